What follows belongs to an exercise in optimizing a design on an open flow for small area, a short achievable clock period and few clock cycles per item; a production flow would make more cautious choices.
Where RTL was checked, it was by simulation tests only, not by an equivalence proof against the original.
The runs stand in the order in which they began. Some may have run side by side, so a run need not build on the results above it, and the first need not be the original design.
Not every run is shown, and edits may drop behaviour that the tests do not exercise.
The RTL of run 4 was laid out without a check of its function.

## design.v

```verilog
package jam_types_pkg;
	typedef logic [7-1:0] cost_t;
	typedef logic [3-1:0] job_t;
	typedef job_t [8-1:0] perm_t;
	typedef logic [10-1:0] total_t;
	typedef logic [4-1:0] out_job_t;
	typedef cost_t [8-1:0] cost_row_t;
endpackage
package jam_phase_pkg;
	typedef enum logic [1:0] {
		PH_LOAD,
		PH_SEARCH,
		PH_DRAIN,
		PH_OUTPUT
	} phase_t;
endpackage
`timescale 1ns/1ps
module cost_matrix (
	input  logic                      clk,
	input  logic                      rst_n,
	input  logic                      load_en,
	input  jam_types_pkg::cost_t      cost_in,
	output jam_types_pkg::cost_row_t [8-1:0] rows
);
	jam_types_pkg::cost_t [64-1:0] store;
	always_ff @(posedge clk or negedge rst_n) begin
		if (!rst_n) begin
			store <= '0;
		end else if (load_en) begin
			for (int k = 0; k < 64 - 1; k++) begin
				store[k] <= store[k+1];
			end
			store[64-1] <= cost_in;
		end
	end
	assign rows = store;
endmodule
`timescale 1ns/1ps
module perm_walker (
	input  logic                 clk,
	input  logic                 rst_n,
	input  logic                 start,
	output jam_types_pkg::perm_t perm,
	output logic                 perm_valid,
	output logic                 perm_last
);
	localparam jam_types_pkg::perm_t IDENTITY = 24'hFAC688;
	jam_types_pkg::perm_t perm_q;
	jam_types_pkg::perm_t perm_nxt;
	logic                 active;
	logic                 has_ascent;
	always_comb begin
		logic [2:0]  pv;
		logic [2:0]  sw;
		logic [2:0]  pval;
		logic [2:0]  src;
		logic [23:0] cur;
		logic [23:0] swp;
		logic [23:0] nxt;
		cur = perm_q;
		has_ascent = 1'b0;
		pv = 3'd0;
		for (int i = 0; i < 8 - 1; i++) begin
			if (cur[i*3 +: 3] < cur[(i+1)*3 +: 3]) begin
				pv = 3'(i);
				has_ascent = 1'b1;
			end
		end
		pval = cur[pv*3 +: 3];
		sw = 3'(8 - 1);
		for (int j = 0; j < 8; j++) begin
			if (3'(j) > pv && cur[j*3 +: 3] > pval) begin
				sw = 3'(j);
			end
		end
		swp = cur;
		swp[pv*3 +: 3] = cur[sw*3 +: 3];
		swp[sw*3 +: 3] = pval;
		nxt = swp;
		src = 3'd0;
		for (int k = 0; k < 8; k++) begin
			if (3'(k) > pv) begin
				src = 3'(4'(8) + 4'(pv) - 4'(k));
				nxt[k*3 +: 3] = swp[src*3 +: 3];
			end
		end
		perm_nxt = nxt;
	end
	always_ff @(posedge clk or negedge rst_n) begin
		if (!rst_n) begin
			active <= 1'b0;
			perm_q <= IDENTITY;
		end else if (start) begin
			active <= 1'b1;
			perm_q <= IDENTITY;
		end else if (active) begin
			if (!has_ascent) begin
				active <= 1'b0;
			end else begin
				perm_q <= perm_nxt;
			end
		end
	end
	assign perm       = perm_q;
	assign perm_valid = active;
	assign perm_last  = active && !has_ascent;
endmodule
`timescale 1ns/1ps
module assign_cost_eval (
	input  logic                     clk,
	input  logic                     rst_n,
	input  jam_types_pkg::cost_row_t [8-1:0] rows,
	input  jam_types_pkg::perm_t     perm,
	input  logic                     perm_valid,
	input  logic                     perm_last,
	output logic                     cand_valid,
	output jam_types_pkg::perm_t     cand_perm,
	output jam_types_pkg::total_t    cand_total,
	output logic                     cand_last
);
	jam_types_pkg::total_t sum;
	logic [64*7-1:0] rows_flat;
	logic [8*3-1:0]      perm_flat;
	assign rows_flat = rows;
	assign perm_flat = perm;
	always_comb begin
		sum = '0;
		for (int w = 0; w < 8; w++) begin
			sum = sum + jam_types_pkg::total_t'(rows_flat[(w*8 + int'(perm_flat[w*3 +: 3]))*7 +: 7]);
		end
	end
	always_ff @(posedge clk or negedge rst_n) begin
		if (!rst_n) begin
			cand_valid <= 1'b0;
			cand_last  <= 1'b0;
		end else begin
			cand_valid <= perm_valid;
			cand_last  <= perm_valid && perm_last;
		end
	end
	always_ff @(posedge clk) begin
		cand_perm  <= perm;
		cand_total <= sum;
	end
endmodule
`timescale 1ns/1ps
module best_tracker (
	input  logic                  clk,
	input  logic                  rst_n,
	input  logic                  clear,
	input  logic                  cand_valid,
	input  jam_types_pkg::perm_t  cand_perm,
	input  jam_types_pkg::total_t cand_total,
	input  logic                  cand_last,
	output jam_types_pkg::perm_t  best_perm,
	output jam_types_pkg::total_t best_total
);
	logic busy;
	logic take;
	assign take = busy && cand_valid && (cand_total < best_total);
	always_ff @(posedge clk or negedge rst_n) begin
		if (!rst_n) begin
			busy       <= 1'b0;
			best_total <= '1;
		end else if (clear) begin
			busy       <= 1'b1;
			best_total <= '1;
		end else begin
			if (take) begin
				best_total <= cand_total;
			end
			if (cand_valid && cand_last) begin
				busy <= 1'b0;
			end
		end
	end
	always_ff @(posedge clk) begin
		if (take) begin
			best_perm <= cand_perm;
		end
	end
endmodule
`timescale 1ns/1ps
module jam_ctrl (
	input  logic                    clk,
	input  logic                    rst_n,
	input  logic                    in_valid,
	output logic                    load_en,
	output logic                    start,
	output logic                    clear,
	input  logic                    perm_last,
	input  jam_types_pkg::perm_t    best_perm,
	input  jam_types_pkg::total_t   best_total,
	output logic                    out_valid,
	output jam_types_pkg::out_job_t out_job,
	output jam_types_pkg::total_t   out_cost
);
	localparam int CNT_W = $clog2(64);
	jam_phase_pkg::phase_t phase;
	logic [CNT_W-1:0]      cnt;
	logic                  load_done;
	jam_types_pkg::job_t   idx;
	assign load_en   = (phase == jam_phase_pkg::PH_LOAD) && in_valid;
	assign load_done = load_en && (cnt == CNT_W'(64 - 1));
	assign idx       = cnt[3-1:0];
	logic [8*3-1:0] best_perm_flat;
	assign best_perm_flat = best_perm;
	always_ff @(posedge clk or negedge rst_n) begin
		if (!rst_n) begin
			phase <= jam_phase_pkg::PH_LOAD;
			cnt   <= '0;
			start <= 1'b0;
			clear <= 1'b0;
		end else begin
			start <= load_done;
			clear <= load_done;
			case (phase)
				jam_phase_pkg::PH_LOAD: begin
					if (load_done) begin
						phase <= jam_phase_pkg::PH_SEARCH;
						cnt   <= '0;
					end else if (load_en) begin
						cnt <= cnt + 1'b1;
					end
				end
				jam_phase_pkg::PH_SEARCH: begin
					if (perm_last) begin
						phase <= jam_phase_pkg::PH_DRAIN;
					end
				end
				jam_phase_pkg::PH_DRAIN: begin
					if (cnt == CNT_W'(1)) begin
						phase <= jam_phase_pkg::PH_OUTPUT;
						cnt   <= '0;
					end else begin
						cnt <= cnt + 1'b1;
					end
				end
				default: begin
					if (cnt == CNT_W'(8 - 1)) begin
						phase <= jam_phase_pkg::PH_LOAD;
						cnt   <= '0;
					end else begin
						cnt <= cnt + 1'b1;
					end
				end
			endcase
		end
	end
	always_ff @(posedge clk or negedge rst_n) begin
		if (!rst_n) begin
			out_valid <= 1'b0;
			out_job   <= '0;
			out_cost  <= '0;
		end else if (phase == jam_phase_pkg::PH_OUTPUT) begin
			out_valid <= 1'b1;
			out_job   <= jam_types_pkg::out_job_t'(best_perm_flat[idx*3 +: 3]) +
				jam_types_pkg::out_job_t'(1);
			out_cost  <= best_total;
		end else begin
			out_valid <= 1'b0;
			out_job   <= '0;
			out_cost  <= '0;
		end
	end
endmodule
`timescale 1ns/1ps
module jam (
	input  logic                    clk,
	input  logic                    rst_n,
	input  logic                    in_valid,
	input  jam_types_pkg::cost_t    in_cost,
	output logic                    out_valid,
	output jam_types_pkg::out_job_t out_job,
	output jam_types_pkg::total_t   out_cost
);
	logic                     load_en;
	logic                     start;
	logic                     clear;
	jam_types_pkg::cost_row_t [8-1:0] rows;
	jam_types_pkg::perm_t     perm;
	logic                     perm_valid;
	logic                     perm_last;
	jam_types_pkg::perm_t     best_perm;
	jam_types_pkg::total_t    best_total;
	logic                     cand_valid;
	jam_types_pkg::perm_t     cand_perm;
	jam_types_pkg::total_t    cand_total;
	logic                     cand_last;
	cost_matrix cost_matrix_inst (
		.clk     (clk),
		.rst_n   (rst_n),
		.load_en (load_en),
		.cost_in (in_cost),
		.rows    (rows)
	);
	perm_walker perm_walker_inst (
		.clk        (clk),
		.rst_n      (rst_n),
		.start      (start),
		.perm       (perm),
		.perm_valid (perm_valid),
		.perm_last  (perm_last)
	);
	assign_cost_eval assign_cost_eval_inst (
		.clk        (clk),
		.rst_n      (rst_n),
		.rows       (rows),
		.perm       (perm),
		.perm_valid (perm_valid),
		.perm_last  (perm_last),
		.cand_valid (cand_valid),
		.cand_perm  (cand_perm),
		.cand_total (cand_total),
		.cand_last  (cand_last)
	);
	best_tracker best_tracker_inst (
		.clk        (clk),
		.rst_n      (rst_n),
		.clear      (clear),
		.cand_valid (cand_valid),
		.cand_perm  (cand_perm),
		.cand_total (cand_total),
		.cand_last  (cand_last),
		.best_perm  (best_perm),
		.best_total (best_total)
	);
	jam_ctrl jam_ctrl_inst (
		.clk        (clk),
		.rst_n      (rst_n),
		.in_valid   (in_valid),
		.load_en    (load_en),
		.start      (start),
		.clear      (clear),
		.perm_last  (perm_last),
		.best_perm  (best_perm),
		.best_total (best_total),
		.out_valid  (out_valid),
		.out_job    (out_job),
		.out_cost   (out_cost)
	);
endmodule
```

## run.sh

```bash
#!/bin/bash
# synth_recipe.tcl (not shown) runs the flow's synth.tcl, then flattens the netlist and writes it again
# the make line also repeats each setting of config.mk as NAME=value (left out here)
make -C /OpenROAD-flow-scripts/flow DESIGN_CONFIG=/design/flow/config.mk WORK_HOME=/design/flow/orfs CLKGATE_MAP_FILE= SYNTH_SCRIPT=/design/flow/synth_recipe.tcl finish
```

## config.mk

```make
export PLATFORM = sky130hd
export DESIGN_NAME = jam
export DESIGN_NICKNAME = jam
export VERILOG_FILES = /design/flow/design.v
export SDC_FILE = /design/flow/constraint.sdc
export NUM_CORES = 4
export LEC_CHECK = 0
export CAP_MARGIN = 20
export CORE_MARGIN = 2
export CORE_UTILIZATION = 40
export SLEW_MARGIN = 20
```

## constraint.sdc

```tcl
create_clock -name core_clock -period 9.0 [get_ports {clk}]
set_input_delay 1.8000 -clock core_clock [delete_from_list [all_inputs] [get_ports {clk}]]
set_output_delay 1.8000 -clock core_clock [all_outputs]
set_load 0.01 [all_outputs]
```

==> run summary, run 1 <==
outcome=no timing/DRC/antenna violations; CP most frequent cell=fa_1; antenna-violating nets left=0; Post-synth EDFFs=24; slowest CP cell=fa_4; first-pass GRT wire length=about 330 mm; Worst EP required=roughly 9600 ps; share of async-settable or async-resettable flops after synthesis=0.8979; fin crit share=0.9512; Syn Inst Count=approximately 6,500; Initial DRC Count=6,095; total CTS buffers=67; Fmax=approximately 0.12 GHz; Max stage delay on crit path=870 ps; row cnt=~150; RSZ-0062 raised after global routing=no; Layout area overhead=7.542%; Max Transition Viols Final=0; Hold Path Class=register to register; Vert. Die Dim=about 400 um; PortBufs=24; Initial Util=0.4017; final setup vio count=0; Rel. slew slack=0.2873; WS Path Type=register to register; most frequent cells in the layout=mux2_2 (906), nand2_1 (806), mux4_2 (553), mux2i_1 (534), dfrtp_1 (485); Avg WL per Cell=between 20 and 30 um; die width=approximately 400 um; clk buf depth=3; CTS Sinks=568; CTS Hold Bufs=0; gr usage total=0.2595; Tightest Pin Transition=between 1000 and 1500 ps; min Tclk post-route=8561 ps; Max Cap Viol=0; Clock Latency Late Sink=roughly 700 ps; Root Buffer=clkbuf_16; Nets=~6,400; synthesized area=~63,000 um^2; DRC viols=0; top cells by area, synth=mux4_2 (20%), dfrtp_1 (19%), mux2_2 (16%); antenna violations before repair=4; Crit. End Element=register; worst hold start=assign_cost_eval_inst.cand_perm[8]; Synth Area per Inst=9.751 um^2; Yosys warnings=5; hpwl dp=155.1 mm; register area share after synthesis=0.2238; die area=about 160,000 um^2; top_reg_cell synth=dfrtp_1; Setup Buffers After CTS=0; share of cells above drive strength 1=0.3073; worst-case clock skew=37.66 ps; depth of the CTS H-tree=3; drt pass-1 iters=8; wirelength, routed=around 210 mm; GP Congestion=between 0.9 and 1; syn_nets=~6,700; Critical Path AT=between 9000 and 10,000 ps; largest net degree at the start of global routing=approximately 150; area leader, netlist=mux4_2; # IOs=25; GR Overflow Total=0; Crit Path Max Fanout=84; placed insts=~8,200; vias in the first global route=between 50,000 and 60,000; Vias/cell=around 6.4; post-CTS sizing=0; Layout Cells excl Fill=roughly 8,300; Setup TNS=0 ps; share of the synthesized area in the top cell type=0.1964; Yosys cell types=110; detailed-route via count=about 53,000; CP Launch Type=register; Setup crit start=perm_walker_inst.perm_q[3]; Synth Register Bits=about 570; most common cell after layout, fill and taps aside=mux2_2; CTS tree=done; Core ar.=157,800 um^2; Worst-path clk slew=70 ps; r2r startpoint=perm_walker_inst.perm_q[3]; final hold vios=0
[cells in the mapped netlist (all sizes together) (52+ instances only)]
cell and count:
and2 54, o311ai 52, mux2 907, nor2b 71, a211oi 96, a31oi 85
inv 127, clkbuf 486, buf 148, dfrtp 488, ha 119, nand2 808
nand3 65, nor2 427, mux4 553, o21ai 460, fa 57, o211ai 122
mux2i 534, a21oi 426
[cells by family after synthesis]
logic type               after synthesis  share of synthesized area
AO/OA/AOI/OAI                       1460                     0.1427
XOR/XNOR                              26                   0.003591
adder cells (fa/ha/maj)              176                    0.04148
buffers and inverters                765                    0.04631
flip-flops                           568                     0.2238
multiplexers                        1994                     0.4418
AND/OR/NAND/NOR                     1514                     0.1003
[cell type report]
class / instances / area (um^2)
well taps: 2072 / 2592
repair buffers: 227 / 2052
multi-input cells: 5170 / 46530
clock buffers: 88 / 1888
clock inverters: 35 / 406.6
inverters: 131 / 498.0
fillers: 15241 / 89640
flip-flops and latches: 568 / 14220
diodes: 1 / 2.502
[critical path: cells and delay by family, from the launching register on]
family / cells / cell delay [ps]
compound gates: 8 / 1290
mux: 2 / 900
fa+ha+maj: 10 / 4890
buf+inv: 2 / 360
flops: 1 / 490
xor+xnor: 2 / 350
simple gates: 2 / 150
[flip-flops by register name, indices dropped and copies added (netlist names)]
| signal | count |
|---|---|
| jam_ctrl_inst.cnt | 6 |
| assign_cost_eval_inst.cand_valid | 1 |
| assign_cost_eval_inst.cand_total | 10 |
| best_tracker_inst.best_total | 10 |
| assign_cost_eval_inst.cand_perm | 24 |
| assign_cost_eval_inst.cand_last | 1 |
| perm_walker_inst.perm_q | 24 |
| perm_walker_inst.active | 1 |
| jam_ctrl_inst.start | 1 |
| jam_ctrl_inst.out_cost | 10 |
| best_tracker_inst.busy | 1 |
| best_tracker_inst.best_perm | 24 |
| jam_ctrl_inst.phase | 2 |
| cost_matrix_inst.store | 448 |
| jam_ctrl_inst.out_job | 4 |
| jam_ctrl_inst.out_valid | 1 |
[worst paths after layout]
check	endpoint	slack (ps)	cells after the start
setup / recovery	assign_cost_eval_inst.cand_total[9]	440	26
min in group asynchronous	jam_ctrl_inst.cnt[3]	1120	1
max in group asynchronous	cost_matrix_inst.store[183]	6250	3
setup reg to reg	assign_cost_eval_inst.cand_total[9]	440	26
hold reg to reg	best_tracker_inst.best_perm[8]	400	0
hold / removal	best_tracker_inst.best_perm[8]	400	0
[routing by layer]
| metal | global-route usage | share of wire | vias to the layer above |
|---|---|---|---|
| li1 | - | - | 23859 |
| met1 | 0.3625 | 0.43 | 26976 |
| met2 | 0.4118 | 0.46 | 2218 |
| met3 | 0.03680 | 0.071 | 345 |
| met4 | 0.08884 | 0.033 | 0 |
| met5 | 0 | 0 | - |
[metrics by stage]
step                        util  cell area [um^2]  setup slack (ps)  hold slack, ps
final                     0.4320             68190             439.0           402.0
after global routing      0.4320             68190             8.193           405.2
after global placement    0.4174             65890             491.2           386.0
after floorplan                -             63410              1102           345.4
after CTS                 0.4320             68180             454.4           402.7
after detailed placement  0.4174             65890             454.9           388.7
Testbench counts, summed over its fixed seeds: cycles 969,480, items 24.
Power of run 1 is not shown: the default activity estimate is doubtful for this run.
==> inputs of run 2 (changes only) <==
==> design.v (replaced) <==
package jam_types_pkg;
	typedef logic [7-1:0] cost_t;
	typedef logic [3-1:0] job_t;
	typedef job_t [8-1:0] perm_t;
	typedef logic [10-1:0] total_t;
	typedef logic [4-1:0] out_job_t;
	typedef cost_t [8-1:0] cost_row_t;
endpackage
package jam_phase_pkg;
	typedef enum logic [1:0] {
		PH_LOAD,
		PH_SEARCH,
		PH_DRAIN,
		PH_OUTPUT
	} phase_t;
endpackage
`timescale 1ns/1ps
module jam (
	input  logic                    clk,
	input  logic                    rst_n,
	input  logic                    in_valid,
	input  jam_types_pkg::cost_t    in_cost,
	output logic                    out_valid,
	output jam_types_pkg::out_job_t out_job,
	output jam_types_pkg::total_t   out_cost
);
	localparam logic [2:0] E_WAIT = 3'd0;   
	localparam logic [2:0] E_S2   = 3'd1;   
	localparam logic [2:0] E_X    = 3'd2;   
	localparam logic [2:0] E_WALK = 3'd3;   
	localparam logic [2:0] E_TS   = 3'd4;   
	localparam logic [2:0] E_OUT  = 3'd5;   
	logic [5:0]   lcnt;
	logic         ldone;
	logic [447:0] amat;
	logic         load_en;
	assign load_en = in_valid && !ldone;
	for (genvar k = 0; k < 64; k++) begin : g_store
		always_ff @(posedge clk) begin
			if (load_en && lcnt == 6'(k)) begin
				amat[k*7 +: 7] <= in_cost;
			end
		end
	end
	logic [2:0]  est;
	logic [2:0]  ph;        
	logic        first;     
	logic [2:0]  jn;        
	logic [7:0]  D;         
	logic [9:0]  tot;       
	logic [2:0]  jc;        
	logic [6:0]  w    [8];
	logic [6:0]  z    [8];
	logic [2:0]  p    [8];
	logic [7:0]  pv;
	logic [7:0]  d    [8];
	logic [2:0]  way  [8];
	logic [7:0]  wroot;
	logic [7:0]  used;
	logic [7:0]  cand [8];
	logic [3:0]  tcnt;
	logic        v1, v2;
	logic [2:0]  tr1, tr2;
	logic [7:0]  T    [8];
	logic [7:0]  Tv;
	logic [3:0]  k;
	logic [7:0]  dU;
	logic [2:0]  cur  [8];
	logic [7:0]  st;
	logic [2:0]  ocnt;
	logic        row_ready;
	assign row_ready = ldone || (ph < lcnt[5:3]);
	logic        s1_fire;
	logic [2:0]  r1;
	logic [8:0]  K1;
	logic [7:0]  cand_n [8];
	logic [55:0] rowv;
	assign s1_fire = (est == E_WAIT && row_ready) ||
	                 (est == E_X && pv[jn]) ||
	                 (est == E_TS && !tcnt[3]);
	always_comb begin
		case (est)
			E_TS:    r1 = tcnt[2:0];
			E_X:     r1 = p[jn];
			default: r1 = ph;
		endcase
		K1 = (est == E_X) ? (9'(D) - 9'(z[jn])) : 9'd0;
		case (r1)
			3'd0: rowv = amat[  0 +: 56];
			3'd1: rowv = amat[ 56 +: 56];
			3'd2: rowv = amat[112 +: 56];
			3'd3: rowv = amat[168 +: 56];
			3'd4: rowv = amat[224 +: 56];
			3'd5: rowv = amat[280 +: 56];
			3'd6: rowv = amat[336 +: 56];
			default: rowv = amat[392 +: 56];
		endcase
	end
	for (genvar j = 0; j < 8; j++) begin : g_s1
		logic [8:0] s;
		assign s = 9'(rowv[j*7 +: 7]) + 9'(w[j]) + K1;
		assign cand_n[j] = s[8] ? 8'hFF : s[7:0];
	end
	logic        tm;
	logic [7:0]  lt;
	logic [7:0]  nd [8];
	logic [8:0]  key [8];
	logic [8:0]  kmin;
	logic [2:0]  jsel;
	assign tm = (est == E_TS);
	for (genvar j = 0; j < 8; j++) begin : g_s2
		assign lt[j]  = cand[j] < d[j];
		assign nd[j]  = (tm || first || (!used[j] && lt[j])) ? cand[j] : d[j];
		assign key[j] = {!tm && used[j], nd[j]};
	end
	always_comb begin
		logic [8:0] k01, k23, k45, k67, k03, k47;
		logic [2:0] i01, i23, i45, i67, i03, i47;
		if (key[1] < key[0]) begin k01 = key[1]; i01 = 3'd1; end else begin k01 = key[0]; i01 = 3'd0; end
		if (key[3] < key[2]) begin k23 = key[3]; i23 = 3'd3; end else begin k23 = key[2]; i23 = 3'd2; end
		if (key[5] < key[4]) begin k45 = key[5]; i45 = 3'd5; end else begin k45 = key[4]; i45 = 3'd4; end
		if (key[7] < key[6]) begin k67 = key[7]; i67 = 3'd7; end else begin k67 = key[6]; i67 = 3'd6; end
		if (k23 < k01) begin k03 = k23; i03 = i23; end else begin k03 = k01; i03 = i01; end
		if (k67 < k45) begin k47 = k67; i47 = i67; end else begin k47 = k45; i47 = i45; end
		if (k47 < k03) begin kmin = k47; jsel = i47; end else begin kmin = k03; jsel = i03; end
	end
	logic [7:0]  avail;
	logic [7:0]  ok;
	logic [7:0]  rowok;
	logic [7:0]  colok;
	logic [7:0]  colcov;
	logic [2:0]  jj;
	logic        dfs_go;
	logic [2:0]  kk;
	assign kk = k[2:0];
	assign dfs_go = (est == E_TS) && !k[3] && Tv[kk];
	always_comb begin
		logic [7:0] ab;
		logic [7:0] ar;
		ab = st[kk] ? ~((8'd2 << cur[kk]) - 8'd1) : 8'hFF;
		ar = 8'h00;
		avail = T[kk] & ~dU & ab;
		rowok  = 8'hFF;
		colcov = 8'h00;
		for (int r = 0; r < 8; r++) begin
			if (3'(r) > kk) begin
				colcov = colcov | T[r];
				if (Tv[r]) begin
					ar = T[r] & ~dU;
					for (int j = 0; j < 8; j++) begin
						if ((ar & ~(8'd1 << j)) == 8'd0) rowok[j] = 1'b0;
					end
				end
			end
		end
		colok = 8'hFF;
		if (&Tv) begin
			for (int j = 0; j < 8; j++) begin
				for (int c = 0; c < 8; c++) begin
					if (c != j && !dU[c] && !colcov[c]) colok[j] = 1'b0;
				end
			end
		end
		ok = avail & rowok & colok;
		jj = 3'd0;
		for (int j = 7; j >= 0; j--) begin
			if (ok[j]) jj = 3'(j);
		end
	end
	always_ff @(posedge clk or negedge rst_n) begin
		if (!rst_n) begin
			lcnt      <= '0;
			ldone     <= 1'b0;
			est       <= E_WAIT;
			ph        <= '0;
			first     <= 1'b0;
			tcnt      <= '0;
			v1        <= 1'b0;
			v2        <= 1'b0;
			Tv        <= '0;
			k         <= '0;
			ocnt      <= '0;
			out_valid <= 1'b0;
			out_job   <= '0;
			out_cost  <= '0;
		end else begin
			out_valid <= 1'b0;
			out_job   <= '0;
			out_cost  <= '0;
			if (load_en) begin
				lcnt <= lcnt + 6'd1;
				if (lcnt == 6'd63) ldone <= 1'b1;
			end
			case (est)
				E_WAIT: begin
					if (row_ready) begin
						first <= 1'b1;
						est   <= E_S2;
					end
				end
				E_S2: begin
					first <= 1'b0;
					est   <= E_X;
				end
				E_X: begin
					if (pv[jn]) begin
						est <= E_S2;
					end else if (ph == 3'd7) begin
						est  <= E_TS;
						tcnt <= '0;
						v1   <= 1'b0;
						v2   <= 1'b0;
						Tv   <= '0;
						k    <= '0;
					end else begin
						est <= E_WALK;
					end
				end
				E_WALK: begin
					if (wroot[jc]) begin
						ph  <= ph + 3'd1;
						est <= E_WAIT;
					end
				end
				E_TS: begin
					if (!tcnt[3]) tcnt <= tcnt + 4'd1;
					v1 <= !tcnt[3];
					v2 <= v1;
					if (v2) Tv[tr2] <= 1'b1;
					if (dfs_go) begin
						if (|ok) begin
							k <= k + 4'd1;
							if (kk == 3'd7) begin
								est       <= E_OUT;
								ocnt      <= 3'd1;
								out_valid <= 1'b1;
								out_job   <= 4'(cur[0]) + 4'd1;
								out_cost  <= tot;
							end
						end else begin
							k <= k - 4'd1;
						end
					end
				end
				default: begin
					out_valid <= 1'b1;
					out_job   <= 4'(cur[ocnt]) + 4'd1;
					out_cost  <= tot;
					ocnt      <= ocnt + 3'd1;
					if (ocnt == 3'd7) begin
						est   <= E_WAIT;
						ph    <= '0;
						ldone <= 1'b0;
					end
				end
			endcase
		end
	end
	always_ff @(posedge clk) begin
		if (s1_fire) begin
			for (int j = 0; j < 8; j++) cand[j] <= cand_n[j];
			tr1 <= tcnt[2:0];
		end
		case (est)
			E_WAIT: begin
				if (ph == 3'd0) begin
					for (int j = 0; j < 8; j++) w[j] <= '0;
					pv  <= '0;
					tot <= '0;
				end
				used <= '0;
			end
			E_S2: begin
				for (int j = 0; j < 8; j++) begin
					d[j] <= nd[j];
					if (first || (!used[j] && lt[j])) begin
						way[j]   <= jn;
						wroot[j] <= first;
					end
				end
				used[jsel] <= 1'b1;
				jn <= jsel;
				D  <= kmin[7:0];
			end
			E_X: begin
				if (!pv[jn]) begin
					for (int j = 0; j < 8; j++) begin
						if (used[j]) begin
							w[j] <= w[j] + 7'(D - d[j]);
							z[j] <= z[j] + 7'(D - d[j]);
						end
					end
					tot <= tot + 10'(D);
					jc  <= jn;
					dU  <= '0;
					st[0] <= 1'b0;
				end
			end
			E_WALK: begin
				pv[jc] <= 1'b1;
				if (wroot[jc]) begin
					p[jc] <= ph;
					z[jc] <= D[6:0];
				end else begin
					p[jc] <= p[way[jc]];
					z[jc] <= z[way[jc]];
					jc    <= way[jc];
				end
			end
			E_TS: begin
				if (v1) begin
					for (int j = 0; j < 8; j++) d[j] <= cand[j];
					D   <= kmin[7:0];
					tr2 <= tr1;
				end
				if (v2) begin
					for (int j = 0; j < 8; j++) T[tr2][j] <= (d[j] == D);
				end
				if (dfs_go) begin
					if (|ok) begin
						cur[kk] <= jj;
						st[kk]  <= 1'b1;
						dU[jj]  <= 1'b1;
						if (kk != 3'd7) st[kk + 3'd1] <= 1'b0;
					end else begin
						dU[cur[kk - 3'd1]] <= 1'b0;
					end
				end
			end
			default: ;
		endcase
	end
endmodule
==> run summary, run 2 <==
outcome=no timing/DRC/antenna violations; most common cell after layout, fill and taps aside=edfxtp_1; CP Launch Type=register; Post-synth top cells=edfxtp_1 (894), nand2_1 (477), nor2_1 (387); R2R depth=43; Largest register FFs=about 450; row cnt=between 100 and 150; Critical Path AT=8930 ps; worst hold start=tr1[0]; Vert. Die Dim=between 300 and 400 um; # diodes=0; Yosys warnings=8; Avg WL per Cell=25.24 um; final core utilization=0.4511; top cells by area, synth=edfxtp_1 (49%), ha_1 (8.3%), a21oi_1 (3.4%); GP Congestion=0.9891; PortBufs=24; Tightest Pin Transition=1176 ps; hpwl dp=around 130 mm; share of the synthesized area in the top cell type=0.4861; largest reg by FF count=amat; fin crit share=0.9431; die width=between 300 and 400 um; Yosys cell types=110; area leader, netlist=edfxtp_1; CTS Hold Bufs=0; WHS Endpoint=tr2[0]; syn_nets=about 5,300; reg2reg setup slack=between 500 and 600 ps; CP most frequent cell=a21oi_1; drt pass-1 iters=5; Initial Util=0.4022; Syn Inst Count=approximately 4,900; worst-case clock skew=94.45 ps; placed instance area=58,100 um^2; final hold vios=0; die area=between 100,000 and 150,000 um^2; xor-xnor portion of the synthesized cell area=0.03505; register area share after synthesis=0.5098; CTS tree=done; Layout area overhead=12.17%; RR Endpoint=used[4]; most frequent cells in the layout=edfxtp_1 (894), nand2_1 (475), nor2_1 (383), inv_1 (382); WS Path Type=register to register; # IOs=25; wirelength, routed=172.9 mm; gr usage total=0.2417; Synth Area per Inst=approximately 11 um^2; main combinational cell family by area after synthesis=compound AO/OA/AOI/OAI gates; Hold Path Class=register to register; Synth Register Bits=approximately 950; mux share of post-synthesis cell area=0.05165; Fmax=approximately 0.12 GHz; largest net degree at the start of global routing=73; DRC viols=0; Crit Path Max Fanout=10; min Tclk post-route=between 8000 and 9000 ps; vias in the first global route=approximately 38,000; Max Cap Viol=0; # fillers=12,486; Rel. slew slack=0.2134; Initial DRC Count=roughly 3,800; most common cell in the synthesized netlist=edfxtp_1; r2r startpoint=d[4][1]; top_reg_cell synth=edfxtp_1; Vias/cell=~5.8; Worst EP required=~9400 ps; Core ar.=between 100,000 and 150,000 um^2; Worst-path clk slew=about 60 ps; Worst Hold Depth=0; total CTS buffers=about 110; depth of the CTS H-tree=3; simple-gate share of the synthesized area=0.1111; share of cells above drive strength 1=0.1043; synthesized area=about 55,000 um^2; Crit. End Element=register; GR Overflow Total=0; slowest CP cell=a2111oi_1; first-pass GRT wire length=about 250 mm; area fraction in compound gates after synthesis=0.1353; Post-synth EDFFs=894; final instance area=a little over 60,000 um^2; adder-cell share of the synthesized area=0.1157; Clock Latency Late Sink=approximately 780 ps; antenna violations before repair=2; Root Buffer=clkbuf_16; final setup vio count=0; Nets=approximately 5,400; clk buf depth=3; share of async-settable or async-resettable flops after synthesis=0.05280; detailed-route via count=39,401; Max stage delay on crit path=480 ps; Max Transition Viols Final=0; CTS Sinks=between 900 and 1,000; antenna-violating nets left=0
## run 2: changes by cell type after synthesis, moves of 330 or more
cell,previous run,this run
dfrtp_1,488,50
mux2i_1,534,86
edfxtp_1,24,894
mux4_2,553,58
mux2_2,906,56
clkbuf_1,481,141
nand2_1,807,477
## run 2: timing repair
item                       in CTS  in global routing
gates resized for setup         0                 51
setup endpoints to repair       0                 20
setup buffers                   0                 10
## run 2: cells by family after synthesis
logic type,count (synthesis)
flip-flops,947
AO/OA/AOI/OAI,1147
adder cells (fa/ha/maj),456
XOR/XNOR,221
buffers and inverters,584
AND/OR/NAND/NOR,1323
multiplexers,204
## run 2: per-layer routing
layer | up-vias | GRT usage | wire length (um)
met5 | - | 0 | 13
met4 | 2 | 0.09790 | 7640
met3 | 349 | 0.03500 | 11270
met2 | 1469 | 0.3885 | 80030
met1 | 19539 | 0.3287 | 73910
li1 | 18042 | - | -
## run 2: worst max-delay path: cells and delay by family (launching register included)
kind	cells	cell delay [ps]
flip-flops	1	360
multiplexers	1	330
AND/OR/NAND/NOR	12	1380
buffers and inverters	5	750
AO/OA/AOI/OAI	20	3870
adder cells (fa/ha/maj)	5	1490
## run 2: cell type report
type,instances,area (um^2),area share
Multi-Input combinational cell,3351,25190,0.4066
Inverter,387,1453,0.02345
Tap cell,1794,2245,0.03623
Clock inverter,72,827.0,0.01335
Sequential cell,947,28160,0.4546
Timing Repair Buffer,172,1361,0.02197
Clock buffer,126,2716,0.04385
## run 2: stage by stage
step | hold WS (ps) | TNS [ps] | std cells | worst slack [ps]
floorplan | 400.3 | 0 | 4882 | 584.7
global placement | 401.3 | 0 | 6640 | 412.3
detailed placement | 404.5 | 0 | 6641 | 249.4
CTS | 417.6 | 0 | 6839 | 125.6
global route | 436.7 | -486.5 | 6849 | -129.2
finish | 417.3 | 0 | 6849 | 511.8
## run 2: how the worst max path moves through the flow
stage	start	to	slack [ps]	depth (start not counted)
floorplan	cand[2][5]	used[4]	580	46
global placement	cand[2][5]	used[4]	410	46
detailed placement	d[3][5]	used[4]	250	47
CTS	cand[2][5]	used[4]	130	46
global route	d[2][5]	used[4]	-130	49
finish	d[4][1]	used[4]	510	43
Testbench counts for the RTL of run 2, summed over its fixed seeds: cycles 2,503, items 24.
Power of run 2 is left out: the tool's default activity adds up to more than one toggle a clock period on the data nets, which glitch-free logic cannot reach.
==> inputs of run 3 (changes only) <==
==> design.v (replaced) <==
package jam_types_pkg;
	typedef logic [7-1:0] cost_t;
	typedef logic [3-1:0] job_t;
	typedef job_t [8-1:0] perm_t;
	typedef logic [10-1:0] total_t;
	typedef logic [4-1:0] out_job_t;
	typedef cost_t [8-1:0] cost_row_t;
endpackage
package jam_phase_pkg;
	typedef enum logic [1:0] {
		PH_LOAD,
		PH_SEARCH,
		PH_DRAIN,
		PH_OUTPUT
	} phase_t;
endpackage
`timescale 1ns/1ps
module jam (
	input  logic                    clk,
	input  logic                    rst_n,
	input  logic                    in_valid,
	input  jam_types_pkg::cost_t    in_cost,
	output logic                    out_valid,
	output jam_types_pkg::out_job_t out_job,
	output jam_types_pkg::total_t   out_cost
);
	localparam logic [2:0] E_WAIT = 3'd0;   
	localparam logic [2:0] E_S2   = 3'd1;   
	localparam logic [2:0] E_S3   = 3'd2;   
	localparam logic [2:0] E_X    = 3'd3;   
	localparam logic [2:0] E_WALK = 3'd4;   
	localparam logic [2:0] E_TS   = 3'd5;   
	localparam logic [2:0] E_OUT  = 3'd6;   
	function automatic logic [9:0] add10(input logic [9:0] a, input logic [9:0] b, input logic ci);
		logic [9:0]  g;
		logic [9:0]  p;
		logic [10:0] G;
		logic [10:0] P;
		g = a & b;
		p = a ^ b;
		G = {g, ci};
		P = {p, 1'b0};
		for (int lv = 0; lv < 4; lv++) begin
			for (int i = 10; i >= (1 << lv); i--) begin
				G[i] = G[i] | (P[i] & G[i - (1 << lv)]);
				P[i] = P[i] & P[i - (1 << lv)];
			end
		end
		add10 = p ^ G[9:0];
	endfunction
	function automatic logic [19:0] csa10(input logic [9:0] a, input logic [9:0] b, input logic [9:0] c);
		logic [9:0] s;
		logic [9:0] cy;
		s  = a ^ b ^ c;
		cy = (a & b) | (a & c) | (b & c);
		csa10 = {cy[8:0], 1'b0, s};
	endfunction
	function automatic logic lt8(input logic [7:0] a, input logic [7:0] b);
		logic [7:0] g1, l1;
		logic [3:0] g2, l2;
		logic [1:0] g3, l3;
		g1 = ~a & b;
		l1 = a & ~b;
		for (int i = 0; i < 4; i++) begin
			g2[i] = g1[2*i+1] | (~l1[2*i+1] & g1[2*i]);
			l2[i] = l1[2*i+1] | (~g1[2*i+1] & l1[2*i]);
		end
		for (int i = 0; i < 2; i++) begin
			g3[i] = g2[2*i+1] | (~l2[2*i+1] & g2[2*i]);
			l3[i] = l2[2*i+1] | (~g2[2*i+1] & l2[2*i]);
		end
		lt8 = g3[1] | (~l3[1] & g3[0]);
	endfunction
	function automatic logic [2:0] enc8(input logic [7:0] oh);
		enc8[0] = oh[1] | oh[3] | oh[5] | oh[7];
		enc8[1] = oh[2] | oh[3] | oh[6] | oh[7];
		enc8[2] = oh[4] | oh[5] | oh[6] | oh[7];
	endfunction
	logic [5:0]   lcnt;
	logic         ldone;
	logic [447:0] amat;
	logic         load_en;
	logic         iv_q;
	logic [6:0]   ic_q;
	always_ff @(posedge clk or negedge rst_n) begin
		if (!rst_n) iv_q <= 1'b0;
		else        iv_q <= in_valid;
	end
	always_ff @(posedge clk) begin
		ic_q <= in_cost;
	end
	assign load_en = iv_q && !ldone;
	for (genvar k = 0; k < 64; k++) begin : g_store
		always_ff @(posedge clk) begin
			if (load_en && lcnt == 6'(k)) begin
				amat[k*7 +: 7] <= ic_q;
			end
		end
	end
	logic [2:0]  est;
	logic [2:0]  ph;        
	logic        first;     
	logic [7:0]  jn;        
	logic [2:0]  jnb;       
	logic [6:0]  D;         
	logic [9:0]  tot;       
	logic [2:0]  jc;        
	logic [6:0]  w    [8];
	logic [6:0]  z    [8];
	logic [2:0]  p    [8];
	logic [7:0]  pv;
	logic [7:0]  d    [8];
	logic [2:0]  way  [8];
	logic [7:0]  wroot;
	logic [7:0]  used;
	logic [55:0] rowv_q;
	logic [9:0]  K_q;
	logic [3:0]  tcnt;
	logic        v1;
	logic [2:0]  tr1;
	logic [7:0]  T    [8];
	logic [7:0]  Tv;
	logic [7:0]  kv;        
	logic [7:0]  dU;
	logic [2:0]  cur  [8];
	logic [7:0]  st;
	logic [2:0]  ocnt;
	logic        row_ready;
	assign row_ready = ldone || (ph < lcnt[5:3]);
	logic [2:0]  r1;
	logic [9:0]  K1;
	logic [55:0] rowv;
	logic [6:0]  ur;
	logic [2:0]  pj;
	logic [6:0]  zj;
	logic        pvj;
	always_comb begin
		ur = (tcnt[2:0] == ph) ? D : 7'd0;
		pj  = 3'd0;
		zj  = 7'd0;
		for (int j = 0; j < 8; j++) begin
			if (pv[j] && p[j] == tcnt[2:0]) ur = ur | z[j];
			if (jn[j]) begin
				pj = pj | p[j];
				zj = zj | z[j];
			end
		end
		pvj = |(pv & jn);
	end
	always_comb begin
		case (est)
			E_TS:    r1 = tcnt[2:0];
			E_X:     r1 = pj;
			default: r1 = ph;
		endcase
		case (est)
			E_TS:    K1 = add10(10'd0, ~{3'd0, ur}, 1'b1);
			E_X:     K1 = add10({3'd0, D}, ~{3'd0, zj}, 1'b1);
			default: K1 = 10'd0;
		endcase
		case (r1)
			3'd0: rowv = amat[  0 +: 56];
			3'd1: rowv = amat[ 56 +: 56];
			3'd2: rowv = amat[112 +: 56];
			3'd3: rowv = amat[168 +: 56];
			3'd4: rowv = amat[224 +: 56];
			3'd5: rowv = amat[280 +: 56];
			3'd6: rowv = amat[336 +: 56];
			default: rowv = amat[392 +: 56];
		endcase
	end
	always_ff @(posedge clk) begin
		rowv_q <= rowv;
		K_q    <= K1;
		tr1    <= tcnt[2:0];
	end
	logic [9:0]  cand [8];
	logic [7:0]  lt;
	logic [7:0]  tz;
	logic [7:0]  dnew [8];
	for (genvar j = 0; j < 8; j++) begin : g_s2
		logic [19:0] c1;
		logic [19:0] c2;
		logic [9:0]  df;
		assign c1 = csa10({3'd0, rowv_q[j*7 +: 7]}, {3'd0, w[j]}, K_q);
		assign cand[j] = add10(c1[9:0], c1[19:10], 1'b0);
		assign c2 = csa10(c1[9:0], c1[19:10], ~{2'd0, d[j]});
		assign df = add10(c2[9:0], c2[19:10], 1'b1);
		assign lt[j] = df[9];
		assign tz[j] = (cand[j] == 10'd0);
		assign dnew[j] = (cand[j][8] | cand[j][7]) ? 8'h80 : cand[j][7:0];
	end
	logic [7:0]  key [8];
	logic [7:0]  jsel;
	logic [6:0]  kmin;
	for (genvar j = 0; j < 8; j++) begin : g_key
		assign key[j] = {used[j] | d[j][7], d[j][6:0]};
	end
	always_comb begin
		logic [3:0] wl, wh;
		logic [7:0] ml, mh;
		logic       xf;
		wl = 4'hF;
		wh = 4'hF;
		for (int x = 0; x < 4; x++) begin
			for (int y = x + 1; y < 4; y++) begin
				if (lt8(key[y], key[x])) wl[x] = 1'b0;
				else                     wl[y] = 1'b0;
				if (lt8(key[y+4], key[x+4])) wh[x] = 1'b0;
				else                         wh[y] = 1'b0;
			end
		end
		ml = 8'd0;
		mh = 8'd0;
		for (int x = 0; x < 4; x++) begin
			if (wl[x]) ml = ml | key[x];
			if (wh[x]) mh = mh | key[x+4];
		end
		xf   = lt8(mh, ml);
		jsel = xf ? {wh, 4'd0} : {4'd0, wl};
		kmin = xf ? mh[6:0] : ml[6:0];
	end
	logic [7:0]  avail;
	logic [7:0]  ok;
	logic [7:0]  okl;       
	logic [7:0]  rowok;
	logic [7:0]  colok;
	logic [7:0]  colcov;
	logic [7:0]  gtk;       
	logic        tvk;
	logic [2:0]  curk;
	logic [2:0]  prevk;
	logic        dfs_go;
	always_comb begin
		logic [7:0] Tk;
		logic [7:0] ab;
		logic [7:0] ar;
		logic       stk;
		Tk    = 8'd0;
		curk  = 3'd0;
		prevk = 3'd0;
		for (int r = 0; r < 8; r++) begin
			if (kv[r]) begin
				Tk   = Tk | T[r];
				curk = curk | cur[r];
			end
			if (r > 0 && kv[r]) prevk = prevk | cur[r-1];
		end
		stk = |(kv & st);
		tvk = |(kv & Tv);
		gtk[0] = 1'b0;
		for (int r = 1; r < 8; r++) gtk[r] = gtk[r-1] | kv[r-1];
		for (int j = 0; j < 8; j++) ab[j] = !stk || (3'(j) > curk);
		avail = Tk & ~dU & ab;
		rowok  = 8'hFF;
		colcov = 8'h00;
		ar     = 8'h00;
		for (int r = 0; r < 8; r++) begin
			if (gtk[r]) colcov = colcov | T[r];
			ar = T[r] & ~dU;
			for (int j = 0; j < 8; j++) begin
				if (gtk[r] && Tv[r] && (ar & ~(8'd1 << j)) == 8'd0) rowok[j] = 1'b0;
			end
		end
		colok = 8'hFF;
		if (&Tv) begin
			for (int j = 0; j < 8; j++) begin
				for (int c = 0; c < 8; c++) begin
					if (c != j && !dU[c] && !colcov[c]) colok[j] = 1'b0;
				end
			end
		end
		ok = avail & rowok & colok;
		okl = ok & ~{ok[6:0], 1'b0} & ~{ok[5:0], 2'b0} & ~{ok[4:0], 3'b0} & ~{ok[3:0], 4'b0} &
		      ~{ok[2:0], 5'b0} & ~{ok[1:0], 6'b0} & ~{ok[0], 7'b0};
	end
	assign dfs_go = (est == E_TS) && tvk;
	always_ff @(posedge clk or negedge rst_n) begin
		if (!rst_n) begin
			lcnt      <= '0;
			ldone     <= 1'b0;
			est       <= E_WAIT;
			ph        <= '0;
			first     <= 1'b0;
			tcnt      <= '0;
			v1        <= 1'b0;
			Tv        <= '0;
			kv        <= '0;
			ocnt      <= '0;
			out_valid <= 1'b0;
			out_job   <= '0;
			out_cost  <= '0;
		end else begin
			out_valid <= 1'b0;
			out_job   <= '0;
			out_cost  <= '0;
			if (load_en) begin
				lcnt <= lcnt + 6'd1;
				if (lcnt == 6'd63) ldone <= 1'b1;
			end
			case (est)
				E_WAIT: begin
					if (row_ready) begin
						first <= 1'b1;
						est   <= E_S2;
					end
				end
				E_S2: begin
					est <= E_S3;
				end
				E_S3: begin
					first <= 1'b0;
					est   <= E_X;
				end
				E_X: begin
					if (pvj) begin
						est <= E_S2;
					end else if (ph == 3'd7) begin
						est  <= E_TS;
						tcnt <= '0;
						v1   <= 1'b0;
						Tv   <= '0;
						kv   <= 8'd1;
					end else begin
						est <= E_WALK;
					end
				end
				E_WALK: begin
					if (wroot[jc]) begin
						ph  <= ph + 3'd1;
						est <= E_WAIT;
					end
				end
				E_TS: begin
					if (!tcnt[3]) tcnt <= tcnt + 4'd1;
					v1 <= !tcnt[3];
					if (v1) Tv[tr1] <= 1'b1;
					if (dfs_go) begin
						if (|ok) begin
							kv <= {kv[6:0], 1'b0};
							if (kv[7]) begin
								est       <= E_OUT;
								ocnt      <= 3'd1;
								out_valid <= 1'b1;
								out_job   <= 4'(cur[0]) + 4'd1;
								out_cost  <= tot;
							end
						end else begin
							kv <= {1'b0, kv[7:1]};
						end
					end
				end
				default: begin
					out_valid <= 1'b1;
					out_job   <= 4'(cur[ocnt]) + 4'd1;
					out_cost  <= tot;
					ocnt      <= ocnt + 3'd1;
					if (ocnt == 3'd7) begin
						est   <= E_WAIT;
						ph    <= '0;
						ldone <= 1'b0;
					end
				end
			endcase
		end
	end
	always_ff @(posedge clk) begin
		case (est)
			E_WAIT: begin
				if (ph == 3'd0) begin
					for (int j = 0; j < 8; j++) w[j] <= '0;
					pv  <= '0;
					tot <= '0;
				end
				used <= '0;
			end
			E_S2: begin
				for (int j = 0; j < 8; j++) begin
					if (first || (!used[j] && lt[j])) begin
						d[j]     <= dnew[j];
						way[j]   <= jnb;
						wroot[j] <= first;
					end
				end
			end
			E_S3: begin
				used <= used | jsel;
				jn   <= jsel;
				jnb  <= enc8(jsel);
				D    <= kmin;
			end
			E_X: begin
				if (!pvj) begin
					for (int j = 0; j < 8; j++) begin
						if (used[j]) begin
							logic [19:0] cw;
							logic [19:0] cz;
							cw = csa10({3'd0, w[j]}, {3'd0, D}, ~{2'd0, d[j]});
							cz = csa10({3'd0, z[j]}, {3'd0, D}, ~{2'd0, d[j]});
							w[j] <= 7'(add10(cw[9:0], cw[19:10], 1'b1));
							z[j] <= 7'(add10(cz[9:0], cz[19:10], 1'b1));
						end
					end
					tot <= add10(tot, {3'd0, D}, 1'b0);
					jc  <= jnb;
					dU  <= '0;
					st[0] <= 1'b0;
				end
			end
			E_WALK: begin
				pv[jc] <= 1'b1;
				if (wroot[jc]) begin
					p[jc] <= ph;
					z[jc] <= D;
				end else begin
					p[jc] <= p[way[jc]];
					z[jc] <= z[way[jc]];
					jc    <= way[jc];
				end
			end
			E_TS: begin
				if (v1) begin
					for (int j = 0; j < 8; j++) T[tr1][j] <= tz[j];
				end
				if (dfs_go) begin
					if (|ok) begin
						for (int r = 0; r < 8; r++) begin
							if (kv[r]) cur[r] <= enc8(okl);
						end
						st <= (st | kv) & ~{kv[6:0], 1'b0};
						dU <= dU | okl;
					end else begin
						dU[prevk] <= 1'b0;
					end
				end
			end
			default: ;
		endcase
	end
endmodule
--- a/config.mk
+++ b/config.mk
@@ -7,5 +7,6 @@
 export LEC_CHECK = 0
 export CAP_MARGIN = 20
 export CORE_MARGIN = 2
-export CORE_UTILIZATION = 40
+export CORE_UTILIZATION = 45
+export SETUP_SLACK_MARGIN = 5
 export SLEW_MARGIN = 20
==> run summary, run 3 <==
clk buf depth=3; RSZ-0062 raised after global routing=yes; register area share after synthesis=0.4948; Root Buffer=clkbuf_16; final setup vio count=0; fin crit share=0.4525; depth of the CTS H-tree=3; Max stage delay on crit path=540 ps; Vert. Die Dim=about 360 um; placed instance area=about 60,000 um^2; Fmax=between 0.2 and 0.25 GHz; most common cell after layout, fill and taps aside=edfxtp_1; gr usage total=0.2787; antenna-violating nets left=0; GR Overflow Total=0; top cells by area, synth=edfxtp_1 (44%), fa_1 (8.3%), ha_1 (6.0%); Max Cap Viol=0; Crit. End Element=register; CTS tree=done; top_reg_cell synth=edfxtp_1; final hold vios=0; area leader, netlist=edfxtp_1; share of async-settable or async-resettable flops after synthesis=0.05619; Post-synth EDFFs=just over 800; syn_nets=5,684; Rel. slew slack=0.1651; final instance area=about 65,000 um^2; Worst Hold Depth=1; Regs by FF count=amat: 448 flops, T: 64 flops, d: 64 flops; GP Congestion=around 1; # fillers=~11,000; WS Path Type=register to register; Largest register FFs=about 450; outcome=no timing/DRC/antenna violations; CTS Sinks=just under 1,000; min Tclk post-route=a little over 4000 ps; slowest CP cell=or4b_4; Crit Path Max Fanout=6; Vias/cell=approximately 6; Syn Inst Count=5,172; R2R depth=13; Synth Register Bits=around 960; first-pass GRT wire length=264.4 mm; total CTS buffers=about 110; die width=between 300 and 400 um; wirelength, routed=about 180 mm; detailed-route via count=about 42,000; cells along the critical path=nand2b_4, a311oi_2, o211ai_1, a221o_1, or4b_4, a211oi_4, buf_6, a221oi_2, a22oi_1, a21oi_1, o311a_4, or2_4, a22o_1; share of cells above drive strength 1=0.1210; final hold slack=about 460 ps; Core ar.=between 100,000 and 150,000 um^2; Hold Path Class=register to register; synthesized area=roughly 56,000 um^2; Initial Util=0.4542; PortBufs=24; most frequent cells in the layout=edfxtp_1 (831), inv_1 (564), nand2_1 (415), nor2_1 (406), a21oi_1 (316); largest reg by FF count=amat; Layout area overhead=14.79%; Yosys cell types=86; antenna violations before repair=2; Clock Latency Late Sink=770 ps; CP Launch Type=register; drt pass-1 iters=7; Critical Path AT=around 4600 ps; Yosys warnings=8; CTS Hold Bufs=0; Tightest Pin Transition=approximately 1200 ps; row cnt=between 100 and 150; worst-case clock skew=~83 ps; # IOs=25; Setup TNS=0 ps; Max Transition Viols Final=0; final core utilization=0.5214; Worst-path clk slew=~60 ps; Synth Area per Inst=about 11 um^2; share of the synthesized area in the top cell type=0.4438; largest net degree at the start of global routing=about 70; vias in the first global route=40,012; DRC viols=0; Post-synth top cells=edfxtp_1 (831), inv_1 (572), nor2_1 (423); hpwl dp=126.1 mm; die area=around 130,000 um^2; Nets=around 6,000; Worst EP required=approximately 9500 ps; most common cell in the synthesized netlist=edfxtp_1; Avg WL per Cell=roughly 25 um; Initial DRC Count=slightly below 5,000
-- run 3: changes by cell type after synthesis, sizes merged, moves of 34 or more --
cell | before | now
a22oi | 22 | 135
and3 | 49 | 7
dfxtp | 3 | 76
edfxtp | 894 | 831
fa | 91 | 233
ha | 365 | 269
inv | 386 | 573
mux2 | 59 | 24
mux2i | 87 | 26
mux4 | 58 | 2
nand2 | 477 | 420
nand3 | 66 | 163
nor2 | 389 | 423
nor2b | 51 | 125
-- run 3: worst max-delay path: cells and delay by family, from the launching register on --
family	cells	cell delay (ps)
AO/OA/AOI/OAI	9	2150
buffers and inverters	1	160
flip-flops	1	510
AND/OR/NAND/NOR	3	1020
-- run 3: final cells by class --
type                            instances  area (um^2)  area share
Timing Repair Buffer                  280         2376     0.03681
Antenna cell                            4        10.01   0.0001551
Clock inverter                         44        445.4    0.006900
Sequential cell                       961        27850      0.4314
Inverter                              573         2155     0.03338
Tap cell                             1637         2048     0.03173
Clock buffer                          154         3085     0.04780
Multi-Input combinational cell       3457        26580      0.4118
-- run 3: cells by family (layout without fill, tap and decap cells) --
logic type                 count (synthesis)  count (layout)  synth area share
AOI/OAI and AO/OA                       1236            1242            0.1465
and+or+nand+nor                         1421            1424            0.1170
xor gates and xnor gates                 219             219           0.03411
muxes                                     52              52           0.01023
adders and majority gates                520             520            0.1460
buffers and inverters                    763            1051           0.05124
other                                      0               4                 0
DFF                                      961             961            0.4948
-- run 3: per-stage QoR --
step | std cells | setup WS (ps)
4_1_cts | 7038 | 4913
3_5_place_dp | 6724 | 3609
3_3_place_gp | 6722 | 3716
6_report | 7110 | 4927
2_1_floorplan | 5172 | 4983
5_1_grt | 7106 | 4765
-- run 3: layer usage --
metal | share of wire | vias up | track usage
met5 | 0.00022 | - | 0
met4 | 0.029 | 2 | 0.08277
met3 | 0.086 | 326 | 0.05471
met2 | 0.45 | 1920 | 0.4309
met1 | 0.44 | 20636 | 0.3982
li1 | - | 18905 | -
-- run 3: path summary, 6_finish.rpt --
| check | startpoint | to | slack, ps |
|---|---|---|---|
| max | d[5][2] | used[6] | 4930 |
| min | amat[396] | rowv_q[4] | 460 |
| max reg2reg | d[5][2] | used[6] | 4930 |
| min reg2reg | amat[396] | rowv_q[4] | 460 |
| max in group asynchronous | rst_n | kv[6] | 7200 |
| min in group asynchronous | rst_n | out_job[3] | 1200 |
-- run 3: timing repair --
action / CTS / global route
pin swaps: 29 / 77
cloned: 7 / 5
endpoints found under the setup margin: 460 / 383
resized for setup: 114 / 120
setup buffers: 109 / 63
Testbench counts for the RTL of run 3, summed over its fixed seeds: cycles 2,796, items 24.
Power of run 3 is left out for the same reason.
==> inputs of run 4 (changes only) <==
--- a/design.v
+++ b/design.v
@@ -28,7 +28,6 @@
 	localparam logic [2:0] E_S2   = 3'd1;   
 	localparam logic [2:0] E_S3   = 3'd2;   
 	localparam logic [2:0] E_X    = 3'd3;   
-	localparam logic [2:0] E_WALK = 3'd4;   
 	localparam logic [2:0] E_TS   = 3'd5;   
 	localparam logic [2:0] E_OUT  = 3'd6;   
 	function automatic logic [9:0] add10(input logic [9:0] a, input logic [9:0] b, input logic ci);
@@ -105,8 +104,18 @@
 	logic [6:0]  D;         
 	logic [9:0]  tot;       
 	logic [2:0]  jc;        
+	logic        wbusy;     
+	logic [7:0]  wrs;       
+	logic [2:0]  wrow;      
+	logic [6:0]  wD;        
+	logic        wstage;    
+	logic [2:0]  wx;        
+	logic [2:0]  wx2;       
+	logic [2:0]  mrow;      
+	logic [6:0]  mu_u;      
+	logic        mlast;     
 	logic [6:0]  w    [8];
-	logic [6:0]  z    [8];
+	logic [6:0]  mu   [8];
 	logic [2:0]  p    [8];
 	logic [7:0]  pv;
 	logic [7:0]  d    [8];
@@ -126,36 +135,50 @@
 	logic [7:0]  st;
 	logic [2:0]  ocnt;
 	logic        row_ready;
-	assign row_ready = ldone || (ph < lcnt[5:3]);
+	logic        row_ready_n;
+	assign row_ready   = ldone || (ph < lcnt[5:3]);
+	assign row_ready_n = ldone || ((ph + 3'd1) < lcnt[5:3]);
 	logic [2:0]  r1;
 	logic [9:0]  K1;
 	logic [55:0] rowv;
-	logic [6:0]  ur;
+	logic [6:0]  urm;
+	logic [6:0]  urw;
 	logic [2:0]  pj;
-	logic [6:0]  zj;
+	logic [6:0]  mj;
+	logic [6:0]  wj;
 	logic        pvj;
+	logic [19:0] kx;
+	logic [19:0] kt;
 	always_comb begin
-		ur = (tcnt[2:0] == ph) ? D : 7'd0;
+		urm = (tcnt[2:0] == ph) ? D : 7'd0;
+		urw = 7'd0;
 		pj  = 3'd0;
-		zj  = 7'd0;
+		mj  = 7'd0;
+		wj  = 7'd0;
 		for (int j = 0; j < 8; j++) begin
-			if (pv[j] && p[j] == tcnt[2:0]) ur = ur | z[j];
+			if (pv[j] && p[j] == tcnt[2:0]) begin
+				urm = urm | mu[j];
+				urw = urw | w[j];
+			end
 			if (jn[j]) begin
 				pj = pj | p[j];
-				zj = zj | z[j];
+				mj = mj | mu[j];
+				wj = wj | w[j];
 			end
 		end
 		pvj = |(pv & jn);
+		kx = csa10({3'd0, D}, ~{3'd0, mj}, ~{3'd0, wj});
+		kt = csa10(10'd0, ~{3'd0, urm}, ~{3'd0, urw});
 	end
 	always_comb begin
 		case (est)
 			E_TS:    r1 = tcnt[2:0];
-			E_X:     r1 = pj;
+			E_X:     r1 = pvj ? pj : ph + 3'd1;
 			default: r1 = ph;
 		endcase
 		case (est)
-			E_TS:    K1 = add10(10'd0, ~{3'd0, ur}, 1'b1);
-			E_X:     K1 = add10({3'd0, D}, ~{3'd0, zj}, 1'b1);
+			E_TS:    K1 = add10(kt[9:0], kt[19:10] | 10'd1, 1'b1);
+			E_X:     K1 = pvj ? add10(kx[9:0], kx[19:10] | 10'd1, 1'b1) : 10'd0;
 			default: K1 = 10'd0;
 		endcase
 		case (r1)
@@ -287,6 +310,7 @@
 			Tv        <= '0;
 			kv        <= '0;
 			ocnt      <= '0;
+			wbusy     <= 1'b0;
 			out_valid <= 1'b0;
 			out_job   <= '0;
 			out_cost  <= '0;
@@ -294,6 +318,7 @@
 			out_valid <= 1'b0;
 			out_job   <= '0;
 			out_cost  <= '0;
+			if (wbusy && wstage && mlast) wbusy <= 1'b0;
 			if (load_en) begin
 				lcnt <= lcnt + 6'd1;
 				if (lcnt == 6'd63) ldone <= 1'b1;
@@ -313,7 +338,9 @@
 					est   <= E_X;
 				end
 				E_X: begin
-					if (pvj) begin
+					if (wbusy) begin
+						est <= E_X;
+					end else if (pvj) begin
 						est <= E_S2;
 					end else if (ph == 3'd7) begin
 						est  <= E_TS;
@@ -322,13 +349,14 @@
 						Tv   <= '0;
 						kv   <= 8'd1;
 					end else begin
-						est <= E_WALK;
-					end
-				end
-				E_WALK: begin
-					if (wroot[jc]) begin
-						ph  <= ph + 3'd1;
-						est <= E_WAIT;
+						wbusy <= 1'b1;
+						ph    <= ph + 3'd1;
+						if (row_ready_n) begin
+							first <= 1'b1;
+							est   <= E_S2;
+						end else begin
+							est <= E_WAIT;
+						end
 					end
 				end
 				E_TS: begin
@@ -364,6 +392,18 @@
 			endcase
 		end
 	end
+	logic        nroot;
+	logic [2:0]  nrow;
+	logic [6:0]  nu;
+	logic [19:0] mc;
+	always_comb begin
+		logic [2:0] y;
+		y     = wstage ? wx2 : wx;
+		nroot = wstage ? wrs[wx] : wrs[jc];
+		nrow  = nroot ? wrow : p[y];
+		nu    = nroot ? wD : 7'(add10({3'd0, mu[y]}, {3'd0, w[y]}, 1'b0));
+		mc    = csa10({3'd0, mu_u}, 10'd0, ~{3'd0, w[jc]});
+	end
 	always_ff @(posedge clk) begin
 		case (est)
 			E_WAIT: begin
@@ -376,10 +416,13 @@
 			end
 			E_S2: begin
 				for (int j = 0; j < 8; j++) begin
-					if (first || (!used[j] && lt[j])) begin
+					if (first) begin
+						d[j]     <= dnew[j];
+						wroot[j] <= 1'b1;
+					end else if (!used[j] && lt[j]) begin
 						d[j]     <= dnew[j];
 						way[j]   <= jnb;
-						wroot[j] <= first;
+						wroot[j] <= 1'b0;
 					end
 				end
 			end
@@ -390,34 +433,27 @@
 				D    <= kmin;
 			end
 			E_X: begin
-				if (!pvj) begin
+				if (!wbusy && !pvj) begin
 					for (int j = 0; j < 8; j++) begin
 						if (used[j]) begin
 							logic [19:0] cw;
-							logic [19:0] cz;
 							cw = csa10({3'd0, w[j]}, {3'd0, D}, ~{2'd0, d[j]});
-							cz = csa10({3'd0, z[j]}, {3'd0, D}, ~{2'd0, d[j]});
 							w[j] <= 7'(add10(cw[9:0], cw[19:10], 1'b1));
-							z[j] <= 7'(add10(cz[9:0], cz[19:10], 1'b1));
 						end
 					end
-					tot <= add10(tot, {3'd0, D}, 1'b0);
-					jc  <= jnb;
+					tot  <= add10(tot, {3'd0, D}, 1'b0);
+					jc   <= jnb;
+					wx   <= way[jnb];
+					wx2  <= way[way[jnb]];
+					wstage <= 1'b0;
+					wrs  <= wroot;
+					wrow <= ph;
+					wD   <= D;
+					used <= '0;
 					dU  <= '0;
 					st[0] <= 1'b0;
 				end
 			end
-			E_WALK: begin
-				pv[jc] <= 1'b1;
-				if (wroot[jc]) begin
-					p[jc] <= ph;
-					z[jc] <= D;
-				end else begin
-					p[jc] <= p[way[jc]];
-					z[jc] <= z[way[jc]];
-					jc    <= way[jc];
-				end
-			end
 			E_TS: begin
 				if (v1) begin
 					for (int j = 0; j < 8; j++) T[tr1][j] <= tz[j];
@@ -436,5 +472,23 @@
 			end
 			default: ;
 		endcase
+		if (wbusy) begin
+			if (wstage) begin
+				pv[jc] <= 1'b1;
+				p[jc]  <= mrow;
+				mu[jc] <= 7'(add10(mc[9:0], mc[19:10] | 10'd1, 1'b0));
+				jc     <= wx;
+			end
+			if (wstage && !mlast) begin
+				wx  <= wx2;
+				wx2 <= way[wx2];
+			end
+			if (!wstage || !mlast) begin
+				mrow  <= nrow;
+				mu_u  <= nu;
+				mlast <= nroot;
+			end
+			wstage <= 1'b1;
+		end
 	end
 endmodule
--- a/config.mk
+++ b/config.mk
@@ -7,6 +7,9 @@
 export LEC_CHECK = 0
 export CAP_MARGIN = 20
 export CORE_MARGIN = 2
-export CORE_UTILIZATION = 45
+export CORE_UTILIZATION = 50
+export CTS_BUF_LIST = sky130_fd_sc_hd__clkbuf_16
+export CTS_CLUSTER_DIAMETER = 100
+export CTS_CLUSTER_SIZE = 30
 export SETUP_SLACK_MARGIN = 5
 export SLEW_MARGIN = 20
==> run summary, run 4 <==
# IOs=25; CTS tree=done; row cnt=~120; final hold vios=0; Worst-path clk slew=~120 ps; min Tclk post-route=between 4000 and 5000 ps; area leader, netlist=edfxtp_1; die width=~340 um; Max Cap Viol=0; Post-synth EDFFs=849; Vias/cell=between 6 and 7; final setup vio count=0; Bufs and invs on worst path=3; Largest register FFs=around 450; Synth Area per Inst=11.03 um^2; outcome=no timing/DRC/antenna violations; Clock Latency Late Sink=700 ps; Yosys warnings=8; Rel. slew slack=0.2576; Initial DRC Count=around 5,500; top_reg_cell synth=edfxtp_1; slowest CP cell=edfxtp_1; delay-heaviest family, CP=adder cells; top cells by area, synth=edfxtp_1 (45%), fa_1 (6.5%), ha_1 (5.5%); clk buf depth=3; share of cells above drive strength 1=0.1430; die area=between 100,000 and 150,000 um^2; Regs by FF count=amat: 448 flops, T: 64 flops, d: 64 flops; antenna-violating nets left=0; Crit. End Element=register; wirelength, routed=between 150 and 200 mm; total CTS buffers=45; Hold Path Class=register to register; synthesized area=roughly 57,000 um^2; most common cell after layout, fill and taps aside=edfxtp_1; Yosys cell types=100; detailed-route via count=43,627; gr usage total=0.3291; share of the synthesized area in the top cell type=0.4469; antenna violations before repair=11; drt pass-1 iters=9; Max Transition Viols Final=0; Crit Path Max Fanout=3; GP Congestion=1.041; worst-case clock skew=a little over 60 ps; Setup TNS=0 ps; Initial Util=0.5057; most common cell in the synthesized netlist=edfxtp_1; Core ar.=~110,000 um^2; Vert. Die Dim=about 340 um; Root Buffer=clkbuf_16; syn_nets=between 5,000 and 6,000; CP most frequent cell=a21o_1; share of async-settable or async-resettable flops after synthesis=0.05511; WS Path Type=register to register; Nets=5,829; depth of the CTS H-tree=2; cells along the critical path=fa_1, inv_1, fa_1, inv_1, ha_1, a21o_1, a21o_1, a21o_1, a21o_1, a21o_1, a21o_1, a21o_1, a21oi_2, xnor2_2, buf_12, nor3_4; GR Overflow Total=0; largest net degree at the start of global routing=121; Fmax=about 0.24 GHz; DRC viols=0; hpwl dp=135.5 mm; CTS Sinks=between 900 and 1,000; vias in the first global route=between 40,000 and 50,000; Synth Register Bits=around 1,000; Post-synth top cells=edfxtp_1 (849), inv_1 (497), nand2_1 (454); Avg WL per Cell=approximately 28 um; first-pass GRT wire length=283.1 mm; CP Launch Type=register; Max stage delay on crit path=between 500 and 600 ps; Syn Inst Count=between 5,000 and 6,000; largest reg by FF count=amat; most frequent cells in the layout=edfxtp_1 (849), inv_1 (513), nand2_1 (448), nor2_1 (398), buf_4 (309); register area share after synthesis=0.5040; Worst EP required=about 9400 ps; Layout area overhead=13.25%; PortBufs=24; RSZ-0062 raised after global routing=yes; Tightest Pin Transition=1111 ps; Critical Path AT=about 4600 ps; fin crit share=0.4625; # fillers=approximately 9,600
[run 4: cell families after synthesis]
group / Yosys count / synth area share
buf+inv: 727 / 0.04926
mux: 98 / 0.02432
simple gates: 1483 / 0.1212
flops: 998 / 0.5040
xor+xnor: 178 / 0.02733
compound gates: 1231 / 0.1495
fa+ha+maj: 459 / 0.1243
[run 4: final cells by class]
cell class	count	area [um^2]	area share
clock buffer	46	1151	0.01782
inverter	498	1873	0.02899
tap	1500	1877	0.02905
antenna	2	5.005	0.00007747
multi-input combinational	3461	27250	0.4218
timing repair buffer	379	3279	0.05076
sequential	998	28810	0.4460
clock inverter	38	360.3	0.005578
[run 4: repair_timing]
action,in CTS,in global routing
resized for setup,177,186
gates cloned,12,5
setup buffers,102,156
setup endpoints to repair,383,360
hold buffers,0,0
pin swaps,119,110
[run 4: final timing paths]
| check | start | end | slack, ps | depth (start not counted) |
|---|---|---|---|---|
| max | w[0][1] | way[0][1] | 4840 | 16 |
| max reg2reg | w[0][1] | way[0][1] | 4840 | 16 |
| min | amat[400] | rowv_q[8] | 470 | 1 |
| max in group asynchronous | rst_n | tcnt[2] | 7080 | 2 |
| min reg2reg | amat[400] | rowv_q[8] | 470 | 1 |
| min in group asynchronous | rst_n | iv_q | 1270 | 2 |
[run 4: stage by stage]
stage / instance area, um^2 / hold slack, ps / util / setup slack, ps / instances
floorplan: 57040 / 400.3 / - / 5013 / 5174
CTS: 62330 / 474.2 / 0.5525 / 4757 / 6759
finish: 64600 / 472.1 / 0.5727 / 4838 / 6922
global route: 64600 / 495.0 / 0.5726 / 4659 / 6920
global placement: 59090 / 445.5 / 0.5239 / 3634 / 6560
detailed placement: 59100 / 448.0 / 0.5239 / 3526 / 6561
[run 4: metal layers]
metal  up-vias  track usage  share of wire
met3       462      0.04594          0.087
met2      2135       0.5194           0.46
li1      19250            -              -
met1     21774       0.4657           0.41
met4         6       0.1194          0.043
met5         -            0        0.00024
Power of run 4 is left out for the same reason.
==> inputs of run 5 (changes only) <==
--- a/design.v
+++ b/design.v
@@ -79,20 +79,11 @@
 	logic         ldone;
 	logic [447:0] amat;
 	logic         load_en;
-	logic         iv_q;
-	logic [6:0]   ic_q;
-	always_ff @(posedge clk or negedge rst_n) begin
-		if (!rst_n) iv_q <= 1'b0;
-		else        iv_q <= in_valid;
-	end
-	always_ff @(posedge clk) begin
-		ic_q <= in_cost;
-	end
-	assign load_en = iv_q && !ldone;
+	assign load_en = in_valid && !ldone;
 	for (genvar k = 0; k < 64; k++) begin : g_store
 		always_ff @(posedge clk) begin
 			if (load_en && lcnt == 6'(k)) begin
-				amat[k*7 +: 7] <= ic_q;
+				amat[k*7 +: 7] <= in_cost;
 			end
 		end
 	end
@@ -108,14 +99,8 @@
 	logic [7:0]  wrs;       
 	logic [2:0]  wrow;      
 	logic [6:0]  wD;        
-	logic        wstage;    
-	logic [2:0]  wx;        
-	logic [2:0]  wx2;       
-	logic [2:0]  mrow;      
-	logic [6:0]  mu_u;      
-	logic        mlast;     
 	logic [6:0]  w    [8];
-	logic [6:0]  mu   [8];
+	logic [6:0]  z    [8];
 	logic [2:0]  p    [8];
 	logic [7:0]  pv;
 	logic [7:0]  d    [8];
@@ -136,49 +121,55 @@
 	logic [2:0]  ocnt;
 	logic        row_ready;
 	logic        row_ready_n;
-	assign row_ready   = ldone || (ph < lcnt[5:3]);
-	assign row_ready_n = ldone || ((ph + 3'd1) < lcnt[5:3]);
+	logic        lastin;
+	assign lastin      = load_en && (lcnt[2:0] == 3'd7);
+	assign row_ready   = ldone || (ph < lcnt[5:3]) || (lastin && ph == lcnt[5:3]);
+	assign row_ready_n = ldone || ((ph + 3'd1) < lcnt[5:3]) || (lastin && (ph + 3'd1) == lcnt[5:3]);
 	logic [2:0]  r1;
 	logic [9:0]  K1;
 	logic [55:0] rowv;
-	logic [6:0]  urm;
-	logic [6:0]  urw;
+	logic [6:0]  ur;
 	logic [2:0]  pj;
-	logic [6:0]  mj;
-	logic [6:0]  wj;
+	logic [6:0]  zj;
 	logic        pvj;
-	logic [19:0] kx;
-	logic [19:0] kt;
+	logic [6:0]  z0;
+	logic [6:0]  d0;
+	logic        u0;
+	logic [19:0] k0;
 	always_comb begin
-		urm = (tcnt[2:0] == ph) ? D : 7'd0;
-		urw = 7'd0;
+		ur = (tcnt[2:0] == ph) ? D : 7'd0;
 		pj  = 3'd0;
-		mj  = 7'd0;
-		wj  = 7'd0;
+		zj  = 7'd0;
 		for (int j = 0; j < 8; j++) begin
-			if (pv[j] && p[j] == tcnt[2:0]) begin
-				urm = urm | mu[j];
-				urw = urw | w[j];
-			end
+			if (pv[j] && p[j] == tcnt[2:0]) ur = ur | z[j];
 			if (jn[j]) begin
 				pj = pj | p[j];
-				mj = mj | mu[j];
-				wj = wj | w[j];
+				zj = zj | z[j];
 			end
 		end
 		pvj = |(pv & jn);
-		kx = csa10({3'd0, D}, ~{3'd0, mj}, ~{3'd0, wj});
-		kt = csa10(10'd0, ~{3'd0, urm}, ~{3'd0, urw});
+		z0 = 7'd0;
+		d0 = 7'd0;
+		u0 = 1'b0;
+		for (int j = 0; j < 8; j++) begin
+			if (pv[j] && p[j] == 3'd0) begin
+				z0 = z0 | z[j];
+				d0 = d0 | d[j][6:0];
+				u0 = u0 | used[j];
+			end
+		end
+		k0 = csa10(u0 ? {3'd0, d0} : 10'd0, ~{3'd0, z0}, u0 ? ~{3'd0, D} : 10'h3FF);
 	end
 	always_comb begin
 		case (est)
 			E_TS:    r1 = tcnt[2:0];
-			E_X:     r1 = pvj ? pj : ph + 3'd1;
+			E_X:     r1 = pvj ? pj : (ph == 3'd7) ? 3'd0 : ph + 3'd1;
 			default: r1 = ph;
 		endcase
 		case (est)
-			E_TS:    K1 = add10(kt[9:0], kt[19:10] | 10'd1, 1'b1);
-			E_X:     K1 = pvj ? add10(kx[9:0], kx[19:10] | 10'd1, 1'b1) : 10'd0;
+			E_TS:    K1 = add10(10'd0, ~{3'd0, ur}, 1'b1);
+			E_X:     K1 = pvj ? add10({3'd0, D}, ~{3'd0, zj}, 1'b1) :
+			              (ph == 3'd7) ? add10(k0[9:0], k0[19:10] | 10'd1, 1'b1) : 10'd0;
 			default: K1 = 10'd0;
 		endcase
 		case (r1)
@@ -191,11 +182,12 @@
 			3'd6: rowv = amat[336 +: 56];
 			default: rowv = amat[392 +: 56];
 		endcase
+		if (lastin && r1 == lcnt[5:3]) rowv[55:49] = in_cost;
 	end
 	always_ff @(posedge clk) begin
 		rowv_q <= rowv;
 		K_q    <= K1;
-		tr1    <= tcnt[2:0];
+		tr1    <= (est == E_TS) ? tcnt[2:0] : 3'd0;
 	end
 	logic [9:0]  cand [8];
 	logic [7:0]  lt;
@@ -318,7 +310,7 @@
 			out_valid <= 1'b0;
 			out_job   <= '0;
 			out_cost  <= '0;
-			if (wbusy && wstage && mlast) wbusy <= 1'b0;
+			if (wbusy && wrs[jc]) wbusy <= 1'b0;
 			if (load_en) begin
 				lcnt <= lcnt + 6'd1;
 				if (lcnt == 6'd63) ldone <= 1'b1;
@@ -344,8 +336,8 @@
 						est <= E_S2;
 					end else if (ph == 3'd7) begin
 						est  <= E_TS;
-						tcnt <= '0;
-						v1   <= 1'b0;
+						tcnt <= 4'd1;
+						v1   <= 1'b1;
 						Tv   <= '0;
 						kv   <= 8'd1;
 					end else begin
@@ -392,18 +384,6 @@
 			endcase
 		end
 	end
-	logic        nroot;
-	logic [2:0]  nrow;
-	logic [6:0]  nu;
-	logic [19:0] mc;
-	always_comb begin
-		logic [2:0] y;
-		y     = wstage ? wx2 : wx;
-		nroot = wstage ? wrs[wx] : wrs[jc];
-		nrow  = nroot ? wrow : p[y];
-		nu    = nroot ? wD : 7'(add10({3'd0, mu[y]}, {3'd0, w[y]}, 1'b0));
-		mc    = csa10({3'd0, mu_u}, 10'd0, ~{3'd0, w[jc]});
-	end
 	always_ff @(posedge clk) begin
 		case (est)
 			E_WAIT: begin
@@ -437,15 +417,15 @@
 					for (int j = 0; j < 8; j++) begin
 						if (used[j]) begin
 							logic [19:0] cw;
+							logic [19:0] cz;
 							cw = csa10({3'd0, w[j]}, {3'd0, D}, ~{2'd0, d[j]});
+							cz = csa10({3'd0, z[j]}, {3'd0, D}, ~{2'd0, d[j]});
 							w[j] <= 7'(add10(cw[9:0], cw[19:10], 1'b1));
+							z[j] <= 7'(add10(cz[9:0], cz[19:10], 1'b1));
 						end
 					end
 					tot  <= add10(tot, {3'd0, D}, 1'b0);
 					jc   <= jnb;
-					wx   <= way[jnb];
-					wx2  <= way[way[jnb]];
-					wstage <= 1'b0;
 					wrs  <= wroot;
 					wrow <= ph;
 					wD   <= D;
@@ -473,22 +453,15 @@
 			default: ;
 		endcase
 		if (wbusy) begin
-			if (wstage) begin
-				pv[jc] <= 1'b1;
-				p[jc]  <= mrow;
-				mu[jc] <= 7'(add10(mc[9:0], mc[19:10] | 10'd1, 1'b0));
-				jc     <= wx;
-			end
-			if (wstage && !mlast) begin
-				wx  <= wx2;
-				wx2 <= way[wx2];
-			end
-			if (!wstage || !mlast) begin
-				mrow  <= nrow;
-				mu_u  <= nu;
-				mlast <= nroot;
+			pv[jc] <= 1'b1;
+			if (wrs[jc]) begin
+				p[jc] <= wrow;
+				z[jc] <= wD;
+			end else begin
+				p[jc] <= p[way[jc]];
+				z[jc] <= z[way[jc]];
+				jc    <= way[jc];
 			end
-			wstage <= 1'b1;
 		end
 	end
 endmodule
==> config.mk (replaced) <==
export PLATFORM = sky130hd
export DESIGN_NAME = jam
export DESIGN_NICKNAME = jam
export VERILOG_FILES = /design/flow/design.v
export SDC_FILE = /design/flow/constraint.sdc
export NUM_CORES = 4
export LEC_CHECK = 0
export CAP_MARGIN = 20
export CORE_MARGIN = 2
export CORE_UTILIZATION = 45
export SETUP_SLACK_MARGIN = 5
export SLEW_MARGIN = 20
==> run summary, run 5 <==
DRC viols=0; Rel. slew slack=0.1671; Synth Register Bits=approximately 1,000; synthesized area=about 58,000 um^2; GP Congestion=between 1 and 1.5; CTS Sinks=just under 1,000; Layout area overhead=17.68%; register area share after synthesis=0.4835; most common cell in the synthesized netlist=edfxtp_1; final setup vio count=0; Vert. Die Dim=363.5 um; WS Path Type=register to register; gr usage total=0.3043; Fmax=roughly 0.24 GHz; worst-case clock skew=35.20 ps; detailed-route via count=between 40,000 and 50,000; row cnt=131; largest reg by FF count=amat; # IOs=25; Regs by FF count=amat: 448 flops, T: 64 flops, d: 64 flops; Post-synth EDFFs=838; WL met3=19.59 mm; most common cell after layout, fill and taps aside=edfxtp_1; Crit. End Element=register; die area=~130,000 um^2; share of async-settable or async-resettable flops after synthesis=0.05556; RSZ-0062 raised after global routing=yes; antenna violations before repair=2; GR Overflow Total=0; Initial Util=0.4548; CP Launch Type=register; Tightest Pin Transition=1249 ps; Yosys cell types=approximately 100; Critical Path AT=between 4000 and 5000 ps; Worst-path clk slew=~60 ps; Initial DRC Count=6,067; Setup TNS=0 ps; largest net degree at the start of global routing=between 60 and 70; DR WL met2=89.99 mm; CTS tree=done; Avg WL per Cell=around 28 um; Yosys warnings=8; Nets=approximately 6,200; fin crit share=0.4570; Post-synth top cells=edfxtp_1 (838), inv_1 (539), nand2_1 (427); Core ar.=127,800 um^2; area leader, netlist=edfxtp_1; Max Cap Viol=0; most frequent cells in the layout=edfxtp_1 (838), inv_1 (528), nand2_1 (425), buf_4 (370), nor2_1 (352); Largest register FFs=roughly 450; Crit Path Max Fanout=6; wl on met1=82.90 mm; drt pass-1 iters=10; share of the synthesized area in the top cell type=0.4327; Hold Path Class=register to register; syn_nets=5,839; Synth Area per Inst=~11 um^2; Worst EP required=roughly 9400 ps; outcome=no timing/DRC/antenna violations; PortBufs=24; first-pass GRT wire length=slightly below 300 mm; total CTS buffers=between 100 and 150; min Tclk post-route=4113 ps; Syn Inst Count=5,307; antenna-violating nets left=0; top_reg_cell synth=edfxtp_1; Max Transition Viols Final=0; vias in the first global route=about 43,000; Root Buffer=clkbuf_16; uppermost layer routed=met5; share of cells above drive strength 1=0.1631; wirelength, routed=about 200 mm; hpwl dp=about 140 mm; clk buf depth=3; die width=around 360 um; final hold vios=0; top cells by area, synth=edfxtp_1 (43%), fa_1 (8.3%), ha_1 (6.1%); depth of the CTS H-tree=3; Clock Latency Late Sink=between 700 and 800 ps; Vias/cell=~6.1
## run 5: cell count changes in the layout (fill, tap and decap cells not counted), moves of 41 or more
cell and delta:
buf_4 +61, clkbuf_16 +59, fa_1 +55, nand3_1 -53
nor2_1 -46, nor2b_1 +46, o21ai_0 +75, xor2_1 +41
## run 5: path summary, 6_finish.rpt
| kind | start | end | slack [ps] | cells past startpoint |
|---|---|---|---|---|
| hold / removal | wroot[3] | wrs[3] | 420 | 0 |
| hold reg to reg | wroot[3] | wrs[3] | 420 | 0 |
| setup reg to reg | K_q[1] | way[4][2] | 4890 | 19 |
| max in group asynchronous | rst_n | kv[2] | 7100 | 1 |
| min in group asynchronous | rst_n | out_cost[5] | 1150 | 1 |
| setup / recovery | K_q[1] | way[4][2] | 4890 | 19 |
## run 5: cell type report
cell class | count | area, um^2
diodes | 1 | 2.502
clock buffers | 142 | 2912
clock inverters | 62 | 726.9
fillers | 11052 | 59420
inverters | 543 | 2064
multi-input cells | 3591 | 28730
flip-flops and latches | 972 | 28150
well taps | 1662 | 2079
repair buffers | 441 | 3762
repair inverters | 1 | 8.758
## run 5: per-layer routing
layer,global-route usage,up-vias
li1,-,19851
met1,0.4194,22481
met2,0.4637,2605
met3,0.05377,606
met4,0.1513,2
met5,0,-
## run 5: critical path, stage by stage (launching register included)
cell      delay, ps
dfxtp_4         400
buf_4           150
fa_1            500
inv_1            60
fa_1            490
inv_1            40
ha_1            280
a21o_1          170
a21oi_2         120
nor2b_1          50
o21ai_1         140
nand2b_1         90
a21oi_2         130
nor2b_1          60
o21ai_1         120
nand2b_1        110
a21oi_4         230
xor2_2          140
buf_4           170
nor3_4          320
## run 5: stage by stage
step / hold slack, ps / cells / area, um^2 / util / worst slack (ps)
floorplan: 400.3 / 5307 / 58150 / - / 5066
global placement: 404.7 / 6865 / 60380 / 0.4722 / 3436
finish: 421.6 / 7415 / 68430 / 0.5352 / 4887
CTS: 406.8 / 7299 / 66760 / 0.5222 / 4862
global route: 416.8 / 7414 / 68430 / 0.5352 / 4752
detailed placement: 408.0 / 6865 / 60390 / 0.4724 / 3384
## run 5: repair_timing
action | in CTS | in global routing
setup buffers | 219 | 110
resized for setup | 199 | 195
pin swaps | 64 | 106
hold buffers | 0 | 0
setup endpoints to repair | 677 | 519
gates cloned | 11 | 5
## run 5: kinds of logic (layout without fill, tap and decap cells)
| group | after synthesis | after routing | share of synthesized area |
|---|---|---|---|
| other | 0 | 1 | 0 |
| AO/OA/AOI/OAI | 1286 | 1293 | 0.1465 |
| AND/OR/NAND/NOR | 1445 | 1451 | 0.1192 |
| flip-flops | 972 | 972 | 0.4835 |
| XOR/XNOR | 228 | 228 | 0.03434 |
| multiplexers | 77 | 77 | 0.01941 |
| adder cells (fa/ha/maj) | 542 | 542 | 0.1468 |
| buffers and inverters | 757 | 1189 | 0.05026 |
Testbench counts for the RTL of run 5, summed over its fixed seeds: cycles 2,608, items 24.
Power of run 5 is left out for the same reason.
==> inputs of run 6 (changes only) <==
--- a/config.mk
+++ b/config.mk
@@ -10,3 +10,4 @@
 export CORE_UTILIZATION = 45
 export SETUP_SLACK_MARGIN = 5
 export SLEW_MARGIN = 20
+export TNS_END_PERCENT = 10
==> run summary, run 6 <==
cells along the critical path=buf_4, nor2b_1, o2111ai_1, a31oi_1, nor3_2, o2111ai_2, nor2_4, a21oi_1, a21o_1, maj3_2, o21ai_2, o2111ai_2, a31o_4, buf_4, nor3_1; CP Launch Type=register; drt pass-1 iters=11; WS Path Type=register to register; Max stage delay on crit path=a little under 400 ps; PortBufs=24; worst setup margin=between 4000 and 5000 ps; CTS Sinks=between 900 and 1,000; Vias/cell=roughly 6.1; Avg WL per Cell=27.52 um; largest reg by FF count=amat; share of cells above drive strength 1=0.1471; row cnt=131; depth of the CTS H-tree=3; Yosys warnings=8; share of async-settable or async-resettable flops after synthesis=0.05556; Synth Area per Inst=around 11 um^2; final hold vios=0; Rel. slew slack=-0.2450; area leader, netlist=edfxtp_1; slowest CP cell=edfxtp_1; most frequent cells in the layout=edfxtp_1 (838), inv_1 (530), nand2_1 (425), nor2_1 (361), buf_4 (322); Max Transition Viols Final=14; first-pass GRT wire length=slightly below 300 mm; antenna violations before repair=4; uppermost layer routed=met5; top cells by area, synth=edfxtp_1 (43%), fa_1 (8.3%), ha_1 (6.1%); RSZ-0062 raised after global routing=yes; Initial DRC Count=between 5,000 and 6,000; CTS Hold Bufs=0; syn_nets=5,839; hpwl dp=about 140 mm; Largest register FFs=approximately 450; delay-heaviest family, CP=compound AO/OA/AOI/OAI gates; fin crit share=0.4691; simple-gate share of the synthesized area=0.1192; Clock Latency Late Sink=770 ps; Synth Register Bits=between 900 and 1,000; GR Overflow Total=0; top_reg_cell synth=edfxtp_1; Bufs and invs on worst path=2; die area=around 130,000 um^2; Tightest Pin Transition=1861 ps; total CTS buffers=~110; Yosys cell types=101; Crit Path Max Fanout=9; most common cell after layout, fill and taps aside=edfxtp_1; gr usage total=0.3012; xor-xnor portion of the synthesized cell area=0.03434; share of the synthesized area in the top cell type=0.4327; min Tclk post-route=about 4200 ps; wirelength, routed=around 200 mm; Max Cap Viol=1; synthesized area=58,150 um^2; Initial Util=0.4548; die width=between 300 and 400 um; CTS tree=done; mux share of post-synthesis cell area=0.01941; Regs by FF count=amat: 448 flops, T: 64 flops, d: 64 flops; main combinational cell family by area after synthesis=adder cells; Crit. End Element=register; Layout area overhead=16.30%; area fraction in compound gates after synthesis=0.1465; largest net degree at the start of global routing=68; vias in the first global route=around 43,000; Core ar.=about 130,000 um^2; outcome=failed layout checks; final instance area=between 60,000 and 70,000 um^2; # fillers=11,129; Nets=just over 6,000; adder-cell share of the synthesized area=0.1468; worst-case clock skew=38.98 ps; antenna-violating nets left=0; final core utilization=0.5290; wl on met1=between 80 and 90 mm; DRC viols=0; Worst EP required=9490 ps; most common cell in the synthesized netlist=edfxtp_1; Root Buffer=clkbuf_16; detailed-route via count=between 40,000 and 50,000; final setup vio count=0; DR WL met2=89.76 mm; # IOs=25; DP Worst Slack=3384 ps; Vert. Die Dim=about 360 um; Post-synth EDFFs=roughly 840; Syn Inst Count=5,307; Violated Checks=max-capacitance violations, max-slew violations; clk buf depth=3; Post-synth top cells=edfxtp_1 (838), inv_1 (539), nand2_1 (427); Worst-path clk slew=60 ps; Setup TNS=0 ps; register area share after synthesis=0.4835; placed instance area=about 60,000 um^2; WL met3=18.66 mm; Fmax=0.2369 GHz; GP Congestion=around 1; Hold Path Class=register to register; Critical Path AT=approximately 4700 ps
[run 6: cell counts after synthesis]
No cell type changed its count.
[run 6: path summary, 6_finish.rpt]
| kind | cells after the start | to | start | slack [ps] |
|---|---|---|---|---|
| worst max-delay path | 15 | jn[6] | d[0][0] | 4780 |
| worst min-delay path | 0 | wrs[2] | wroot[2] | 420 |
| worst max register to register | 15 | jn[6] | d[0][0] | 4780 |
| worst min register to register | 0 | wrs[2] | wroot[2] | 420 |
| max in group asynchronous | 1 | kv[2] | rst_n | 7130 |
| min in group asynchronous | 1 | out_cost[6] | rst_n | 1130 |
[run 6: routing by layer]
metal | GRT usage | vias to the layer above
li1 | - | 19720
met1 | 0.4162 | 22249
met2 | 0.4625 | 2512
met3 | 0.05377 | 585
met4 | 0.1389 | 6
met5 | 0 | -
[run 6: cells by family after synthesis]
group                    Yosys count
AO/OA/AOI/OAI                   1286
XOR/XNOR                         228
adder cells (fa/ha/maj)          542
buffers and inverters            757
flip-flops                       972
multiplexers                      77
AND/OR/NAND/NOR                 1445
[run 6: cell type report]
cell class,instances,area (um^2),area share
diodes,1,2.502,0.00003700
inverters,543,2061,0.03047
clock inverters,62,726.9,0.01075
well taps,1662,2079,0.03075
flip-flops and latches,972,28140,0.4161
clock buffers,142,2912,0.04305
multi-input cells,3589,28440,0.4205
repair buffers,386,3254,0.04812
repair inverters,1,8.758,0.0001295
[run 6: what timing repair did]
action	4_1_cts	5_1_grt
pin swaps	24	82
endpoints found under the hold margin	0	0
resized for setup	102	209
endpoints found under the setup margin	677	737
setup buffers	155	119
cloned	8	6
[run 6: per-stage QoR]
stage / std cells / hold WS (ps)
after global placement: 6865 / 404.7
final: 7358 / 421.5
after CTS: 7232 / 406.8
after floorplan: 5307 / 400.3
after global routing: 7357 / 416.6
after detailed placement: 6865 / 408.0
Power of run 6 is left out for the same reason.
==> inputs of run 7 (changes only) <==
--- a/design.v
+++ b/design.v
@@ -79,11 +79,20 @@
 	logic         ldone;
 	logic [447:0] amat;
 	logic         load_en;
-	assign load_en = in_valid && !ldone;
+	logic         iv_q;
+	logic [6:0]   ic_q;
+	always_ff @(posedge clk or negedge rst_n) begin
+		if (!rst_n) iv_q <= 1'b0;
+		else        iv_q <= in_valid;
+	end
+	always_ff @(posedge clk) begin
+		ic_q <= in_cost;
+	end
+	assign load_en = iv_q && !ldone;
 	for (genvar k = 0; k < 64; k++) begin : g_store
 		always_ff @(posedge clk) begin
 			if (load_en && lcnt == 6'(k)) begin
-				amat[k*7 +: 7] <= in_cost;
+				amat[k*7 +: 7] <= ic_q;
 			end
 		end
 	end
@@ -182,7 +191,7 @@
 			3'd6: rowv = amat[336 +: 56];
 			default: rowv = amat[392 +: 56];
 		endcase
-		if (lastin && r1 == lcnt[5:3]) rowv[55:49] = in_cost;
+		if (lastin && r1 == lcnt[5:3]) rowv[55:49] = ic_q;
 	end
 	always_ff @(posedge clk) begin
 		rowv_q <= rowv;
--- a/config.mk
+++ b/config.mk
@@ -10,4 +10,3 @@
 export CORE_UTILIZATION = 45
 export SETUP_SLACK_MARGIN = 5
 export SLEW_MARGIN = 20
-export TNS_END_PERCENT = 10
==> run summary, run 7 <==
outcome=no timing/DRC/antenna violations; Setup TNS=0 ps; Max Transition Viols Final=0; Vias/cell=6.015; Regs by FF count=amat: 448 flops, T: 64 flops, d: 64 flops; die width=roughly 360 um; Top Usage Layer GRT=met2; Syn Inst Count=between 5,000 and 6,000; syn_nets=6,000; depth of the CTS H-tree=3; Yosys cell types=96; RSZ-0062 raised after global routing=yes; register area share after synthesis=0.4832; Core ar.=~130,000 um^2; min Tclk post-route=around 4200 ps; Hold Path Class=register to register; share of async-settable or async-resettable flops after synthesis=0.05612; final hold vios=0; final instance area=around 68,000 um^2; area fraction in compound gates after synthesis=0.1482; most common cell after layout, fill and taps aside=edfxtp_1; Initial Util=0.4526; GP Congestion=about 1.0; clk buf depth=3; placed instance area=between 60,000 and 70,000 um^2; multi-input logic area=28,530 um^2; top cells by area, synth=edfxtp_1 (43%), fa_1 (8.2%), ha_1 (6.0%); simple-gate share of the synthesized area=0.1282; Avg WL per Cell=approximately 27 um; # fillers=around 11,000; Vert. Die Dim=between 300 and 400 um; Synth Area per Inst=about 11 um^2; Worst EP required=between 9000 and 10,000 ps; Worst-path clk slew=around 60 ps; first-pass GRT wire length=slightly below 300 mm; wirelength, routed=between 200 and 250 mm; register area=roughly 28,000 um^2; mux share of post-synthesis cell area=0.01270; Initial DRC Count=around 6,000; Largest register FFs=448; Yosys warnings=8; antenna violations before repair=4; synthesized area=about 59,000 um^2; final hold slack=428.1 ps; share of cells above drive strength 1=0.1342; fin crit share=0.4640; CP Launch Type=register; Tightest Pin Transition=~1100 ps; die area=approximately 130,000 um^2; WS Path Type=register to register; Layout area overhead=15.97%; largest reg by FF count=amat; top_reg_cell synth=edfxtp_1; Clock Latency Late Sink=between 700 and 800 ps; met1 usage in global routing=0.4229; vias in the first global route=between 40,000 and 50,000; Max Cap Viol=0; final setup vio count=0; Fmax=roughly 0.24 GHz; Root Buffer=clkbuf_16; antenna-violating nets left=0; hpwl dp=roughly 140 mm; gr usage total=0.3019; adder-cell share of the synthesized area=0.1455; DRC viols=0; Crit. End Element=register; Post-synth EDFFs=~840; most frequent cells in the layout=edfxtp_1 (838), inv_1 (525), nand2_1 (495), nor2_1 (444), buf_4 (313); area leader, netlist=edfxtp_1; CTS Sinks=980; detailed-route via count=approximately 46,000; met2 Track Usage GR=0.4583; CTS tree=done; most common cell in the synthesized netlist=edfxtp_1; Post-synth top cells=edfxtp_1 (838), inv_1 (538), nand2_1 (501); Rel. slew slack=0.2374; main combinational cell family by area after synthesis=compound AO/OA/AOI/OAI gates; drt pass-1 iters=10; PortBufs=24; Crit Path Max Fanout=3; Synth Register Bits=between 900 and 1,000; xor-xnor portion of the synthesized cell area=0.03262; total CTS buffers=around 110; Nets=6,275; Critical Path AT=approximately 4600 ps; worst-case clock skew=between 50 and 60 ps; met3 global-route usage=0.06162; GR Overflow Total=0; # IOs=25; share of the synthesized area in the top cell type=0.4299; largest net degree at the start of global routing=113; row cnt=about 130
==> run 7: cell types whose count changed after synthesis, moves of 19 or more <==
cell	change
nand2b_1	-25
a21o_1	+38
a31oi_1	-19
mux4_2	-25
mux2i_1	+20
nand3_1	+34
nand2_1	+74
nor2_1	+73
o21ai_0	-28
==> run 7: repair_timing <==
action                                  in CTS  in global routing
endpoints found under the setup margin     410                394
gates resized for setup                    165                108
setup buffers                              192                 69
hold buffers                                 0                  0
pin swaps                                  111                 42
hold endpoints to repair                     0                  0
gates cloned                                12                  2
==> run 7: layout make-up <==
cell class	instances	area share
flip-flops and latches	980	0.4171
diodes	2	0.00007373
clock inverters	65	0.01143
well taps	1742	0.03211
inverters	543	0.03043
repair buffers	373	0.04608
multi-input cells	3738	0.4202
clock buffers	136	0.04254
==> run 7: critical path, cell delays in order, from the launching register on <==
cell,delay [ps]
edfxtp_1,490
fa_1,590
inv_1,60
fa_1,470
inv_1,40
ha_1,260
a21o_1,160
a21o_1,160
a21o_1,150
a21o_1,150
a21o_1,190
a21o_1,160
a21o_1,150
a21oi_2,190
xor2_2,100
buf_4,180
nor3_4,300
==> run 7: path summary, 6_finish.rpt <==
path,from,to,slack (ps),cells past startpoint
setup / recovery,w[4][1],way[4][0],4820,16
hold / removal,wroot[7],wrs[7],430,0
min in group asynchronous,rst_n,out_job[3],1220,2
setup reg to reg,w[4][1],way[4][0],4820,16
hold reg to reg,wroot[7],wrs[7],430,0
max in group asynchronous,rst_n,ph[2],7230,2
==> run 7: cell families after synthesis <==
group,count (synthesis)
and+or+nand+nor,1610
AOI/OAI and AO/OA,1288
DFF,980
buffers and inverters,763
adders and majority gates,540
xor gates and xnor gates,218
muxes,69
==> run 7: stage by stage <==
stage | cells | worst slack (ps) | utilization
2_1_floorplan | 5468 | 5010 | -
5_1_grt | 7577 | 4697 | 0.5249
6_report | 7579 | 4824 | 0.5249
3_3_place_gp | 7101 | 3848 | 0.4709
4_1_cts | 7506 | 4817 | 0.5167
3_5_place_dp | 7101 | 3835 | 0.4710
==> run 7: routing by layer <==
| metal | wire length, um | part of all wire | vias up |
|---|---|---|---|
| met5 | 11 | 0.000054 | - |
| met1 | 84590 | 0.42 | 22397 |
| met2 | 88710 | 0.44 | 2503 |
| met3 | 20710 | 0.10 | 532 |
| li1 | - | - | 20152 |
| met4 | 9387 | 0.046 | 2 |
Testbench counts for the RTL of run 7, summed over its fixed seeds: cycles 2,632, items 24.
Power of run 7 is left out for the same reason.
==> inputs of run 8 (changes only) <==
--- a/config.mk
+++ b/config.mk
@@ -5,6 +5,7 @@
 export SDC_FILE = /design/flow/constraint.sdc
 export NUM_CORES = 4
 export LEC_CHECK = 0
+export ABC_AREA = 1
 export CAP_MARGIN = 20
 export CORE_MARGIN = 2
 export CORE_UTILIZATION = 45
==> run summary, run 8 <==
worst setup margin=approximately 5000 ps; WS Path Type=register to register; synthesized area=~60,000 um^2; Post-synth top cells=inv_1 (1,258), nand2_1 (1,075), edfxtp_1 (838); Regs by FF count=amat: 448 flops, T: 64 flops, d: 64 flops; CTS tree=done; Crit. End Element=register; Synth Register Bits=980; Layout area overhead=13.97%; RSZ-0062 raised after global routing=yes; final setup vio count=0; largest reg by FF count=amat; # diodes=0; placed insts=8,319; placed instance area=about 62,000 um^2; Initial DRC Count=between 4,000 and 5,000; antenna violations before repair=4; Clock Latency Late Sink=770 ps; Post-synth EDFFs=838; Avg WL per Cell=between 20 and 25 um; DP Worst Slack=around 3800 ps; register area share after synthesis=0.4732; reg2reg setup slack=approximately 5000 ps; Hold Path Class=register to register; PortBufs=24; syn_nets=roughly 7,100; Synth Area per Inst=around 9.1 um^2; total CTS buffers=approximately 110; top_reg_cell synth=edfxtp_1; first-pass GRT wire length=297.2 mm; Crit Path Max Fanout=8; top cells by area, synth=edfxtp_1 (42%), fa_1 (8.0%), inv_1 (7.9%); min Tclk post-route=between 3000 and 4000 ps; Largest register FFs=448; CTS Sinks=between 900 and 1,000; DRC viols=0; Max Transition Viols Final=0; Critical Path AT=about 4600 ps; clk buf depth=3; # IOs=25; Fmax=about 0.25 GHz; share of async-settable or async-resettable flops after synthesis=0.05612; Yosys warnings=8; antenna-violating nets left=0; hpwl dp=around 150 mm; Setup TNS=0 ps; vias in the first global route=between 40,000 and 50,000; # fillers=12,067; Rel. slew slack=0.2412; Vert. Die Dim=about 370 um; Tightest Pin Transition=roughly 1100 ps; row cnt=133; drt pass-1 iters=7; share of cells above drive strength 1=0.08642; Layout Cells excl Fill=about 8,700; Vias/cell=around 5.5; die width=about 370 um; die area=between 100,000 and 150,000 um^2; Yosys cell types=66; GP Congestion=1.011; Worst-path clk slew=60 ps; final instance area=68,120 um^2; detailed-route via count=about 48,000; share of the synthesized area in the top cell type=0.4210; depth of the CTS H-tree=3; most frequent cells in the layout=inv_1 (1,230), nand2_1 (1,070), edfxtp_1 (838), nor2_1 (775), o21ai_0 (411); CTS Hold Bufs=0; final hold vios=0; area leader, netlist=edfxtp_1; Root Buffer=clkbuf_16; Core ar.=around 130,000 um^2; Nets=about 7,300; wirelength, routed=between 200 and 250 mm; fin crit share=0.4406; CP Launch Type=register; worst-case clock skew=about 54 ps; outcome=no timing/DRC/antenna violations; Initial Util=0.4541; Syn Inst Count=about 6,600; Worst EP required=around 9600 ps; most common cell in the synthesized netlist=inv_1; largest net degree at the start of global routing=roughly 70; gr usage total=0.2949; GR Overflow Total=0; Max Cap Viol=0; most common cell after layout, fill and taps aside=inv_1
run 8: final cells by class:
| cell class | instances | area (um^2) | area share |
|---|---|---|---|
| clock buffers | 148 | 2995 | 0.04397 |
| clock inverters | 55 | 699.4 | 0.01027 |
| inverters | 1274 | 4847 | 0.07116 |
| multi-input cells | 4213 | 26920 | 0.3951 |
| flip-flops and latches | 980 | 28320 | 0.4158 |
| well taps | 1755 | 2196 | 0.03224 |
| repair buffers | 238 | 2141 | 0.03143 |
run 8: through the flow:
stage	hold slack, ps	util
global placement	401.6	0.4735
CTS	422.6	0.5085
detailed placement	409.8	0.4735
floorplan	400.3	-
finish	428.3	0.5175
global route	439.5	0.5175
run 8: cell families (layout without fill, tap and decap cells):
group,after synthesis,after routing,share of synthesized area
and+or+nand+nor,2393,2396,0.1662
DFF,980,980,0.4732
adders and majority gates,522,522,0.1394
buffers and inverters,1414,1715,0.09006
AOI/OAI and AO/OA,1137,1138,0.1081
xor gates and xnor gates,157,157,0.02301
run 8: timing repair:
action,4_1_cts,5_1_grt
resized for setup,142,98
setup buffers,40,96
hold endpoints to repair,0,0
pin swaps,19,38
setup endpoints to repair,413,364
cloned,3,2
run 8: layer usage:
layer  part of all wire  wire length, um  GRT usage  vias up
met4              0.045             9070     0.1199        0
met2               0.45            90290     0.4610     2138
met3              0.080            16200    0.04597      486
met1               0.43            86180     0.4106    22956
met5                  0                0          0        -
li1                   -                -          -    22261
run 8: path summary, 6_finish.rpt:
check	from	endpoint	depth (start not counted)
max in group asynchronous	rst_n	kv[2]	1
worst min-delay path	wroot[3]	wrs[3]	0
worst max-delay path	p[2][0]	K_q[9]	23
worst max register to register	p[2][0]	K_q[9]	23
min in group asynchronous	rst_n	out_cost[8]	1
worst min register to register	wroot[3]	wrs[3]	0
run 8: critical path, cell delays in order (launching register included):
cell        delay [ps]
edfxtp_1           410
nor4_2             330
buf_6              230
clkinvlp_4         230
o221ai_4           250
a221oi_1           130
o21ai_0            190
a21oi_1             60
o21ai_0             90
nand2_1            120
fa_1               550
inv_1               50
ha_1               270
inv_1               80
nor2_4             130
nor2_2              50
nor2_1             110
nor2_1              60
o21bai_1           150
nand2_1             90
nand2_2            100
nand2_1             60
nand2_1             50
nand2_1             60
Power of run 8 is left out for the same reason.
==> inputs of run 9 (changes only) <==
--- a/design.v
+++ b/design.v
@@ -79,20 +79,11 @@
 	logic         ldone;
 	logic [447:0] amat;
 	logic         load_en;
-	logic         iv_q;
-	logic [6:0]   ic_q;
-	always_ff @(posedge clk or negedge rst_n) begin
-		if (!rst_n) iv_q <= 1'b0;
-		else        iv_q <= in_valid;
-	end
-	always_ff @(posedge clk) begin
-		ic_q <= in_cost;
-	end
-	assign load_en = iv_q && !ldone;
+	assign load_en = in_valid && !ldone;
 	for (genvar k = 0; k < 64; k++) begin : g_store
 		always_ff @(posedge clk) begin
 			if (load_en && lcnt == 6'(k)) begin
-				amat[k*7 +: 7] <= ic_q;
+				amat[k*7 +: 7] <= in_cost;
 			end
 		end
 	end
@@ -191,7 +182,7 @@
 			3'd6: rowv = amat[336 +: 56];
 			default: rowv = amat[392 +: 56];
 		endcase
-		if (lastin && r1 == lcnt[5:3]) rowv[55:49] = ic_q;
+		if (lastin && r1 == lcnt[5:3]) rowv[55:49] = in_cost;
 	end
 	always_ff @(posedge clk) begin
 		rowv_q <= rowv;
==> run summary, run 9 <==
Fmax=about 0.25 GHz; simple-gate share of the synthesized area=0.1698; Max Transition Viols Final=0; CP Launch Type=register; total CTS buffers=107; syn_nets=between 7,000 and 8,000; Vert. Die Dim=about 370 um; Worst EP required=just under 10,000 ps; # diodes=0; mux share of post-synthesis cell area=0; largest net degree at the start of global routing=66; DRC viols=0; Synth Area per Inst=just over 9 um^2; final hold vios=0; xor-xnor portion of the synthesized cell area=0.02299; register area share after synthesis=0.4732; main combinational cell family by area after synthesis=simple AND/OR/NAND/NOR gates; most common cell after layout, fill and taps aside=nand2_1; antenna violations before repair=0; clk buf depth=3; RR Endpoint=K_q[7]; most common cell in the synthesized netlist=nand2_1; fin crit share=0.4461; Setup TNS=0 ps; GP Congestion=around 1; Syn Inst Count=about 6,500; share of cells above drive strength 1=0.09212; r2r startpoint=p[2][1]; area fraction in compound gates after synthesis=0.1122; Crit Path Max Fanout=7; row cnt=133; CP endpoint=K_q[7]; gr usage total=0.2940; area leader, netlist=edfxtp_1; outcome=no timing/DRC/antenna violations; antenna-violating nets left=0; Core ar.=roughly 130,000 um^2; most frequent cells in the layout=nand2_1 (1,187), inv_1 (1,052), edfxtp_1 (838), nor2_1 (679), o21ai_0 (463); Initial DRC Count=about 5,200; Yosys cell types=76; reg2reg setup slack=4990 ps; Largest register FFs=approximately 450; first-pass GRT wire length=between 200 and 300 mm; final setup vio count=0; Post-synth EDFFs=838; depth of the CTS H-tree=3; Hold Path Class=register to register; die area=~130,000 um^2; share of the synthesized area in the top cell type=0.4235; wirelength, routed=about 200 mm; top cells by area, synth=edfxtp_1 (42%), fa_1 (8.1%), nand2_1 (7.5%); R2R depth=24; GR Overflow Total=0; Nets=just over 7,000; Setup crit start=p[2][1]; CTS Sinks=roughly 970; die width=367.4 um; # IOs=25; Avg WL per Cell=around 24 um; Clock Latency Late Sink=slightly below 800 ps; drt pass-1 iters=9; detailed-route via count=~47,000; Max Cap Viol=0; min Tclk post-route=roughly 4000 ps; uppermost layer routed=met4; PortBufs=24; Worst-path clk slew=70 ps; CTS Hold Bufs=0; synthesized area=~60,000 um^2; adder-cell share of the synthesized area=0.1402; Yosys warnings=8; Crit. End Element=register; CTS tree=done; Root Buffer=clkbuf_16; Layout area overhead=12.69%; DR WL met2=slightly below 90 mm; largest reg by FF count=amat; RSZ-0062 raised after global routing=yes; Critical Path AT=4720 ps; wl on met1=approximately 85 mm; hpwl dp=147.9 mm; Tightest Pin Transition=1144 ps; Initial Util=0.4526; vias in the first global route=45,127; top_reg_cell synth=edfxtp_1; share of async-settable or async-resettable flops after synthesis=0.05556; Synth Register Bits=972; WL met3=between 15 and 20 mm; Rel. slew slack=0.2291; Post-synth top cells=nand2_1 (1,192), inv_1 (1,074), edfxtp_1 (838); worst-case clock skew=roughly 95 ps; Vias/cell=5.554; Regs by FF count=amat: 448 flops, T: 64 flops, d: 64 flops; WS Path Type=register to register
run 9: worst min-delay path by stage:
stage	from	to	slack [ps]	cells after the start
after CTS	amat[40]	rowv_q[40]	440	2
final	amat[40]	rowv_q[40]	440	2
after detailed placement	wroot[1]	wrs[1]	440	0
after floorplan	wroot[0]	wrs[0]	400	0
after global routing	amat[431]	rowv_q[39]	460	2
after global placement	wroot[7]	wrs[7]	430	0
run 9: stage by stage:
stage	hold WS [ps]	setup WS, ps	utilization	cells	instance area (um^2)
after floorplan	400.3	5023	-	6484	59430
after global placement	426.0	4115	0.4705	8197	61770
after detailed placement	443.1	3950	0.4705	8197	61770
after CTS	435.9	4955	0.5020	8436	65920
after global routing	456.6	4862	0.5100	8496	66960
final	441.0	4985	0.5100	8496	66960
run 9: metal layers:
layer	global-route usage	vias up
li1	-	21806
met5	0	-
met4	0.1125	0
met3	0.05141	479
met1	0.4106	22750
met2	0.4567	2155
run 9: layout make-up:
cell class,instances,area [um^2]
tap,1755,2196
multi-input combinational,4256,27100
timing repair buffer,185,1688
clock buffer,149,2978
clock inverter,54,578.1
inverter,1124,4273
timing repair inverter,1,7.507
fill,12151,64330
sequential,972,28140
run 9: critical path, cell delays in order (launching register included):
cell and delay [ps]:
edfxtp_1 410, nor4_2 310, buf_4 290, a221oi_4 120, o21ai_4 90, a21oi_2 40, o21ai_1 110, a21oi_2 60
o21ai_4 170, o41ai_4 160, fa_1 610, inv_2 60, ha_4 220, o21ai_2 100, nand2_1 80, a21o_1 200
nand2_2 70, nand2_2 60, a21oi_2 110, nor2_1 60, nor2_1 130, nor2_2 70, o31ai_1 230, nand3_1 100
nand2_1 70
run 9: repair_timing:
item | in CTS | in global routing
setup endpoints to repair | 303 | 334
gates cloned | 1 | 2
pin swaps | 10 | 41
resized for setup | 76 | 109
setup buffers | 35 | 58
run 9: kinds of logic after synthesis:
logic type | count (synthesis)
flops | 972
xor+xnor | 156
simple gates | 2395
fa+ha+maj | 522
compound gates | 1183
buf+inv | 1256
Testbench counts for the RTL of run 9, summed over its fixed seeds: cycles 2,608, items 24.
Power of run 9 is not shown: the default activity estimate is doubtful for this run.
==> inputs of run 10 (changes only) <==
--- a/design.v
+++ b/design.v
@@ -79,11 +79,20 @@
 	logic         ldone;
 	logic [447:0] amat;
 	logic         load_en;
-	assign load_en = in_valid && !ldone;
+	logic         iv_q;
+	logic [6:0]   ic_q;
+	always_ff @(posedge clk or negedge rst_n) begin
+		if (!rst_n) iv_q <= 1'b0;
+		else        iv_q <= in_valid;
+	end
+	always_ff @(posedge clk) begin
+		ic_q <= in_cost;
+	end
+	assign load_en = iv_q && !ldone;
 	for (genvar k = 0; k < 64; k++) begin : g_store
 		always_ff @(posedge clk) begin
 			if (load_en && lcnt == 6'(k)) begin
-				amat[k*7 +: 7] <= in_cost;
+				amat[k*7 +: 7] <= ic_q;
 			end
 		end
 	end
@@ -182,7 +191,7 @@
 			3'd6: rowv = amat[336 +: 56];
 			default: rowv = amat[392 +: 56];
 		endcase
-		if (lastin && r1 == lcnt[5:3]) rowv[55:49] = in_cost;
+		if (lastin && r1 == lcnt[5:3]) rowv[55:49] = ic_q;
 	end
 	always_ff @(posedge clk) begin
 		rowv_q <= rowv;
--- a/config.mk
+++ b/config.mk
@@ -9,5 +9,8 @@
 export CAP_MARGIN = 20
 export CORE_MARGIN = 2
 export CORE_UTILIZATION = 45
+export CTS_BUF_LIST = sky130_fd_sc_hd__clkbuf_16
+export CTS_CLUSTER_DIAMETER = 80
+export CTS_CLUSTER_SIZE = 20
 export SETUP_SLACK_MARGIN = 5
 export SLEW_MARGIN = 20
==> run summary, run 10 <==
die area=approximately 140,000 um^2; gr usage total=0.2934; Rel. slew slack=0.2167; CTS Sinks=980; most common cell after layout, fill and taps aside=inv_1; Core ar.=131,600 um^2; Clock Latency Late Sink=about 700 ps; Worst EP required=between 9000 and 10,000 ps; Crit Path Max Fanout=6; final hold vios=0; Syn Inst Count=between 6,000 and 7,000; Avg WL per Cell=around 23 um; mux share of post-synthesis cell area=0; CP Launch Type=register; area fraction in compound gates after synthesis=0.1081; Post-synth top cells=inv_1 (1,258), nand2_1 (1,075), edfxtp_1 (838); CTS tree=done; GP Congestion=approximately 1.0; area leader, netlist=edfxtp_1; Initial Util=0.4541; # IOs=25; RSZ-0062 raised after global routing=yes; Root Buffer=clkbuf_16; clk buf depth=3; final setup vio count=0; antenna violations before repair=6; Regs by FF count=amat: 448 flops, T: 64 flops, d: 64 flops; CTS Hold Bufs=0; Yosys warnings=8; Fmax=0.2447 GHz; wirelength, routed=201.1 mm; PortBufs=24; GR Overflow Total=0; Synth Area per Inst=about 9 um^2; share of cells above drive strength 1=0.07578; top cells by area, synth=edfxtp_1 (42%), fa_1 (8.0%), inv_1 (7.9%); most common cell in the synthesized netlist=inv_1; Yosys cell types=between 60 and 70; first-pass GRT wire length=between 200 and 300 mm; largest net degree at the start of global routing=71; Largest register FFs=approximately 450; Layout Cells excl Fill=~8,600; WS Path Type=register to register; placed insts=~8,300; Initial DRC Count=between 5,000 and 6,000; # fillers=around 12,000; most frequent cells in the layout=inv_1 (1,252), nand2_1 (1,069), edfxtp_1 (838), nor2_1 (777), o21ai_0 (408); worst-case clock skew=around 38 ps; register area=roughly 28,000 um^2; Max Transition Viols Final=0; Vert. Die Dim=between 300 and 400 um; Layout area overhead=11.50%; fin crit share=0.4540; vias in the first global route=~45,000; share of async-settable or async-resettable flops after synthesis=0.05612; largest reg by FF count=amat; min Tclk post-route=4086 ps; Tightest Pin Transition=approximately 1100 ps; detailed-route via count=47,560; simple-gate share of the synthesized area=0.1662; Nets=approximately 7,300; Vias/cell=about 5.5; syn_nets=~7,100; adder-cell share of the synthesized area=0.1394; Max Cap Viol=0; row cnt=133; die width=between 300 and 400 um; synthesized area=about 60,000 um^2; total CTS buffers=between 70 and 80; xor-xnor portion of the synthesized cell area=0.02301; DRC viols=0; drt pass-1 iters=8; top_reg_cell synth=edfxtp_1; antenna-violating nets left=0; Synth Register Bits=between 900 and 1,000; main combinational cell family by area after synthesis=simple AND/OR/NAND/NOR gates; Critical Path AT=about 4700 ps; depth of the CTS H-tree=3; Post-synth EDFFs=about 840; register area share after synthesis=0.4732; Hold Path Class=register to register; outcome=no timing/DRC/antenna violations; Worst-path clk slew=~80 ps; Crit. End Element=register; multi-input logic area=roughly 27,000 um^2; share of the synthesized area in the top cell type=0.4210; Setup TNS=0 ps; hpwl dp=147.1 mm
run 10: worst paths after layout:
check / from / endpoint / slack, ps / depth (start not counted)
max reg2reg: p[2][0] / K_q[7] / 4910 / 26
min reg2reg: wroot[3] / wrs[3] / 430 / 0
min: wroot[3] / wrs[3] / 430 / 0
max: p[2][0] / K_q[7] / 4910 / 26
min in group asynchronous: rst_n / out_cost[0] / 1160 / 1
max in group asynchronous: rst_n / kv[2] / 7130 / 1
run 10: logic make-up (layout without fill, tap and decap cells):
logic type | after synthesis | after routing
compound gates | 1137 | 1138
xor+xnor | 157 | 157
fa+ha+maj | 522 | 522
buf+inv | 1414 | 1629
flops | 980 | 980
other cells | 0 | 1
simple gates | 2393 | 2396
run 10: per-stage QoR:
stage | util | hold WS [ps] | setup slack (ps) | area [um^2]
after floorplan | - | 400.3 | 5087 | 59780
after global placement | 0.4735 | 401.6 | 3772 | 62320
after detailed placement | 0.4735 | 409.8 | 3758 | 62330
after CTS | 0.4986 | 425.6 | 4982 | 65640
after global routing | 0.5063 | 443.1 | 4776 | 66640
final | 0.5063 | 426.3 | 4914 | 66640
run 10: area by class of cell:
type	instances	area share
inverters	1274	0.07269
flip-flops and latches	980	0.4250
multi-input cells	4213	0.4032
diodes	1	0.00003755
repair buffers	225	0.02996
clock inverters	55	0.008054
well taps	1755	0.03295
clock buffers	75	0.02816
run 10: what timing repair did:
item                                   in CTS  in global routing
setup buffers                              44                 80
pin swaps                                   9                 30
setup endpoints to repair                 414                385
endpoints found under the hold margin       0                  0
resized for setup                         128                 99
gates cloned                                3                  1
run 10: critical path: stages (launching register included):
cell and delay (ps):
edfxtp_1 420, nor4_2 290, buf_4 260, clkinvlp_4 220, o221ai_1 410, a221oi_2 80, o21ai_0 150, a21oi_1 60
o21ai_0 130, nand2_1 100, inv_1 120, fa_2 250, ha_4 210, o21ai_2 100, nand2_1 90, a21o_1 190
inv_2 80, nor2_4 40, nor2_2 110, nor2_1 60, nor2_1 110, o21bai_1 90, nand2_1 90, nand2_2 70
o21ai_2 130, nand2_1 50, nand2_1 80
run 10: per-layer routing:
| layer | part of all wire | vias to the layer above | GRT usage | wire (um) |
|---|---|---|---|---|
| met1 | 0.43 | 22966 | 0.4094 | 85770 |
| met5 | 0 | - | 0 | 0 |
| met2 | 0.45 | 2040 | 0.4601 | 90020 |
| li1 | - | 22116 | - | - |
| met3 | 0.080 | 438 | 0.04188 | 16160 |
| met4 | 0.045 | 0 | 0.1204 | 9135 |
Testbench counts for the RTL of run 10, summed over its fixed seeds: cycles 2,632, items 24.
Power of run 10 is not shown: default switching activity piles up to over one toggle a cycle in this logic, so the estimate is an artifact.
==> inputs of run 11 (changes only) <==
--- a/design.v
+++ b/design.v
@@ -79,20 +79,11 @@
 	logic         ldone;
 	logic [447:0] amat;
 	logic         load_en;
-	logic         iv_q;
-	logic [6:0]   ic_q;
-	always_ff @(posedge clk or negedge rst_n) begin
-		if (!rst_n) iv_q <= 1'b0;
-		else        iv_q <= in_valid;
-	end
-	always_ff @(posedge clk) begin
-		ic_q <= in_cost;
-	end
-	assign load_en = iv_q && !ldone;
+	assign load_en = in_valid && !ldone;
 	for (genvar k = 0; k < 64; k++) begin : g_store
 		always_ff @(posedge clk) begin
 			if (load_en && lcnt == 6'(k)) begin
-				amat[k*7 +: 7] <= ic_q;
+				amat[k*7 +: 7] <= in_cost;
 			end
 		end
 	end
@@ -191,7 +182,7 @@
 			3'd6: rowv = amat[336 +: 56];
 			default: rowv = amat[392 +: 56];
 		endcase
-		if (lastin && r1 == lcnt[5:3]) rowv[55:49] = ic_q;
+		if (lastin && r1 == lcnt[5:3]) rowv[55:49] = in_cost;
 	end
 	always_ff @(posedge clk) begin
 		rowv_q <= rowv;
@@ -425,15 +416,13 @@
 				if (!wbusy && !pvj) begin
 					for (int j = 0; j < 8; j++) begin
 						if (used[j]) begin
-							logic [19:0] cw;
-							logic [19:0] cz;
-							cw = csa10({3'd0, w[j]}, {3'd0, D}, ~{2'd0, d[j]});
-							cz = csa10({3'd0, z[j]}, {3'd0, D}, ~{2'd0, d[j]});
-							w[j] <= 7'(add10(cw[9:0], cw[19:10], 1'b1));
-							z[j] <= 7'(add10(cz[9:0], cz[19:10], 1'b1));
+							logic [6:0] dl;
+							dl = 7'(D - d[j][6:0]);
+							w[j] <= w[j] + dl;
+							z[j] <= z[j] + dl;
 						end
 					end
-					tot  <= add10(tot, {3'd0, D}, 1'b0);
+					tot  <= tot + 10'(D);
 					jc   <= jnb;
 					wrs  <= wroot;
 					wrow <= ph;
--- a/config.mk
+++ b/config.mk
@@ -9,8 +9,5 @@
 export CAP_MARGIN = 20
 export CORE_MARGIN = 2
 export CORE_UTILIZATION = 45
-export CTS_BUF_LIST = sky130_fd_sc_hd__clkbuf_16
-export CTS_CLUSTER_DIAMETER = 80
-export CTS_CLUSTER_SIZE = 20
 export SETUP_SLACK_MARGIN = 5
 export SLEW_MARGIN = 20
==> run summary, run 11 <==
area fraction in compound gates after synthesis=0.1211; final hold vios=0; r2r startpoint=jn[7]; total CTS buffers=105; share of async-settable or async-resettable flops after synthesis=0.05556; Vert. Die Dim=~360 um; PortBufs=24; detailed-route via count=46,395; Post-synth top cells=nand2_1 (1,026), inv_1 (976), edfxtp_1 (838); share of cells above drive strength 1=0.08321; xor-xnor portion of the synthesized cell area=0.02442; Setup crit start=in_valid; final setup vio count=0; Clock Latency Late Sink=770 ps; # fillers=11,773; Synth Register Bits=between 900 and 1,000; Regs by FF count=amat: 448 flops, T: 64 flops, d: 64 flops; Worst EP required=9370 ps; RSZ-0062 raised after global routing=yes; row cnt=around 130; fin crit share=0.4487; # IOs=25; most common cell in the synthesized netlist=nand2_1; Post-synth EDFFs=838; depth of the CTS H-tree=3; wirelength, routed=approximately 200 mm; GP Congestion=~1.0; die area=131,800 um^2; Initial Util=0.4543; simple-gate share of the synthesized area=0.1690; largest net degree at the start of global routing=66; Yosys cell types=78; antenna-violating nets left=0; Hold Path Class=register to register; DP Worst Slack=approximately 4400 ps; largest reg by FF count=amat; Root Buffer=clkbuf_16; Vias/cell=roughly 5.7; adder-cell share of the synthesized area=0.1236; reg2reg setup slack=approximately 5000 ps; Avg WL per Cell=24.23 um; Critical Path AT=roughly 4400 ps; register area=around 28,000 um^2; multi-input logic area=roughly 26,000 um^2; register area share after synthesis=0.4848; Fmax=between 0.2 and 0.25 GHz; Max Transition Viols Final=0; Initial DRC Count=5,182; RR Endpoint=z[5][6]; Tightest Pin Transition=roughly 1100 ps; vias in the first global route=between 40,000 and 50,000; Yosys warnings=8; most common cell after layout, fill and taps aside=nand2_1; worst-case clock skew=71.42 ps; die width=around 360 um; Largest register FFs=approximately 450; area leader, netlist=edfxtp_1; top cells by area, synth=edfxtp_1 (43%), ha_1 (7.1%), nand2_1 (6.6%); Rel. slew slack=0.2336; Crit Path Max Fanout=15; share of the synthesized area in the top cell type=0.4339; most frequent cells in the layout=nand2_1 (1,021), inv_1 (963), edfxtp_1 (838), nor2_1 (717), a21oi_1 (388); CP Launch Type=input pin; antenna violations before repair=3; final core utilization=0.5079; outcome=no timing/DRC/antenna violations; Worst-path clk slew=60 ps; drt pass-1 iters=6; syn_nets=6,780; GR Overflow Total=0; DRC viols=0; Layout area overhead=11.81%; hpwl dp=147.9 mm; worst setup margin=a little under 5000 ps; Crit. End Element=register; Max Cap Viol=0; first-pass GRT wire length=about 290 mm; WS Path Type=input pin to register; clk buf depth=3; Syn Inst Count=6,288; top_reg_cell synth=edfxtp_1; synthesized area=58,000 um^2; Core ar.=approximately 130,000 um^2; mux share of post-synthesis cell area=0; Nets=approximately 6,900; min Tclk post-route=approximately 4000 ps; CTS tree=done; main combinational cell family by area after synthesis=simple AND/OR/NAND/NOR gates; CTS Hold Bufs=0; gr usage total=0.2974; Synth Area per Inst=between 9 and 10 um^2; R2R depth=10; CP endpoint=amat[87]; CTS Sinks=between 900 and 1,000; Setup TNS=0 ps
## run 11: routing by layer
layer / part of all wire / track usage / vias up
met1: 0.42 / 0.4089 / 22315
met3: 0.085 / 0.05854 / 454
met2: 0.45 / 0.4603 / 2086
met4: 0.045 / 0.1228 / 0
li1: - / - / 21540
met5: 0 / 0 / -
## run 11: logic make-up after synthesis
logic type / count (synthesis)
AO/OA/AOI/OAI: 1214
XOR/XNOR: 160
adder cells (fa/ha/maj): 482
buffers and inverters: 1153
flip-flops: 972
AND/OR/NAND/NOR: 2307
## run 11: what timing repair did
| action | CTS | global route |
|---|---|---|
| setup buffers | 17 | 32 |
| gates resized for setup | 60 | 87 |
| pin swaps | 4 | 12 |
| endpoints found under the setup margin | 312 | 432 |
## run 11: per-stage QoR
| stage | instance area (um^2) | std cells | hold slack (ps) |
|---|---|---|---|
| detailed placement | 60280 | 7917 | 446.2 |
| finish | 64850 | 8165 | 432.9 |
| global route | 64850 | 8164 | 456.6 |
| global placement | 60270 | 7916 | 441.1 |
| floorplan | 58010 | 6288 | 400.3 |
| CTS | 64240 | 8132 | 423.2 |
## run 11: final cells by class
cell class / instances / area share
tap: 1662 / 0.03207
inverter: 1026 / 0.06041
clock inverter: 61 / 0.01075
multi-input combinational: 4163 / 0.3998
timing repair buffer: 143 / 0.01812
clock buffer: 137 / 0.04495
antenna: 1 / 0.00003859
sequential: 972 / 0.4339
## run 11: worst min-delay path by stage
stage                     slack [ps]  cells after the start  startpoint    endpoint
after floorplan                  400                      0    wroot[0]      wrs[0]
after global routing             460                      2   amat[422]  rowv_q[30]
after detailed placement         450                      2   amat[399]   rowv_q[7]
after global placement           440                      2   amat[401]   rowv_q[9]
final                            430                      2   amat[401]   rowv_q[9]
after CTS                        420                      2   amat[401]   rowv_q[9]
## run 11: worst max-delay path, cell delays in order
cell,delay (ps)
clkdlybuf4s50_1,540
nand2_1,370
nor2_1,290
nand2_1,660
nor2_1,720
Testbench counts for the RTL of run 11, summed over its fixed seeds: cycles 2,608, items 24.
Power of run 11 is left out for the same reason.
==> inputs of run 12 (changes only) <==
--- a/config.mk
+++ b/config.mk
@@ -9,5 +9,6 @@
 export CAP_MARGIN = 20
 export CORE_MARGIN = 2
 export CORE_UTILIZATION = 45
+export PLACE_DENSITY = 0.75
 export SETUP_SLACK_MARGIN = 5
 export SLEW_MARGIN = 20
==> run summary, run 12 <==
Crit. End Element=register; top_reg_cell synth=edfxtp_1; Setup TNS=0 ps; CP Launch Type=register; # IOs=25; area leader, netlist=edfxtp_1; Layout area overhead=11.73%; clk buf depth=3; worst-case clock skew=83.12 ps; Max Cap Viol=0; Yosys warnings=8; Vias/cell=between 5 and 6; antenna-violating nets left=0; depth of the CTS H-tree=3; worst hold start=amat[394]; Fmax=around 0.25 GHz; most common cell after layout, fill and taps aside=nand2_1; largest net degree at the start of global routing=66; Max Transition Viols Final=0; PortBufs=24; Post-synth EDFFs=around 840; RR Endpoint=way[2][0]; GP Congestion=about 1.1; outcome=no timing/DRC/antenna violations; Core ar.=approximately 130,000 um^2; Hold Path Class=register to register; most frequent cells in the layout=nand2_1 (1,020), inv_1 (959), edfxtp_1 (838), nor2_1 (723), a21oi_1 (389); Critical Path AT=about 4300 ps; CTS tree=done; vias in the first global route=between 40,000 and 50,000; DRC viols=0; final setup vio count=0; Initial Util=0.4543; cells along the critical path=fa_1, inv_1, fa_1, inv_1, ha_1, nand3_1, a21boi_0, o21a_1, o21ai_0, nand2_1, a21oi_1, o21ai_0, or2_2, nand3_1, nor2_2; RSZ-0062 raised after global routing=yes; # fillers=roughly 11,000; R2R depth=15; hpwl dp=145.8 mm; antenna violations before repair=5; detailed-route via count=between 40,000 and 50,000; Root Buffer=clkbuf_16; WS Path Type=register to register; largest reg by FF count=amat; final instance area=roughly 65,000 um^2; top cells by area, synth=edfxtp_1 (43%), ha_1 (7.1%), nand2_1 (6.6%); Clock Latency Late Sink=780 ps; Regs by FF count=amat: 448 flops, T: 64 flops, d: 64 flops; GR Overflow Total=0; total CTS buffers=~100; Bufs and invs on worst path=2; register area share after synthesis=0.4848; Avg WL per Cell=24.00 um; Yosys cell types=a little under 80; wirelength, routed=195.9 mm; Max stage delay on crit path=~590 ps; Tightest Pin Transition=roughly 1300 ps; share of cells above drive strength 1=0.08095; Syn Inst Count=between 6,000 and 7,000; gr usage total=0.2915; drt pass-1 iters=9; min Tclk post-route=4001 ps; first-pass GRT wire length=286.5 mm; share of async-settable or async-resettable flops after synthesis=0.05556; Synth Area per Inst=between 9 and 10 um^2; Crit Path Max Fanout=3; Rel. slew slack=0.1638; delay-heaviest family, CP=adder cells; Vert. Die Dim=between 300 and 400 um; most common cell in the synthesized netlist=nand2_1; Worst EP required=approximately 9300 ps; row cnt=131; syn_nets=between 6,000 and 7,000; synthesized area=just under 60,000 um^2; final hold vios=0; Nets=approximately 6,900; slowest CP cell=fa_1; reg2reg setup slack=about 5000 ps; Largest register FFs=448; die area=131,800 um^2; Post-synth top cells=nand2_1 (1,026), inv_1 (976), edfxtp_1 (838); CTS Sinks=slightly below 1,000; WHS Endpoint=rowv_q[2]; Initial DRC Count=approximately 5,500; die width=approximately 360 um; r2r startpoint=w[2][1]; placed instance area=approximately 60,000 um^2; fin crit share=0.4446; Worst Hold Depth=2; share of the synthesized area in the top cell type=0.4339; Synth Register Bits=972; Worst-path clk slew=70 ps
-- run 12: cell count changes in the layout (fill, tap and decap cells not counted), moves of 4 or more --
cell,change
clkinv_1,-6
buf_4,-4
bufinv_16,-6
inv_1,-4
nor2_2,-5
xor2_1,+5
clkbuf_16,-6
buf_12,+13
clkbuf_8,+11
nor2_1,+6
xor2_2,-5
clkinv_2,-4
-- run 12: stage by stage --
| stage | hold slack [ps] | utilization | cells | setup slack [ps] |
|---|---|---|---|---|
| 3_5_place_dp | 445.5 | 0.4718 | 7912 | 4085 |
| 2_1_floorplan | 400.3 | - | 6288 | 5219 |
| 5_1_grt | 462.2 | 0.5075 | 8160 | 4852 |
| 3_3_place_gp | 441.9 | 0.4717 | 7911 | 4120 |
| 6_report | 460.3 | 0.5076 | 8163 | 4999 |
| 4_1_cts | 455.7 | 0.5013 | 8113 | 4992 |
-- run 12: area by class of cell --
| cell class | count | area [um^2] | share of cell area |
|---|---|---|---|
| Clock buffer | 144 | 2914 | 0.04497 |
| Timing Repair Buffer | 149 | 1380 | 0.02130 |
| Sequential cell | 972 | 28140 | 0.4342 |
| Tap cell | 1662 | 2079 | 0.03209 |
| Antenna cell | 3 | 7.507 | 0.0001158 |
| Clock inverter | 44 | 516.7 | 0.007974 |
| Inverter | 1026 | 3921 | 0.06051 |
| Multi-Input combinational cell | 4163 | 25850 | 0.3988 |
-- run 12: kinds of logic (layout without fill, tap and decap cells) --
family          count (synthesis)  in the layout  synth area share
xor+xnor                      160            160           0.02442
other cells                     0              3                 0
fa+ha+maj                     482            482            0.1236
flops                         972            972            0.4848
simple gates                 2307           2307            0.1690
buf+inv                      1153           1363           0.07708
compound gates               1214           1214            0.1211
-- run 12: worst max path at each step --
stage | from | depth (start not counted) | to | slack [ps]
2_1_floorplan | K_q[2] | 14 | d[3][0] | 5220
3_3_place_gp | p[3][0] | 25 | K_q[7] | 4120
3_5_place_dp | p[3][0] | 25 | K_q[7] | 4080
4_1_cts | jn[3] | 10 | z[4][4] | 4990
5_1_grt | w[2][1] | 15 | d[2][5] | 4850
6_report | w[2][1] | 15 | way[2][0] | 5000
-- run 12: timing repair --
action / 4_1_cts / 5_1_grt
hold endpoints to repair: 0 / 0
gates resized for setup: 60 / 81
hold buffers: 0 / 0
pin swaps: 4 / 15
endpoints found under the setup margin: 331 / 415
setup buffers: 13 / 47
-- run 12: routing by layer --
metal | GRT usage | up-vias | share of wire
li1 | - | 21526 | -
met2 | 0.4624 | 2906 | 0.45
met3 | 0.05303 | 635 | 0.10
met1 | 0.3723 | 22603 | 0.38
met5 | 0 | - | 0.000066
met4 | 0.1764 | 2 | 0.071
-- run 12: tightest hold or removal path: cells and delay by family, from the launching register on --
| kind | cells | cell delay, ps |
|---|---|---|
| AND/OR/NAND/NOR | 2 | 110 |
| flip-flops | 1 | 320 |
Power of run 12 is left out for the same reason.
==> inputs of run 13 (changes only) <==
--- a/config.mk
+++ b/config.mk
@@ -9,6 +9,6 @@
 export CAP_MARGIN = 20
 export CORE_MARGIN = 2
 export CORE_UTILIZATION = 45
-export PLACE_DENSITY = 0.75
+export PLACE_DENSITY = 0.85
 export SETUP_SLACK_MARGIN = 5
 export SLEW_MARGIN = 20
==> run summary, run 13 <==
final core utilization=0.5083; GP Congestion=1.042; Crit. End Element=register; Initial Util=0.4543; share of cells above drive strength 1=0.08356; share of async-settable or async-resettable flops after synthesis=0.05556; most common cell in the synthesized netlist=nand2_1; fin crit share=0.4511; met3 global-route usage=0.06168; Tightest Pin Transition=1189 ps; Core ar.=127,700 um^2; die width=363.0 um; WS Path Type=input pin to register; Worst-path clk slew=approximately 70 ps; largest net degree at the start of global routing=66; Critical Path AT=4440 ps; largest reg by FF count=amat; most common cell after layout, fill and taps aside=nand2_1; RSZ-0062 raised after global routing=yes; Synth Register Bits=972; top_reg_cell synth=edfxtp_1; Post-synth EDFFs=roughly 840; # IOs=25; Post-synth top cells=nand2_1 (1,026), inv_1 (976), edfxtp_1 (838); Worst EP required=between 9000 and 10,000 ps; gr usage total=0.3018; syn_nets=around 6,800; register area share after synthesis=0.4848; Hold Path Class=register to register; GR Overflow Total=0; Clock Latency Late Sink=790 ps; detailed-route via count=around 50,000; Vert. Die Dim=roughly 360 um; first-pass GRT wire length=between 200 and 300 mm; Root Buffer=clkbuf_16; Yosys cell types=78; Max Cap Viol=0; Setup TNS=0 ps; Vias/cell=around 6.0; worst-case clock skew=92.10 ps; DRC viols=0; total CTS buffers=between 90 and 100; row cnt=roughly 130; Syn Inst Count=between 6,000 and 7,000; CP Launch Type=input pin; synthesized area=slightly below 60,000 um^2; hpwl dp=149.3 mm; Nets=between 6,000 and 7,000; Initial DRC Count=6,281; PortBufs=24; top cells by area, synth=edfxtp_1 (43%), ha_1 (7.1%), nand2_1 (6.6%); Avg WL per Cell=roughly 25 um; depth of the CTS H-tree=3; CTS tree=done; Top Usage Layer GRT=met2; Crit Path Max Fanout=16; drt pass-1 iters=10; Rel. slew slack=0.2065; area leader, netlist=edfxtp_1; met1 usage in global routing=0.3777; most frequent cells in the layout=nand2_1 (1,021), inv_1 (958), edfxtp_1 (838), nor2_1 (727), a21oi_1 (389); Regs by FF count=amat: 448 flops, T: 64 flops, d: 64 flops; vias in the first global route=between 40,000 and 50,000; Yosys warnings=8; CTS Sinks=around 970; Synth Area per Inst=approximately 9.2 um^2; Largest register FFs=~450; DP Worst Slack=a little over 4000 ps; worst setup margin=around 4900 ps; wirelength, routed=203.2 mm; final setup vio count=0; antenna violations before repair=9; clk buf depth=3; # diodes=0; outcome=no timing/DRC/antenna violations; die area=~130,000 um^2; antenna-violating nets left=0; Fmax=roughly 0.25 GHz; share of the synthesized area in the top cell type=0.4339; Max Transition Viols Final=0; met2 Track Usage GR=0.4826; Layout area overhead=11.89%; min Tclk post-route=4060 ps; final hold vios=0
-- run 13: cell counts after synthesis --
Identical to the previous run, type by type.
-- run 13: path summary, 6_finish.rpt --
| check | start | to | slack, ps | depth (start not counted) |
|---|---|---|---|---|
| min in group asynchronous | rst_n | out_job[1] | 1010 | 1 |
| worst min register to register | amat[27] | rowv_q[27] | 460 | 2 |
| max in group asynchronous | rst_n | Tv[4] | 6940 | 2 |
| worst max register to register | w[1][1] | way[1][1] | 5060 | 15 |
| worst min-delay path | amat[27] | rowv_q[27] | 460 | 2 |
| worst max-delay path | in_valid | amat[234] | 4940 | 5 |
-- run 13: final cells by class --
cell class	instances	area (um^2)
fill	11070	62780
sequential	972	28150
multi-input combinational	4165	25890
inverter	1026	3931
clock buffer	131	2655
tap	1662	2079
timing repair buffer	164	1463
clock inverter	52	732.0
-- run 13: what timing repair did --
| action | CTS | global route |
|---|---|---|
| resized for setup | 81 | 65 |
| endpoints found under the setup margin | 508 | 337 |
| pin swaps | 5 | 17 |
| hold buffers | 0 | 0 |
| gates cloned | 0 | 2 |
| setup buffers | 24 | 55 |
-- run 13: through the flow --
step                      cell area (um^2)  hold slack (ps)  instances
after CTS                            64100            464.8       8115
after detailed placement             60190            446.3       7908
final                                64900            459.9       8172
after global routing                 64900            473.1       8172
after global placement               60160            441.3       7906
after floorplan                      58010            400.3       6288
-- run 13: cells by family after synthesis --
kind of cell               synth area share
DFF                                  0.4848
adders and majority gates            0.1236
xor gates and xnor gates            0.02442
AOI/OAI and AO/OA                    0.1211
and+or+nand+nor                      0.1690
buffers and inverters               0.07708
-- run 13: worst max-delay path, cell delays in order --
cell	delay (ps)
clkdlybuf4s50_1	480
nand2_1	320
nor2_1	290
nand2_1	700
nor2_1	840
-- run 13: per-layer routing --
| layer | vias to the layer above | routed length, um |
|---|---|---|
| met3 | 751 | 21910 |
| met4 | 8 | 14350 |
| met5 | - | 49 |
| met2 | 3165 | 92790 |
| li1 | 21562 | - |
| met1 | 23145 | 74080 |
Power of run 13 is left out for the same reason.
==> inputs of run 14 (changes only) <==
--- a/config.mk
+++ b/config.mk
@@ -9,6 +9,6 @@
 export CAP_MARGIN = 20
 export CORE_MARGIN = 2
 export CORE_UTILIZATION = 45
-export PLACE_DENSITY = 0.85
-export SETUP_SLACK_MARGIN = 5
+export PLACE_DENSITY = 0.75
+export SETUP_SLACK_MARGIN = 4.5
 export SLEW_MARGIN = 20
==> run summary, run 14 <==
placed insts=7,906; CTS tree=done; largest net degree at the start of global routing=66; most common cell after layout, fill and taps aside=nand2_1; drt pass-1 iters=7; Fmax=0.2297 GHz; area leader, netlist=edfxtp_1; Nets=~6,900; register area share after synthesis=0.4848; clk buf depth=3; Regs by FF count=amat: 448 flops, T: 64 flops, d: 64 flops; synthesized area=roughly 58,000 um^2; Yosys cell types=just under 80; fin crit share=0.4837; depth of the CTS H-tree=3; Clock Latency Late Sink=roughly 800 ps; delay-heaviest family, CP=compound AO/OA/AOI/OAI gates; min Tclk post-route=between 4000 and 5000 ps; Max Transition Viols Final=0; Post-synth EDFFs=~840; gr usage total=0.2943; Worst-path clk slew=approximately 60 ps; reg2reg setup slack=4650 ps; Syn Inst Count=about 6,300; total CTS buffers=104; row cnt=around 130; Max Cap Viol=0; RSZ-0062 raised after global routing=yes; Largest register FFs=about 450; # IOs=25; die width=roughly 360 um; syn_nets=6,780; vias in the first global route=roughly 45,000; share of async-settable or async-resettable flops after synthesis=0.05556; Crit. End Element=register; DRC viols=0; Core ar.=between 100,000 and 150,000 um^2; share of the synthesized area in the top cell type=0.4339; Root Buffer=clkbuf_16; Tightest Pin Transition=around 1200 ps; WS Path Type=register to register; Initial Util=0.4543; Crit Path Max Fanout=10; Vias/cell=between 5 and 6; Setup TNS=0 ps; Initial DRC Count=approximately 5,500; share of cells above drive strength 1=0.06337; GP Congestion=about 1.1; critical path depth=20; Post-synth top cells=nand2_1 (1,026), inv_1 (976), edfxtp_1 (838); PortBufs=24; Worst EP required=about 9600 ps; R2R depth=20; final hold vios=0; Synth Area per Inst=just over 9 um^2; Bufs and invs on worst path=3; hpwl dp=approximately 150 mm; cells along the critical path=nor4_1, buf_4, clkinv_1, o22ai_1, o41ai_1, fa_1, inv_1, ha_1, nand2_1, nand2_1, nand2_1, nand2_1, nand2_1, nand2_1, a21oi_1, o21bai_1, nand2_1, nand2_1, o21ai_0, a22o_1; Yosys warnings=8; final setup vio count=0; Setup crit start=p[2][1]; r2r startpoint=p[2][1]; worst-case clock skew=115.4 ps; Synth Register Bits=a little under 1,000; wirelength, routed=slightly below 200 mm; GR Overflow Total=0; detailed-route via count=around 47,000; CTS Sinks=972; RR Endpoint=K_q[8]; slowest CP cell=fa_1; Rel. slew slack=0.1833; outcome=no timing/DRC/antenna violations; CP endpoint=K_q[8]; CP Launch Type=register; Hold Path Class=register to register; largest reg by FF count=amat; Critical Path AT=5000 ps; CP most frequent cell=nand2_1; Max stage delay on crit path=approximately 520 ps; antenna violations before repair=6; first-pass GRT wire length=288.5 mm; Avg WL per Cell=24.17 um; Layout Cells excl Fill=8,118; most frequent cells in the layout=nand2_1 (1,026), inv_1 (973), edfxtp_1 (838), nor2_1 (736), a21oi_1 (398); most common cell in the synthesized netlist=nand2_1; Layout area overhead=10.45%; die area=around 130,000 um^2; top_reg_cell synth=edfxtp_1; antenna-violating nets left=0; top cells by area, synth=edfxtp_1 (43%), ha_1 (7.1%), nand2_1 (6.6%); Vert. Die Dim=approximately 360 um
[run 14: cell count changes in the layout (fill, tap and decap cells not counted), sizes merged, moves of 2 or more]
cell,change
buf,-69
bufinv,+7
clkbuf,-8
clkinv,+21
clkinvlp,-15
diode,+2
inv,+10
[run 14: routing by layer]
metal,routed length [um],share of wire,up-vias,track usage
met2,89310,0.46,2602,0.4711
li1,-,-,21422,-
met5,13,0.000066,-,0
met3,18710,0.095,638,0.05647
met4,14260,0.073,2,0.1820
met1,73930,0.38,22283,0.3686
[run 14: repair_timing]
item	in CTS	in global routing
setup endpoints to repair	69	57
hold buffers	0	0
hold endpoints to repair	0	0
pin swaps	0	1
gates cloned	0	0
gates resized for setup	3	14
setup buffers	0	11
[run 14: logic make-up (layout without fill, tap and decap cells)]
logic type | after synthesis | in the layout | share of synthesized area
AND/OR/NAND/NOR | 2307 | 2307 | 0.1690
AO/OA/AOI/OAI | 1214 | 1214 | 0.1211
buffers and inverters | 1153 | 1319 | 0.07708
flip-flops | 972 | 972 | 0.4848
adder cells (fa/ha/maj) | 482 | 482 | 0.1236
XOR/XNOR | 160 | 160 | 0.02442
other | 0 | 2 | 0
[run 14: cell type report]
| cell class | instances | area, um^2 |
|---|---|---|
| fillers | 11414 | 63620 |
| flip-flops and latches | 972 | 28120 |
| multi-input cells | 4163 | 25520 |
| inverters | 1026 | 3872 |
| clock buffers | 123 | 2704 |
| well taps | 1662 | 2079 |
| clock inverters | 75 | 1007 |
| repair buffers | 95 | 753.2 |
| diodes | 2 | 5.005 |
[run 14: per-stage QoR]
step | setup slack [ps] | utilization | hold slack [ps] | area, um^2
5_1_grt | 4397 | 0.5017 | 448.0 | 64060
2_1_floorplan | 4992 | - | 400.3 | 58000
6_report | 4647 | 0.5017 | 438.8 | 64060
4_1_cts | 4509 | 0.5005 | 441.4 | 63910
3_5_place_dp | 4261 | 0.4714 | 427.2 | 60190
3_3_place_gp | 4386 | 0.4712 | 440.4 | 60170
[run 14: worst min path at each step]
stage                    from          to  depth (start not counted)
floorplan            wroot[0]      wrs[0]                          0
global placement    amat[434]  rowv_q[42]                          2
detailed placement   wroot[5]      wrs[5]                          0
CTS                  wroot[5]      wrs[5]                          0
global route         wroot[5]      wrs[5]                          0
finish               wroot[5]      wrs[5]                          0
Power of run 14 is left out for the same reason.
==> inputs of run 15 (changes only) <==
--- a/config.mk
+++ b/config.mk
@@ -8,7 +8,7 @@
 export ABC_AREA = 1
 export CAP_MARGIN = 20
 export CORE_MARGIN = 2
-export CORE_UTILIZATION = 45
+export CORE_UTILIZATION = 55
 export PLACE_DENSITY = 0.75
-export SETUP_SLACK_MARGIN = 4.5
+export SETUP_SLACK_MARGIN = 5
 export SLEW_MARGIN = 20
==> run summary, run 15 <==
outcome=no timing/DRC/antenna violations; Max Transition Viols Final=0; Syn Inst Count=around 6,300; worst-case clock skew=around 55 ps; CTS Hold Bufs=0; clk buf depth=3; vias in the first global route=between 40,000 and 50,000; simple-gate share of the synthesized area=0.1690; Worst Hold Depth=2; Post-synth EDFFs=about 840; largest net degree at the start of global routing=66; drt pass-1 iters=8; total CTS buffers=slightly above 100; most frequent cells in the layout=nand2_1 (1,017), inv_1 (962), edfxtp_1 (838), nor2_1 (713), a21oi_1 (391); largest reg by FF count=amat; most common cell in the synthesized netlist=nand2_1; final hold vios=0; # IOs=25; CTS Sinks=between 900 and 1,000; antenna violations before repair=4; Crit Path Max Fanout=8; r2r startpoint=K_q[3]; Rel. slew slack=0.2772; Setup TNS=0 ps; Critical Path AT=between 4000 and 5000 ps; R2R depth=13; Nets=roughly 7,000; Regs by FF count=amat: 448 flops, T: 64 flops, d: 64 flops; Clock Latency Late Sink=approximately 730 ps; Initial Util=0.5526; share of async-settable or async-resettable flops after synthesis=0.05556; area leader, netlist=edfxtp_1; Root Buffer=clkbuf_16; Yosys cell types=78; WS Path Type=register to register; Max Cap Viol=0; synthesized area=58,000 um^2; RR Endpoint=way[3][2]; register area share after synthesis=0.4848; depth of the CTS H-tree=3; detailed-route via count=roughly 48,000; Post-synth top cells=nand2_1 (1,026), inv_1 (976), edfxtp_1 (838); adder-cell share of the synthesized area=0.1236; syn_nets=between 6,000 and 7,000; hpwl dp=roughly 140 mm; reg2reg setup slack=4990 ps; Worst-path clk slew=~70 ps; Yosys warnings=8; mux share of post-synthesis cell area=0; min Tclk post-route=4009 ps; antenna-violating nets left=0; row cnt=roughly 120; Fmax=0.2494 GHz; share of cells above drive strength 1=0.08614; die width=approximately 330 um; PortBufs=24; most common cell after layout, fill and taps aside=nand2_1; Synth Register Bits=around 970; Crit. End Element=register; worst hold start=amat[400]; top cells by area, synth=edfxtp_1 (43%), ha_1 (7.1%), nand2_1 (6.6%); Avg WL per Cell=about 25 um; Vias/cell=a little over 6; first-pass GRT wire length=around 280 mm; RSZ-0062 raised after global routing=yes; area fraction in compound gates after synthesis=0.1211; CP Launch Type=register; gr usage total=0.3536; DRC viols=0; xor-xnor portion of the synthesized cell area=0.02442; Worst EP required=between 9000 and 10,000 ps; GR Overflow Total=0; wirelength, routed=~200 mm; Core ar.=between 100,000 and 150,000 um^2; GP Congestion=around 1.1; CTS tree=done; WHS Endpoint=rowv_q[8]; fin crit share=0.4455; share of the synthesized area in the top cell type=0.4339; Tightest Pin Transition=roughly 1100 ps; Largest register FFs=about 450; die area=108,100 um^2; Hold Path Class=register to register; final setup vio count=0; Synth Area per Inst=a little over 9 um^2; Vert. Die Dim=328.7 um; top_reg_cell synth=edfxtp_1; Initial DRC Count=6,171; main combinational cell family by area after synthesis=simple AND/OR/NAND/NOR gates; Layout area overhead=11.23%
==> run 15: cell counts after synthesis <==
No cell type changed its count.
==> run 15: routing by layer <==
metal / share of wire / GRT usage / wire [um]
met4: 0.060 / 0.1858 / 11580
met2: 0.44 / 0.5423 / 85060
met5: 0.000062 / 0 / 12
met3: 0.11 / 0.07339 / 21830
met1: 0.39 / 0.4745 / 75750
==> run 15: cell type report <==
cell class / instances / area [um^2]
clock inverter: 56 / 638.1
multi-input combinational: 4166 / 25950
sequential: 972 / 28140
clock buffer: 137 / 2795
tap: 1391 / 1740
antenna: 1 / 2.502
timing repair buffer: 156 / 1329
inverter: 1026 / 3911
fill: 8803 / 40450
==> run 15: through the flow <==
stage                       util  area [um^2]  std cells  setup WS [ps]  hold slack (ps)
after floorplan                -        58010       6288           5219            400.3
after detailed placement  0.5703        59860       7636           4087            442.5
after CTS                 0.6069        63710       7850           4860            456.6
after global routing      0.6146        64510       7904           4839            480.0
after global placement    0.5702        59850       7636           4088            439.3
final                     0.6146        64520       7905           4991            455.3
==> run 15: critical path, stage by stage (launching register included) <==
cell and delay (ps):
dfxtp_4 560, fa_1 520, fa_1 450, ha_1 310
a21boi_0 130, o21a_1 170, o21a_1 160, o21ai_0 160
nand2_1 70, a21oi_1 140, o21bai_1 110, nand2_1 70
nand3_1 160, nor2_1 590
==> run 15: kinds of logic (layout without fill, tap and decap cells) <==
kind of cell	after synthesis	after routing
other	0	1
AOI/OAI and AO/OA	1214	1214
adders and majority gates	482	482
and+or+nand+nor	2307	2310
buffers and inverters	1153	1375
DFF	972	972
xor gates and xnor gates	160	160
==> run 15: repair_timing <==
action	in CTS	in global routing
cloned	1	2
endpoints found under the setup margin	543	529
gates resized for setup	65	87
pin swaps	4	19
setup buffers	20	50
==> run 15: worst max path at each step <==
stage / from / end / slack, ps / cells past startpoint
5_1_grt: w[3][1] / way[3][2] / 4840 / 16
3_5_place_dp: in_valid / amat[334] / 4090 / 5
2_1_floorplan: K_q[2] / d[3][0] / 5220 / 14
3_3_place_gp: in_valid / amat[334] / 4090 / 5
4_1_cts: in_valid / amat[73] / 4860 / 5
6_report: K_q[3] / way[3][2] / 4990 / 13
Power of run 15 is left out for the same reason.

==> re-timing with driven ports <==
The flow's constraints put no driver on any port. The routed layouts listed below were extracted and timed again, unchanged, in two steps.
Step 1 assumes that a clkbuf_16 drives the clock port and a buf_2 every other input.
Step 2 also shifts input and output timing later by t, the mid clock arrival at the registers, as if the neighbouring blocks saw the same clock.
a / b / c = ideal ports / drivers / drivers and shift; a / b = the first two.
run	shift t [ns]	setup WS [ns]	worst setup path at the end
run 1	0.764	0.439 / 0.439 / 0.439	register to register
run 2	0.815	0.512 / 0.512 / 0.512	register to register
run 3	0.801	4.927 / 4.927 / 4.927	register to register
run 4	0.754	4.838 / 4.838 / 4.838	register to register
run 5	0.835	4.887 / 4.887 / 4.113	input to register
run 6	0.833	4.778 / 4.778 / 4.060	input to register
run 7	0.806	4.824 / 4.824 / 4.824	register to register
run 8	0.814	5.035 / 5.035 / 5.035	register to register
run 9	0.805	4.985 / 4.985 / 4.348	input to register
run 10	0.755	4.914 / 4.914 / 4.914	register to register
run 11	0.806	4.962 / 4.966 / 4.160	input to register
run 12	0.811	4.999 / 4.999 / 4.188	input to register
run 13	0.818	4.940 / 4.905 / 4.087	input to register
run 14	0.817	4.647 / 4.647 / 4.202	input to register
run 15	0.780	4.991 / 4.991 / 4.358	input to register
For run 13, which loses most, drivers alone change the setup slack by -0.035 ns; drivers and shift together by -0.853 ns.
